This is an optimization exercise on Yosys and OpenROAD, whose aim is small area, a short achievable clock period and few clock cycles per item, not a production implementation. The RTL was checked by simulation tests, not by an equivalence proof against the original design. Runs are listed by start time; runs that overlapped did not see each other's results, and the first one shown may already differ from the original design. Some runs may be left out. An edit can pass the tests and still lose a function that they never use. Power figures rest on the tool's default switching activity, not on a simulated workload.

==> flow/design.v <==
package mexp_pkg;
   localparam int BASE_WIDTH     = 64;
   localparam int EXP_WIDTH      = 64;
   localparam int RESULT_WIDTH   = 32;
   localparam int CSR_DATA_WIDTH = 32;
   localparam int CSR_ADDR_WIDTH = 3;
   localparam int REQ_DATA_WIDTH = BASE_WIDTH + EXP_WIDTH;
   localparam logic REG_MODULUS = 1'b0;
   localparam logic [CSR_DATA_WIDTH-1:0] MODULUS_RESET = 32'd1000000007;
   typedef enum logic [5:0] {
      S_IDLE   = 6'b000001,
      S_REDUCE = 6'b000010,
      S_FIX    = 6'b000100,
      S_EXP    = 6'b001000,
      S_WAIT   = 6'b010000,
      S_DONE   = 6'b100000
   } state_type;
endpackage
import mexp_pkg::*;
module mexp_mulmod
#(
   parameter int MODULUS_BITS = 32
) (
   input  logic                    clock,
   input  logic                    reset,
   input  logic                    start,
   input  logic [MODULUS_BITS-1:0] a_operand,
   input  logic [MODULUS_BITS-1:0] b_operand,
   input  logic [MODULUS_BITS-1:0] modulus,
   output logic                    done,
   output logic [MODULUS_BITS-1:0] product
);
   localparam int CNT_BITS = (MODULUS_BITS > 1) ? $clog2(MODULUS_BITS) : 1;
   logic                    busy_ff, busy_in;
   logic                    done_ff, done_in;
   logic [CNT_BITS-1:0]     cnt_ff, cnt_in;
   logic [MODULUS_BITS-1:0] acc_ff, acc_in;
   logic [MODULUS_BITS-1:0] a_ff, a_in;
   logic [MODULUS_BITS-1:0] b_ff, b_in;
   logic [MODULUS_BITS:0] mod_ext;
   logic [MODULUS_BITS:0] dbl, dbl_red, sum, sum_red;
   always_comb begin
      mod_ext = {1'b0, modulus};
      dbl     = {acc_ff, 1'b0};
      dbl_red = (dbl >= mod_ext) ? (dbl - mod_ext) : dbl;
      sum     = dbl_red + (b_ff[MODULUS_BITS-1] ? {1'b0, a_ff} : '0);
      sum_red = (sum >= mod_ext) ? (sum - mod_ext) : sum;
   end
   always_comb begin
      busy_in = busy_ff;
      done_in = 1'b0;
      cnt_in  = cnt_ff;
      acc_in  = acc_ff;
      a_in    = a_ff;
      b_in    = b_ff;
      if (start) begin
         busy_in = 1'b1;
         cnt_in  = CNT_BITS'(MODULUS_BITS - 1);
         acc_in  = '0;
         a_in    = a_operand;
         b_in    = b_operand;
      end else if (busy_ff) begin
         acc_in = sum_red[MODULUS_BITS-1:0];
         b_in   = b_ff << 1;
         cnt_in = cnt_ff - 1'b1;
         if (cnt_ff == '0) begin
            busy_in = 1'b0;
            done_in = 1'b1;
         end
      end
   end
   always_ff @(posedge clock) begin
      if (reset) begin
         busy_ff <= 1'b0;
         done_ff <= 1'b0;
      end else begin
         busy_ff <= busy_in;
         done_ff <= done_in;
      end
      cnt_ff <= cnt_in;
      acc_ff <= acc_in;
      a_ff   <= a_in;
      b_ff   <= b_in;
   end
   assign done    = done_ff;
   assign product = acc_ff;
endmodule
import mexp_pkg::*;
module modular_exponentiation
#(
   parameter int MODULUS_BITS  = 32,
   parameter int EXPONENT_BITS = 64
) (
   input  logic                      clock,
   input  logic                      reset,
   input  logic                      req_tvalid,
   output logic                      req_tready,
   input  logic [REQ_DATA_WIDTH-1:0] req_tdata,    
   output logic                      rsp_tvalid,
   input  logic                      rsp_tready,
   output logic [RESULT_WIDTH-1:0]   rsp_tdata,    
   input  logic                      csr_psel,
   input  logic                      csr_penable,
   input  logic                      csr_pwrite,
   input  logic [CSR_ADDR_WIDTH-1:0] csr_paddr,
   input  logic [CSR_DATA_WIDTH-1:0] csr_pwdata,
   output logic [CSR_DATA_WIDTH-1:0] csr_prdata,
   output logic                      csr_pready
);
   localparam int RCNT_BITS = $clog2(BASE_WIDTH);
   mexp_pkg::state_type      state_ff, state_in;
   logic [MODULUS_BITS-1:0]  modulus_ff, modulus_in;
   logic [MODULUS_BITS-1:0]  m_cur_ff, m_cur_in;       
   logic [BASE_WIDTH-1:0]    base_ff, base_in;         
   logic                     neg_ff, neg_in;
   logic [EXPONENT_BITS-1:0] exp_ff, exp_in;
   logic [MODULUS_BITS-1:0]  red_ff, red_in;           
   logic [RCNT_BITS-1:0]     rcnt_ff, rcnt_in;
   logic [MODULUS_BITS-1:0]  res_ff, res_in;           
   logic [MODULUS_BITS-1:0]  x_ff, x_in;               
   logic [MODULUS_BITS-1:0]  result_ff, result_in;
   logic                     rsp_tvalid_ff, rsp_tvalid_in;
   logic [RESULT_WIDTH-1:0]  rsp_data_ff, rsp_data_in;
   logic [BASE_WIDTH-1:0]    req_base;
   logic [EXPONENT_BITS-1:0] req_exp;
   logic                     req_accept;
   logic                     csr_write;
   logic [MODULUS_BITS:0]    red_shift, red_sub, m_ext;
   logic [MODULUS_BITS-1:0]  x_fix;
   logic                     rsp_load;
   logic                     mul_start;
   logic                     mul_done_r, mul_done_s;
   logic [MODULUS_BITS-1:0]  mul_prod_r, mul_prod_s;
   assign req_base   = req_tdata[BASE_WIDTH-1:0];
   assign req_exp    = req_tdata[BASE_WIDTH +: EXPONENT_BITS];
   assign req_tready = (state_ff == S_IDLE);
   assign req_accept = req_tvalid && req_tready;
   assign csr_pready = 1'b1;
   assign csr_write  = csr_psel && csr_penable && csr_pwrite
                       && (csr_paddr[2] == REG_MODULUS);
   assign csr_prdata = (csr_paddr[2] == REG_MODULUS) ? CSR_DATA_WIDTH'(modulus_ff) : '0;
   assign modulus_in = csr_write ? MODULUS_BITS'(csr_pwdata) : modulus_ff;
   always_comb begin
      m_ext     = {1'b0, m_cur_ff};
      red_shift = {red_ff, base_ff[BASE_WIDTH-1]};
      red_sub   = red_shift - m_ext;
      x_fix     = (neg_ff && (red_ff != '0)) ? (m_cur_ff - red_ff) : red_ff;
   end
   mexp_mulmod #(.MODULUS_BITS(MODULUS_BITS)) u_mul_res (
      .clock     (clock),
      .reset     (reset),
      .start     (mul_start),
      .a_operand (res_ff),
      .b_operand (x_ff),
      .modulus   (m_cur_ff),
      .done      (mul_done_r),
      .product   (mul_prod_r)
   );
   mexp_mulmod #(.MODULUS_BITS(MODULUS_BITS)) u_mul_sq (
      .clock     (clock),
      .reset     (reset),
      .start     (mul_start),
      .a_operand (x_ff),
      .b_operand (x_ff),
      .modulus   (m_cur_ff),
      .done      (mul_done_s),
      .product   (mul_prod_s)
   );
   always_comb begin
      state_in  = state_ff;
      m_cur_in  = m_cur_ff;
      base_in   = base_ff;
      neg_in    = neg_ff;
      exp_in    = exp_ff;
      red_in    = red_ff;
      rcnt_in   = rcnt_ff;
      res_in    = res_ff;
      x_in      = x_ff;
      result_in = result_ff;
      mul_start = 1'b0;
      rsp_load  = 1'b0;
      unique case (state_ff)
         S_IDLE: begin
            if (req_accept) begin
               m_cur_in = modulus_ff;
               neg_in   = req_base[BASE_WIDTH-1];
               base_in  = req_base[BASE_WIDTH-1] ? (BASE_WIDTH'(0) - req_base) : req_base;
               exp_in   = req_exp;
               red_in   = '0;
               rcnt_in  = RCNT_BITS'(BASE_WIDTH - 1);
               if (modulus_ff == '0) begin
                  result_in = '0;
                  state_in  = S_DONE;
               end else begin
                  state_in = S_REDUCE;
               end
            end
         end
         S_REDUCE: begin
            red_in  = red_sub[MODULUS_BITS] ? red_shift[MODULUS_BITS-1:0]
                                            : red_sub[MODULUS_BITS-1:0];
            base_in = base_ff << 1;
            rcnt_in = rcnt_ff - 1'b1;
            if (rcnt_ff == '0) begin
               state_in = S_FIX;
            end
         end
         S_FIX: begin
            x_in   = x_fix;
            res_in = MODULUS_BITS'(1);
            if (x_fix == '0) begin
               result_in = '0;
               state_in  = S_DONE;
            end else if (exp_ff[EXPONENT_BITS-1]) begin
               result_in = MODULUS_BITS'(1);
               state_in  = S_DONE;
            end else begin
               state_in = S_EXP;
            end
         end
         S_EXP: begin
            if (exp_ff == '0) begin
               result_in = res_ff;
               state_in  = S_DONE;
            end else begin
               mul_start = 1'b1;
               state_in  = S_WAIT;
            end
         end
         S_WAIT: begin
            if (mul_done_r) begin
               res_in   = exp_ff[0] ? mul_prod_r : res_ff;
               x_in     = mul_prod_s;
               exp_in   = exp_ff >> 1;
               state_in = S_EXP;
            end
         end
         S_DONE: begin
            if (!rsp_tvalid_ff || rsp_tready) begin
               rsp_load = 1'b1;
               state_in = S_IDLE;
            end
         end
         default: begin
            state_in = S_IDLE;
         end
      endcase
   end
   assign rsp_tvalid_in = rsp_load || (rsp_tvalid_ff && !rsp_tready);
   assign rsp_data_in   = rsp_load ? RESULT_WIDTH'(result_ff) : rsp_data_ff;
   always_ff @(posedge clock) begin
      if (reset) begin
         state_ff      <= S_IDLE;
         modulus_ff    <= MODULUS_BITS'(MODULUS_RESET);
         rsp_tvalid_ff <= 1'b0;
      end else begin
         state_ff      <= state_in;
         modulus_ff    <= modulus_in;
         rsp_tvalid_ff <= rsp_tvalid_in;
      end
      m_cur_ff    <= m_cur_in;
      base_ff     <= base_in;
      neg_ff      <= neg_in;
      exp_ff      <= exp_in;
      red_ff      <= red_in;
      rcnt_ff     <= rcnt_in;
      res_ff      <= res_in;
      x_ff        <= x_in;
      result_ff   <= result_in;
      rsp_data_ff <= rsp_data_in;
   end
   assign rsp_tvalid = rsp_tvalid_ff;
   assign rsp_tdata  = rsp_data_ff;
endmodule
==> flow/run.sh <==
#!/bin/bash
# synth_recipe.tcl (not shown) runs the flow's synth.tcl, then flattens the netlist and writes it again
# the make line also repeats each setting of config.mk as NAME=value (left out here)
make -C /OpenROAD-flow-scripts/flow DESIGN_CONFIG=/design/flow/config.mk WORK_HOME=/design/flow/orfs CLKGATE_MAP_FILE= SYNTH_SCRIPT=/design/flow/synth_recipe.tcl finish
==> flow/config.mk <==
export PLATFORM = sky130hd
export DESIGN_NAME = modular_exponentiation
export DESIGN_NICKNAME = modular_exponentiation
export VERILOG_FILES = /design/flow/design.v
export SDC_FILE = /design/flow/constraint.sdc
export NUM_CORES = 4
export LEC_CHECK = 0
export CAP_MARGIN = 20
export CORE_MARGIN = 2
export CORE_UTILIZATION = 40
export SLEW_MARGIN = 20
==> flow/constraint.sdc <==
create_clock -name core_clock -period 10.0 [get_ports {clock}]
set_input_delay 2.0000 -clock core_clock [delete_from_list [all_inputs] [get_ports {clock}]]
set_output_delay 2.0000 -clock core_clock [all_outputs]
set_load 0.01 [all_outputs]
==> notes.md, run 1 <==
- The flow ran to the end and the layout has no timing, DRC or antenna violations.
- The first-pass GRT wire length is 169000 um.
- The final max-slew violation count is 0.
- The sequential-to-total area share from yosys stat is 42.3%.
- The worst setup path is launched from a register.
- The number of cells upsized or downsized after cts is 0.
- Counting the buffers created by CTS gives 67.
- Setup violations remaining at the end of the flow were counted as 0.
- The floorplan step set the die height to 311 um.
- CTS placed an instance of sky130_fd_sc_hd__clkbuf_16 at the clock tree root.
- The critical path in this run is classified as register to register.
- The fraction of the cycle the final worst path needs is 90.4%.
- In the routed design, unresolved DRC markers number 0.
- The area growth from synthesis to final layout is 16.1%.
- The instance count of the mapped netlist is 4128.
- The overall power after layout is 10.4 mW.
- The most instantiated flip-flop cell in the synthesis netlist is sky130_fd_sc_hd__edfxtp_1.
- The total iterations of the first detailed-routing run is 5.
- The number of endpoints with negative hold slack in the final report is 0.
- In this run the static leakage power is 17.8 nW.
- The count of routing violations after the opening detailed-route iteration is 2281.
- The core region is 93500 um2.
- During synthesis, Yosys emitted a total of 2 warnings.
- The clock tree skew after final layout is 37.6 ps.
- The critical path's largest stage delay is 720 ps.
- The cell family contributing the most delay on the critical path is compound AO/OA/AOI/OAI gates.
- The worst setup path is captured at a register.
- The path class of the tightest hold or removal check is register to register.
- The clock tree from TritonCTS is built.
- Measured against its own limit, the worst slew margin works out to 21.6%.
- The endpoint arrival time on the critical path is 9500 ps.
- After detailed routing, the number of vias per cell comes to 5.45.
- The post-detailed-route count of antenna-violating nets is 0.
- The total number of H-tree levels is 3.
- Post-CTS timing repair inserted 0 buffers for setup.
- The slack of the worst reg-to-reg path is 960 ps.
- The number of enable-type register cells in the synthesized netlist is 455.
- The insertion delay of the later-clocked pin in the worst-skew pair is 630 ps.
- The ratio of cells with drive above 1 in the final layout is 5.42%.
- Cells fill 47.0% of the core in the end.
- The worst-case clock buffer depth is 3.
- The number of different library cells in the post-synthesis netlist is 90.
- The proportion of register bits with asynchronous set or reset after synthesis is 0%.
- Entering global routing, the biggest net connects 112 pins.
- Buffers placed on the I/O ports in this run total 233.
- The congestion estimate from routability-driven global placement came to 0.943.
- The number of antenna violations at the first check in global routing is 2.
- CTS saw 571 sinks.
- Dividing total power by cell area gives a power density of 237 nW/um2.
- The maximum net fanout on the critical path is 24.
- The number of global-route vias before repair is 29700.
- STA puts the critical path data required time at 10460 ps.
- In this run the cell area of the synthesized design comes to 37800 um2.
- Among all stages on the critical path, the largest delay is contributed by sky130_fd_sc_hd__a2111oi_2.
- Max-cap violations in this run came to 0.
- The achievable frequency is 0.111 GHz.
- The estimated wirelength of the detail-placed design is 81500 um.
- Setup repair after global routing left no endpoint under its margin.
- The initial standard-cell utilization of the core is 40.4%.
- The total routing resource utilization after global routing is 22.0%.
- The synthesized design contains 571 register bits.
- The count of buffering cells on the critical path with inverters included is 4.
- The clock transition time at the flip-flop clock pins of the worst setup and hold paths is 60 ps.
- Dividing the synthesized area by the synthesized cell count gives 9.16 um2.
- The library cell used most frequently in the layout, excluding fill and tap cells, is sky130_fd_sc_hd__nand2_1.
- For this run the aggregate overflow at the end of global routing stands at 0.
- The total number of nets in the final design is 4775.
- 0 antenna diodes ended up in the layout.
- The number of rows in the core area is 112.
- The worst-margin pin slew is 1160 ps.
- The worst-case IR drop observed on VDD is 133 uV.
- The hold buffer count at cts is 0.
- The total number of vias is 30800.
- The die footprint is 97000 um2.
- The clock period could shrink to 9040 ps.
- The chip width is 311 um.
- In the layout the commonest cells are sky130_fd_sc_hd__nand2_1, sky130_fd_sc_hd__edfxtp_1, sky130_fd_sc_hd__a21oi_1.
- During I/O placement, the number of pins put on the boundary was 237.
- The routed wirelength normalized by instance count is 19.3 um.
- Setup total negative slack on the finished layout was measured at 0 ps.
- The routed design has 109000 um of wire.
[synthesized netlist by cell type (20+ instances only)]
library cell | instances | area [um2]
sky130_fd_sc_hd__nand2_1 | 702 | 2640
sky130_fd_sc_hd__edfxtp_1 | 455 | 13700
sky130_fd_sc_hd__a21oi_1 | 328 | 1640
sky130_fd_sc_hd__o21ai_0 | 280 | 1400
sky130_fd_sc_hd__nor2_1 | 270 | 1010
sky130_fd_sc_hd__ha_1 | 260 | 3250
sky130_fd_sc_hd__xnor2_1 | 153 | 1340
sky130_fd_sc_hd__inv_1 | 143 | 537
sky130_fd_sc_hd__clkbuf_1 | 140 | 526
sky130_fd_sc_hd__and2_1 | 139 | 870
sky130_fd_sc_hd__xor2_1 | 134 | 1170
sky130_fd_sc_hd__a21o_1 | 120 | 901
sky130_fd_sc_hd__dfxtp_1 | 116 | 2320
sky130_fd_sc_hd__mux2i_1 | 82 | 821
sky130_fd_sc_hd__nand3_1 | 78 | 390
sky130_fd_sc_hd__nor3_1 | 62 | 310
sky130_fd_sc_hd__nor2b_1 | 60 | 375
sky130_fd_sc_hd__o21a_1 | 50 | 375
sky130_fd_sc_hd__nor4_1 | 49 | 307
sky130_fd_sc_hd__nand4_1 | 45 | 282
sky130_fd_sc_hd__o31ai_1 | 45 | 338
sky130_fd_sc_hd__nand2b_1 | 38 | 238
sky130_fd_sc_hd__a211oi_1 | 36 | 270
sky130_fd_sc_hd__o21bai_1 | 29 | 218
sky130_fd_sc_hd__or3_1 | 26 | 163
sky130_fd_sc_hd__a31oi_1 | 20 | 125
[routing by layer]
metal | track usage (%) | wire, um
met4 | 5.45 | 2450
met2 | 35.5 | 49200
met3 | 3.39 | 6470
met1 | 30.8 | 50700
met5 | 0 | 13
[state kept, by name, indices dropped and copies added (netlist names), 5 cells and up]
register          count
base_ff              64
u_mul_res.acc_ff     32
rsp_data_ff          32
res_ff               32
red_ff               32
state_ff              6
u_mul_res.cnt_ff      5
result_ff            32
u_mul_sq.acc_ff      32
u_mul_res.b_ff       32
m_cur_ff             32
u_mul_sq.a_ff        32
rcnt_ff               6
u_mul_res.a_ff       32
u_mul_sq.b_ff        32
x_ff                 32
modulus_ff           32
u_mul_sq.cnt_ff       5
exp_ff               64
[area by class of cell]
class | count | area [um2]
Clock inverter | 36 | 339
Timing Repair Buffer | 295 | 2820
Fill cell | 9052 | 49600
Sequential cell | 571 | 16000
Clock buffer | 88 | 1860
Inverter | 145 | 547
Tap cell | 1254 | 1570
Multi-Input combinational cell | 3257 | 20800
[logic make-up (layout without fill, tap and decap cells)]
| logic type | Yosys count | count (layout) | synth area share (%) |
|---|---|---|---|
| simple gates | 1556 | 1556 | 19.2 |
| compound gates | 1048 | 1048 | 17.2 |
| flops | 571 | 571 | 42.3 |
| buf+inv | 300 | 564 | 3.04 |
| xor+xnor | 287 | 287 | 6.65 |
| fa+ha+maj | 268 | 268 | 9.03 |
| mux | 97 | 97 | 2.62 |
| other cells | 1 | 1 | 0.00992 |
[path summary, 6_finish.rpt]
path | startpoint | end | cells past startpoint
setup / recovery | m_cur_ff[3] | u_mul_res.acc_ff[15] | 33
hold / removal | result_ff[9] | rsp_data_ff[9] | 0
setup reg to reg | m_cur_ff[3] | u_mul_res.acc_ff[15] | 33
hold reg to reg | result_ff[9] | rsp_data_ff[9] | 0
[where the power goes]
part / leakage, nW / internal, mW / switching (mW) / total (mW)
combinational: 11.6 / 1.86 / 2.75 / 4.61
clock: 1.05 / 1.43 / 1.04 / 2.47
sequential: 5.10 / 3.08 / 0.224 / 3.30
total: 17.8 / 6.37 / 4.02 / 10.4
[worst register-to-register path: cells and delay by family, from the launching register on]
family          cells  cell delay (ps)
flops               1              450
simple gates        7             1220
mux                 1              230
buf+inv             4              820
compound gates     17             4890
xor+xnor            1              240
fa+ha+maj           3             1050
[metrics by stage]
stage / std cells / hold slack, ps / setup slack, ps / area, um2
2_1_floorplan: 4128 / 400 / 2480 / 37800
3_3_place_gp: 5522 / 403 / 1220 / 41700
3_5_place_dp: 5522 / 405 / 1070 / 41700
4_1_cts: 5646 / 415 / 1030 / 43900
5_1_grt: 5646 / 421 / 207 / 43900
6_report: 5646 / 417 / 961 / 43900
Testbench counts, summed over its fixed seeds: cycles 156,000, items 128.
==> run 2: changes to the inputs <==
==> flow/design.v (replaced) <==
package mexp_pkg;
   localparam int BASE_WIDTH     = 64;
   localparam int EXP_WIDTH      = 64;
   localparam int RESULT_WIDTH   = 32;
   localparam int CSR_DATA_WIDTH = 32;
   localparam int CSR_ADDR_WIDTH = 3;
   localparam int REQ_DATA_WIDTH = BASE_WIDTH + EXP_WIDTH;
   localparam logic REG_MODULUS = 1'b0;
   localparam logic [CSR_DATA_WIDTH-1:0] MODULUS_RESET = 32'd1000000007;
   localparam int DW = 35;
   localparam logic [2:0] S_IDLE = 3'd0;
   localparam logic [2:0] S_NORM = 3'd1;
   localparam logic [2:0] S_RUN  = 3'd2;
   localparam logic [2:0] S_CONV = 3'd3;
   localparam logic [2:0] S_FIN  = 3'd4;
   localparam logic [1:0] OP_RED = 2'd0;    
   localparam logic [1:0] OP_SQ  = 2'd1;    
   localparam logic [1:0] OP_MUL = 2'd2;    
endpackage
import mexp_pkg::*;
module mexp_mulmod (
   input  logic [DW-1:0] s_in,
   input  logic [DW-1:0] c_in,
   input  logic [32:0]   a,        
   input  logic          d_pos,
   input  logic          d_neg,
   input  logic [31:0]   m,        
   input  logic [3:0]    mc,       
   output logic [DW-1:0] s_out,
   output logic [DW-1:0] c_out
);
   logic [DW-1:0] s2, c2, a_ext, t, s1, c1, maj1, u, maj2;
   logic signed [5:0] est, mc6, negthr;
   logic          ge_mc, ge_2, lt_m2, lt_neg;
   always_comb begin
      s2    = {s_in[DW-2:0], 1'b0};
      c2    = {c_in[DW-2:0], 1'b0};
      a_ext = {{(DW-33){a[32]}}, a};
      t     = d_pos ? a_ext : (d_neg ? ~a_ext : '0);
      s1    = s2 ^ c2 ^ t;
      maj1  = (s2 & c2) | (s2 & t) | (c2 & t);
      c1    = {maj1[DW-2:0], d_neg};
      est    = s1[DW-1:DW-6] + c1[DW-1:DW-6];
      mc6    = {2'b00, mc};
      negthr = 6'd0 - mc6 - 6'd2;
      ge_mc  = est >= mc6;
      ge_2   = est >= 6'sd2;
      lt_m2  = est < -6'sd2;
      lt_neg = est < negthr;
      if (ge_mc)       u = ~{2'b00, m, 1'b0};
      else if (ge_2)   u = ~{3'b000, m};
      else if (lt_neg) u = {2'b00, m, 1'b0};
      else if (lt_m2)  u = {3'b000, m};
      else             u = '0;
      s_out = s1 ^ c1 ^ u;
      maj2  = (s1 & c1) | (s1 & u) | (c1 & u);
      c_out = {maj2[DW-2:0], ge_2};
   end
endmodule
import mexp_pkg::*;
module modular_exponentiation
#(
   parameter int MODULUS_BITS  = 32,
   parameter int EXPONENT_BITS = 64
) (
   input  logic                      clock,
   input  logic                      reset,
   input  logic                      req_tvalid,
   output logic                      req_tready,
   input  logic [REQ_DATA_WIDTH-1:0] req_tdata,    
   output logic                      rsp_tvalid,
   input  logic                      rsp_tready,
   output logic [RESULT_WIDTH-1:0]   rsp_tdata,    
   input  logic                      csr_psel,
   input  logic                      csr_penable,
   input  logic                      csr_pwrite,
   input  logic [CSR_ADDR_WIDTH-1:0] csr_paddr,
   input  logic [CSR_DATA_WIDTH-1:0] csr_pwdata,
   output logic [CSR_DATA_WIDTH-1:0] csr_prdata,
   output logic                      csr_pready
);
   logic [2:0]               state_ff, state_in;
   logic [1:0]               op_ff, op_in;
   logic [31:0]              modulus_ff, modulus_in;
   logic [31:0]              m_ff, m_in;            
   logic [4:0]               sh_ff, sh_in;          
   logic [32:0]              x_ff, x_in;            
   logic [32:0]              r_ff, r_in;            
   logic [DW-1:0]            sv_ff, sv_in;          
   logic [DW-1:0]            cv_ff, cv_in;
   logic [EXPONENT_BITS-1:0] e_ff, e_in;
   logic [4:0]               cnt_ff, cnt_in;        
   logic                     first_ff, first_in;    
   logic                     pend_ff, pend_in;      
   logic                     one_ff, one_in;        
   logic                     bool_ff, bool_in;      
   logic                     zero_ff, zero_in;      
   logic                     rsp_tvalid_ff, rsp_tvalid_in;
   logic [BASE_WIDTH-1:0]    req_base;
   logic [EXPONENT_BITS-1:0] req_exp;
   logic                     req_accept;
   logic                     csr_write;
   logic                     red;
   logic [32:0]              b_op, a_op;
   logic [63:0]              dvec;
   logic                     d_hi, d_lo;
   logic [3:0]               mc;
   logic [DW-1:0]            s_fb, c_fb, s_mid, c_mid, s_nxt, c_nxt;
   logic                     fin, sub;
   logic [31:0]              m_half, m_op;
   logic [DW-1:0]            cpa_a, cpa_b, cpa;
   logic                     e_rest_zero;
   assign req_base   = req_tdata[BASE_WIDTH-1:0];
   assign req_exp    = req_tdata[BASE_WIDTH +: EXPONENT_BITS];
   assign req_tready = (state_ff == S_IDLE) && !rsp_tvalid_ff;
   assign req_accept = req_tvalid && req_tready;
   assign csr_pready = 1'b1;
   assign csr_write  = csr_psel && csr_penable && csr_pwrite
                       && (csr_paddr[2] == REG_MODULUS);
   assign csr_prdata = (csr_paddr[2] == REG_MODULUS) ? CSR_DATA_WIDTH'(modulus_ff) : '0;
   assign modulus_in = csr_write ? MODULUS_BITS'(csr_pwdata) : modulus_ff;
   assign red  = (op_ff == OP_RED);
   assign a_op = red ? 33'd1 : x_ff;
   assign b_op = (op_ff == OP_SQ) ? x_ff : r_ff;
   assign dvec = red ? {x_ff[31:0], r_ff[31:0]} : {30'd0, b_op[32], b_op};
   assign d_hi = dvec[{cnt_ff, 1'b1}];
   assign d_lo = dvec[{cnt_ff, 1'b0}];
   assign mc   = {1'b0, m_ff[31:29]} + {3'd0, (m_ff[28:0] != '0)};
   assign s_fb = first_ff ? '0 : sv_ff;
   assign c_fb = first_ff ? '0 : cv_ff;
   mexp_mulmod u_step_hi (
      .s_in  (s_fb),
      .c_in  (c_fb),
      .a     (a_op),
      .d_pos (d_hi && !first_ff),
      .d_neg (d_hi && first_ff),
      .m     (m_ff),
      .mc    (mc),
      .s_out (s_mid),
      .c_out (c_mid)
   );
   mexp_mulmod u_step_lo (
      .s_in  (s_mid),
      .c_in  (c_mid),
      .a     (a_op),
      .d_pos (d_lo),
      .d_neg (1'b0),
      .m     (m_ff),
      .mc    (mc),
      .s_out (s_nxt),
      .c_out (c_nxt)
   );
   assign fin    = (state_ff == S_FIN);
   assign m_half = m_ff >> 1;
   assign m_op   = (sh_ff != '0) ? m_half : m_ff;
   assign sub    = (sh_ff != '0) && !r_ff[32];
   assign cpa_a  = fin ? {{(DW-33){r_ff[32]}}, r_ff} : sv_ff;
   assign cpa_b  = fin ? (sub ? ~{3'd0, m_op} : {3'd0, m_op}) : cv_ff;
   assign cpa    = cpa_a + cpa_b + {{(DW-1){1'b0}}, fin && sub};
   assign e_rest_zero = (e_ff[EXPONENT_BITS-1:1] == '0);
   always_comb begin
      state_in      = state_ff;
      op_in         = op_ff;
      m_in          = m_ff;
      sh_in         = sh_ff;
      x_in          = x_ff;
      r_in          = r_ff;
      sv_in         = s_nxt;
      cv_in         = c_nxt;
      e_in          = e_ff;
      cnt_in        = cnt_ff;
      first_in      = 1'b0;
      pend_in       = pend_ff;
      one_in        = one_ff;
      bool_in       = bool_ff;
      zero_in       = zero_ff;
      rsp_tvalid_in = rsp_tvalid_ff && !rsp_tready;
      case (state_ff)
         S_IDLE: begin
            if (req_accept) begin
               x_in    = {req_base[63], req_base[63:32]};
               r_in    = {1'b0, req_base[31:0]};
               e_in    = req_exp;
               m_in    = modulus_ff;
               sh_in   = '0;
               op_in   = OP_RED;
               cnt_in  = 5'd31;
               first_in = 1'b1;
               pend_in = 1'b0;
               bool_in = 1'b0;
               zero_in = (modulus_ff == '0);
               if (modulus_ff == '0) begin
                  rsp_tvalid_in = 1'b1;
               end else if (modulus_ff[31]) begin
                  state_in = S_RUN;
               end else begin
                  state_in = S_NORM;
               end
            end
         end
         S_NORM: begin
            m_in     = m_ff << 1;
            sh_in    = sh_ff + 5'd1;
            first_in = 1'b1;
            if (m_ff[30]) begin
               state_in = S_RUN;
            end
         end
         S_RUN: begin
            cnt_in = cnt_ff - 5'd1;
            if (first_ff && pend_ff) begin
               r_in    = cpa[32:0];
               pend_in = 1'b0;
            end
            if (cnt_ff == '0) begin
               if (op_ff == OP_MUL && !e_rest_zero) begin
                  op_in    = OP_SQ;
                  cnt_in   = 5'd16;
                  first_in = 1'b1;
                  pend_in  = 1'b1;
                  e_in     = e_ff >> 1;
               end else begin
                  state_in = S_CONV;
               end
            end
         end
         S_CONV: begin
            cnt_in   = 5'd16;
            first_in = 1'b1;
            if (op_ff == OP_MUL) begin
               r_in     = cpa[32:0];
               state_in = S_FIN;
            end else begin
               x_in = cpa[32:0];
               if (op_ff == OP_RED && (e_ff[EXPONENT_BITS-1] || e_ff == '0)) begin
                  bool_in  = 1'b1;
                  r_in     = cpa[32:0];
                  state_in = S_FIN;
               end else begin
                  if (op_ff == OP_RED) begin
                     one_in = 1'b1;
                  end
                  if (e_ff[0] && (op_ff == OP_RED || one_ff)) begin
                     r_in   = cpa[32:0];
                     one_in = 1'b0;
                  end
                  if (e_ff[0] && op_ff == OP_SQ && !one_ff) begin
                     op_in    = OP_MUL;
                     state_in = S_RUN;
                  end else if (e_rest_zero) begin
                     state_in = S_FIN;
                  end else begin
                     op_in    = OP_SQ;
                     e_in     = e_ff >> 1;
                     state_in = S_RUN;
                  end
               end
            end
         end
         S_FIN: begin
            if (sh_ff != '0) begin
               m_in  = m_half;
               sh_in = sh_ff - 5'd1;
               r_in  = cpa[32:0];
            end else begin
               if (r_ff[32]) begin
                  r_in = cpa[32:0];
               end
               rsp_tvalid_in = 1'b1;
               state_in      = S_IDLE;
            end
         end
         default: begin
            state_in = S_IDLE;
         end
      endcase
   end
   always_ff @(posedge clock) begin
      if (reset) begin
         state_ff      <= S_IDLE;
         modulus_ff    <= MODULUS_BITS'(MODULUS_RESET);
         rsp_tvalid_ff <= 1'b0;
      end else begin
         state_ff      <= state_in;
         modulus_ff    <= modulus_in;
         rsp_tvalid_ff <= rsp_tvalid_in;
      end
      op_ff    <= op_in;
      m_ff     <= m_in;
      sh_ff    <= sh_in;
      x_ff     <= x_in;
      r_ff     <= r_in;
      sv_ff    <= sv_in;
      cv_ff    <= cv_in;
      e_ff     <= e_in;
      cnt_ff   <= cnt_in;
      first_ff <= first_in;
      pend_ff  <= pend_in;
      one_ff   <= one_in;
      bool_ff  <= bool_in;
      zero_ff  <= zero_in;
   end
   assign rsp_tvalid = rsp_tvalid_ff;
   assign rsp_tdata  = zero_ff ? '0
                     : bool_ff ? {31'd0, (r_ff[31:0] != '0)}
                     : r_ff[31:0];
endmodule
==> run 2 against run 1 <==
Synthesized area decreased by 39%; setup slack got worse by 680 ps; clock skew decreased by 11 ps; critical path depth increased by 12; synthesized cell count decreased by 36%; design area decreased by 36%; critical path type unchanged.
==> notes.md, run 2 <==
- The number of endpoints with negative hold slack in the final report is 0 (unchanged).
- The type of the setup path with the least slack is register to register.
- For hold timing, the worst endpoint is modulus_ff[21].
- The remaining global-route overflow is 0 (unchanged).
- The total inserted antenna cells is 0 (unchanged).
- The utilization of the core after routing was 50.0% (+3.1 points).
- The worst path required time is 10430 ps (-30 ps).
- The library cells used most frequently in the layout, excluding fill and tap cells, are sky130_fd_sc_hd__nand2_1, sky130_fd_sc_hd__clkdlybuf4s50_1, sky130_fd_sc_hd__edfxtp_1.
- Among all flip-flop cells after synthesis, the most frequent one is sky130_fd_sc_hd__edfxtp_1.
- The synthesized area divided by synthesized cell count is 8.63 um2 (-5.8%).
- The area of the core region is 56500 um2 (-40%).
- The ratio of cells with drive above 1 in the final layout came to 12.1% (+6.7 points).
- The cell with the largest stage delay on the worst path is sky130_fd_sc_hd__fa_2.
- The mapped cell area came to 22900 um2 (-39%).
- The area of all placed cells without fillers is 28300 um2 (-36%).
- The clock period minus worst slack is 9720 ps (+681 ps).
- The achievable frequency was 0.103 GHz (-7.0%).
- The number of antenna violations at the first check in global routing is 1 (-1).
- The synthesized-area fraction occupied by and/or/nand/nor cells is 21.3% (+2.1 points).
- The kind of launch point of the worst setup path is a register.
- TritonCTS built the clock tree.
- In the final layout, the registers with the most flip-flops are e_ff (64), cv_ff (34), sv_ff (34).
- The clock transition time at the flip-flop clock pins of the worst setup and hold paths was 60 ps (about the same).
- The total cell area at the placement stage is 26600 um2 (-36%).
- The overall die height is 243 um (-22%).
- The sequential-to-total area share from yosys stat is 32.5% (-9.8 points).
- The aggregate negative setup slack is 0 ps (unchanged).
- The setup-violating endpoint count in the final report came to 0 (unchanged).
- The critical path's largest stage delay was 590 ps (-130 ps).
- The biggest area contributor in the post-synthesis netlist is sky130_fd_sc_hd__edfxtp_1.
- The proportion of register bits with asynchronous set or reset after synthesis is 0% (unchanged).
- The number of warnings reported in the yosys synthesis log is 2 (unchanged).
- The final max-slew violation count is 0 (unchanged).
- The pin count of the biggest net entering global routing is 73 (-35%).
- The routed wirelength normalized by instance count is 20.9 um (+8.6%).
- The fraction of the cycle the final worst path needs was 97.2% (+6.8 points).
- The number of remaining DRC errors is 0 (unchanged).
- By area the synthesized netlist is led by sky130_fd_sc_hd__edfxtp_1, sky130_fd_sc_hd__fa_1, sky130_fd_sc_hd__nand2_1, sky130_fd_sc_hd__dfxtp_1, sky130_fd_sc_hd__ha_1.
- The count of fill cells added during filler insertion came to 5289 (-42%).
- The estimated wirelength of the detail-placed design came to 56500 um (-31%).
- The capturing element type of the critical path is a register.
- The library cell used most frequently in the layout, excluding fill and tap cells, is sky130_fd_sc_hd__nand2_1.
- The I/O pin count is 237 (unchanged).
- In this run the critical register-to-register path is captured at sv_ff[17].
- The clock tree skew after final layout is 26.7 ps (-10.8 ps).
- Counting instances in the post-synthesis netlist gives the leading cell types as sky130_fd_sc_hd__nand2_1, sky130_fd_sc_hd__edfxtp_1, sky130_fd_sc_hd__clkbuf_1, sky130_fd_sc_hd__inv_1, sky130_fd_sc_hd__o21ai_0.
- The share of cell area taken by muxes after synthesis is 5.89% (+3.3 points).
- The number of enable-type register cells in the synthesized netlist came to 178 (-61%).
- The die footprint is 59300 um2 (-39%).
- The compound-gate portion of the synthesized area is 14.0% (-3.2 points).
- Relative to the synthesized area, the layout overhead comes to 23.3%.
- The post-detailed-route count of antenna-violating nets is 0 (unchanged).
- The largest family of logic cells by synthesized area is simple AND/OR/NAND/NOR gates.
- The instance count along the most critical hold path came to 2 (+2).
- The total iterations of the first detailed-routing run is 6 (+1).
- The worst-margin pin slew is 1030 ps (-129 ps).
- The run finished with no timing, DRC or antenna violations.
- The number of rows in the core area was 87 (-22%).
- The hold path startpoint is modulus_ff[21].
- The number of different library cells in the post-synthesis netlist was 83 (-7.8%).
- The total number of vias is 20200 (-34%).
- The instance count of the mapped netlist was 2658 (-36%).
- The count of routing violations after the opening detailed-route iteration is 1775 (-22%).
- The chip width is 243 um (-22%).
- The worst reg2reg path startpoint is op_ff[1].
- The count of maximum capacitance violations is 0 (unchanged).
- The number of sinks driven by the clock tree is 283 (-50%).
- The post-route worst hold slack was 486 ps (+68.9 ps).
- The normalized max-slew margin is 30.6% (+9.0 points).
- The ratio of routed vias to standard cells is 5.50 (+0.88%).
- The total clock buffers created by CTS is 36 (-46%).
- The slack of the worst reg-to-reg path came to 280 ps (-680 ps).
- The hold buffer count at cts is 0 (unchanged).
- The worst-case clock buffer depth is 3 (unchanged).
- The endpoint arrival time on the critical path is 10150 ps (+650 ps).
- The clock root buffer master is sky130_fd_sc_hd__clkbuf_16.
- The insertion delay of the later-clocked pin in the worst-skew pair is 580 ps (-50 ps).
- The maximum net fanout on the critical path is 16 (-33%).
- The first-pass GRT wire length is 116000 um (-31%).
- Ranked by flip-flop count, first place goes to e_ff.
- The most repeated cell in the gate-level netlist after synthesis is sky130_fd_sc_hd__nand2_1.
- The xor and xnor fraction of the mapped netlist area is 4.74% (-1.9 points).
- The final wirelength came to 76900 um (-29%).
- The adder-cell share of the synthesized area is 15.3% (+6.2 points).
- The total routing resource utilization after global routing was 25.2% (+3.2 points).
- The global placer's final weighted congestion is 0.952 (+0.97%).
- The total number of nets in the final design is 3267 (-32%).
- The flip-flop count of the largest register after layout is 64.
- The number of cells on the worst reg-to-reg path is 45 (+36%).
- The synthesized flop and latch total is 283 (-50%).
- The fraction of post-synthesis cell area in the top cell type by area is 23.3% (-13 points).
- The number of port buffers came to 233 (unchanged).
- The worst min-delay path category is register to register.
- The total number of H-tree levels is 2 (-1).
- The number of global-route vias before repair is 19900 (-33%).
- The initial standard-cell utilization of the core is 40.6% (+0.15 points).
run 2: area by class of cell:
cell class,count,area [um2],share of cell area [%]
Inverter,171,642,2.27
Clock buffer,43,948,3.35
Sequential cell,283,7450,26.3
Multi-Input combinational cell,2010,14400,50.9
Clock inverter,20,186,0.659
Timing Repair Buffer,395,3720,13.2
Tap cell,756,946,3.35
run 2: through the flow:
step / worst slack [ps] / std cells
global placement: -372 / 3595
detailed placement: -370 / 3595
global route: -65.6 / 3678
floorplan: 24.0 / 2658
CTS: 1.51 / 3664
finish: 279 / 3678
run 2: cell families (layout without fill, tap and decap cells):
| group | count (synthesis) | in the layout |
|---|---|---|
| AND/OR/NAND/NOR | 1077 | 1077 |
| AO/OA/AOI/OAI | 500 | 500 |
| buffers and inverters | 365 | 629 |
| flip-flops | 283 | 283 |
| adder cells (fa/ha/maj) | 201 | 201 |
| XOR/XNOR | 121 | 121 |
| multiplexers | 110 | 110 |
| other | 1 | 1 |
run 2: worst max path at each step:
stage                     startpoint        end  slack [ps]  cells after the start
after floorplan             op_ff[1]  sv_ff[12]          20                     44
after CTS                   op_ff[1]  sv_ff[27]           2                     42
after global placement      op_ff[1]  sv_ff[30]        -370                     41
after detailed placement    op_ff[1]  sv_ff[21]        -370                     41
after global routing        op_ff[1]  sv_ff[17]         -70                     45
final                       op_ff[1]  sv_ff[17]         280                     45
run 2: timing repair:
item | in CTS | in global routing
gates cloned | 1 | 3
pin swaps | 3 | 56
hold endpoints to repair | 0 | 0
setup endpoints to repair | 63 | 66
resized for setup | 11 | 57
setup buffers | 5 | 12
run 2: worst max-delay path, delay by kind of cell, from the launching register on:
kind | cells | cell delay (ps)
AOI/OAI and AO/OA | 14 | 2150
xor gates and xnor gates | 3 | 600
adders and majority gates | 9 | 3600
buffers and inverters | 10 | 1300
DFF | 1 | 430
muxes | 3 | 810
and+or+nand+nor | 6 | 640
run 2: routing by layer:
metal	up-vias	track usage (%)	routed length [um]
met4	2	9.67	3170
met2	736	42.3	37100
li1	9483	-	-
met5	-	0	13
met1	9853	32.7	31600
met3	157	4.05	5110
Testbench counts for the RTL of run 2, summed over its fixed seeds: cycles 116,824, items 128.
Power of run 2 is left out: the tool's default activity adds up to more than one toggle a clock period on the data nets, which glitch-free logic cannot reach.
==> run 3: changes to the inputs <==
--- a/flow/design.v
+++ b/flow/design.v
@@ -97,2 +97,3 @@
    logic                     zero_ff, zero_in;      
+   logic                     d_hi_ff, d_lo_ff;      
    logic                     rsp_tvalid_ff, rsp_tvalid_in;
@@ -103,3 +104,4 @@
    logic                     red;
-   logic [32:0]              b_op, a_op;
+   logic [32:0]              b_nxt, a_op;
+   logic                     d_hi_in, d_lo_in;
    logic [63:0]              dvec;
@@ -123,6 +125,9 @@
    assign a_op = red ? 33'd1 : x_ff;
-   assign b_op = (op_ff == OP_SQ) ? x_ff : r_ff;
-   assign dvec = red ? {x_ff[31:0], r_ff[31:0]} : {30'd0, b_op[32], b_op};
-   assign d_hi = dvec[{cnt_ff, 1'b1}];
-   assign d_lo = dvec[{cnt_ff, 1'b0}];
+   assign b_nxt = (op_in == OP_SQ) ? x_in : r_in;
+   assign dvec  = (op_in == OP_RED) ? {x_in[31:0], r_in[31:0]}
+                                    : {30'd0, b_nxt[32], b_nxt};
+   assign d_hi_in = dvec[{cnt_in, 1'b1}];
+   assign d_lo_in = dvec[{cnt_in, 1'b0}];
+   assign d_hi = d_hi_ff;
+   assign d_lo = d_lo_ff;
    assign mc   = {1'b0, m_ff[31:29]} + {3'd0, (m_ff[28:0] != '0)};
@@ -301,2 +306,4 @@
       zero_ff  <= zero_in;
+      d_hi_ff  <= d_hi_in;
+      d_lo_ff  <= d_lo_in;
    end
==> run 3 against run 2 <==
Routed wire length up 22%; clock skew shrank 8.5 ps; global-route usage up 4.7 points; sequential share of layout area decreased by 2.5 points.
==> notes.md, run 3 <==
- The number of port buffers is 233 (unchanged).
- The aggregate negative setup slack was 0 ps (unchanged).
- In this run the critical register-to-register path is launched from op_ff[0].
- The run finished with no timing, DRC or antenna violations.
- The setup-violating endpoint count in the final report was 0 (unchanged).
- The clock transition time at the flip-flop clock pins of the worst setup and hold paths is 60 ps (about the same).
- The worst path required time came to 10430 ps (about the same).
- The flip-flop count of the largest register after layout came to 64 (unchanged).
- The routing usage on met2 is 49.5% (+7.3 points).
- The clock period minus worst slack was 9580 ps (-139 ps).
- The kind of launch point of the worst setup path is a register.
- The insertion delay of the later-clocked pin in the worst-skew pair is 570 ps (about the same).
- The endpoint arrival time on the critical path is 10010 ps (-140 ps).
- The routed wirelength normalized by instance count was 24.0 um (+15%).
- The met1 track demand over resource in global routing is 39.8% (+7.2 points).
- The synthesized area divided by synthesized cell count is 8.05 um2 (-6.7%).
- The number of endpoints with negative hold slack in the final report was 0 (unchanged).
- The proportion of register bits with asynchronous set or reset after synthesis is 0% (unchanged).
- The total number of H-tree levels is 2 (unchanged).
- The count of routing violations after the opening detailed-route iteration is 2540 (+43%).
- The slack of the worst reg-to-reg path was 420 ps (+140 ps).
- The pin count of the biggest net entering global routing is 68 (-6.8%).
- sky130_fd_sc_hd__dfxtp_1 takes more of the synthesized area than any other cell.
- The total number of vias was 23000 (+14%).
- The synthesized flop and latch total is 285 (+0.71%).
- The worst min-delay path category is register to register.
- Clock tree synthesis selected as its root buffer the cell sky130_fd_sc_hd__clkbuf_16.
- The I/O pin count is 237 (unchanged).
- The number of cells on the worst reg-to-reg path is 40 (-11%).
- The most prevalent standard cell on the critical path is sky130_fd_sc_hd__fa_1.
- In this run the critical register-to-register path is captured at sv_ff[21].
- The estimated wirelength of the detail-placed design is 71600 um (+27%).
- Leaving out fill and tap cells, the most frequent cells in the layout are sky130_fd_sc_hd__nand2_1, sky130_fd_sc_hd__clkdlybuf4s50_1, sky130_fd_sc_hd__a21oi_1.
- Leaving out fill and tap cells, the most frequent cell in the layout is sky130_fd_sc_hd__nand2_1.
- The ratio of routed vias to standard cells is 5.91 (+7.4%).
- The commonest cells after synthesis are sky130_fd_sc_hd__nand2_1, sky130_fd_sc_hd__a21oi_1, sky130_fd_sc_hd__inv_1, sky130_fd_sc_hd__clkbuf_1, sky130_fd_sc_hd__dfxtp_1.
- The total routing resource utilization after global routing came to 29.9% (+4.7 points).
- The instance count of the mapped netlist was 2947 (+11%).
- The beginning of the critical path is op_ff[0].
- The fraction of post-synthesis cell area in the top cell type by area was 15.2% (-8.1 points).
- The area of the core region is 58800 um2 (+4.1%).
- The achievable frequency came to 0.104 GHz (+1.5%).
- The chip width came to 247 um (+1.7%).
- The number of remaining DRC errors is 0 (unchanged).
- The number of enable-type register cells in the synthesized netlist is 105 (-41%).
- The clock tree skew after final layout came to 18.3 ps (-8.45 ps).
- The global routing met3 resource utilization is 4.13% (+0.077 points).
- The final max-slew violation count is 0 (unchanged).
- The total iterations of the first detailed-routing run is 6 (unchanged).
- The ratio of cells with drive above 1 in the final layout came to 7.58% (-4.6 points).
- The worst-margin pin slew is 1010 ps (-19.7 ps).
- The die footprint was 61200 um2 (+3.3%).
- The overall die height is 247 um (+1.7%).
- The capturing element type of the critical path is a register.
- The global routing stage identified its most utilized layer as met2.
- The number of rows in the core area was 89 (+2.3%).
- The sequential cell area in the final layout was 6760 um2 (-9.2%).
- The initial standard-cell utilization of the core came to 40.3% (-0.26 points).
- The count of maximum capacitance violations came to 0 (unchanged).
- The mapped cell area came to 23700 um2 (+3.4%).
- The most used flip-flop cell after synthesis is sky130_fd_sc_hd__dfxtp_1.
- The fraction of the cycle the final worst path needs is 95.8% (-1.4 points).
- The maximum net fanout on the critical path came to 16 (unchanged).
- The worst setup path is of the register to register kind.
- The first-pass GRT wire length is 138000 um (+19%).
- The global placer's final weighted congestion came to 0.951 (-0.12%).
- The number of warnings reported in the yosys synthesis log is 2 (unchanged).
- The count of fill cells added during filler insertion was 5725 (+8.2%).
- The critical path's largest stage delay is 650 ps (+60 ps).
- The total clock buffers created by CTS is 37 (+2.8%).
- The area of the multi-input gates was 15500 um2 (+7.8%).
- The clock tree from TritonCTS is built.
- The sequential-to-total area share from yosys stat was 28.5% (-4.0 points).
- The area growth from synthesis to layout is 19.5%.
- The number of different library cells in the post-synthesis netlist came to 95 (+14%).
- The post-detailed-route count of antenna-violating nets is 0 (unchanged).
- The number of sinks driven by the clock tree is 285 (+0.71%).
- The register with the most flip-flops is e_ff.
- The utilization of the core after routing was 48.2% (-1.8 points).
- The worst-case clock buffer depth is 3 (unchanged).
- The remaining global-route overflow is 0 (unchanged).
- The final wirelength is 93600 um (+22%).
- The total number of nets in the final design is 3469 (+6.2%).
- The cell with the largest stage delay on the worst path is sky130_fd_sc_hd__fa_2.
- Ranked by total cell area, the synthesized netlist is headed by sky130_fd_sc_hd__dfxtp_1, sky130_fd_sc_hd__edfxtp_1, sky130_fd_sc_hd__fa_1, sky130_fd_sc_hd__nand2_1, sky130_fd_sc_hd__a21oi_1.
- The normalized max-slew margin is 32.3% (+1.7 points).
- The number of antenna violations at the first check in global routing came to 2 (+1).
- The largest registers in the layout are e_ff (64), cv_ff (34), sv_ff (34).
- The number of global-route vias before repair was 22100 (+11%).
- The capture point of the critical path is sv_ff[21].
- The most repeated cell in the gate-level netlist after synthesis is sky130_fd_sc_hd__nand2_1.
==> run 3: changes by cell type in the layout (fill, tap and decap cells not counted), moves of 34 or more <==
cell,before,now
sky130_fd_sc_hd__a21oi_1,124,207
sky130_fd_sc_hd__dfxtp_1,104,177
sky130_fd_sc_hd__edfxtp_1,178,105
sky130_fd_sc_hd__mux2i_1,77,20
sky130_fd_sc_hd__a221o_1,3,59
sky130_fd_sc_hd__nand2_1,595,651
sky130_fd_sc_hd__buf_4,142,99
sky130_fd_sc_hd__o22ai_1,1,35
==> run 3: worst min-delay path by stage <==
stage | start | endpoint | cells past startpoint
finish | modulus_ff[0] | modulus_ff[0] | 2
global route | modulus_ff[0] | modulus_ff[0] | 2
CTS | modulus_ff[0] | modulus_ff[0] | 2
detailed placement | modulus_ff[0] | modulus_ff[0] | 2
global placement | modulus_ff[0] | modulus_ff[0] | 2
floorplan | x_ff[1] | x_ff[1] | 2
==> run 3: kinds of logic (layout without fill, tap and decap cells) <==
group / after synthesis / in the layout / share of synthesized area (%)
XOR/XNOR: 117 / 117 / 4.35
other: 1 / 2 / 0.0158
AO/OA/AOI/OAI: 778 / 778 / 22.3
buffers and inverters: 415 / 593 / 6.90
AND/OR/NAND/NOR: 1118 / 1118 / 21.7
multiplexers: 29 / 29 / 1.27
adder cells (fa/ha/maj): 204 / 204 / 15.0
flip-flops: 285 / 285 / 28.5
==> run 3: what timing repair did <==
action                                  in CTS  in global routing
setup buffers                                0                  8
hold buffers                                 0                  0
gates resized for setup                      0                 19
hold endpoints to repair                     0                  0
endpoints found under the setup margin       0                 63
==> run 3: per-layer routing <==
metal,share of wire [%],vias up
met1,42,11300
met4,3.9,4
li1,-,10500
met5,0.022,-
met2,47,1031
met3,7.5,175
==> run 3: per-stage QoR <==
stage	worst slack [ps]	instance area, um2	std cells	hold slack (ps)
CTS	195	28200	3889	522
finish	419	28300	3899	518
floorplan	235	23700	2947	449
global placement	176	26900	3822	499
global route	-36.0	28300	3899	544
detailed placement	210	26900	3822	500
==> run 3: final cells by class <==
class	instances	area share, %
multi-input combinational	2247	54.7
sequential	285	23.9
timing repair buffer	337	11.1
clock buffer	48	3.68
tap	773	3.41
inverter	189	2.55
clock inverter	19	0.662
antenna	1	0.00883
==> run 3: worst max-delay path: cells and delay by family, from the launching register on <==
family                   cells  cell delay (ps)
flip-flops                   1              300
adder cells (fa/ha/maj)     12             4990
buffers and inverters        6              670
AO/OA/AOI/OAI               10             1800
multiplexers                 2              440
XOR/XNOR                     1              120
AND/OR/NAND/NOR              9             1130
Testbench counts for the RTL of run 3, summed over its fixed seeds: cycles 116,824, items 128.
Power of run 3 is left out for the same reason.
==> run 4: changes to the inputs <==
--- a/flow/config.mk
+++ b/flow/config.mk
@@ -10,2 +10,3 @@
 export CORE_UTILIZATION = 40
+export SETUP_SLACK_MARGIN = 3
 export SLEW_MARGIN = 20
==> run 4 against run 3 <==
Non-clock buffer count increased by 30; global-route usage increased by 0.85 points; synthesized cell count unchanged; critical path depth increased by 3; sequential share of layout area decreased by 0.68 points; clock skew increased by 3.6 ps; count of clock-buffer cells in the layout increased by 8; register-to-register slack improved by 360 ps; via count increased by 0.79%; maximum frequency increased by 3.9%; critical path type unchanged.
==> notes.md, run 4 <==
- The flip-flop count of the largest register after layout is 64 (unchanged).
- The final wirelength is 95600 um (+2.2%).
- The final max-slew violation count is 0 (unchanged).
- The path class of the tightest hold or removal check is register to register.
- The number of different library cells in the post-synthesis netlist is 95 (unchanged).
- The number of port buffers is 233 (unchanged).
- The total number of nets in the final design came to 3499 (+0.86%).
- The die footprint is 61200 um2 (unchanged).
- On the critical path, the stage with the largest delay is an instance of sky130_fd_sc_hd__fa_2.
- Setup repair after global routing could not meet its margin everywhere.
- The kind of launch point of the worst setup path is a register.
- The synthesized area divided by synthesized cell count is 8.05 um2 (unchanged).
- The global placer's final weighted congestion was 0.937 (-1.5%).
- The ratio of routed vias to standard cells is 5.91 (about the same).
- Sorting the synthesized cells by area gives the leading types as sky130_fd_sc_hd__dfxtp_1, sky130_fd_sc_hd__edfxtp_1, sky130_fd_sc_hd__fa_1, sky130_fd_sc_hd__nand2_1, sky130_fd_sc_hd__a21oi_1.
- The post-detailed-route count of antenna-violating nets was 0 (unchanged).
- The first-pass GRT wire length is 142000 um (+3.2%).
- The instance count of the mapped netlist is 2947 (unchanged).
- The insertion delay of the later-clocked pin in the worst-skew pair is 570 ps (about the same).
- The register with the most flip-flops is e_ff.
- The most prevalent standard cell on the critical path is sky130_fd_sc_hd__buf_12.
- The area of the core region is 58800 um2 (unchanged).
- The chip width is 247 um (unchanged).
- The number of sinks driven by the clock tree was 285 (unchanged).
- The utilization of the core after routing is 49.6% (+1.4 points).
- The cell sitting at the root of the clock tree is a sky130_fd_sc_hd__clkbuf_16.
- The initial standard-cell utilization of the core was 40.3% (unchanged).
- The achievable frequency is 0.108 GHz (+3.9%).
- The routed wirelength normalized by instance count came to 24.3 um (+1.4%).
- The capturing element type of the critical path is a register.
- The total inserted antenna cells is 0 (-1).
- The total routing resource utilization after global routing is 30.8% (+0.85 points).
- The critical path in this run is classified as register to register.
- The count of routing violations after the opening detailed-route iteration is 2336 (-8.0%).
- The largest registers in the layout are e_ff (64), cv_ff (34), sv_ff (34).
- The remaining global-route overflow is 0 (unchanged).
- The clock period minus worst slack is 9220 ps (-359 ps).
- The most repeated cell in the gate-level netlist after synthesis is sky130_fd_sc_hd__nand2_1.
- The flow ran to the end and the layout has no timing, DRC or antenna violations.
- The number of enable-type register cells in the synthesized netlist was 105 (unchanged).
- The total clock buffers created by CTS is 37 (unchanged).
- The fraction of post-synthesis cell area in the top cell type by area was 15.2% (unchanged).
- The pin count of the biggest net entering global routing is 94 (+38%).
- The number of remaining DRC errors is 0 (unchanged).
- The critical path's largest stage delay was 580 ps (-70 ps).
- The most used flip-flop cell after synthesis is sky130_fd_sc_hd__dfxtp_1.
- The total number of vias is 23200 (+0.79%).
- The mapped cell area is 23700 um2 (unchanged).
- The estimated wirelength of the detail-placed design came to 72000 um (+0.62%).
- The normalized max-slew margin is 31.4% (-0.93 points).
- The number of warnings reported in the yosys synthesis log is 2 (unchanged).
- The endpoint arrival time on the critical path is 9660 ps (-350 ps).
- The fraction of the cycle the final worst path needs is 92.2% (-3.6 points).
- The number of global-route vias before repair is 22800 (+2.9%).
- The maximum net fanout on the critical path was 9 (-7).
- The library cells used most frequently in the layout, excluding fill and tap cells, are sky130_fd_sc_hd__nand2_1, sky130_fd_sc_hd__clkdlybuf4s50_1, sky130_fd_sc_hd__a21oi_1.
- The number of rows in the core area is 89 (unchanged).
- The I/O pin count is 237 (unchanged).
- The synthesized flop and latch total was 285 (unchanged).
- The sequential-to-total area share from yosys stat is 28.5% (unchanged).
- The number of endpoints with negative hold slack in the final report is 0 (unchanged).
- The clock transition time at the flip-flop clock pins of the worst setup and hold paths is 60 ps (about the same).
- By count the netlist is led by sky130_fd_sc_hd__nand2_1, sky130_fd_sc_hd__a21oi_1, sky130_fd_sc_hd__inv_1, sky130_fd_sc_hd__clkbuf_1, sky130_fd_sc_hd__dfxtp_1.
- The library cell used most frequently in the layout, excluding fill and tap cells, is sky130_fd_sc_hd__nand2_1.
- The setup-violating endpoint count in the final report is 0 (unchanged).
- The total iterations of the first detailed-routing run is 8 (+2).
- The count of maximum capacitance violations came to 0 (unchanged).
- The worst-case clock buffer depth was 3 (unchanged).
- The hold buffer count at cts was 0 (unchanged).
- The worst path required time was 10430 ps (about the same).
- The post-synthesis cell type with the largest combined area is sky130_fd_sc_hd__dfxtp_1.
- The total number of H-tree levels is 2 (unchanged).
- The aggregate negative setup slack came to 0 ps (unchanged).
- The number of antenna violations at the first check in global routing is 0 (-2).
- The area growth from synthesis to final layout is 23.1%.
- The proportion of register bits with asynchronous set or reset after synthesis is 0% (unchanged).
- The overall die height is 247 um (unchanged).
- The ratio of cells with drive above 1 in the final layout is 11.2% (+3.6 points).
- The worst-margin pin slew was 1030 ps (+16.4 ps).
- The clock tree skew after final layout is 21.9 ps (+3.60 ps).
- The clock tree from TritonCTS is built.
[run 4: cell families (layout without fill, tap and decap cells)]
logic type / count (synthesis) / in the layout / synth area share (%)
AO/OA/AOI/OAI: 778 / 778 / 22.3
XOR/XNOR: 117 / 117 / 4.35
adder cells (fa/ha/maj): 204 / 204 / 15.0
buffers and inverters: 415 / 623 / 6.90
flip-flops: 285 / 285 / 28.5
multiplexers: 29 / 29 / 1.27
other: 1 / 1 / 0.0158
AND/OR/NAND/NOR: 1118 / 1118 / 21.7
[run 4: worst paths after layout]
path | from | end | slack [ps] | cells past startpoint
max | op_ff[1] | sv_ff[16] | 780 | 43
min | modulus_ff[2] | modulus_ff[2] | 520 | 2
max reg2reg | op_ff[1] | sv_ff[16] | 780 | 43
min reg2reg | modulus_ff[2] | modulus_ff[2] | 520 | 2
[run 4: per-stage QoR]
stage                     hold WS, ps  worst slack [ps]  instance area (um2)  std cells
after global placement            498               441                27000       3807
after floorplan                   449              1160                24100       2947
after CTS                         526               826                28900       3915
final                             524               778                29200       3928
after detailed placement          515               394                27000       3807
after global routing              541               434                29200       3928
[run 4: repair_timing]
item                       in CTS  in global routing
resized for setup              64                 24
setup endpoints to repair      68                 68
pin swaps                      85                 24
cloned                          2                  0
hold endpoints to repair        0                  0
setup buffers                  39                 13
[run 4: per-layer routing]
metal	track usage, %	share of wire [%]	wire length (um)
met1	41.1	41	39600
met2	49.7	46	44400
met3	3.78	7.2	6880
met4	14.0	5.0	4770
met5	0	0	0
[run 4: final cells by class]
class,count,area [um2]
Fill cell,5692,29600
Multi-Input combinational cell,2247,15900
Sequential cell,285,6770
Timing Repair Buffer,367,3520
Clock buffer,56,1140
Tap cell,773,967
Inverter,189,731
Clock inverter,11,114
[run 4: worst max-delay path: cells and delay by family, from the launching register on]
kind / cells / cell delay [ps]
multiplexers: 2 / 370
XOR/XNOR: 1 / 120
adder cells (fa/ha/maj): 12 / 4460
flip-flops: 1 / 390
AND/OR/NAND/NOR: 9 / 1050
buffers and inverters: 9 / 930
AO/OA/AOI/OAI: 10 / 1770
Power of run 4 is left out for the same reason.
==> run 5: changes to the inputs <==
--- a/flow/design.v
+++ b/flow/design.v
@@ -24,6 +24,6 @@
    input  logic [32:0]   a,        
-   input  logic          d_pos,
-   input  logic          d_neg,
+   input  logic          d1_pos,
+   input  logic          d1_neg,
+   input  logic          d2_pos,
    input  logic [31:0]   m,        
-   input  logic [3:0]    mc,       
    output logic [DW-1:0] s_out,
@@ -31,28 +31,64 @@
 );
-   logic [DW-1:0] s2, c2, a_ext, t, s1, c1, maj1, u, maj2;
-   logic signed [5:0] est, mc6, negthr;
-   logic          ge_mc, ge_2, lt_m2, lt_neg;
+   localparam int EW = DW - 28;    
+   logic [DW-1:0] a_ext, s2, c2, t1, t2, s1, c1, maj1, u1, sa, ca, majA;
+   logic [DW-1:0] s2b, c2b, sb, cb, majB, u2, maj2;
+   logic signed [EW-1:0] est1, base2, mc, thr_neg;
+   logic signed [EW-1:0] k2 [0:4];
+   logic signed [EW-1:0] est2 [0:4];
+   logic [4:0]    q1, q2;           
+   logic [4:0]    q2c [0:4];
+   function automatic logic [4:0] pick(logic signed [EW-1:0] est,
+                                       logic signed [EW-1:0] mcv,
+                                       logic signed [EW-1:0] thn);
+      logic ge_mc, ge_4, ge_m4, ge_n;
+      ge_mc = est >= mcv;
+      ge_4  = est >= 7'sd4;
+      ge_m4 = est >= -7'sd4;
+      ge_n  = est >= thn;
+      pick = {!ge_n, ge_n && !ge_m4, ge_m4 && !ge_4, ge_4 && !ge_mc, ge_mc};
+   endfunction
+   function automatic logic [DW-1:0] qm(logic [4:0] q, logic [31:0] mv);
+      qm = ({DW{q[0]}} & ~{2'b00, mv, 1'b0})
+           | ({DW{q[1]}} & ~{3'b000, mv})
+           | ({DW{q[3]}} &  {3'b000, mv})
+           | ({DW{q[4]}} &  {2'b00, mv, 1'b0});
+   endfunction
    always_comb begin
-      s2    = {s_in[DW-2:0], 1'b0};
-      c2    = {c_in[DW-2:0], 1'b0};
       a_ext = {{(DW-33){a[32]}}, a};
-      t     = d_pos ? a_ext : (d_neg ? ~a_ext : '0);
-      s1    = s2 ^ c2 ^ t;
-      maj1  = (s2 & c2) | (s2 & t) | (c2 & t);
-      c1    = {maj1[DW-2:0], d_neg};
-      est    = s1[DW-1:DW-6] + c1[DW-1:DW-6];
-      mc6    = {2'b00, mc};
-      negthr = 6'd0 - mc6 - 6'd2;
-      ge_mc  = est >= mc6;
-      ge_2   = est >= 6'sd2;
-      lt_m2  = est < -6'sd2;
-      lt_neg = est < negthr;
-      if (ge_mc)       u = ~{2'b00, m, 1'b0};
-      else if (ge_2)   u = ~{3'b000, m};
-      else if (lt_neg) u = {2'b00, m, 1'b0};
-      else if (lt_m2)  u = {3'b000, m};
-      else             u = '0;
-      s_out = s1 ^ c1 ^ u;
-      maj2  = (s1 & c1) | (s1 & u) | (c1 & u);
-      c_out = {maj2[DW-2:0], ge_2};
+      mc    = EW'({1'b0, m[31:28]}) + EW'(m[27:0] != '0);     
+      thr_neg = -mc - 7'sd4;
+      k2[0] = -(EW'(m[31:26]) + EW'(m[25:0] != '0));
+      k2[1] = -(EW'(m[31:27]) + EW'(m[26:0] != '0));
+      k2[2] = '0;
+      k2[3] = EW'(m[31:27]);
+      k2[4] = EW'(m[31:26]);
+      s2   = {s_in[DW-2:0], 1'b0};
+      c2   = {c_in[DW-2:0], 1'b0};
+      t1   = d1_pos ? a_ext : (d1_neg ? ~a_ext : '0);
+      s1   = s2 ^ c2 ^ t1;
+      maj1 = (s2 & c2) | (s2 & t1) | (c2 & t1);
+      c1   = {maj1[DW-2:0], d1_neg};
+      est1 = s1[DW-1:28] + c1[DW-1:28];
+      q1   = pick(est1, mc, thr_neg);
+      u1   = qm(q1, m);
+      sa   = s1 ^ c1 ^ u1;
+      majA = (s1 & c1) | (s1 & u1) | (c1 & u1);
+      ca   = {majA[DW-2:0], q1[0] | q1[1]};
+      t2   = d2_pos ? a_ext : '0;
+      base2 = s1[DW-2:27] + c1[DW-2:27] + t2[DW-1:28];
+      for (int i = 0; i < 5; i++) begin
+         est2[i] = base2 + k2[i];
+         q2c[i]  = pick(est2[i], mc, thr_neg);
+      end
+      q2 = ({5{q1[0]}} & q2c[0]) | ({5{q1[1]}} & q2c[1]) | ({5{q1[2]}} & q2c[2])
+         | ({5{q1[3]}} & q2c[3]) | ({5{q1[4]}} & q2c[4]);
+      s2b  = {sa[DW-2:0], 1'b0};
+      c2b  = {ca[DW-2:0], 1'b0};
+      sb   = s2b ^ c2b ^ t2;
+      majB = (s2b & c2b) | (s2b & t2) | (c2b & t2);
+      cb   = {majB[DW-2:0], 1'b0};
+      u2   = qm(q2, m);
+      s_out = sb ^ cb ^ u2;
+      maj2  = (sb & cb) | (sb & u2) | (cb & u2);
+      c_out = {maj2[DW-2:0], q2[0] | q2[1]};
    end
@@ -98,2 +134,3 @@
    logic                     d_hi_ff, d_lo_ff;      
+   logic                     d_sgn_ff;              
    logic                     rsp_tvalid_ff, rsp_tvalid_in;
@@ -105,7 +142,6 @@
    logic [32:0]              b_nxt, a_op;
-   logic                     d_hi_in, d_lo_in;
+   logic                     d_hi_in, d_lo_in, d_sgn_in;
    logic [63:0]              dvec;
    logic                     d_hi, d_lo;
-   logic [3:0]               mc;
-   logic [DW-1:0]            s_fb, c_fb, s_mid, c_mid, s_nxt, c_nxt;
+   logic [DW-1:0]            s_fb, c_fb, s_nxt, c_nxt;
    logic                     fin, sub;
@@ -127,3 +163,4 @@
    assign dvec  = (op_in == OP_RED) ? {x_in[31:0], r_in[31:0]}
-                                    : {30'd0, b_nxt[32], b_nxt};
+                                    : {32'd0, b_nxt[31:0]};
+   assign d_sgn_in = b_nxt[32];
    assign d_hi_in = dvec[{cnt_in, 1'b1}];
@@ -132,26 +169,15 @@
    assign d_lo = d_lo_ff;
-   assign mc   = {1'b0, m_ff[31:29]} + {3'd0, (m_ff[28:0] != '0)};
-   assign s_fb = first_ff ? '0 : sv_ff;
-   assign c_fb = first_ff ? '0 : cv_ff;
-   mexp_mulmod u_step_hi (
-      .s_in  (s_fb),
-      .c_in  (c_fb),
-      .a     (a_op),
-      .d_pos (d_hi && !first_ff),
-      .d_neg (d_hi && first_ff),
-      .m     (m_ff),
-      .mc    (mc),
-      .s_out (s_mid),
-      .c_out (c_mid)
-   );
-   mexp_mulmod u_step_lo (
-      .s_in  (s_mid),
-      .c_in  (c_mid),
-      .a     (a_op),
-      .d_pos (d_lo),
-      .d_neg (1'b0),
-      .m     (m_ff),
-      .mc    (mc),
-      .s_out (s_nxt),
-      .c_out (c_nxt)
+   assign s_fb = !first_ff ? sv_ff
+               : (!red && d_sgn_ff) ? ~{{(DW-33){a_op[32]}}, a_op} : '0;
+   assign c_fb = !first_ff ? cv_ff : {{(DW-1){1'b0}}, !red && d_sgn_ff};
+   mexp_mulmod u_mul (
+      .s_in   (s_fb),
+      .c_in   (c_fb),
+      .a      (a_op),
+      .d1_pos (d_hi && !(first_ff && red)),
+      .d1_neg (d_hi && first_ff && red),
+      .d2_pos (d_lo),
+      .m      (m_ff),
+      .s_out  (s_nxt),
+      .c_out  (c_nxt)
    );
@@ -222,3 +248,3 @@
                   op_in    = OP_SQ;
-                  cnt_in   = 5'd16;
+                  cnt_in   = 5'd15;
                   first_in = 1'b1;
@@ -232,3 +258,3 @@
          S_CONV: begin
-            cnt_in   = 5'd16;
+            cnt_in   = 5'd15;
             first_in = 1'b1;
@@ -308,2 +334,3 @@
       d_lo_ff  <= d_lo_in;
+      d_sgn_ff <= d_sgn_in;
    end
--- a/flow/config.mk
+++ b/flow/config.mk
@@ -10,3 +10,2 @@
 export CORE_UTILIZATION = 40
-export SETUP_SLACK_MARGIN = 3
 export SLEW_MARGIN = 20
==> run 5 against run 4 <==
Die area up 4.1%; count of clock-buffer cells in the layout fell by 6; cell count grew 2.1%; clock skew is 15 ps higher; still clean on timing, DRC and antenna.
==> notes.md, run 5 <==
- The flow ran to the end and the layout has no timing, DRC or antenna violations.
- The startpoint identified for the worst hold timing path is modulus_ff[4].
- The post-detailed-route count of antenna-violating nets is 0 (unchanged).
- The chip width is 252 um (+2.0%).
- The largest registers in the layout are e_ff (64), cv_ff (34), sv_ff (34).
- The normalized max-slew margin is 33.0% (+1.6 points).
- The total routing resource utilization after global routing is 28.6% (-2.2 points).
- Setup repair after global routing left no endpoint under its margin.
- The first-pass GRT wire length is 140000 um (-1.8%).
- The sequential cell area in the final layout is 6780 um2 (+0.15%).
- The synthesized area divided by synthesized cell count came to 8.05 um2 (about the same).
- The final max-slew violation count was 0 (unchanged).
- The number of remaining DRC errors is 0 (unchanged).
- The global placer's final weighted congestion is 0.971 (+3.6%).
- The ratio of routed vias to standard cells is 5.84 (-1.1%).
- The mapped cell area came to 24700 um2 (+4.1%).
- The routed wirelength normalized by instance count is 23.1 um (-5.2%).
- The clock tree from TritonCTS is built.
- The most instantiated flip-flop cell in the synthesis netlist is sky130_fd_sc_hd__dfxtp_1.
- The ratio of cells with drive above 1 in the final layout is 4.79% (-6.4 points).
- The remaining global-route overflow is 0 (unchanged).
- The total number of vias is 23400 (+0.99%).
- The clock tree skew after final layout is 37.1 ps (+15.2 ps).
- The final wirelength came to 92500 um (-3.2%).
- The total clock buffers created by CTS is 37 (unchanged).
- The instance count of the mapped netlist is 3066 (+4.0%).
- The most common cell after layout, fill and taps aside is sky130_fd_sc_hd__nand2_1.
- The overall die height is 252 um (+2.0%).
- The count of fill cells added during filler insertion is 5992 (+5.3%).
- Among all cell types in the netlist, the one instantiated most often is sky130_fd_sc_hd__nand2_1.
- The number of different library cells in the post-synthesis netlist is 87 (-8.4%).
- The maximum net fanout on the critical path is 32 (+23).
- Among all stages on the critical path, the largest delay is contributed by sky130_fd_sc_hd__fa_1.
- The worst path required time came to 10450 ps (+20 ps).
- The aggregate negative setup slack was 0 ps (unchanged).
- The synthesized flop and latch total came to 286 (+0.35%).
- The number of endpoints with negative hold slack in the final report is 0 (unchanged).
- The slack of the worst reg-to-reg path is 2210 ps (+1440 ps).
- The area growth from synthesis to final layout is 17.2%.
- The endpoint arrival time on the critical path is 8230 ps (-1430 ps).
- The count of routing violations after the opening detailed-route iteration is 2320 (-0.68%).
- The number of enable-type register cells in the synthesized netlist is 105 (unchanged).
- The number of rows in the core area is 91 (+2.2%).
- The signal on the critical path passes through nor2_1 -> nand2_1 -> buf_4 -> a21boi_0 -> fa_1 -> fa_1 -> ha_1 -> fa_1 -> inv_1 -> ha_1 -> inv_1 -> ha_1 -> a211oi_1 -> xnor2_1 -> ha_1 -> o21ai_0 -> nand2b_1 -> a21oi_1 -> a22oi_1 -> nand3_1 -> buf_4 -> nor2_1 -> o21ai_0 -> fa_1.
- The I/O pin count is 237 (unchanged).
- The fraction of the cycle the final worst path needs was 77.9% (-14 points).
- The critical path's largest stage delay came to 840 ps (+260 ps).
- The setup path with the least slack is of type register to register.
- In the layout the commonest cells are sky130_fd_sc_hd__nand2_1, sky130_fd_sc_hd__inv_1, sky130_fd_sc_hd__clkdlybuf4s50_1.
- The total number of nets in the final design was 3637 (+3.9%).
- The synthesized design spends more area on one cell type than any other, namely sky130_fd_sc_hd__dfxtp_1.
- The area of the core region is 61400 um2 (+4.4%).
- The worst reg2reg path startpoint is op_ff[0].
- The setup-violating endpoint count in the final report is 0 (unchanged).
- The fraction of post-synthesis cell area in the top cell type by area was 14.7% (-0.52 points).
- The number of cells upsized or downsized after cts is 0 (-100%).
- The clock root buffer master is sky130_fd_sc_hd__clkbuf_16.
- The filler-free cell count of the finished design is 4011 (+2.1%).
- The estimated wirelength of the detail-placed design is 71300 um (-0.97%).
- The initial standard-cell utilization of the core is 40.2% (-0.097 points).
- The commonest cells after synthesis are sky130_fd_sc_hd__nand2_1, sky130_fd_sc_hd__inv_1, sky130_fd_sc_hd__o21ai_0, sky130_fd_sc_hd__a21oi_1, sky130_fd_sc_hd__dfxtp_1.
- The sequential-to-total area share from yosys stat is 27.4% (-1.0 points).
- The worst-margin pin slew is 1000 ps (-26.1 ps).
- The flip-flop count of the largest register after layout came to 64 (unchanged).
- The total number of H-tree levels is 2 (unchanged).
- The worst-case clock buffer depth came to 3 (unchanged).
- The clock transition time at the flip-flop clock pins of the worst setup and hold paths came to 60 ps (about the same).
- The number of global-route vias before repair is 23000 (+1.2%).
- The number of sinks driven by the clock tree came to 286 (+0.35%).
- The total iterations of the first detailed-routing run was 6 (-2).
- The number of antenna violations at the first check in global routing was 3 (+3).
- The number of cells on the worst reg-to-reg path is 24 (-44%).
- The kind of launch point of the worst setup path is a register.
- The register with the most flip-flops in the final layout is e_ff.
- The total instance count after detailed placement was 3939 (+3.5%).
- The proportion of register bits with asynchronous set or reset after synthesis is 0% (unchanged).
- The instance count along the most critical hold path is 2 (unchanged).
- The pin count of the biggest net entering global routing is 81 (-14%).
- The die footprint was 63700 um2 (+4.1%).
- The area of the multi-input gates is 16300 um2 (+1.9%).
- The number of post-CTS setup repair buffers is 0 (-100%).
- The number of port buffers was 233 (unchanged).
- The number of warnings reported in the yosys synthesis log is 5 (+3).
- The hold buffer count at cts is 0 (unchanged).
- The post-route worst hold slack is 492 ps (-32.0 ps).
- The worst setup path is captured at a register.
- The count of maximum capacitance violations is 0 (unchanged).
- The worst register-to-register path ends at sv_ff[32].
- The worst min-delay path category is register to register.
- The clock period minus worst slack was 7790 ps (-1440 ps).
- After synthesis, the cell types taking the most area are sky130_fd_sc_hd__dfxtp_1, sky130_fd_sc_hd__edfxtp_1, sky130_fd_sc_hd__fa_1, sky130_fd_sc_hd__nand2_1, sky130_fd_sc_hd__ha_1.
- The insertion delay of the later-clocked pin in the worst-skew pair was 590 ps (+20 ps).
- The destination of the worst hold path is modulus_ff[4].
- The achievable frequency came to 0.128 GHz (+18%).
## run 5: cell types whose count changed in the layout (fill, tap and decap cells not counted), moves of 47 or more
| cell | before | now |
|---|---|---|
| sky130_fd_sc_hd__inv_1 | 177 | 246 |
| sky130_fd_sc_hd__ha_1 | 54 | 136 |
| sky130_fd_sc_hd__buf_4 | 115 | 49 |
| sky130_fd_sc_hd__nor2_1 | 114 | 161 |
| sky130_fd_sc_hd__o21ai_0 | 126 | 190 |
| sky130_fd_sc_hd__nand2_1 | 650 | 596 |
## run 5: final cells by class
class | instances | area share [%]
Multi-Input combinational cell | 2328 | 56.2
Clock buffer | 50 | 3.51
Sequential cell | 286 | 23.4
Tap cell | 790 | 3.41
Timing Repair Buffer | 283 | 9.36
Clock inverter | 18 | 0.856
Inverter | 252 | 3.27
Antenna cell | 4 | 0.0346
## run 5: worst max path at each step
stage           endpoint  startpoint  slack, ps  cells after the start
6_report       sv_ff[32]    op_ff[0]       2210                     24
5_1_grt        sv_ff[32]    op_ff[0]       1840                     24
4_1_cts        sv_ff[31]    op_ff[0]       2390                     22
3_5_place_dp   sv_ff[31]    op_ff[0]       2410                     22
3_3_place_gp   sv_ff[31]    op_ff[0]       2530                     22
2_1_floorplan  sv_ff[12]    op_ff[1]       3200                     23
## run 5: per-stage QoR
step                      instance area, um2  worst slack, ps  utilization (%)
after floorplan                        24700             3200                -
after global placement                 27700             2530             45.1
after detailed placement               27700             2410             45.1
after CTS                              28900             2390             47.2
after global routing                   28900             1840             47.2
final                                  28900             2210             47.2
## run 5: kinds of logic (layout without fill, tap and decap cells)
logic type               count (synthesis)  after routing  share of synthesized area [%]
other                                    2             11                         0.0304
XOR/XNOR                               112            112                           4.03
AND/OR/NAND/NOR                       1083           1083                           19.8
adder cells (fa/ha/maj)                279            279                           18.5
multiplexers                            17             17                          0.770
flip-flops                             286            286                           27.4
AO/OA/AOI/OAI                          830            830                           22.4
buffers and inverters                  457            603                           7.09
## run 5: worst max-delay path: cells and delay by family, from the launching register on
kind | cells | cell delay, ps
compound gates | 6 | 1600
xor+xnor | 1 | 280
fa+ha+maj | 8 | 3520
buf+inv | 4 | 960
flops | 1 | 620
simple gates | 5 | 660
## run 5: layer usage
metal | up-vias | track usage (%) | routed length, um
met1 | 11400 | 36.6 | 38100
li1 | 10900 | - | -
met2 | 938 | 48.2 | 44600
met4 | 0 | 12.0 | 3970
met3 | 189 | 4.13 | 5840
met5 | - | 0 | 0
Testbench counts for the RTL of run 5, summed over its fixed seeds: cycles 110,491, items 128.
Power of run 5 is left out for the same reason.
==> run 6: changes to the inputs <==
--- a/flow/design.v
+++ b/flow/design.v
@@ -24,5 +24,6 @@
    input  logic [32:0]   a,        
-   input  logic          d1_pos,
-   input  logic          d1_neg,
-   input  logic          d2_pos,
+   input  logic          d1,
+   input  logic          i1,
+   input  logic          d2,
+   input  logic          i2,
    input  logic [31:0]   m,        
@@ -31,7 +32,10 @@
 );
-   localparam int EW = DW - 28;    
+   localparam int EW = 8;           
    logic [DW-1:0] a_ext, s2, c2, t1, t2, s1, c1, maj1, u1, sa, ca, majA;
    logic [DW-1:0] s2b, c2b, sb, cb, majB, u2, maj2;
-   logic signed [EW-1:0] est1, base2, mc, thr_neg;
-   logic signed [EW-1:0] k2 [0:4];
+   logic [EW-1:0] a1t, a2t, p1, g1, p2, g2, p3, g3;
+   logic [EW-1:0] p4 [0:4];
+   logic [EW-1:0] g4 [0:4];
+   logic signed [EW-1:0] est1, mc, thr_neg;
+   logic signed [EW-1:0] kq [0:4];
    logic signed [EW-1:0] est2 [0:4];
@@ -42,8 +46,8 @@
                                        logic signed [EW-1:0] thn);
-      logic ge_mc, ge_4, ge_m4, ge_n;
+      logic ge_mc, ge_8, ge_m8, ge_n;
       ge_mc = est >= mcv;
-      ge_4  = est >= 7'sd4;
-      ge_m4 = est >= -7'sd4;
+      ge_8  = est >= 8'sd8;
+      ge_m8 = est >= -8'sd8;
       ge_n  = est >= thn;
-      pick = {!ge_n, ge_n && !ge_m4, ge_m4 && !ge_4, ge_4 && !ge_mc, ge_mc};
+      pick = {!ge_n, ge_n && !ge_m8, ge_m8 && !ge_8, ge_8 && !ge_mc, ge_mc};
    endfunction
@@ -51,23 +55,38 @@
       qm = ({DW{q[0]}} & ~{2'b00, mv, 1'b0})
-           | ({DW{q[1]}} & ~{3'b000, mv})
-           | ({DW{q[3]}} &  {3'b000, mv})
-           | ({DW{q[4]}} &  {2'b00, mv, 1'b0});
+         | ({DW{q[1]}} & ~{3'b000, mv})
+         | ({DW{q[3]}} &  {3'b000, mv})
+         | ({DW{q[4]}} &  {2'b00, mv, 1'b0});
    endfunction
    always_comb begin
-      a_ext = {{(DW-33){a[32]}}, a};
-      mc    = EW'({1'b0, m[31:28]}) + EW'(m[27:0] != '0);     
-      thr_neg = -mc - 7'sd4;
-      k2[0] = -(EW'(m[31:26]) + EW'(m[25:0] != '0));
-      k2[1] = -(EW'(m[31:27]) + EW'(m[26:0] != '0));
-      k2[2] = '0;
-      k2[3] = EW'(m[31:27]);
-      k2[4] = EW'(m[31:26]);
+      a_ext   = {{(DW-33){a[32]}}, a};
+      mc      = EW'({1'b0, m[31:27]}) + EW'(m[26:0] != '0);    
+      thr_neg = -mc - 8'sd8;
+      kq[0] = ~(EW'({1'b0, m[31:25]})) + EW'(m[24:0] == '0);
+      kq[1] = ~(EW'({2'b0, m[31:26]})) + EW'(m[25:0] == '0);
+      kq[2] = '0;
+      kq[3] = EW'({2'b0, m[31:26]});
+      kq[4] = EW'({1'b0, m[31:25]});
+      a1t  = d1 ? a_ext[DW-1:DW-8] : '0;
+      est1 = s_in[DW-2:DW-9] + c_in[DW-2:DW-9] + a1t;
+      q1   = pick(est1, mc, thr_neg);
+      a2t = d1 ? a_ext[DW-2:DW-9] : '0;
+      p1  = s_in[DW-3:DW-10] ^ c_in[DW-3:DW-10] ^ a2t;
+      g1  = {((s_in[DW-4:DW-10] & c_in[DW-4:DW-10]) | (s_in[DW-4:DW-10] & a2t[EW-2:0])
+            | (c_in[DW-4:DW-10] & a2t[EW-2:0])), 1'b0};
+      p2  = d2 ? a_ext[DW-1:DW-8] : '0;
+      p3  = p1 ^ g1 ^ p2;
+      g3  = {((p1[EW-2:0] & g1[EW-2:0]) | (p1[EW-2:0] & p2[EW-2:0])
+            | (g1[EW-2:0] & p2[EW-2:0])), 1'b0};
+      for (int i = 0; i < 5; i++) begin
+         est2[i] = p3 + g3 + kq[i];
+         q2c[i]  = pick(est2[i], mc, thr_neg);
+      end
+      q2 = ({5{q1[0]}} & q2c[0]) | ({5{q1[1]}} & q2c[1]) | ({5{q1[2]}} & q2c[2])
+         | ({5{q1[3]}} & q2c[3]) | ({5{q1[4]}} & q2c[4]);
       s2   = {s_in[DW-2:0], 1'b0};
       c2   = {c_in[DW-2:0], 1'b0};
-      t1   = d1_pos ? a_ext : (d1_neg ? ~a_ext : '0);
+      t1   = d1 ? a_ext : '0;
       s1   = s2 ^ c2 ^ t1;
       maj1 = (s2 & c2) | (s2 & t1) | (c2 & t1);
-      c1   = {maj1[DW-2:0], d1_neg};
-      est1 = s1[DW-1:28] + c1[DW-1:28];
-      q1   = pick(est1, mc, thr_neg);
+      c1   = {maj1[DW-2:0], i1};
       u1   = qm(q1, m);
@@ -76,10 +95,3 @@
       ca   = {majA[DW-2:0], q1[0] | q1[1]};
-      t2   = d2_pos ? a_ext : '0;
-      base2 = s1[DW-2:27] + c1[DW-2:27] + t2[DW-1:28];
-      for (int i = 0; i < 5; i++) begin
-         est2[i] = base2 + k2[i];
-         q2c[i]  = pick(est2[i], mc, thr_neg);
-      end
-      q2 = ({5{q1[0]}} & q2c[0]) | ({5{q1[1]}} & q2c[1]) | ({5{q1[2]}} & q2c[2])
-         | ({5{q1[3]}} & q2c[3]) | ({5{q1[4]}} & q2c[4]);
+      t2   = d2 ? a_ext : '0;
       s2b  = {sa[DW-2:0], 1'b0};
@@ -88,3 +100,3 @@
       majB = (s2b & c2b) | (s2b & t2) | (c2b & t2);
-      cb   = {majB[DW-2:0], 1'b0};
+      cb   = {majB[DW-2:0], i2};
       u2   = qm(q2, m);
@@ -133,4 +145,6 @@
    logic                     zero_ff, zero_in;      
-   logic                     d_hi_ff, d_lo_ff;      
-   logic                     d_sgn_ff;              
+   logic                     dm_hi_ff, dm_lo_ff;    
+   logic                     dr_hi_ff, dr_lo_ff;    
+   logic                     init_red_ff;           
+   logic                     init_neg_ff;           
    logic                     rsp_tvalid_ff, rsp_tvalid_in;
@@ -144,3 +158,2 @@
    logic [63:0]              dvec;
-   logic                     d_hi, d_lo;
    logic [DW-1:0]            s_fb, c_fb, s_nxt, c_nxt;
@@ -160,3 +173,3 @@
    assign red  = (op_ff == OP_RED);
-   assign a_op = red ? 33'd1 : x_ff;
+   assign a_op = x_ff;
    assign b_nxt = (op_in == OP_SQ) ? x_in : r_in;
@@ -167,7 +180,6 @@
    assign d_lo_in = dvec[{cnt_in, 1'b0}];
-   assign d_hi = d_hi_ff;
-   assign d_lo = d_lo_ff;
-   assign s_fb = !first_ff ? sv_ff
-               : (!red && d_sgn_ff) ? ~{{(DW-33){a_op[32]}}, a_op} : '0;
-   assign c_fb = !first_ff ? cv_ff : {{(DW-1){1'b0}}, !red && d_sgn_ff};
+   assign s_fb = ({DW{!first_ff}} & sv_ff)
+               | ({DW{init_red_ff}} & {{(DW-1){x_ff[31]}}, x_ff[30]})
+               | ({DW{init_neg_ff}} & ~{{(DW-33){a_op[32]}}, a_op});
+   assign c_fb = ({DW{!first_ff}} & cv_ff) | {{(DW-1){1'b0}}, init_neg_ff};
    mexp_mulmod u_mul (
@@ -176,5 +188,6 @@
       .a      (a_op),
-      .d1_pos (d_hi && !(first_ff && red)),
-      .d1_neg (d_hi && first_ff && red),
-      .d2_pos (d_lo),
+      .d1     (dm_hi_ff),
+      .i1     (dr_hi_ff),
+      .d2     (dm_lo_ff),
+      .i2     (dr_lo_ff),
       .m      (m_ff),
@@ -217,3 +230,3 @@
                op_in   = OP_RED;
-               cnt_in  = 5'd31;
+               cnt_in  = 5'd30;
                first_in = 1'b1;
@@ -332,5 +345,8 @@
       zero_ff  <= zero_in;
-      d_hi_ff  <= d_hi_in;
-      d_lo_ff  <= d_lo_in;
-      d_sgn_ff <= d_sgn_in;
+      dm_hi_ff <= d_hi_in && (op_in != OP_RED);
+      dm_lo_ff <= d_lo_in && (op_in != OP_RED);
+      dr_hi_ff <= d_hi_in && (op_in == OP_RED);
+      dr_lo_ff <= d_lo_in && (op_in == OP_RED);
+      init_red_ff <= first_in && (op_in == OP_RED);
+      init_neg_ff <= first_in && (op_in != OP_RED) && d_sgn_in;
    end
==> run 6 against run 5 <==
Critical path depth unchanged; cell count grew 3.2%; count of clock-buffer cells in the layout down 4; routed wire length is 8.3% higher; first-iteration DRC count up 14%; clock skew shrank 7.2 ps; via count grew 4.5%; non-clock buffer count is 1 higher; critical endpoint is now sv_ff[33].
==> notes.md, run 6 <==
- The area of the core region is 63300 um2 (+3.2%).
- The maximum net fanout on the critical path is 35 (+9.4%).
- The setup-violating endpoint count in the final report is 0 (unchanged).
- The endpoint arrival time on the critical path is 8630 ps (+400 ps).
- The routing usage on met2 is 49.2% (+0.95 points).
- The ratio of routed vias to standard cells was 5.92 (+1.3%).
- The number of endpoints with negative hold slack in the final report came to 0 (unchanged).
- The chip width was 257 um (+2.0%).
- The total number of vias is 24500 (+4.5%).
- The number of port buffers is 233 (unchanged).
- The xor and xnor fraction of the mapped netlist area is 3.68% (-0.35 points).
- The top cell types in the final layout, fill and taps aside, are sky130_fd_sc_hd__nand2_1, sky130_fd_sc_hd__clkdlybuf4s50_1, sky130_fd_sc_hd__inv_1.
- The normalized max-slew margin is 23.4% (-9.6 points).
- The final wirelength is 100000 um (+8.3%).
- The achievable frequency is 0.122 GHz (-4.9%).
- The total iterations of the first detailed-routing run is 7 (+1).
- The number of post-CTS setup repair buffers is 0 (unchanged).
- The number of different library cells in the post-synthesis netlist came to 107 (+23%).
- The flip-flop count of the largest register after layout was 64 (unchanged).
- The worst-margin pin slew is 1140 ps (+139 ps).
- The worst-case clock buffer depth was 3 (unchanged).
- The flow ran to the end and the layout has no timing, DRC or antenna violations.
- The total cell area at the placement stage is 28700 um2 (+3.7%).
- The total number of H-tree levels came to 2 (unchanged).
- The aggregate negative setup slack was 0 ps (unchanged).
- The total number of nets in the final design was 3732 (+2.6%).
- The estimated wirelength of the detail-placed design is 76500 um (+7.3%).
- The library cell used most frequently in the layout, excluding fill and tap cells, is sky130_fd_sc_hd__nand2_1.
- The routed wirelength normalized by instance count is 24.2 um (+5.0%).
- The area of all placed cells without fillers is 30000 um2 (+3.6%).
- The proportion of register bits with asynchronous set or reset after synthesis came to 0% (unchanged).
- The largest registers in the layout are e_ff (64), cv_ff (34), sv_ff (34).
- The number of remaining DRC errors is 0 (unchanged).
- For this run, the leading register cell type out of synthesis is sky130_fd_sc_hd__dfxtp_1.
- The die footprint is 66300 um2 (+4.0%).
- The sequential-to-total area share from yosys stat is 26.6% (-0.83 points).
- Yosys attributes the largest share of cell area to sky130_fd_sc_hd__dfxtp_1, sky130_fd_sc_hd__edfxtp_1, sky130_fd_sc_hd__fa_1, sky130_fd_sc_hd__nand2_1, sky130_fd_sc_hd__ha_1.
- The clock period minus worst slack came to 8180 ps (+398 ps).
- The worst path required time was 10450 ps (about the same).
- The global routing met3 resource utilization is 4.28% (+0.16 points).
- Compared with the post-synthesis result, the final layout area differs by 16.8%.
- The number of cells upsized or downsized after cts is 0 (unchanged).
- The number of sinks driven by the clock tree was 289 (+1.0%).
- The I/O pin count is 237 (unchanged).
- The most common cell in the synthesized netlist is sky130_fd_sc_hd__nand2_1.
- The synthesized flop and latch total is 289 (+1.0%).
- The total clock buffers created by CTS is 37 (unchanged).
- By count the netlist is led by sky130_fd_sc_hd__nand2_1, sky130_fd_sc_hd__inv_1, sky130_fd_sc_hd__nor2_1, sky130_fd_sc_hd__a21oi_1, sky130_fd_sc_hd__dfxtp_1.
- The compound-gate portion of the synthesized area is 20.9% (-1.4 points).
- The clock tree skew after final layout came to 29.8 ps (-7.23 ps).
- The post-synthesis cell type with the largest combined area is sky130_fd_sc_hd__dfxtp_1.
- The adder-cell share of the synthesized area is 18.7% (+0.22 points).
- The ratio of cells with drive above 1 in the final layout was 5.25% (+0.46 points).
- The post-detailed-route count of antenna-violating nets is 0 (unchanged).
- The worst setup path is captured at a register.
- The initial standard-cell utilization of the core was 40.6% (+0.34 points).
- The synthesized area divided by synthesized cell count is 8.18 um2 (+1.5%).
- After synthesis, the largest family of logic cells by area is compound AO/OA/AOI/OAI gates.
- The number of rows in the core area is 92 (+1.1%).
- The total inserted antenna cells is 0 (-4).
- The instance count of the mapped netlist is 3141 (+2.4%).
- The fraction of post-synthesis cell area in the top cell type by area was 14.3% (-0.34 points).
- The utilization of the core after routing came to 47.4% (+0.21 points).
- The insertion delay of the later-clocked pin in the worst-skew pair was 580 ps (about the same).
- The number of global-route vias before repair was 24100 (+4.7%).
- The final max-slew violation count was 0 (unchanged).
- Counting flops per register, the top entry is e_ff.
- The routing layer with the top usage in global route is met2.
- The mapped cell area is 25700 um2 (+4.0%).
- Setup repair after global routing left no endpoint under its margin.
- The count of routing violations after the opening detailed-route iteration is 2647 (+14%).
- The met1 track demand over resource in global routing was 36.9% (+0.29 points).
- The clock root buffer master is sky130_fd_sc_hd__clkbuf_16.
- The count of maximum capacitance violations was 0 (unchanged).
- The total routing resource utilization after global routing is 29.5% (+0.92 points).
- The global placer's final weighted congestion came to 0.997 (+2.7%).
- The overall die height was 257 um (+2.0%).
- The fraction of the cycle the final worst path needs is 81.8% (+4.0 points).
- The worst min-delay path category is register to register.
- The remaining global-route overflow came to 0 (unchanged).
- The pin count of the biggest net entering global routing is 84 (+3.7%).
- TritonCTS built the clock tree.
- The clock transition time at the flip-flop clock pins of the worst setup and hold paths was 60 ps (about the same).
- The synthesized-area fraction occupied by and/or/nand/nor cells came to 20.2% (+0.36 points).
- The worst setup path is launched from a register.
- The number of antenna violations at the first check in global routing is 0 (-3).
- The share of cell area taken by muxes after synthesis is 3.45% (+2.7 points).
- The number of warnings reported in the yosys synthesis log came to 5 (unchanged).
- The first-pass GRT wire length came to 149000 um (+7.0%).
- The number of enable-type register cells in the synthesized netlist is 105 (unchanged).
- The hold buffer count at cts is 0 (unchanged).
- The worst setup path is of the register to register kind.
[run 6: cell count changes after synthesis, sizes merged, moves of 22 or more]
| cell | delta |
|---|---|
| inv | -39 |
| nor2b | -34 |
| mux2i | +74 |
| a221oi | +22 |
| a21boi | -26 |
| nor2 | +32 |
| a2bb2oi | -29 |
| a21o | +29 |
[run 6: routing by layer]
metal | vias up | share of wire (%)
met2 | 1160 | 47
li1 | 11300 | -
met3 | 263 | 7.3
met1 | 11800 | 39
met4 | 0 | 6.1
met5 | - | 0
[run 6: cell type report]
class                      count  area (um2)
clock buffer                  46        1030
clock inverter                22         233
fill                        6171       33300
inverter                     213         800
multi-input combinational   2440       17300
sequential                   289        6840
tap                          846        1060
timing repair buffer         284        2730
[run 6: final timing paths]
path / from / end / slack [ps] / cells past startpoint
setup reg to reg: m_ff[0] / sv_ff[33] / 1820 / 24
setup / recovery: m_ff[0] / sv_ff[33] / 1820 / 24
hold / removal: modulus_ff[3] / modulus_ff[3] / 490 / 2
hold reg to reg: modulus_ff[3] / modulus_ff[3] / 490 / 2
[run 6: cell families after synthesis]
| logic type | Yosys count |
|---|---|
| muxes | 87 |
| and+or+nand+nor | 1137 |
| DFF | 289 |
| other | 2 |
| xor gates and xnor gates | 108 |
| buffers and inverters | 417 |
| adders and majority gates | 297 |
| AOI/OAI and AO/OA | 804 |
[run 6: per-stage QoR]
step / hold slack, ps / setup slack, ps / instances
3_3_place_gp: 481 / 1760 / 4069
5_1_grt: 523 / 1490 / 4140
6_report: 493 / 1820 / 4140
2_1_floorplan: 457 / 2290 / 3146
4_1_cts: 500 / 1560 / 4138
3_5_place_dp: 491 / 1610 / 4070
[run 6: critical path, stage by stage (launching register included)]
cell and delay (ps):
sky130_fd_sc_hd__edfxtp_1 590, sky130_fd_sc_hd__nor4_1 390, sky130_fd_sc_hd__nand4_1 250, sky130_fd_sc_hd__nor3_1 470
sky130_fd_sc_hd__nand2_1 110, sky130_fd_sc_hd__ha_1 220, sky130_fd_sc_hd__ha_1 220, sky130_fd_sc_hd__xnor2_1 780
sky130_fd_sc_hd__and3_1 330, sky130_fd_sc_hd__xor2_1 780, sky130_fd_sc_hd__ha_1 270, sky130_fd_sc_hd__a21oi_1 70
sky130_fd_sc_hd__o21ai_0 430, sky130_fd_sc_hd__a21oi_1 250, sky130_fd_sc_hd__nor2_4 840, sky130_fd_sc_hd__nand2_1 110
sky130_fd_sc_hd__o211ai_1 230, sky130_fd_sc_hd__fa_1 460, sky130_fd_sc_hd__inv_1 80, sky130_fd_sc_hd__fa_1 170
sky130_fd_sc_hd__xor2_1 190, sky130_fd_sc_hd__xnor2_1 110, sky130_fd_sc_hd__xnor2_1 280, sky130_fd_sc_hd__xnor2_1 140
sky130_fd_sc_hd__xnor2_1 310
Testbench counts for the RTL of run 6, summed over its fixed seeds: cycles 110,363, items 128.
Power of run 6 is left out for the same reason.
==> run 7: changes to the inputs <==
--- a/flow/design.v
+++ b/flow/design.v
@@ -38,16 +38,15 @@
    logic [EW-1:0] g4 [0:4];
-   logic signed [EW-1:0] est1, mc, thr_neg;
-   logic signed [EW-1:0] kq [0:4];
-   logic signed [EW-1:0] est2 [0:4];
+   logic [EW-1:0] est1;
+   logic [EW-1:0] kq [0:4];
+   logic [EW-1:0] est2 [0:4];
+   logic          big;
    logic [4:0]    q1, q2;           
    logic [4:0]    q2c [0:4];
-   function automatic logic [4:0] pick(logic signed [EW-1:0] est,
-                                       logic signed [EW-1:0] mcv,
-                                       logic signed [EW-1:0] thn);
-      logic ge_mc, ge_8, ge_m8, ge_n;
-      ge_mc = est >= mcv;
-      ge_8  = est >= 8'sd8;
-      ge_m8 = est >= -8'sd8;
-      ge_n  = est >= thn;
-      pick = {!ge_n, ge_n && !ge_m8, ge_m8 && !ge_8, ge_8 && !ge_mc, ge_mc};
+   function automatic logic [4:0] pick(logic [EW-1:0] est, logic big);
+      logic neg, ge_t2, ge_m8, ge_tn;
+      neg   = est[7];
+      ge_t2 = !neg && ((est[6:5] != 2'b00) || (!big && est[4] && (est[3:2] != 2'b00)));
+      ge_m8 = !neg || (est[6:3] == 4'b1111);
+      ge_tn = !neg || (est[6:5] == 2'b11) || (big && est[6:3] == 4'b1011);
+      pick  = {!ge_tn, ge_tn && !ge_m8, ge_m8 && neg, !neg && !ge_t2, ge_t2};
    endfunction
@@ -61,4 +60,3 @@
       a_ext   = {{(DW-33){a[32]}}, a};
-      mc      = EW'({1'b0, m[31:27]}) + EW'(m[26:0] != '0);    
-      thr_neg = -mc - 8'sd8;
+      big     = m[30] || m[29];                                
       kq[0] = ~(EW'({1'b0, m[31:25]})) + EW'(m[24:0] == '0);
@@ -70,3 +68,3 @@
       est1 = s_in[DW-2:DW-9] + c_in[DW-2:DW-9] + a1t;
-      q1   = pick(est1, mc, thr_neg);
+      q1   = pick(est1, big);
       a2t = d1 ? a_ext[DW-2:DW-9] : '0;
@@ -81,3 +79,3 @@
          est2[i] = p3 + g3 + kq[i];
-         q2c[i]  = pick(est2[i], mc, thr_neg);
+         q2c[i]  = pick(est2[i], big);
       end
==> run 7 against run 6 <==
Still clean; synthesized cell count fell by 6.6%; clock skew fell by 11 ps; critical path depth fell by 4; sequential share of layout area rose by 0.68 points; utilization fell by 0.25 points; first-iteration DRC count fell by 12%; routed wire length fell by 4.3%; maximum frequency rose by 12%; design area fell by 2.9%; sequential cell count did not move; cell count fell by 5.8%; die area fell by 2.5%; critical path type unchanged; critical endpoint is now sv_ff[32]; highest routed layer unchanged.
==> notes.md, run 7 <==
- The final max-slew violation count is 0 (unchanged).
- The number of sinks driven by the clock tree is 289 (unchanged).
- The fraction of post-synthesis cell area in the top cell type by area is 14.7% (+0.37 points).
- The number of different library cells in the post-synthesis netlist came to 104 (-2.8%).
- The most repeated cell in the gate-level netlist after synthesis is sky130_fd_sc_hd__nand2_1.
- The post-detailed-route count of antenna-violating nets is 0 (unchanged).
- The count of maximum capacitance violations is 0 (unchanged).
- The aggregate negative setup slack is 0 ps (unchanged).
- The insertion delay of the later-clocked pin in the worst-skew pair is 560 ps (-20 ps).
- The routing usage on met2 is 49.8% (+0.62 points).
- The maximum net fanout on the critical path was 32 (-8.6%).
- The met1 track demand over resource in global routing is 37.7% (+0.79 points).
- The number of endpoints with negative hold slack in the final report came to 0 (unchanged).
- The first-pass GRT wire length came to 143000 um (-3.9%).
- The number of global-route vias before repair came to 23300 (-3.5%).
- The normalized max-slew margin is 18.2% (-5.2 points).
- The final wirelength was 96000 um (-4.3%).
- The number of post-CTS setup repair buffers is 0 (unchanged).
- The endpoint arrival time on the critical path came to 7730 ps (-900 ps).
- The synthesized flop and latch total is 289 (unchanged).
- The number of rows in the core area was 91 (-1.1%).
- The worst path required time was 10410 ps (-40 ps).
- The setup-violating endpoint count in the final report is 0 (unchanged).
- The clock tree skew after final layout is 19.1 ps (-10.7 ps).
- The mapped cell area is 25000 um2 (-2.5%).
- The worst-margin pin slew is 1210 ps (+71.8 ps).
- The largest registers in the layout are e_ff (64), cv_ff (34), sv_ff (34).
- The number of antenna violations at the first check in global routing is 2 (+2).
- The total iterations of the first detailed-routing run is 10 (+3).
- The worst setup path is launched from a register.
- The total routing resource utilization after global routing came to 29.4% (-0.10 points).
- The synthesized area divided by synthesized cell count is 8.54 um2 (+4.4%).
- met2 is the most crowded layer.
- The estimated wirelength of the detail-placed design is 73700 um (-3.8%).
- The achievable frequency is 0.137 GHz (+12%).
- The worst-case clock buffer depth came to 3 (unchanged).
- The routed wirelength normalized by instance count came to 24.6 um (+1.6%).
- TritonCTS built the clock tree.
- The number of warnings reported in the yosys synthesis log is 5 (unchanged).
- The remaining global-route overflow is 0 (unchanged).
- The total number of nets in the final design is 3421 (-8.3%).
- More flip-flops sit in one register than any other, and that register is e_ff.
- The area of the core region is 61800 um2 (-2.3%).
- The proportion of register bits with asynchronous set or reset after synthesis is 0% (unchanged).
- The pin count of the biggest net entering global routing is 83 (-1.2%).
- The clock period minus worst slack is 7320 ps (-865 ps).
- The run finished with no timing, DRC or antenna violations.
- STA classifies the critical path endpoint as a register.
- The number of port buffers is 233 (unchanged).
- The count of fill cells added during filler insertion is 6127 (-0.71%).
- Setup repair after global routing left no endpoint under its margin.
- The chip width is 254 um (-1.2%).
- The count of routing violations after the opening detailed-route iteration was 2317 (-12%).
- The clock root buffer master is sky130_fd_sc_hd__clkbuf_16.
- The hold buffer count at cts is 0 (unchanged).
- The ratio of routed vias to standard cells is 5.98 (+1.0%).
- The I/O pin count came to 237 (unchanged).
- The ratio of cells with drive above 1 in the final layout is 9.24% (+4.0 points).
- The post-synthesis cell type with the largest combined area is sky130_fd_sc_hd__dfxtp_1.
- The flip-flop count of the largest register after layout is 64 (unchanged).
- The global routing met3 resource utilization is 3.87% (-0.42 points).
- The type of the setup path with the least slack is register to register.
- In the layout the commonest cells are sky130_fd_sc_hd__nand2_1, sky130_fd_sc_hd__clkdlybuf4s50_1, sky130_fd_sc_hd__inv_1.
- The clock transition time at the flip-flop clock pins of the worst setup and hold paths was 60 ps (about the same).
- The area growth from synthesis to final layout is 16.3%.
- The fraction of the cycle the final worst path needs is 73.2% (-8.6 points).
- The total inserted antenna cells is 0 (unchanged).
- The total number of H-tree levels is 2 (unchanged).
- The overall die height is 254 um (-1.2%).
- Sorting the synthesized cells by how often they occur yields sky130_fd_sc_hd__nand2_1, sky130_fd_sc_hd__inv_1, sky130_fd_sc_hd__dfxtp_1, sky130_fd_sc_hd__o21ai_0, sky130_fd_sc_hd__a21oi_1.
- The die footprint came to 64600 um2 (-2.5%).
- The number of remaining DRC errors is 0 (unchanged).
- The most instantiated flip-flop cell in the synthesis netlist is sky130_fd_sc_hd__dfxtp_1.
- The total clock buffers created by CTS is 37 (unchanged).
- Leaving out fill and tap cells, the most frequent cell in the layout is sky130_fd_sc_hd__nand2_1.
- The instance count of the mapped netlist is 2933 (-6.6%).
- The number of enable-type register cells in the synthesized netlist is 105 (unchanged).
- The number of cells upsized or downsized after cts is 0 (unchanged).
- The global placer's final weighted congestion is 0.994 (-0.28%).
- The initial standard-cell utilization of the core is 40.5% (-0.066 points).
- In the post-synthesis netlist, the biggest area contributors are sky130_fd_sc_hd__dfxtp_1, sky130_fd_sc_hd__edfxtp_1, sky130_fd_sc_hd__fa_1, sky130_fd_sc_hd__nand2_1, sky130_fd_sc_hd__mux2_2.
- The total number of vias is 23300 (-4.9%).
- The worst min-delay path category is register to register.
- The sequential-to-total area share from yosys stat is 27.3% (+0.68 points).
==> run 7: cell count changes in the layout (fill, tap and decap cells not counted), moves of 15 or more <==
cell | before | now
sky130_fd_sc_hd__a21o_1 | 69 | 35
sky130_fd_sc_hd__nand2_1 | 606 | 449
sky130_fd_sc_hd__a222oi_1 | 10 | 43
sky130_fd_sc_hd__a211oi_1 | 40 | 25
sky130_fd_sc_hd__mux2_2 | 2 | 115
sky130_fd_sc_hd__o21ai_0 | 183 | 162
sky130_fd_sc_hd__a21oi_1 | 190 | 149
sky130_fd_sc_hd__nor2_1 | 191 | 136
sky130_fd_sc_hd__ha_1 | 152 | 76
==> run 7: routing by layer <==
metal / wire [um] / up-vias
met5: 0 / -
met4: 4050 / 0
met3: 6490 / 174
met2: 46500 / 991
met1: 38900 / 11500
li1: - / 10700
==> run 7: through the flow <==
step | cell area [um2] | util (%) | cells | worst slack [ps] | hold slack (ps)
after floorplan | 25000 | - | 2933 | 3900 | 457
after global placement | 27900 | 45.1 | 3834 | 2910 | 488
after detailed placement | 27900 | 45.1 | 3834 | 2830 | 499
after CTS | 29100 | 47.1 | 3900 | 2790 | 503
after global routing | 29100 | 47.1 | 3900 | 2350 | 530
final | 29100 | 47.1 | 3900 | 2680 | 507
==> run 7: kinds of logic after synthesis <==
kind of cell / Yosys count / synth area share [%]
fa+ha+maj: 215 / 14.9
flops: 289 / 27.3
simple gates: 955 / 18.2
compound gates: 742 / 20.6
other cells: 1 / 0.0150
xor+xnor: 102 / 3.63
mux: 194 / 8.33
buf+inv: 435 / 7.10
==> run 7: layout make-up <==
class | count | area (um2) | area share [%]
timing repair buffer | 276 | 2650 | 9.08
tap | 837 | 1050 | 3.59
clock buffer | 53 | 1080 | 3.71
inverter | 223 | 837 | 2.87
sequential | 289 | 6840 | 23.5
multi-input combinational | 2209 | 16500 | 56.7
clock inverter | 13 | 168 | 0.575
==> run 7: worst paths after layout <==
path                            slack (ps)       endpoint          start  cells after the start
worst max-delay path                  2680      sv_ff[32]       first_ff                     20
worst min-delay path                   510  modulus_ff[4]  modulus_ff[4]                      2
worst max register to register        2680      sv_ff[32]       first_ff                     20
worst min register to register         510  modulus_ff[4]  modulus_ff[4]                      2
==> run 7: critical path, stage by stage, from the launching register on <==
cell	delay (ps)
sky130_fd_sc_hd__dfxtp_1	850
sky130_fd_sc_hd__inv_2	290
sky130_fd_sc_hd__a221oi_1	420
sky130_fd_sc_hd__fa_1	530
sky130_fd_sc_hd__inv_1	120
sky130_fd_sc_hd__fa_1	420
sky130_fd_sc_hd__ha_1	340
sky130_fd_sc_hd__a21oi_1	110
sky130_fd_sc_hd__xnor2_1	640
sky130_fd_sc_hd__ha_1	480
sky130_fd_sc_hd__a21o_1	200
sky130_fd_sc_hd__a41oi_1	430
sky130_fd_sc_hd__o21bai_1	170
sky130_fd_sc_hd__a21oi_1	270
sky130_fd_sc_hd__xnor2_2	180
sky130_fd_sc_hd__a211oi_1	120
sky130_fd_sc_hd__nor4_4	280
sky130_fd_sc_hd__buf_4	400
sky130_fd_sc_hd__mux2_2	230
sky130_fd_sc_hd__nand2_1	120
sky130_fd_sc_hd__fa_1	520
Testbench counts for the RTL of run 7, summed over its fixed seeds: cycles 110,363, items 128.
Power of run 7 is left out for the same reason.
==> run 8: changes to the inputs <==
--- a/flow/design.v
+++ b/flow/design.v
@@ -61,4 +61,4 @@
       big     = m[30] || m[29];                                
-      kq[0] = ~(EW'({1'b0, m[31:25]})) + EW'(m[24:0] == '0);
-      kq[1] = ~(EW'({2'b0, m[31:26]})) + EW'(m[25:0] == '0);
+      kq[0] = ~(EW'({1'b0, m[31:25]}));
+      kq[1] = ~(EW'({2'b0, m[31:26]}));
       kq[2] = '0;
@@ -148,2 +148,3 @@
    logic                     rsp_tvalid_ff, rsp_tvalid_in;
+   logic                     fph_ff, fph_in;        
    logic [BASE_WIDTH-1:0]    req_base;
@@ -158,3 +159,2 @@
    logic                     fin, sub;
-   logic [31:0]              m_half, m_op;
    logic [DW-1:0]            cpa_a, cpa_b, cpa;
@@ -195,7 +195,5 @@
    assign fin    = (state_ff == S_FIN);
-   assign m_half = m_ff >> 1;
-   assign m_op   = (sh_ff != '0) ? m_half : m_ff;
-   assign sub    = (sh_ff != '0) && !r_ff[32];
+   assign sub    = fph_ff && !r_ff[32];
    assign cpa_a  = fin ? {{(DW-33){r_ff[32]}}, r_ff} : sv_ff;
-   assign cpa_b  = fin ? (sub ? ~{3'd0, m_op} : {3'd0, m_op}) : cv_ff;
+   assign cpa_b  = fin ? ({3'd0, m_ff} ^ {DW{sub}}) : cv_ff;
    assign cpa    = cpa_a + cpa_b + {{(DW-1){1'b0}}, fin && sub};
@@ -215,2 +213,3 @@
       pend_in       = pend_ff;
+      fph_in        = 1'b0;
       one_in        = one_ff;
@@ -302,6 +301,9 @@
          S_FIN: begin
-            if (sh_ff != '0) begin
-               m_in  = m_half;
-               sh_in = sh_ff - 5'd1;
-               r_in  = cpa[32:0];
+            if (fph_ff) begin
+               r_in   = cpa[32:0];
+               fph_in = 1'b0;
+            end else if (sh_ff != '0) begin
+               m_in   = m_ff >> 1;
+               sh_in  = sh_ff - 5'd1;
+               fph_in = 1'b1;
             end else begin
@@ -340,2 +342,3 @@
       pend_ff  <= pend_in;
+      fph_ff   <= fph_in;
       one_ff   <= one_in;
--- a/flow/config.mk
+++ b/flow/config.mk
@@ -10,2 +10,3 @@
 export CORE_UTILIZATION = 40
+export SETUP_SLACK_MARGIN = 4.5
 export SLEW_MARGIN = 20
==> run 8 against run 7 <==
Cell count rose by 4.8%; synthesized cell count up 6.5%; global-route usage increased by 1.1 points; sequential cell count up 1; non-clock buffer count up 66; maximum frequency rose by 22%; synthesized area down 1.6%; utilization up 3.1 points; setup slack better by 1300 ps; clock skew decreased by 8.8 ps; sequential share of layout area down 0.86 points; critical path type unchanged; critical endpoint is now sv_ff[4]; largest cell class unchanged; highest routed layer unchanged.
==> notes.md, run 8 <==
- The I/O pin count is 237 (unchanged).
- The area of the core region is 60600 um2 (-2.0%).
- The final wirelength is 99600 um (+3.8%).
- In this run the critical register-to-register path is launched from first_ff.
- STA classifies the critical path endpoint as a register.
- The worst-margin pin slew is 1210 ps (+0.812 ps).
- The beginning of the critical path is first_ff.
- The worst setup path is launched from a register.
- The remaining global-route overflow came to 0 (unchanged).
- The tree is rooted in a sky130_fd_sc_hd__clkbuf_16.
- The global placer's final weighted congestion came to 0.961 (-3.3%).
- Setup repair after global routing could not meet its margin everywhere.
- The total number of nets in the final design was 3657 (+6.9%).
- The overall die height is 252 um (-0.79%).
- The flip-flop count of the largest register after layout is 64 (unchanged).
- The post-synthesis cell type with the largest combined area is sky130_fd_sc_hd__dfxtp_1.
- The total number of H-tree levels was 2 (unchanged).
- The number of global-route vias before repair is 24200 (+3.9%).
- The instance count of the mapped netlist is 3123 (+6.5%).
- The clock tree from TritonCTS is built.
- The aggregate negative setup slack was 0 ps (unchanged).
- The largest registers in the layout are e_ff (64), cv_ff (34), sv_ff (34).
- The clock transition time at the flip-flop clock pins of the worst setup and hold paths is 60 ps (about the same).
- The endpoint identified for the worst register-to-register timing path is sv_ff[4].
- The final max-slew violation count is 0 (unchanged).
- The routed wirelength normalized by instance count came to 24.4 um (-0.88%).
- The count of routing violations after the opening detailed-route iteration is 2651 (+14%).
- The number of cells on the worst reg-to-reg path came to 22 (+10%).
- The number of different library cells in the post-synthesis netlist is 98 (-5.8%).
- The number of warnings reported in the yosys synthesis log is 5 (unchanged).
- The startpoint identified for the worst hold timing path is modulus_ff[31].
- The number of endpoints with negative hold slack in the final report is 0 (unchanged).
- The register with the most flip-flops is e_ff.
- The synthesized flop and latch total is 290 (+0.35%).
- The number of port buffers came to 233 (unchanged).
- The post-detailed-route count of antenna-violating nets is 0 (unchanged).
- The most repeated cell in the gate-level netlist after synthesis is sky130_fd_sc_hd__nand2_1.
- The sequential-to-total area share from yosys stat is 27.8% (+0.53 points).
- The proportion of register bits with asynchronous set or reset after synthesis is 0% (unchanged).
- The setup-violating endpoint count in the final report came to 0 (unchanged).
- The initial standard-cell utilization of the core is 40.7% (+0.17 points).
- The total number of vias came to 24700 (+6.0%).
- The number of enable-type register cells in the synthesized netlist is 105 (unchanged).
- The slack of the worst reg-to-reg path came to 3990 ps (+1310 ps).
- The fraction of the cycle the final worst path needs is 60.1% (-13 points).
- The number of antenna violations at the first check in global routing was 0 (-2).
- The area growth from synthesis to layout is 23.5%.
- The chip width came to 252 um (-0.79%).
- The achievable frequency is 0.166 GHz (+22%).
- The pin count of the biggest net entering global routing is 92 (+11%).
- The number of remaining DRC errors is 0 (unchanged).
- The clock period minus worst slack is 6010 ps (-1310 ps).
- The worst-case clock buffer depth is 3 (unchanged).
- The type of the setup path with the least slack is register to register.
- The estimated wirelength of the detail-placed design is 71000 um (-3.7%).
- The most used flip-flop cell after synthesis is sky130_fd_sc_hd__dfxtp_1.
- The normalized max-slew margin came to 18.7% (+0.50 points).
- The insertion delay of the later-clocked pin in the worst-skew pair is 570 ps (about the same).
- The endpoint arrival time on the critical path is 6450 ps (-1280 ps).
- The total routing resource utilization after global routing is 30.5% (+1.1 points).
- The run finished with no timing, DRC or antenna violations.
- The commonest cells after synthesis are sky130_fd_sc_hd__nand2_1, sky130_fd_sc_hd__o21ai_0, sky130_fd_sc_hd__a21oi_1, sky130_fd_sc_hd__inv_1, sky130_fd_sc_hd__dfxtp_1.
- The worst path required time is 10440 ps (+30 ps).
- The ratio of routed vias to standard cells is 6.05 (+1.2%).
- The count of maximum capacitance violations is 0 (unchanged).
- The fraction of post-synthesis cell area in the top cell type by area is 15.0% (+0.32 points).
- The library cell used most frequently in the layout, excluding fill and tap cells, is sky130_fd_sc_hd__nand2_1.
- The first-pass GRT wire length is 149000 um (+3.6%).
- The total iterations of the first detailed-routing run is 9 (-1).
- Sorting the synthesized cells by area gives the leading types as sky130_fd_sc_hd__dfxtp_1, sky130_fd_sc_hd__edfxtp_1, sky130_fd_sc_hd__fa_1, sky130_fd_sc_hd__nand2_1, sky130_fd_sc_hd__o21ai_0.
- The worst hold path belongs to the class register to register.
- The total clock buffers created by CTS was 37 (unchanged).
- The number of rows in the core area is 90 (-1.1%).
- The clock tree skew after final layout is 10.3 ps (-8.81 ps).
- The synthesized area divided by synthesized cell count is 7.89 um2 (-7.6%).
- The number of sinks driven by the clock tree is 290 (+0.35%).
- For hold timing, the worst endpoint is modulus_ff[31].
- The instance count along the most critical hold path is 2 (unchanged).
- The ratio of cells with drive above 1 in the final layout is 12.1% (+2.9 points).
- The library cells used most frequently in the layout, excluding fill and tap cells, are sky130_fd_sc_hd__nand2_1, sky130_fd_sc_hd__clkdlybuf4s50_1, sky130_fd_sc_hd__inv_1.
- The mapped cell area was 24600 um2 (-1.6%).
- The die footprint came to 63600 um2 (-1.6%).
- The maximum net fanout on the critical path is 17 (-47%).
[run 8: kinds of logic (layout without fill, tap and decap cells)]
family / after synthesis / in the layout / share of synthesized area, %
and+or+nand+nor: 1189 / 1189 / 21.8
AOI/OAI and AO/OA: 857 / 859 / 23.1
buffers and inverters: 433 / 611 / 7.04
DFF: 290 / 290 / 27.8
adders and majority gates: 211 / 211 / 14.9
xor gates and xnor gates: 97 / 97 / 3.45
muxes: 45 / 45 / 1.86
other: 1 / 2 / 0.0152
[run 8: final cells by class]
type	instances	area (um2)
Clock inverter	15	184
Tap cell	782	978
Clock buffer	51	1070
Timing Repair inverter	2	32.5
Sequential cell	290	6880
Antenna cell	1	2.50
Inverter	201	802
Fill cell	5828	30200
Multi-Input combinational cell	2402	17000
Timing Repair Buffer	342	3470
[run 8: metal layers]
layer | share of wire (%) | up-vias | GRT usage (%)
met5 | 0 | - | 0
met4 | 4.2 | 0 | 11.3
met3 | 8.8 | 203 | 5.59
met2 | 45 | 1163 | 49.0
met1 | 42 | 12000 | 41.1
li1 | - | 11300 | -
[run 8: worst max path at each step]
stage                endpoint  slack [ps]  cells past startpoint
finish               sv_ff[4]        3990                     22
global route        sv_ff[19]        3860                     24
CTS                 sv_ff[21]        4020                     24
detailed placement  sv_ff[21]        2560                     20
global placement    sv_ff[21]        2680                     20
floorplan           sv_ff[29]        4460                     22
[run 8: worst max-delay path: stages, from the launching register on]
cell and delay (ps):
sky130_fd_sc_hd__dfxtp_4 470, sky130_fd_sc_hd__buf_6 130, sky130_fd_sc_hd__o221ai_2 100, sky130_fd_sc_hd__fa_2 630
sky130_fd_sc_hd__inv_2 60, sky130_fd_sc_hd__fa_1 520, sky130_fd_sc_hd__inv_2 50, sky130_fd_sc_hd__fa_2 410
sky130_fd_sc_hd__a21o_1 240, sky130_fd_sc_hd__a21oi_4 210, sky130_fd_sc_hd__xnor2_4 200, sky130_fd_sc_hd__ha_4 290
sky130_fd_sc_hd__o21a_1 110, sky130_fd_sc_hd__o31a_1 120, sky130_fd_sc_hd__o2111a_2 300, sky130_fd_sc_hd__a311oi_4 290
sky130_fd_sc_hd__or3b_4 440, sky130_fd_sc_hd__a21oi_4 150, sky130_fd_sc_hd__nor3_4 110, sky130_fd_sc_hd__buf_12 150
sky130_fd_sc_hd__buf_16 160, sky130_fd_sc_hd__o211ai_1 230, sky130_fd_sc_hd__fa_2 480
[run 8: what timing repair did]
item                       CTS  global route
hold buffers                 0             0
gates cloned                10             0
setup buffers               43            20
setup endpoints to repair   74            72
pin swaps                   86            43
gates resized for setup    163            97
[run 8: metrics by stage]
stage / utilization [%] / area [um2] / hold slack (ps) / std cells / setup slack, ps
after floorplan: - / 25000 / 449 / 3123 / 4460
after global placement: 45.4 / 27500 / 467 / 3946 / 2680
after detailed placement: 45.4 / 27500 / 470 / 3946 / 2560
after CTS: 49.4 / 29900 / 481 / 4065 / 4020
after global routing: 50.2 / 30400 / 509 / 4085 / 3860
final: 50.2 / 30400 / 478 / 4086 / 3990
Testbench counts for the RTL of run 8, summed over its fixed seeds: cycles 110,475, items 128.
Power of run 8 is left out for the same reason.
==> run 9: changes to the inputs <==
--- a/flow/design.v
+++ b/flow/design.v
@@ -35,5 +35,4 @@
    logic [DW-1:0] s2b, c2b, sb, cb, majB, u2, maj2;
-   logic [EW-1:0] a1t, a2t, p1, g1, p2, g2, p3, g3;
-   logic [EW-1:0] p4 [0:4];
-   logic [EW-1:0] g4 [0:4];
+   logic [EW-1:0] a1t, a2t, p2, ta;
+   logic [EW-1:0] tk [0:4];
    logic [EW-1:0] est1;
@@ -70,11 +69,7 @@
       a2t = d1 ? a_ext[DW-2:DW-9] : '0;
-      p1  = s_in[DW-3:DW-10] ^ c_in[DW-3:DW-10] ^ a2t;
-      g1  = {((s_in[DW-4:DW-10] & c_in[DW-4:DW-10]) | (s_in[DW-4:DW-10] & a2t[EW-2:0])
-            | (c_in[DW-4:DW-10] & a2t[EW-2:0])), 1'b0};
       p2  = d2 ? a_ext[DW-1:DW-8] : '0;
-      p3  = p1 ^ g1 ^ p2;
-      g3  = {((p1[EW-2:0] & g1[EW-2:0]) | (p1[EW-2:0] & p2[EW-2:0])
-            | (g1[EW-2:0] & p2[EW-2:0])), 1'b0};
+      ta  = a2t + p2;
       for (int i = 0; i < 5; i++) begin
-         est2[i] = p3 + g3 + kq[i];
+         tk[i]   = ta + kq[i];
+         est2[i] = s_in[DW-3:DW-10] + c_in[DW-3:DW-10] + tk[i];
          q2c[i]  = pick(est2[i], big);
--- a/flow/config.mk
+++ b/flow/config.mk
@@ -10,3 +10,3 @@
 export CORE_UTILIZATION = 40
-export SETUP_SLACK_MARGIN = 4.5
+export SETUP_SLACK_MARGIN = 5
 export SLEW_MARGIN = 20
==> run 9 against run 8 <==
Global-route usage is 0.93 points lower; still clean; register-to-register slack better by 230 ps; first-iteration DRC count decreased by 9.3%; utilization is 1.7 points higher; synthesized cell count fell by 0.35%; non-clock buffer count up 52; sequential share of layout area is 1.4 points lower; hold slack improved by 36 ps; via count increased by 0.98%.
==> notes.md, run 9 <==
- The number of different library cells in the post-synthesis netlist came to 95 (-3.1%).
- The area of all placed cells without fillers is 32600 um2 (+7.0%).
- The maximum net fanout on the critical path came to 8 (-9).
- The ratio of routed vias to standard cells was 5.94 (-1.9%).
- The adder-cell share of the synthesized area came to 17.1% (+2.2 points).
- The top cell types in the final layout, fill and taps aside, are sky130_fd_sc_hd__nand2_1, sky130_fd_sc_hd__clkdlybuf4s50_1, sky130_fd_sc_hd__inv_1.
- The global placer's final weighted congestion is 0.967 (+0.69%).
- The number of remaining DRC errors is 0 (unchanged).
- The share of cell area taken by muxes after synthesis is 3.43% (+1.6 points).
- The remaining global-route overflow is 0 (unchanged).
- The chip width was 255 um (+1.2%).
- The final max-slew violation count is 0 (unchanged).
- The aggregate negative setup slack is 0 ps (unchanged).
- In this design, the largest share of critical-path delay is due to adder cells.
- The setup-violating endpoint count in the final report came to 0 (unchanged).
- The clock period minus worst slack is 5790 ps (-226 ps).
- The first-pass GRT wire length is 150000 um (+0.80%).
- The synthesized area divided by synthesized cell count came to 8.12 um2 (+2.9%).
- The number of sinks driven by the clock tree was 290 (unchanged).
- The instance count of the mapped netlist is 3112 (-0.35%).
- The worst min-delay path category is register to register.
- The slowest stage of the critical path is the sky130_fd_sc_hd__a2111o_2 cell.
- The worst path required time was 10510 ps (+70 ps).
- Setup repair after global routing could not meet its margin everywhere.
- The count of maximum capacitance violations was 0 (unchanged).
- The ratio of cells with drive above 1 in the final layout was 15.2% (+3.1 points).
- The clock tree skew after final layout is 29.5 ps (+19.2 ps).
- The synthesized-area fraction occupied by and/or/nand/nor cells is 20.8% (-1.1 points).
- The I/O pin count is 237 (unchanged).
- The number of enable-type register cells in the synthesized netlist is 105 (unchanged).
- The synthesized flop and latch total was 290 (unchanged).
- The overall die height is 255 um (+1.2%).
- The worst-case clock buffer depth is 3 (unchanged).
- The total routing resource utilization after global routing is 29.6% (-0.93 points).
- The flip-flop count of the largest register after layout was 64 (unchanged).
- The number of port buffers is 233 (unchanged).
- The total inserted antenna cells is 0 (-1).
- The total iterations of the first detailed-routing run is 6 (-3).
- The total number of H-tree levels came to 2 (unchanged).
- The estimated wirelength of the detail-placed design is 70500 um (-0.69%).
- Ranked by total cell area, the synthesized netlist is headed by sky130_fd_sc_hd__dfxtp_1, sky130_fd_sc_hd__fa_1, sky130_fd_sc_hd__edfxtp_1, sky130_fd_sc_hd__nand2_1, sky130_fd_sc_hd__ha_1.
- The area of the core region is 62700 um2 (+3.6%).
- The worst-margin pin slew is 1090 ps (-120 ps).
- The pin count of the biggest net entering global routing is 95 (+3.3%).
- The total cell area at the placement stage was 28500 um2 (+3.4%).
- The fraction of post-synthesis cell area in the top cell type by area is 14.7% (-0.37 points).
- The fraction of the cycle the final worst path needs is 57.9% (-2.3 points).
- The critical path's largest stage delay was 640 ps (about the same).
- The post-synthesis cell type with the largest combined area is sky130_fd_sc_hd__dfxtp_1.
- The compound-gate portion of the synthesized area is 20.5% (-2.6 points).
- The clock root buffer master is sky130_fd_sc_hd__clkbuf_16.
- The die footprint is 65200 um2 (+2.5%).
- The proportion of register bits with asynchronous set or reset after synthesis is 0% (unchanged).
- Compared with the post-synthesis result, the final layout area differs by 28.8%.
- The register with the most flip-flops is e_ff.
- STA classifies the critical path startpoint as a register.
- The number of global-route vias before repair came to 24900 (+2.7%).
- In the final layout, the registers with the most flip-flops are e_ff (64), cv_ff (34), sv_ff (34).
- The endpoint arrival time on the critical path was 6300 ps (-150 ps).
- The flow ran to the end and the layout has no timing, DRC or antenna violations.
- The most common cell after layout, fill and taps aside is sky130_fd_sc_hd__nand2_1.
- The sequential-to-total area share from yosys stat is 27.1% (-0.69 points).
- The count of buffering cells on the critical path with inverters included came to 5 (unchanged).
- The worst setup path is captured at a register.
- In the synthesized netlist, the cells that appear most often are sky130_fd_sc_hd__nand2_1, sky130_fd_sc_hd__inv_1, sky130_fd_sc_hd__nor2_1, sky130_fd_sc_hd__dfxtp_1, sky130_fd_sc_hd__a21oi_1.
- The hold buffer count at cts came to 0 (unchanged).
- The clock transition time at the flip-flop clock pins of the worst setup and hold paths is 60 ps (about the same).
- The type of the setup path with the least slack is register to register.
- The xor and xnor fraction of the mapped netlist area is 3.93% (+0.48 points).
- The post-detailed-route count of antenna-violating nets is 0 (unchanged).
- The most repeated cell in the gate-level netlist after synthesis is sky130_fd_sc_hd__nand2_1.
- The number of endpoints with negative hold slack in the final report came to 0 (unchanged).
- TritonCTS built the clock tree.
- The number of warnings reported in the yosys synthesis log came to 6 (+1).
- The number of antenna violations at the first check in global routing is 0 (unchanged).
- The initial standard-cell utilization of the core was 40.3% (-0.40 points).
- The mapped cell area is 25300 um2 (+2.5%).
- The insertion delay of the later-clocked pin in the worst-skew pair is 570 ps (about the same).
- The most used flip-flop cell after synthesis is sky130_fd_sc_hd__dfxtp_1.
- The count of routing violations after the opening detailed-route iteration came to 2405 (-9.3%).
- The achievable frequency was 0.173 GHz (+3.9%).
- By area, the combinational part of the netlist is dominated by simple AND/OR/NAND/NOR gates.
- The total clock buffers created by CTS is 38 (+2.7%).
- The routed wirelength normalized by instance count is 24.3 um (-0.30%).
- The number of rows in the core area came to 92 (+2.2%).
- The total number of nets in the final design came to 3749 (+2.5%).
- The total number of vias is 25000 (+0.98%).
- The normalized max-slew margin is 26.8% (+8.1 points).
- The final wirelength is 102000 um (+2.6%).
## run 9: cell count changes in the layout (fill, tap and decap cells not counted), sizes merged, moves of 14 or more
cell,change
a21oi,-14
a221oi,-15
a22o,+14
a31oi,+14
buf,+41
fa,+22
ha,+16
inv,+45
mux2i,+42
nand2,-76
nand2b,+30
o211ai,-32
o21ai,-89
o31ai,+28
## run 9: final cells by class
cell class                      instances  area (um2)
Timing Repair inverter                  1        8.76
Fill cell                            5763       30200
Inverter                              246         986
Timing Repair Buffer                  394        4220
Tap cell                              846        1060
Sequential cell                       290        6890
Clock inverter                         17         259
Clock buffer                           53        1040
Multi-Input combinational cell       2359       18100
## run 9: cells by family (layout without fill, tap and decap cells)
logic type | count (synthesis) | after routing
and+or+nand+nor | 1147 | 1149
AOI/OAI and AO/OA | 766 | 767
buffers and inverters | 466 | 711
DFF | 290 | 290
adders and majority gates | 249 | 249
xor gates and xnor gates | 107 | 107
muxes | 86 | 86
other | 1 | 1
## run 9: routing by layer
metal	GRT usage [%]	vias up	share of wire, %
li1	-	11300	-
met1	36.9	12200	39
met2	49.3	1147	47
met3	4.19	288	7.5
met4	16.8	0	6.3
met5	0	-	0
## run 9: tightest hold or removal path, cell delays in order, from the launching register on
cell	delay, ps
sky130_fd_sc_hd__dfxtp_1	340
sky130_fd_sc_hd__nand2_1	70
sky130_fd_sc_hd__a21oi_1	60
## run 9: path summary, 6_finish.rpt
kind	endpoint	cells after the start	slack [ps]	startpoint
worst min register to register	modulus_ff[31]	2	510	modulus_ff[31]
worst max register to register	sv_ff[0]	25	4210	x_ff[31]
worst min-delay path	modulus_ff[31]	2	510	modulus_ff[31]
worst max-delay path	sv_ff[0]	25	4210	x_ff[31]
## run 9: what timing repair did
action                                 in CTS  in global routing
resized for setup                         211                133
endpoints found under the hold margin       0                  0
setup buffers                              66                 43
cloned                                      9                  9
setup endpoints to repair                 128                 80
pin swaps                                  67                 56
## run 9: stage by stage
stage	setup slack (ps)	cells	util (%)	hold slack, ps
after detailed placement	3290	4008	45.4	497
after CTS	4270	4153	50.1	504
after floorplan	4780	3112	-	452
final	4210	4206	51.9	514
after global routing	4020	4206	51.9	515
after global placement	3380	4008	45.4	485
Testbench counts for the RTL of run 9, summed over its fixed seeds: cycles 110,475, items 128.
Power of run 9 is left out for the same reason.
==> run 10: changes to the inputs <==
--- a/flow/config.mk
+++ b/flow/config.mk
@@ -9,3 +9,3 @@
 export CORE_MARGIN = 2
-export CORE_UTILIZATION = 40
+export CORE_UTILIZATION = 55
 export SETUP_SLACK_MARGIN = 5
==> run 10 against run 9 <==
Cell count down 6.0%; sequential share of layout area increased by 0.19 points; clock skew rose by 6.3 ps; die area decreased by 27%; critical path depth is 2 higher; synthesized cell count did not move; hold slack gained 21 ps; count of clock-buffer cells in the layout down 4.
==> notes.md, run 10 <==
- The run finished with no timing, DRC or antenna violations.
- The achievable frequency is 0.171 GHz (-1.3%).
- The fraction of post-synthesis cell area in the top cell type by area is 14.7% (unchanged).
- The initial standard-cell utilization of the core is 55.7% (+15 points).
- Relative to the synthesized area, the layout overhead comes to 27.7%.
- STA classifies the critical path endpoint as a register.
- The I/O pin count is 237 (unchanged).
- The maximum net fanout on the critical path is 8 (unchanged).
- The aggregate negative setup slack came to 0 ps (unchanged).
- The synthesized flop and latch total is 290 (unchanged).
- The clock transition time at the flip-flop clock pins of the worst setup and hold paths is 60 ps (about the same).
- The number of remaining DRC errors is 0 (unchanged).
- The number of different library cells in the post-synthesis netlist is 95 (unchanged).
- The number of port buffers was 233 (unchanged).
- The ratio of routed vias to standard cells was 6.51 (+9.6%).
- By count the netlist is led by sky130_fd_sc_hd__nand2_1, sky130_fd_sc_hd__inv_1, sky130_fd_sc_hd__nor2_1, sky130_fd_sc_hd__dfxtp_1, sky130_fd_sc_hd__a21oi_1.
- The most instantiated flip-flop cell in the synthesis netlist is sky130_fd_sc_hd__dfxtp_1.
- The area of the core region is 45400 um2 (-28%).
- The normalized max-slew margin was 26.7% (-0.15 points).
- The total number of nets in the final design is 3745 (-0.11%).
- The total iterations of the first detailed-routing run is 10 (+4).
- The number of rows in the core area came to 78 (-15%).
- The total clock buffers created by CTS is 37 (-2.6%).
- The number of endpoints with negative hold slack in the final report is 0 (unchanged).
- The area of the multi-input gates is 18200 um2 (+0.41%).
- The proportion of register bits with asynchronous set or reset after synthesis is 0% (unchanged).
- The overall die height is 218 um (-14%).
- The post-detailed-route count of antenna-violating nets was 0 (unchanged).
- The chip width was 218 um (-14%).
- The register with the most flip-flops is e_ff.
- The synthesized area divided by synthesized cell count came to 8.12 um2 (unchanged).
- The number of antenna violations at the first check in global routing is 2 (+2).
- The routed wirelength normalized by instance count is 24.9 um (+2.3%).
- The top cell types in the final layout, fill and taps aside, are sky130_fd_sc_hd__nand2_1, sky130_fd_sc_hd__clkdlybuf4s50_1, sky130_fd_sc_hd__inv_1.
- The number of global-route vias before repair is 25100 (+1.0%).
- The total routing resource utilization after global routing is 40.0% (+10 points).
- The clock tree skew after final layout is 35.8 ps (+6.28 ps).
- Setup repair after global routing could not meet its margin everywhere.
- The tree is rooted in a sky130_fd_sc_hd__clkbuf_16.
- The total number of vias is 25700 (+3.1%).
- The count of fill cells added during filler insertion is 3420 (-41%).
- The pin count of the biggest net entering global routing is 120 (+26%).
- The clock period minus worst slack is 5860 ps (+76.5 ps).
- The setup-violating endpoint count in the final report is 0 (unchanged).
- The worst-case clock buffer depth is 3 (unchanged).
- The estimated wirelength of the detail-placed design is 66700 um (-5.3%).
- The number of sinks driven by the clock tree is 290 (unchanged).
- The flip-flop count of the largest register after layout is 64 (unchanged).
- The most repeated cell in the gate-level netlist after synthesis is sky130_fd_sc_hd__nand2_1.
- The count of maximum capacitance violations is 0 (unchanged).
- The sequential-to-total area share from yosys stat came to 27.1% (unchanged).
- The remaining global-route overflow was 0 (unchanged).
- The mapped cell area is 25300 um2 (unchanged).
- The final max-slew violation count is 0 (unchanged).
- The fraction of the cycle the final worst path needs is 58.6% (+0.76 points).
- The count of routing violations after the opening detailed-route iteration was 3209 (+33%).
- The number of enable-type register cells in the synthesized netlist is 105 (unchanged).
- The endpoint arrival time on the critical path is 6370 ps (+70 ps).
- The worst-margin pin slew came to 1100 ps (+4.89 ps).
- The total number of H-tree levels came to 2 (unchanged).
- TritonCTS built the clock tree.
- The sequential cell area in the final layout is 6890 um2 (unchanged).
- The insertion delay of the later-clocked pin in the worst-skew pair is 580 ps (about the same).
- The worst min-delay path category is register to register.
- The most common cell after layout, fill and taps aside is sky130_fd_sc_hd__nand2_1.
- The ratio of cells with drive above 1 in the final layout is 15.6% (+0.41 points).
- The instance count of the mapped netlist is 3112 (unchanged).
- The largest registers in the layout are e_ff (64), cv_ff (34), sv_ff (34).
- The die footprint came to 47700 um2 (-27%).
- The final wirelength came to 98400 um (-3.8%).
- By area the synthesized netlist is led by sky130_fd_sc_hd__dfxtp_1, sky130_fd_sc_hd__fa_1, sky130_fd_sc_hd__edfxtp_1, sky130_fd_sc_hd__nand2_1, sky130_fd_sc_hd__ha_1.
- The worst path required time is 10510 ps (about the same).
- The critical path in this run is classified as register to register.
- The kind of launch point of the worst setup path is a register.
- The number of warnings reported in the yosys synthesis log is 6 (unchanged).
- Summed over all instances, the cell type with the most area after synthesis is sky130_fd_sc_hd__dfxtp_1.
- The first-pass GRT wire length came to 146000 um (-2.7%).
- The global placer's final weighted congestion is 0.994 (+2.8%).
-- run 10: cell counts after synthesis --
Identical to the previous run, type by type.
-- run 10: cells by family after synthesis --
group | share of synthesized area [%]
compound gates | 20.5
xor+xnor | 3.93
fa+ha+maj | 17.1
buf+inv | 7.12
flops | 27.1
mux | 3.43
other cells | 0.0148
simple gates | 20.8
-- run 10: worst max-delay path: stages, from the launching register on --
cell                       delay, ps
sky130_fd_sc_hd__dfxtp_4         460
sky130_fd_sc_hd__inv_4            90
sky130_fd_sc_hd__buf_12          150
sky130_fd_sc_hd__nand2_4          70
sky130_fd_sc_hd__inv_2            40
sky130_fd_sc_hd__ha_4            150
sky130_fd_sc_hd__buf_4           140
sky130_fd_sc_hd__a21oi_4         150
sky130_fd_sc_hd__nor2b_2          80
sky130_fd_sc_hd__o31ai_2         320
sky130_fd_sc_hd__nor2b_4         230
sky130_fd_sc_hd__xnor2_2         160
sky130_fd_sc_hd__inv_2           110
sky130_fd_sc_hd__fa_1            570
sky130_fd_sc_hd__inv_1           100
sky130_fd_sc_hd__ha_4            300
sky130_fd_sc_hd__inv_1            60
sky130_fd_sc_hd__o21bai_1        210
sky130_fd_sc_hd__a21oi_1         130
sky130_fd_sc_hd__xor2_1          200
sky130_fd_sc_hd__xnor2_2         160
sky130_fd_sc_hd__o311a_1         160
sky130_fd_sc_hd__or4_4           610
sky130_fd_sc_hd__buf_12          170
sky130_fd_sc_hd__buf_16          140
sky130_fd_sc_hd__mux2i_1         190
sky130_fd_sc_hd__nand2_1         110
sky130_fd_sc_hd__fa_2            530
-- run 10: worst paths after layout --
kind / start / end / slack (ps) / depth (start not counted)
hold reg to reg: modulus_ff[10] / modulus_ff[10] / 530 / 2
setup reg to reg: first_ff / sv_ff[20] / 4140 / 27
setup / recovery: first_ff / sv_ff[20] / 4140 / 27
hold / removal: modulus_ff[10] / modulus_ff[10] / 530 / 2
-- run 10: what timing repair did --
item,4_1_cts,5_1_grt
setup buffers,77,25
pin swaps,83,38
setup endpoints to repair,107,76
gates cloned,19,2
hold buffers,0,0
resized for setup,246,99
-- run 10: stage by stage --
| step | cell area (um2) | worst slack, ps | cells | hold slack [ps] | util (%) |
|---|---|---|---|---|---|
| floorplan | 25700 | 4780 | 3112 | 452 | - |
| global route | 32300 | 3970 | 3954 | 557 | 71.1 |
| CTS | 31600 | 4370 | 3926 | 531 | 69.5 |
| detailed placement | 28100 | 3500 | 3763 | 515 | 62.0 |
| global placement | 28100 | 3580 | 3763 | 507 | 62.0 |
| finish | 32300 | 4140 | 3955 | 534 | 71.1 |
-- run 10: area by class of cell --
class,count,share of cell area (%)
multi-input cells,2359,56.3
flip-flops and latches,290,21.4
repair buffers,392,13.1
clock buffers,49,3.30
inverters,246,2.99
well taps,600,2.33
clock inverters,18,0.621
diodes,1,0.00776
-- run 10: per-layer routing --
| metal | vias to the layer above | GRT usage, % | routed length, um |
|---|---|---|---|
| met5 | - | 0 | 13 |
| met4 | 2 | 21.3 | 6180 |
| met3 | 402 | 8.75 | 10000 |
| met2 | 1635 | 63.9 | 45100 |
| met1 | 12400 | 50.6 | 37000 |
| li1 | 11300 | - | - |
Power of run 10 is left out for the same reason.
==> run 11: changes to the inputs <==
--- a/flow/design.v
+++ b/flow/design.v
@@ -24,2 +24,3 @@
    input  logic [32:0]   a,        
+   input  logic [7:0]    a3t,      
    input  logic          d1,
@@ -35,3 +36,3 @@
    logic [DW-1:0] s2b, c2b, sb, cb, majB, u2, maj2;
-   logic [EW-1:0] a1t, a2t, p2, ta;
+   logic [EW-1:0] a1t, ta;
    logic [EW-1:0] tk [0:4];
@@ -68,5 +69,8 @@
       q1   = pick(est1, big);
-      a2t = d1 ? a_ext[DW-2:DW-9] : '0;
-      p2  = d2 ? a_ext[DW-1:DW-8] : '0;
-      ta  = a2t + p2;
+      case ({d1, d2})
+         2'b00:   ta = '0;
+         2'b01:   ta = a_ext[DW-1:DW-8];
+         2'b10:   ta = a_ext[DW-2:DW-9];
+         default: ta = a3t;
+      endcase
       for (int i = 0; i < 5; i++) begin
@@ -140,2 +144,3 @@
    logic                     dr_hi_ff, dr_lo_ff;    
+   logic [7:0]               a3t_ff;                
    logic                     init_red_ff;           
@@ -181,2 +186,3 @@
       .a      (a_op),
+      .a3t    (a3t_ff),
       .d1     (dm_hi_ff),
@@ -345,2 +351,3 @@
       dr_lo_ff <= d_lo_in && (op_in == OP_RED);
+      a3t_ff   <= {x_in[32], x_in[32:26]} + {x_in[32], x_in[32], x_in[32:27]};
       init_red_ff <= first_in && (op_in == OP_RED);
--- a/flow/config.mk
+++ b/flow/config.mk
@@ -9,4 +9,4 @@
 export CORE_MARGIN = 2
-export CORE_UTILIZATION = 55
-export SETUP_SLACK_MARGIN = 5
+export CORE_UTILIZATION = 40
+export SETUP_SLACK_MARGIN = 4.5
 export SLEW_MARGIN = 20
==> run 11 against run 10 <==
Count of clock-buffer cells in the layout grew 1; first-iteration DRC count is 7.3% lower; clock skew fell by 2.6 ps; die area grew 39%; still clean; critical endpoint is now sv_ff[8]; maximum frequency shrank 3.3%; highest routed layer is now met4; non-clock buffer count shrank 34.
==> notes.md, run 11 <==
- The synthesized-area fraction occupied by and/or/nand/nor cells came to 20.4% (-0.30 points).
- The number of enable-type register cells in the synthesized netlist is 105 (unchanged).
- Setup repair after global routing could not meet its margin everywhere.
- Leaving out fill and tap cells, the most frequent cells in the layout are sky130_fd_sc_hd__nand2_1, sky130_fd_sc_hd__inv_1, sky130_fd_sc_hd__clkdlybuf4s50_1.
- In the synthesized netlist, the cells that appear most often are sky130_fd_sc_hd__nand2_1, sky130_fd_sc_hd__inv_1, sky130_fd_sc_hd__dfxtp_1, sky130_fd_sc_hd__nor2_1, sky130_fd_sc_hd__a21oi_1.
- The number of different library cells in the post-synthesis netlist is 102 (+7.4%).
- The chip width was 257 um (+18%).
- The fraction of post-synthesis cell area in the top cell type by area is 15.0% (+0.33 points).
- The instance count of the mapped netlist came to 3172 (+1.9%).
- The worst-case clock buffer depth was 3 (unchanged).
- The insertion delay of the later-clocked pin in the worst-skew pair was 570 ps (about the same).
- The total number of vias is 25500 (-1.0%).
- The sequential-to-total area share from yosys stat is 27.3% (+0.14 points).
- The most instantiated flip-flop cell in the synthesis netlist is sky130_fd_sc_hd__dfxtp_1.
- The utilization of the core after routing is 50.4% (-21 points).
- The total number of nets in the final design is 3777 (+0.85%).
- The ratio of routed vias to standard cells is 6.01 (-7.6%).
- The routed wirelength normalized by instance count is 26.4 um (+6.1%).
- The number of rows in the core area is 92 (+18%).
- The clock tree from TritonCTS is built.
- The post-detailed-route count of antenna-violating nets is 0 (unchanged).
- The register with the most flip-flops is e_ff.
- The slack of the worst reg-to-reg path is 3930 ps (-200 ps).
- The proportion of register bits with asynchronous set or reset after synthesis is 0% (unchanged).
- The cell with the largest stage delay on the worst path is sky130_fd_sc_hd__fa_2.
- The met1 track demand over resource in global routing is 40.6% (-10 points).
- The total routing resource utilization after global routing came to 32.9% (-7.1 points).
- In this run the critical register-to-register path is launched from x_ff[25].
- The achievable frequency is 0.165 GHz (-3.3%).
- The global placer's final weighted congestion is 1.02 (+2.7%).
- The count of buffering cells on the critical path with inverters included was 4 (-5).
- STA classifies the critical path endpoint as a register.
- The worst-margin pin slew came to 1010 ps (-85.4 ps).
- The final wirelength was 112000 um (+14%).
- The filler-free cell count of the finished design came to 4234 (+7.1%).
- The clock root buffer master is sky130_fd_sc_hd__clkbuf_16.
- The routing usage on met2 is 54.3% (-9.6 points).
- The count of maximum capacitance violations is 0 (unchanged).
- The fraction of the cycle the final worst path needs was 60.7% (+2.0 points).
- Relative to the synthesized area, the layout overhead comes to 24.2%.
- The aggregate negative setup slack came to 0 ps (unchanged).
- The number of global-route vias before repair is 25400 (+1.3%).
- The number of antenna violations at the first check in global routing is 3 (+1).
- The normalized max-slew margin came to 32.2% (+5.5 points).
- The area of the core region is 63200 um2 (+39%).
- The flip-flop count of the largest register after layout is 64 (unchanged).
- The I/O pin count is 237 (unchanged).
- The total instance count after detailed placement was 4072 (+8.2%).
- The flow ran to the end and the layout has no timing, DRC or antenna violations.
- The estimated wirelength of the detail-placed design was 79400 um (+19%).
- In the final layout, the registers with the most flip-flops are e_ff (64), cv_ff (34), sv_ff (34).
- The global routing met3 resource utilization is 5.02% (-3.7 points).
- The total clock buffers created by CTS is 38 (+2.7%).
- The initial standard-cell utilization of the core was 40.6% (-15 points).
- The die footprint is 66200 um2 (+39%).
- Leaving out fill and tap cells, the most frequent cell in the layout is sky130_fd_sc_hd__nand2_1.
- The xor and xnor fraction of the mapped netlist area is 3.91% (-0.025 points).
- The worst setup path is launched from a register.
- The total number of H-tree levels came to 2 (unchanged).
- The critical path's largest stage delay is 620 ps (about the same).
- The worst hold path belongs to the class register to register.
- The overall die height came to 257 um (+18%).
- The setup-violating endpoint count in the final report is 0 (unchanged).
- The endpoint identified for the worst register-to-register timing path is sv_ff[8].
- Summed over all instances, the cell type with the most area after synthesis is sky130_fd_sc_hd__dfxtp_1.
- The cell count along the critical path is 25 (-7.4%).
- The compound-gate portion of the synthesized area is 20.8% (+0.31 points).
- The post-place setup slack was 2750 ps (-746 ps).
- The setup slack of the critical path after layout came to 3930 ps (-202 ps).
- met2 is the most crowded layer.
- The count of routing violations after the opening detailed-route iteration was 2975 (-7.3%).
- The clock transition time at the flip-flop clock pins of the worst setup and hold paths is 60 ps (about the same).
- The synthesized area divided by synthesized cell count is 8.09 um2 (-0.40%).
- After synthesis, the largest family of logic cells by area is compound AO/OA/AOI/OAI gates.
- The ratio of cells with drive above 1 in the final layout is 12.0% (-3.6 points).
- The number of remaining DRC errors is 0 (unchanged).
- The synthesized flop and latch total is 297 (+2.4%).
- The final max-slew violation count came to 0 (unchanged).
- The clock period minus worst slack was 6070 ps (+202 ps).
- The remaining global-route overflow is 0 (unchanged).
- The number of port buffers is 233 (unchanged).
- The sequential cell area in the final layout is 7030 um2 (+2.0%).
- The type of the setup path with the least slack is register to register.
- The mapped cell area is 25700 um2 (+1.5%).
- The number of sinks driven by the clock tree is 297 (+2.4%).
- The adder-cell share of the synthesized area is 16.8% (-0.27 points).
- The share of cell area taken by muxes after synthesis was 3.41% (-0.017 points).
- The endpoint arrival time on the critical path is 6570 ps (+200 ps).
- The cell family with the largest share of critical-path delay is adder cells.
- Ranked by total cell area, the synthesized netlist is headed by sky130_fd_sc_hd__dfxtp_1, sky130_fd_sc_hd__fa_1, sky130_fd_sc_hd__edfxtp_1, sky130_fd_sc_hd__nand2_1, sky130_fd_sc_hd__ha_1.
- The number of warnings reported in the yosys synthesis log was 6 (unchanged).
- The worst path required time is 10500 ps (about the same).
- The pin count of the biggest net entering global routing is 76 (-37%).
- The hold buffer count at cts is 0 (unchanged).
- In this run the worst setup path begins at x_ff[25].
- The first-pass GRT wire length is 164000 um (+12%).
- The maximum net fanout on the critical path is 8 (unchanged).
- The number of cells on the worst reg-to-reg path came to 25 (-7.4%).
- The capture point of the critical path is sv_ff[8].
- The count of fill cells added during filler insertion is 6078 (+78%).
- The number of endpoints with negative hold slack in the final report is 0 (unchanged).
- The total iterations of the first detailed-routing run is 8 (-2).
- The area of the multi-input gates came to 17800 um2 (-1.8%).
- The clock tree skew after final layout was 33.2 ps (-2.60 ps).
- Yosys instantiated no cell more often than sky130_fd_sc_hd__nand2_1.
[run 11: cell count changes after synthesis, moves of 11 or more]
cell | before | now
sky130_fd_sc_hd__nand2_1 | 591 | 629
sky130_fd_sc_hd__nand2b_1 | 42 | 17
sky130_fd_sc_hd__o31ai_1 | 37 | 17
sky130_fd_sc_hd__o21a_1 | 23 | 12
sky130_fd_sc_hd__a211oi_1 | 18 | 30
sky130_fd_sc_hd__o21ai_0 | 126 | 163
sky130_fd_sc_hd__inv_1 | 240 | 264
[run 11: timing repair]
item	in CTS	in global routing
pin swaps	113	45
setup buffers	64	11
gates resized for setup	181	67
gates cloned	17	1
setup endpoints to repair	113	75
[run 11: layout make-up]
type,instances,share of cell area [%]
Tap cell,846,3.32
Sequential cell,297,22.1
Inverter,268,3.24
Clock buffer,50,3.19
Antenna cell,1,0.00786
Timing Repair Buffer,358,11.7
Multi-Input combinational cell,2396,56.0
Clock inverter,18,0.515
[run 11: metrics by stage]
step	cell area (um2)	hold WS, ps
final	31900	520
after global routing	31900	541
after global placement	28700	476
after detailed placement	28700	499
after CTS	31400	513
after floorplan	25800	454
[run 11: kinds of logic (layout without fill, tap and decap cells)]
kind of cell	Yosys count	count (layout)
simple gates	1163	1167
compound gates	780	785
buf+inv	488	694
flops	297	297
fa+ha+maj	249	249
xor+xnor	108	108
mux	86	86
other cells	1	2
[run 11: routing by layer]
layer	part of all wire, %	routed length [um]
met5	0	0
met4	6.9	7670
met3	7.6	8490
met2	47	52800
met1	38	42800
[run 11: how the worst min path moves through the flow]
stage,startpoint,to,cells past startpoint
floorplan,r_ff[0],r_ff[0],2
global placement,r_ff[0],r_ff[0],2
detailed placement,r_ff[0],r_ff[0],2
CTS,r_ff[0],r_ff[0],2
global route,r_ff[0],r_ff[0],2
finish,r_ff[0],r_ff[0],2
[run 11: tightest hold or removal path, delay by kind of cell, from the launching register on]
family / cells / cell delay, ps
flops: 1 / 340
compound gates: 1 / 90
buf+inv: 1 / 60
Testbench counts for the RTL of run 11, summed over its fixed seeds: cycles 110,475, items 128.
Power of run 11 is left out for the same reason.
==> run 12: changes to the inputs <==
--- a/flow/config.mk
+++ b/flow/config.mk
@@ -10,3 +10,3 @@
 export CORE_UTILIZATION = 40
-export SETUP_SLACK_MARGIN = 4.5
+export SETUP_SLACK_MARGIN = 4.0
 export SLEW_MARGIN = 20
==> run 12 against run 11 <==
Utilization fell by 1.2 points; clock skew rose by 1.2 ps; sequential share of layout area rose by 0.52 points; cell count fell by 0.73%; non-clock buffer count fell by 31; via count fell by 1.0%; setup slack improved by 22 ps; sequential cell count did not move; synthesized area did not move; routed wire length fell by 0.60%; die area did not move; hold slack got worse by 2.3 ps; critical endpoint is now sv_ff[26].
==> notes.md, run 12 <==
- The number of sinks driven by the clock tree is 297 (unchanged).
- In this run the worst hold path is classified as register to register.
- The total number of nets in the final design is 3745 (-0.85%).
- The proportion of register bits with asynchronous set or reset after synthesis is 0% (unchanged).
- The startpoint identified for the worst hold timing path is r_ff[0].
- TritonCTS built the clock tree.
- The routed wirelength normalized by instance count is 26.4 um (+0.14%).
- The fraction of post-synthesis cell area in the top cell type by area is 15.0% (unchanged).
- Sorting the synthesized cells by area gives the leading types as sky130_fd_sc_hd__dfxtp_1, sky130_fd_sc_hd__fa_1, sky130_fd_sc_hd__edfxtp_1, sky130_fd_sc_hd__nand2_1, sky130_fd_sc_hd__ha_1.
- The aggregate negative setup slack is 0 ps (unchanged).
- The number of rows in the core area is 92 (unchanged).
- The synthesized flop and latch total is 297 (unchanged).
- The normalized max-slew margin is 20.6% (-12 points).
- The achievable frequency is 0.165 GHz (+0.36%).
- The total number of H-tree levels is 2 (unchanged).
- The instance count along the most critical hold path is 2 (unchanged).
- The die footprint is 66200 um2 (unchanged).
- The overall die height came to 257 um (unchanged).
- The count of maximum capacitance violations is 0 (unchanged).
- The count of routing violations after the opening detailed-route iteration is 2669 (-10%).
- The commonest cells after synthesis are sky130_fd_sc_hd__nand2_1, sky130_fd_sc_hd__inv_1, sky130_fd_sc_hd__dfxtp_1, sky130_fd_sc_hd__nor2_1, sky130_fd_sc_hd__a21oi_1.
- Among all stages on the critical path, the largest delay is contributed by sky130_fd_sc_hd__or4_4.
- The clock tree skew after final layout is 34.4 ps (+1.18 ps).
- The number of remaining DRC errors is 0 (unchanged).
- The total clock buffers created by CTS is 39 (+2.6%).
- The number of enable-type register cells in the synthesized netlist is 105 (unchanged).
- The total routing resource utilization after global routing is 32.3% (-0.59 points).
- The number of antenna violations at the first check in global routing is 4 (+1).
- The setup-violating endpoint count in the final report is 0 (unchanged).
- The synthesized area divided by synthesized cell count is 8.09 um2 (unchanged).
- The number of warnings reported in the yosys synthesis log came to 6 (unchanged).
- The number of endpoints with negative hold slack in the final report is 0 (unchanged).
- The number of port buffers is 233 (unchanged).
- The sequential-to-total area share from yosys stat is 27.3% (unchanged).
- The worst-case clock buffer depth is 3 (unchanged).
- The cell family with the largest share of critical-path delay is adder cells.
- From synthesis to final layout, the design area changed by 21.3%.
- The area of the core region is 63200 um2 (unchanged).
- The largest registers in the layout are e_ff (64), cv_ff (34), sv_ff (34).
- The post-detailed-route count of antenna-violating nets is 0 (unchanged).
- The final max-slew violation count is 0 (unchanged).
- The count of fill cells added during filler insertion is 6097 (+0.31%).
- The largest total area in the synthesized netlist belongs to sky130_fd_sc_hd__dfxtp_1.
- The slack of the worst reg-to-reg path came to 3960 ps (+20 ps).
- The hold buffer count at cts is 0 (unchanged).
- The startpoint identified for the worst register-to-register timing path is first_ff.
- The type of the setup path with the least slack is register to register.
- The clock period minus worst slack is 6040 ps (-22.0 ps).
- The worst path required time is 10430 ps (-70 ps).
- The endpoint arrival time on the critical path came to 6470 ps (-100 ps).
- The first-pass GRT wire length is 160000 um (-2.1%).
- The run finished with no timing, DRC or antenna violations.
- The initial standard-cell utilization of the core is 40.6% (unchanged).
- The mapped cell area is 25700 um2 (unchanged).
- The most repeated cell in the gate-level netlist after synthesis is sky130_fd_sc_hd__nand2_1.
- The global placer's final weighted congestion is 0.970 (-5.0%).
- The pin count of the biggest net entering global routing came to 79 (+3.9%).
- Clock tree synthesis selected as its root buffer the cell sky130_fd_sc_hd__clkbuf_16.
- The chip width was 257 um (unchanged).
- Setup repair after global routing could not meet its margin everywhere.
- The clock transition time at the flip-flop clock pins of the worst setup and hold paths is 60 ps (about the same).
- The total number of vias is 25200 (-1.0%).
- The number of different library cells in the post-synthesis netlist was 102 (unchanged).
- The ratio of routed vias to standard cells is 6.00 (-0.32%).
- The instance count of the mapped netlist is 3172 (unchanged).
- The most instantiated flip-flop cell in the synthesis netlist is sky130_fd_sc_hd__dfxtp_1.
- The insertion delay of the later-clocked pin in the worst-skew pair was 580 ps (about the same).
- The ratio of cells with drive above 1 in the final layout was 9.44% (-2.5 points).
- The critical path's largest stage delay came to 670 ps (+50 ps).
- The total inserted antenna cells was 0 (-1).
- The number of global-route vias before repair is 24600 (-3.1%).
- The end of the worst register-to-register path is sv_ff[26].
- The final wirelength was 111000 um (-0.60%).
- The worst-margin pin slew came to 1190 ps (+172 ps).
- The number of cells on the worst reg-to-reg path came to 25 (unchanged).
- The remaining global-route overflow is 0 (unchanged).
- The utilization of the core after routing is 49.2% (-1.2 points).
- The flip-flop count of the largest register after layout came to 64 (unchanged).
- The total iterations of the first detailed-routing run is 7 (-1).
- The maximum net fanout on the critical path is 8 (unchanged).
- The I/O pin count came to 237 (unchanged).
- The destination of the worst hold path is r_ff[0].
- The register with the most flip-flops is e_ff.
- The estimated wirelength of the detail-placed design is 82400 um (+3.7%).
- The most common cell after layout, fill and taps aside is sky130_fd_sc_hd__nand2_1.
- The top cell types in the final layout, fill and taps aside, are sky130_fd_sc_hd__nand2_1, sky130_fd_sc_hd__inv_1, sky130_fd_sc_hd__clkdlybuf4s50_1.
- The count of buffering cells on the critical path with inverters included is 4 (unchanged).
- The capturing element type of the critical path is a register.
- The kind of launch point of the worst setup path is a register.
- The fraction of the cycle the final worst path needs came to 60.4% (-0.22 points).
run 12: cell types whose count changed in the layout (fill, tap and decap cells not counted), moves of 6 or more:
cell	change
sky130_fd_sc_hd__fa_1	+22
sky130_fd_sc_hd__fa_2	-22
sky130_fd_sc_hd__buf_4	-18
sky130_fd_sc_hd__buf_12	-6
sky130_fd_sc_hd__buf_16	-6
run 12: routing by layer:
metal | track usage (%) | vias up | share of wire (%)
li1 | - | 11400 | -
met1 | 41.3 | 12300 | 40
met2 | 53.1 | 1201 | 47
met3 | 4.61 | 242 | 7.4
met4 | 17.1 | 2 | 5.9
met5 | 0 | - | 0.0099
run 12: how the worst max path moves through the flow:
stage / start / end / slack, ps / cells after the start
2_1_floorplan: dm_hi_ff / sv_ff[33] / 4010 / 25
3_3_place_gp: first_ff / sv_ff[25] / 2450 / 22
3_5_place_dp: first_ff / sv_ff[25] / 2380 / 22
4_1_cts: x_ff[31] / sv_ff[18] / 4000 / 24
5_1_grt: first_ff / sv_ff[21] / 3860 / 25
6_report: first_ff / sv_ff[26] / 3960 / 25
run 12: cell families (layout without fill, tap and decap cells):
kind of cell             Yosys count  after routing  synth area share [%]
AO/OA/AOI/OAI                    780            781                  20.8
AND/OR/NAND/NOR                 1163           1169                  20.4
buffers and inverters            488            666                  7.27
flip-flops                       297            297                  27.3
other                              1              1                0.0146
adder cells (fa/ha/maj)          249            249                  16.8
XOR/XNOR                         108            108                  3.91
multiplexers                      86             86                  3.41
run 12: metrics by stage:
step / hold slack, ps / instances / worst slack [ps] / instance area, um2
finish: 518 / 4203 / 3960 / 31100
global route: 536 / 4203 / 3860 / 31100
CTS: 505 / 4169 / 4000 / 30400
detailed placement: 490 / 4072 / 2380 / 28600
global placement: 470 / 4072 / 2450 / 28600
floorplan: 454 / 3172 / 4010 / 25700
run 12: cell type report:
type | count | area, um2 | share of cell area, %
clock buffers | 53 | 1100 | 3.54
well taps | 846 | 1060 | 3.40
clock inverters | 18 | 160 | 0.515
flip-flops and latches | 297 | 7030 | 22.6
inverters | 268 | 1020 | 3.28
multi-input cells | 2394 | 17500 | 56.3
repair buffers | 327 | 3230 | 10.4
run 12: tightest hold or removal path, stage by stage (launching register included):
cell	delay [ps]
sky130_fd_sc_hd__dfxtp_1	340
sky130_fd_sc_hd__a222oi_1	90
sky130_fd_sc_hd__inv_1	60
run 12: timing repair:
item	in CTS	in global routing
setup endpoints to repair	68	70
setup buffers	18	31
pin swaps	20	90
resized for setup	84	92
gates cloned	8	3
Power of run 12 is left out for the same reason.
==> run 13: changes to the inputs <==
--- a/flow/design.v
+++ b/flow/design.v
@@ -156,3 +156,2 @@
    logic                     d_hi_in, d_lo_in, d_sgn_in;
-   logic [63:0]              dvec;
    logic [DW-1:0]            s_fb, c_fb, s_nxt, c_nxt;
@@ -172,8 +171,6 @@
    assign a_op = x_ff;
-   assign b_nxt = (op_in == OP_SQ) ? x_in : r_in;
-   assign dvec  = (op_in == OP_RED) ? {x_in[31:0], r_in[31:0]}
-                                    : {32'd0, b_nxt[31:0]};
+   assign b_nxt = (op_in == OP_SQ || (op_in == OP_RED && cnt_in[4])) ? x_in : r_in;
    assign d_sgn_in = b_nxt[32];
-   assign d_hi_in = dvec[{cnt_in, 1'b1}];
-   assign d_lo_in = dvec[{cnt_in, 1'b0}];
+   assign d_hi_in = b_nxt[{cnt_in[3:0], 1'b1}];
+   assign d_lo_in = b_nxt[{cnt_in[3:0], 1'b0}];
    assign s_fb = ({DW{!first_ff}} & sv_ff)
--- a/flow/config.mk
+++ b/flow/config.mk
@@ -10,3 +10,3 @@
 export CORE_UTILIZATION = 40
-export SETUP_SLACK_MARGIN = 4.0
+export SETUP_SLACK_MARGIN = 4.5
 export SLEW_MARGIN = 20
==> run 13 against run 12 <==
Still clean on timing, DRC and antenna; register-to-register slack better by 220 ps; cell count down 1.8%; first-iteration DRC count is 1.9% lower; hold slack got worse by 11 ps; count of clock-buffer cells in the layout is 4 lower; clock skew down 0.94 ps; setup slack better by 220 ps; critical path depth fell by 1; design area grew 3.7%.
==> notes.md, run 13 <==
- The area growth from synthesis to final layout is 28.6%.
- The most used flip-flop cell after synthesis is sky130_fd_sc_hd__dfxtp_1.
- The number of sinks driven by the clock tree was 297 (unchanged).
- The initial standard-cell utilization of the core came to 40.6% (about the same).
- The proportion of register bits with asynchronous set or reset after synthesis was 0% (unchanged).
- The worst-case clock buffer depth is 3 (unchanged).
- The number of different library cells in the post-synthesis netlist is 103 (+0.98%).
- The final wirelength is 98100 um (-12%).
- The total instance count after detailed placement is 3928 (-3.5%).
- The worst-margin pin slew came to 1040 ps (-147 ps).
- The ratio of routed vias to standard cells came to 5.91 (-1.4%).
- The insertion delay of the later-clocked pin in the worst-skew pair was 580 ps (about the same).
- The most repeated cell in the gate-level netlist after synthesis is sky130_fd_sc_hd__nand2_1.
- The clock tree from TritonCTS is built.
- The chip width is 254 um (-1.1%).
- The aggregate negative setup slack is 0 ps (unchanged).
- The number of rows in the core area is 91 (-1.1%).
- The post-synthesis cell type with the largest combined area is sky130_fd_sc_hd__dfxtp_1.
- Signal routing reaches up to met5.
- The count of maximum capacitance violations is 0 (unchanged).
- The flip-flop count of the largest register after layout is 64 (unchanged).
- The overall die height came to 254 um (-1.1%).
- The estimated wirelength of the detail-placed design was 67000 um (-19%).
- The commonest cells after synthesis are sky130_fd_sc_hd__nand2_1, sky130_fd_sc_hd__inv_1, sky130_fd_sc_hd__dfxtp_1, sky130_fd_sc_hd__nor2_1, sky130_fd_sc_hd__fa_1.
- The met2 wire length is 47600 um (-7.9%).
- The total clock buffers created by CTS is 37 (-5.1%).
- Ranked by flip-flop count, first place goes to e_ff.
- The clock tree skew after final layout was 33.4 ps (-0.942 ps).
- The synthesized flop and latch total came to 297 (unchanged).
- The area of the multi-input gates is 17800 um2 (+1.5%).
- The sequential cell area in the final layout is 7020 um2 (about the same).
- The number of enable-type register cells in the synthesized netlist came to 105 (unchanged).
- By area the synthesized netlist is led by sky130_fd_sc_hd__dfxtp_1, sky130_fd_sc_hd__fa_1, sky130_fd_sc_hd__edfxtp_1, sky130_fd_sc_hd__nand2_1, sky130_fd_sc_hd__ha_1.
- The count of buffering cells on the critical path with inverters included came to 5 (+1).
- Walking the worst path, the cells encountered are buf_12 -> clkinvlp_4 -> o22ai_4 -> nor2_4 -> inv_2 -> ha_4 -> fa_2 -> inv_4 -> fa_1 -> and2_4 -> fa_2 -> a21o_1 -> a21oi_2 -> o21bai_1 -> a21oi_2 -> xnor2_2 -> xnor2_2 -> a2111oi_2 -> or4_4 -> a21o_4 -> buf_12 -> mux2i_1 -> nand2_1 -> fa_2.
- The worst min-delay path category is register to register.
- The capturing element type of the critical path is a register.
- The routed length on met1 is 37200 um (-17%).
- The slack of the worst reg-to-reg path is 4170 ps (+220 ps).
- The global placer's final weighted congestion is 0.962 (-0.88%).
- The first-pass GRT wire length is 144000 um (-10%).
- The number of warnings reported in the yosys synthesis log is 6 (unchanged).
- The run finished with no timing, DRC or antenna violations.
- The number of port buffers is 233 (unchanged).
- The met3 wirelength from detailed routing was 6760 um (-18%).
- The clock transition time at the flip-flop clock pins of the worst setup and hold paths is 70 ps (about the same).
- The most common cell after layout, fill and taps aside is sky130_fd_sc_hd__nand2_1.
- The area of the core region came to 61800 um2 (-2.2%).
- The total iterations of the first detailed-routing run is 9 (+2).
- The utilization of the core after routing is 52.2% (+2.9 points).
- The routed wirelength normalized by instance count is 23.8 um (-10%).
- The largest registers in the layout are e_ff (64), cv_ff (34), sv_ff (34).
- The clock root buffer master is sky130_fd_sc_hd__clkbuf_16.
- The critical path's largest stage delay is 610 ps (-60 ps).
- The total number of nets in the final design came to 3678 (-1.8%).
- The number of global-route vias before repair came to 24000 (-2.8%).
- The post-detailed-route count of antenna-violating nets is 0 (unchanged).
- Setup repair after global routing could not meet its margin everywhere.
- The sequential-to-total area share from yosys stat came to 27.9% (+0.62 points).
- The maximum net fanout on the critical path was 8 (unchanged).
- The mapped cell area is 25100 um2 (-2.2%).
- The worst path required time was 10510 ps (+80 ps).
- The total number of H-tree levels is 2 (unchanged).
- The critical path in this run is classified as register to register.
- The number of endpoints with negative hold slack in the final report was 0 (unchanged).
- The pin count of the biggest net entering global routing is 109 (+38%).
- The post-route worst hold slack is 507 ps (-10.7 ps).
- The number of antenna violations at the first check in global routing is 2 (-2).
- The setup-violating endpoint count in the final report came to 0 (unchanged).
- The total routing resource utilization after global routing was 29.3% (-3.0 points).
- The normalized max-slew margin is 30.7% (+10 points).
- The I/O pin count is 237 (unchanged).
- The total number of vias is 24400 (-3.2%).
- The final max-slew violation count is 0 (unchanged).
- The clock period minus worst slack was 5830 ps (-215 ps).
- The fraction of the cycle the final worst path needs was 58.3% (-2.2 points).
- The worst setup path is launched from a register.
- The endpoint arrival time on the critical path was 6330 ps (-140 ps).
- The fraction of post-synthesis cell area in the top cell type by area came to 15.3% (+0.34 points).
- The ratio of cells with drive above 1 in the final layout is 15.3% (+5.9 points).
- The number of remaining DRC errors is 0 (unchanged).
- The achievable frequency is 0.172 GHz (+3.7%).
- The most prevalent standard cell on the critical path is sky130_fd_sc_hd__fa_2.
- The count of fill cells added during filler insertion came to 5735 (-5.9%).
- The synthesized area divided by synthesized cell count is 8.27 um2 (+2.3%).
- The die footprint was 64700 um2 (-2.2%).
- The remaining global-route overflow is 0 (unchanged).
- In the layout the commonest cells are sky130_fd_sc_hd__nand2_1, sky130_fd_sc_hd__inv_1, sky130_fd_sc_hd__clkdlybuf4s50_1.
- The cell with the largest stage delay on the worst path is sky130_fd_sc_hd__fa_2.
- The count of routing violations after the opening detailed-route iteration is 2618 (-1.9%).
- The cell family with the largest share of critical-path delay is adder cells.
- The filler-free cell count of the finished design is 4127 (-1.8%).
- The instance count of the mapped netlist was 3031 (-4.4%).
run 13: cell count changes after synthesis, moves of 14 or more:
cell | before | now
sky130_fd_sc_hd__nand2b_1 | 17 | 48
sky130_fd_sc_hd__a21oi_1 | 180 | 158
sky130_fd_sc_hd__nand2_1 | 629 | 600
sky130_fd_sc_hd__a211oi_1 | 30 | 16
sky130_fd_sc_hd__o31ai_1 | 17 | 36
sky130_fd_sc_hd__nor3_1 | 53 | 35
sky130_fd_sc_hd__clkbuf_1 | 163 | 137
sky130_fd_sc_hd__o21ai_0 | 163 | 117
run 13: layout make-up:
type                    count  share of cell area, %
multi-input cells        2277                   55.2
diodes                      1                0.00776
flip-flops and latches    297                   21.8
well taps                 837                   3.25
clock inverters            19                  0.458
repair buffers            389                   13.0
clock buffers              49                   3.17
inverters                 258                   3.17
run 13: worst paths after layout:
path / from / endpoint / cells after the start
hold / removal: fph_ff / fph_ff / 1
setup / recovery: init_neg_ff / sv_ff[12] / 24
setup reg to reg: init_neg_ff / sv_ff[12] / 24
hold reg to reg: fph_ff / fph_ff / 1
run 13: repair_timing:
| item | in CTS | in global routing |
|---|---|---|
| pin swaps | 113 | 76 |
| resized for setup | 268 | 121 |
| setup endpoints to repair | 133 | 74 |
| gates cloned | 19 | 5 |
| hold buffers | 0 | 0 |
| setup buffers | 69 | 37 |
run 13: stage by stage:
stage | area, um2 | setup WS (ps)
after CTS | 31300 | 4300
after global placement | 28000 | 2020
after global routing | 32300 | 3940
after detailed placement | 28000 | 1950
final | 32300 | 4170
after floorplan | 25100 | 4380
run 13: kinds of logic after synthesis:
logic type / count (synthesis) / share of synthesized area, %
and+or+nand+nor: 1111 / 20.2
other: 1 / 0.0150
DFF: 297 / 27.9
xor gates and xnor gates: 106 / 3.87
adders and majority gates: 248 / 17.2
muxes: 89 / 3.65
AOI/OAI and AO/OA: 715 / 20.1
buffers and inverters: 464 / 7.13
run 13: metal layers:
| layer | vias to the layer above | global-route usage [%] |
|---|---|---|
| li1 | 11000 | - |
| met1 | 12000 | 35.2 |
| met2 | 1136 | 49.6 |
| met3 | 287 | 4.42 |
| met4 | 2 | 17.8 |
| met5 | - | 0 |
Testbench counts for the RTL of run 13, summed over its fixed seeds: cycles 110,475, items 128.
Power of run 13 is left out for the same reason.
==> run 14: changes to the inputs <==
==> flow/design.v: back to that of run 8 <==
--- a/flow/config.mk
+++ b/flow/config.mk
@@ -12 +12,2 @@
 export SLEW_MARGIN = 20
+export TNS_END_PERCENT = 5
==> run 14 against run 13 <==
Critical path type unchanged; cell count shrank 1.6%; critical path depth shrank 1; count of clock-buffer cells in the layout increased by 4; synthesized cell count increased by 3.0%; still clean; die area down 1.7%; maximum frequency shrank 2.0%; highest routed layer unchanged; largest cell class unchanged; clock skew increased by 2.9 ps.
==> notes.md, run 14 <==
- The run finished with no timing, DRC or antenna violations.
- The critical path's largest stage delay is 590 ps (-20 ps).
- The I/O pin count was 237 (unchanged).
- The number of enable-type register cells in the synthesized netlist is 105 (unchanged).
- For hold timing, the worst endpoint is modulus_ff[31].
- The instance count of the mapped netlist is 3123 (+3.0%).
- The global placer's final weighted congestion came to 0.974 (+1.3%).
- The total number of vias was 24300 (-0.26%).
- The synthesized area divided by synthesized cell count is 7.89 um2 (-4.6%).
- The ratio of cells with drive above 1 in the final layout is 8.54% (-6.8 points).
- The estimated wirelength of the detail-placed design came to 70400 um (+5.0%).
- The clock period minus worst slack came to 5950 ps (+121 ps).
- The die footprint came to 63600 um2 (-1.7%).
- The number of antenna violations at the first check in global routing came to 1 (-1).
- The maximum net fanout on the critical path came to 8 (unchanged).
- In the synthesized netlist, the cells that appear most often are sky130_fd_sc_hd__nand2_1, sky130_fd_sc_hd__o21ai_0, sky130_fd_sc_hd__a21oi_1, sky130_fd_sc_hd__inv_1, sky130_fd_sc_hd__dfxtp_1.
- The flip-flop count of the largest register after layout is 64 (unchanged).
- The cell with the largest stage delay on the worst path is sky130_fd_sc_hd__fa_2.
- Among cell families on the critical path, the largest total delay comes from adder cells.
- The pin count of the biggest net entering global routing is 91 (-17%).
- The fraction of post-synthesis cell area in the top cell type by area is 15.0% (-0.30 points).
- The chip width is 252 um (-0.85%).
- The number of different library cells in the post-synthesis netlist is 98 (-4.9%).
- From synthesis to final layout, the design area changed by 20.3%.
- The number of sinks driven by the clock tree is 290 (-2.4%).
- The worst path required time was 10460 ps (-50 ps).
- The achievable frequency is 0.168 GHz (-2.0%).
- The synthesized flop and latch total is 290 (-2.4%).
- The ratio of routed vias to standard cells came to 5.99 (+1.4%).
- The number of global-route vias before repair came to 23900 (-0.10%).
- The capturing element type of the critical path is a register.
- The final max-slew violation count is 0 (unchanged).
- The largest registers in the layout are e_ff (64), cv_ff (34), sv_ff (34).
- The clock tree skew after final layout is 36.3 ps (+2.90 ps).
- The worst-case clock buffer depth was 3 (unchanged).
- The setup-violating endpoint count in the final report is 0 (unchanged).
- The count of buffering cells on the critical path with inverters included is 6 (+1).
- The first-pass GRT wire length is 146000 um (+1.1%).
- The number of rows in the core area is 90 (-1.1%).
- The instance count along the most critical hold path was 2 (+1).
- Setup repair after global routing could not meet its margin everywhere.
- The total number of H-tree levels is 2 (unchanged).
- The total iterations of the first detailed-routing run is 7 (-2).
- The most common cell after layout, fill and taps aside is sky130_fd_sc_hd__nand2_1.
- The clock tree from TritonCTS is built.
- The number of warnings reported in the yosys synthesis log is 5 (-1).
- The utilization of the core after routing is 49.0% (-3.2 points).
- The total number of nets in the final design was 3630 (-1.3%).
- The worst min-delay path category is register to register.
- The register with the most flip-flops in the final layout is e_ff.
- The total routing resource utilization after global routing is 29.8% (+0.48 points).
- The total instance count after detailed placement is 3952 (+0.61%).
- The number of remaining DRC errors came to 0 (unchanged).
- The number of endpoints with negative hold slack in the final report was 0 (unchanged).
- The initial standard-cell utilization of the core was 40.7% (+0.12 points).
- The post-detailed-route count of antenna-violating nets is 0 (unchanged).
- In the synthesized netlist the dominant register cell turns out to be sky130_fd_sc_hd__dfxtp_1.
- The overall die height is 252 um (-0.85%).
- The number of cells on the worst reg-to-reg path is 23 (-4.2%).
- The worst register-to-register path begins at first_ff.
- The total clock buffers created by CTS is 38 (+2.7%).
- The sequential-to-total area share from yosys stat is 27.8% (-0.078 points).
- The post-route worst hold slack is 480 ps (-26.8 ps).
- The slack of the worst reg-to-reg path is 4050 ps (-120 ps).
- The number of port buffers is 233 (unchanged).
- By startpoint and endpoint, the worst setup path is classified as register to register.
- The insertion delay of the later-clocked pin in the worst-skew pair is 580 ps (about the same).
- In this run the critical register-to-register path is captured at sv_ff[31].
- The count of routing violations after the opening detailed-route iteration is 2607 (-0.42%).
- In the layout the commonest cells are sky130_fd_sc_hd__nand2_1, sky130_fd_sc_hd__clkdlybuf4s50_1, sky130_fd_sc_hd__o21ai_0.
- The post-synthesis cell type with the largest combined area is sky130_fd_sc_hd__dfxtp_1.
- The aggregate negative setup slack is 0 ps (unchanged).
- The fraction of the cycle the final worst path needs is 59.5% (+1.2 points).
- The area of the core region is 60600 um2 (-2.0%).
- The count of fill cells added during filler insertion is 5827 (+1.6%).
- STA classifies the critical path startpoint as a register.
- The normalized max-slew margin is 22.1% (-8.7 points).
- The routed wirelength normalized by instance count came to 23.7 um (-0.44%).
- The endpoint arrival time on the critical path is 6410 ps (+80 ps).
- The remaining global-route overflow is 0 (unchanged).
- The proportion of register bits with asynchronous set or reset after synthesis is 0% (unchanged).
- The filler-free cell count of the finished design is 4061 (-1.6%).
- The final wirelength was 96100 um (-2.0%).
- The mapped cell area is 24600 um2 (-1.7%).
- The clock transition time at the flip-flop clock pins of the worst setup and hold paths is 60 ps (about the same).
- The hold path startpoint is modulus_ff[31].
- The count of maximum capacitance violations is 0 (unchanged).
- Walking the worst path, the cells encountered are buf_12 -> o221ai_4 -> fa_2 -> inv_2 -> fa_1 -> inv_1 -> ha_2 -> fa_2 -> ha_4 -> o21ba_4 -> or3_4 -> and2_4 -> o41a_1 -> a2111oi_4 -> o32ai_2 -> nor4b_4 -> buf_6 -> buf_12 -> buf_16 -> nand2_1 -> o21ai_1 -> o211ai_1 -> fa_1.
- Yosys instantiated no cell more often than sky130_fd_sc_hd__nand2_1.
- The root buffer cell chosen for the clock tree is sky130_fd_sc_hd__clkbuf_16.
- In the post-synthesis netlist, the biggest area contributors are sky130_fd_sc_hd__dfxtp_1, sky130_fd_sc_hd__edfxtp_1, sky130_fd_sc_hd__fa_1, sky130_fd_sc_hd__nand2_1, sky130_fd_sc_hd__o21ai_0.
- The worst-margin pin slew was 1160 ps (+123 ps).
[run 14: cell type report]
type	instances	area [um2]	area share, %
clock inverter	16	186	0.629
sequential	290	6880	23.2
timing repair buffer	318	3170	10.7
antenna	1	2.50	0.00844
multi-input combinational	2400	16600	55.9
tap	782	978	3.30
clock buffer	53	1080	3.63
inverter	201	786	2.65
[run 14: cell families (layout without fill, tap and decap cells)]
kind of cell	count (synthesis)	in the layout	synth area share [%]
multiplexers	45	45	1.86
buffers and inverters	433	588	7.04
flip-flops	290	290	27.8
adder cells (fa/ha/maj)	211	211	14.9
AO/OA/AOI/OAI	857	857	23.1
other	1	2	0.0152
XOR/XNOR	97	97	3.45
AND/OR/NAND/NOR	1189	1189	21.8
[run 14: stage by stage]
step	cell area (um2)	worst slack (ps)
finish	29700	4050
global route	29700	3790
CTS	29500	4090
detailed placement	27400	2480
global placement	27400	2570
floorplan	24700	4100
[run 14: how the worst max path moves through the flow]
stage              from        end  slack (ps)  cells past startpoint
2_1_floorplan  dm_hi_ff  sv_ff[26]        4100                     22
3_3_place_gp   first_ff  sv_ff[21]        2570                     21
3_5_place_dp   first_ff  sv_ff[17]        2480                     21
4_1_cts        x_ff[31]  sv_ff[20]        4090                     25
5_1_grt        first_ff  sv_ff[33]        3790                     23
6_report       first_ff  sv_ff[31]        4050                     23
[run 14: layer usage]
| layer | wire length, um | global-route usage [%] | part of all wire (%) |
|---|---|---|---|
| met1 | 41900 | 40.8 | 44 |
| met2 | 43800 | 47.7 | 46 |
| met3 | 7150 | 4.89 | 7.4 |
| met4 | 3280 | 10.2 | 3.4 |
| met5 | 13 | 0 | 0.014 |
[run 14: what timing repair did]
item / 4_1_cts / 5_1_grt
cloned: 4 / 0
resized for setup: 110 / 36
hold buffers: 0 / 0
endpoints found under the setup margin: 105 / 73
setup buffers: 29 / 6
pin swaps: 62 / 40
[run 14: worst min-delay path, stage by stage, from the launching register on]
cell                      delay [ps]
sky130_fd_sc_hd__dfxtp_1         320
sky130_fd_sc_hd__nand2_1          60
sky130_fd_sc_hd__a21oi_1          50
Testbench counts for the RTL of run 14, summed over its fixed seeds: cycles 110,475, items 128.
Power of run 14 is left out for the same reason.
==> run 15: changes to the inputs <==
==> flow/design.v: back to that of run 13 <==
==> run 15 against run 14 <==
Utilization increased by 1.6 points; global-route usage down 1.0 points; die area up 1.7%; maximum frequency grew 1.8%; non-clock buffer count grew 35; cell count increased by 0.66%; synthesized area up 1.8%.
==> notes.md, run 15 <==
- The flow ran to the end and the layout has no timing, DRC or antenna violations.
- The most repeated cell in the gate-level netlist after synthesis is sky130_fd_sc_hd__nand2_1.
- The mapped cell area is 25100 um2 (+1.8%).
- The number of rows in the core area is 91 (+1.1%).
- The I/O pin count is 237 (unchanged).
- Grouping stages by cell kind, the critical path spends the most delay in adder cells.
- The fraction of the cycle the final worst path needs was 58.4% (-1.1 points).
- The count of routing violations after the opening detailed-route iteration is 2332 (-11%).
- The kind of launch point of the worst setup path is a register.
- The normalized max-slew margin is 30.9% (+8.8 points).
- The flip-flop count of the largest register after layout was 64 (unchanged).
- The clock tree skew after final layout is 32.3 ps (-4.03 ps).
- The number of port buffers is 233 (unchanged).
- The number of remaining DRC errors came to 0 (unchanged).
- The endpoint arrival time on the critical path is 6280 ps (-130 ps).
- The proportion of register bits with asynchronous set or reset after synthesis is 0% (unchanged).
- The ratio of cells with drive above 1 in the final layout is 11.7% (+3.1 points).
- The synthesized flop and latch total was 297 (+2.4%).
- The synthesized area divided by synthesized cell count was 8.27 um2 (+4.8%).
- The initial standard-cell utilization of the core is 40.6% (-0.12 points).
- The count of maximum capacitance violations is 0 (unchanged).
- The area growth from synthesis to final layout is 24.6%.
- The achievable frequency was 0.171 GHz (+1.8%).
- The total number of vias came to 24000 (-1.5%).
- The total inserted antenna cells is 0 (-1).
- The number of warnings reported in the yosys synthesis log is 6 (+1).
- The sequential-to-total area share from yosys stat is 27.9% (+0.078 points).
- The library cells used most frequently in the layout, excluding fill and tap cells, are sky130_fd_sc_hd__nand2_1, sky130_fd_sc_hd__inv_1, sky130_fd_sc_hd__clkdlybuf4s50_1.
- The most instantiated flip-flop cell in the synthesis netlist is sky130_fd_sc_hd__dfxtp_1.
- The worst-margin pin slew came to 1010 ps (-151 ps).
- The largest registers in the layout are e_ff (64), cv_ff (34), sv_ff (34).
- The setup-violating endpoint count in the final report is 0 (unchanged).
- The most common cell after layout, fill and taps aside is sky130_fd_sc_hd__nand2_1.
- Setup repair after global routing could not meet its margin everywhere.
- The die footprint is 64700 um2 (+1.7%).
- The estimated wirelength of the detail-placed design is 67000 um (-4.7%).
- STA classifies the critical path endpoint as a register.
- The total iterations of the first detailed-routing run was 8 (+1).
- By startpoint and endpoint, the worst setup path is classified as register to register.
- The pin count of the biggest net entering global routing is 109 (+20%).
- The post-route worst hold slack is 520 ps (+39.5 ps).
- The instance count of the mapped netlist is 3031 (-2.9%).
- The maximum net fanout on the critical path is 8 (unchanged).
- The total number of nets in the final design is 3640 (+0.28%).
- The number of endpoints with negative hold slack in the final report is 0 (unchanged).
- The number of sinks driven by the clock tree is 297 (+2.4%).
- The remaining global-route overflow is 0 (unchanged).
- The total clock buffers created by CTS is 37 (-2.6%).
- The number of global-route vias before repair came to 23700 (-1.1%).
- The worst min-delay path category is register to register.
- The total routing resource utilization after global routing is 28.8% (-1.0 points).
- The overall die height was 254 um (+0.86%).
- By area the synthesized netlist is led by sky130_fd_sc_hd__dfxtp_1, sky130_fd_sc_hd__fa_1, sky130_fd_sc_hd__edfxtp_1, sky130_fd_sc_hd__nand2_1, sky130_fd_sc_hd__ha_1.
- The final max-slew violation count is 0 (unchanged).
- By count the netlist is led by sky130_fd_sc_hd__nand2_1, sky130_fd_sc_hd__inv_1, sky130_fd_sc_hd__dfxtp_1, sky130_fd_sc_hd__nor2_1, sky130_fd_sc_hd__fa_1.
- The clock root buffer master is sky130_fd_sc_hd__clkbuf_16.
- The first-pass GRT wire length is 141000 um (-2.9%).
- The global placer's final weighted congestion came to 0.962 (-1.3%).
- The total number of H-tree levels was 2 (unchanged).
- The clock transition time at the flip-flop clock pins of the worst setup and hold paths is 60 ps (about the same).
- The clock tree from TritonCTS is built.
- The biggest area contributor in the post-synthesis netlist is sky130_fd_sc_hd__dfxtp_1.
- The number of different library cells in the post-synthesis netlist is 103 (+5.1%).
- The register with the most flip-flops is e_ff.
- The count of buffering cells on the critical path with inverters included is 7 (+1).
- The routed wirelength normalized by instance count is 23.5 um (-0.90%).
- The insertion delay of the later-clocked pin in the worst-skew pair is 580 ps (about the same).
- The worst path required time is 10430 ps (-30 ps).
- The critical path's largest stage delay is 590 ps (about the same).
- The area of the core region came to 61800 um2 (+2.1%).
- The post-detailed-route count of antenna-violating nets is 0 (unchanged).
- The fraction of post-synthesis cell area in the top cell type by area is 15.3% (+0.30 points).
- The ratio of routed vias to standard cells was 5.87 (-2.1%).
- The chip width is 254 um (+0.86%).
- The final wirelength is 95900 um (-0.24%).
- The aggregate negative setup slack came to 0 ps (unchanged).
- The cell with the largest stage delay on the worst path is sky130_fd_sc_hd__fa_2.
- The worst-case clock buffer depth is 3 (unchanged).
- The setup slack of the critical path after layout came to 4160 ps (+106 ps).
- The clock period minus worst slack was 5840 ps (-106 ps).
- The number of antenna violations at the first check in global routing was 2 (+1).
- The post-place setup slack was 1950 ps (-524 ps).
- The number of enable-type register cells in the synthesized netlist is 105 (unchanged).
## run 15: changes by cell type after synthesis, moves of 17 or more
cell,delta
sky130_fd_sc_hd__inv_1,+56
sky130_fd_sc_hd__buf_2,-28
sky130_fd_sc_hd__o211ai_1,-28
sky130_fd_sc_hd__a21o_1,+21
sky130_fd_sc_hd__a21oi_1,-39
sky130_fd_sc_hd__fa_1,+22
sky130_fd_sc_hd__o31ai_1,+27
sky130_fd_sc_hd__mux2i_1,+43
sky130_fd_sc_hd__o21ai_0,-99
sky130_fd_sc_hd__nand2b_1,+36
sky130_fd_sc_hd__nand2_1,-67
sky130_fd_sc_hd__nor3_1,-17
## run 15: kinds of logic after synthesis
logic type               share of synthesized area, %
AND/OR/NAND/NOR                                  20.2
multiplexers                                     3.65
other                                          0.0150
adder cells (fa/ha/maj)                          17.2
XOR/XNOR                                         3.87
AO/OA/AOI/OAI                                    20.1
buffers and inverters                            7.13
flip-flops                                       27.9
## run 15: routing by layer
metal	track usage, %	wire, um	up-vias
li1	-	-	10900
met1	34.6	36300	11800
met2	49.2	46700	1020
met3	4.26	6960	250
met4	16.2	5960	4
met5	0	19	-
## run 15: timing repair
action | in CTS | in global routing
resized for setup | 208 | 42
pin swaps | 63 | 20
hold buffers | 0 | 0
setup buffers | 60 | 15
endpoints found under the setup margin | 133 | 77
gates cloned | 12 | 5
## run 15: worst min-delay path, cell delays in order (launching register included)
cell                      delay [ps]
sky130_fd_sc_hd__dfxtp_1         350
sky130_fd_sc_hd__nand2_1          70
sky130_fd_sc_hd__a21oi_1          50
## run 15: final cells by class
| type | count | area (um2) |
|---|---|---|
| Clock inverter | 19 | 148 |
| Tap cell | 837 | 1050 |
| Sequential cell | 297 | 7020 |
| Clock buffer | 49 | 1020 |
| Multi-Input combinational cell | 2275 | 17300 |
| Fill cell | 5863 | 30600 |
| Inverter | 258 | 1020 |
| Timing Repair Buffer | 353 | 3690 |
## run 15: path summary, 6_finish.rpt
check                           cells after the start  slack, ps            from        endpoint
worst min-delay path                                2        520  modulus_ff[12]  modulus_ff[12]
worst min register to register                      2        520  modulus_ff[12]  modulus_ff[12]
worst max-delay path                               26       4160     init_neg_ff        sv_ff[9]
worst max register to register                     26       4160     init_neg_ff        sv_ff[9]
## run 15: metrics by stage
step / area (um2) / util [%] / instances
2_1_floorplan: 25100 / - / 3031
3_3_place_gp: 28000 / 45.3 / 3928
3_5_place_dp: 28000 / 45.3 / 3928
4_1_cts: 30800 / 49.9 / 4068
5_1_grt: 31300 / 50.5 / 4088
6_report: 31300 / 50.5 / 4088
Testbench counts for the RTL of run 15, summed over its fixed seeds: cycles 110,475, items 128.
Power of run 15 is left out for the same reason.
==> run 16: changes to the inputs <==
==> flow/design.v: back to that of run 8 <==
--- a/flow/config.mk
+++ b/flow/config.mk
@@ -10,3 +10,3 @@
 export CORE_UTILIZATION = 40
-export SETUP_SLACK_MARGIN = 4.5
+export SETUP_SLACK_MARGIN = 5
 export SLEW_MARGIN = 20
==> run 16 against run 15 <==
Sequential share of layout area up 0.31 points; die area down 1.7%; clock skew up 4.3 ps.
==> notes.md, run 16 <==
- The flow ran to the end and the layout has no timing, DRC or antenna violations.
- The aggregate negative setup slack is 0 ps (unchanged).
- The global placer's final weighted congestion is 0.974 (+1.3%).
- The hold buffer count at cts is 0 (unchanged).
- The final max-slew violation count is 0 (unchanged).
- The count of routing violations after the opening detailed-route iteration is 2612 (+12%).
- The overall die height is 252 um (-0.85%).
- The remaining global-route overflow is 0 (unchanged).
- The total inserted antenna cells is 0 (unchanged).
- The worst setup path is launched from a register.
- The worst min-delay path category is register to register.
- The number of global-route vias before repair is 23900 (+1.2%).
- In this run the most critical hold path is launched from modulus_ff[31].
- The maximum net fanout on the critical path is 8 (unchanged).
- The normalized max-slew margin is 15.2% (-16 points).
- Leaving out fill and tap cells, the most frequent cells in the layout are sky130_fd_sc_hd__nand2_1, sky130_fd_sc_hd__clkdlybuf4s50_1, sky130_fd_sc_hd__o21ai_0, sky130_fd_sc_hd__inv_1, sky130_fd_sc_hd__a21oi_1.
- The post-detailed-route count of antenna-violating nets is 0 (unchanged).
- The synthesized area divided by synthesized cell count is 7.89 um2 (-4.6%).
- The register with the most flip-flops in the final layout is e_ff.
- Setup repair after global routing could not meet its margin everywhere.
- The number of rows in the core area is 90 (-1.1%).
- The synthesized flop and latch total was 290 (-2.4%).
- The clock transition time at the flip-flop clock pins of the worst setup and hold paths is 60 ps (about the same).
- The total clock buffers created by CTS came to 38 (+2.7%).
- By area the synthesized netlist is led by sky130_fd_sc_hd__dfxtp_1, sky130_fd_sc_hd__edfxtp_1, sky130_fd_sc_hd__fa_1, sky130_fd_sc_hd__nand2_1, sky130_fd_sc_hd__o21ai_0.
- The worst setup path is of the register to register kind.
- The instance count of the mapped netlist is 3123 (+3.0%).
- The routed wirelength normalized by instance count is 24.0 um (+2.4%).
- Yosys instantiated no cell more often than sky130_fd_sc_hd__nand2_1.
- The die footprint came to 63600 um2 (-1.7%).
- The worst reg2reg path startpoint is first_ff.
- The worst-margin pin slew is 1260 ps (+254 ps).
- The total number of nets in the final design is 3658 (+0.49%).
- The fraction of post-synthesis cell area in the top cell type by area is 15.0% (-0.30 points).
- The capturing element type of the critical path is a register.
- The fraction of the cycle the final worst path needs came to 59.4% (+0.96 points).
- The clock tree skew after final layout is 36.6 ps (+4.28 ps).
- The flip-flop count of the largest register after layout is 64 (unchanged).
- The final wirelength is 98200 um (+2.4%).
- The estimated wirelength of the detail-placed design is 70400 um (+5.0%).
- The first-pass GRT wire length is 146000 um (+3.0%).
- The area of the core region was 60600 um2 (-2.0%).
- The area growth from synthesis to final layout is 22.6%.
- The number of endpoints with negative hold slack in the final report is 0 (unchanged).
- The number of port buffers is 233 (unchanged).
- The total number of vias is 24600 (+2.7%).
- The number of antenna violations at the first check in global routing was 1 (-1).
- The chip width is 252 um (-0.85%).
- By count the netlist is led by sky130_fd_sc_hd__nand2_1, sky130_fd_sc_hd__o21ai_0, sky130_fd_sc_hd__a21oi_1, sky130_fd_sc_hd__inv_1, sky130_fd_sc_hd__dfxtp_1.
- The worst path required time was 10460 ps (+30 ps).
- The setup-violating endpoint count in the final report came to 0 (unchanged).
- The sequential-to-total area share from yosys stat was 27.8% (-0.078 points).
- The worst-case clock buffer depth is 3 (unchanged).
- TritonCTS built the clock tree.
- The proportion of register bits with asynchronous set or reset after synthesis is 0% (unchanged).
- The total routing resource utilization after global routing is 29.8% (+1.0 points).
- The endpoint arrival time on the critical path is 6400 ps (+120 ps).
- The ratio of cells with drive above 1 in the final layout is 10.3% (-1.4 points).
- The mapped cell area is 24600 um2 (-1.7%).
- The total iterations of the first detailed-routing run came to 6 (-2).
- The most used flip-flop cell after synthesis is sky130_fd_sc_hd__dfxtp_1.
- The clock period minus worst slack is 5940 ps (+96.1 ps).
- The I/O pin count was 237 (unchanged).
- The tree is rooted in a sky130_fd_sc_hd__clkbuf_16.
- The pin count of the biggest net entering global routing came to 91 (-17%).
- The post-synthesis cell type with the largest combined area is sky130_fd_sc_hd__dfxtp_1.
- The number of different library cells in the post-synthesis netlist is 98 (-4.9%).
- The library cell used most frequently in the layout, excluding fill and tap cells, is sky130_fd_sc_hd__nand2_1.
- The beginning of the critical path is first_ff.
- The total number of H-tree levels is 2 (unchanged).
- The number of remaining DRC errors was 0 (unchanged).
- The count of maximum capacitance violations was 0 (unchanged).
- The achievable frequency is 0.168 GHz (-1.6%).
- The number of sinks driven by the clock tree was 290 (-2.4%).
- The ratio of routed vias to standard cells is 6.02 (+2.7%).
- The initial standard-cell utilization of the core is 40.7% (+0.12 points).
- The insertion delay of the later-clocked pin in the worst-skew pair is 580 ps (about the same).
- The largest registers in the layout are e_ff (64), cv_ff (34), sv_ff (34).
- The number of enable-type register cells in the synthesized netlist is 105 (unchanged).
- The number of warnings reported in the yosys synthesis log is 5 (-1).
run 16: worst max-delay path, stage by stage, from the launching register on:
cell and delay (ps):
sky130_fd_sc_hd__dfxtp_2 340, sky130_fd_sc_hd__buf_12 150, sky130_fd_sc_hd__o221ai_4 120, sky130_fd_sc_hd__fa_2 580
sky130_fd_sc_hd__inv_2 40, sky130_fd_sc_hd__fa_1 470, sky130_fd_sc_hd__inv_1 40, sky130_fd_sc_hd__ha_2 190
sky130_fd_sc_hd__fa_2 440, sky130_fd_sc_hd__a21o_1 220, sky130_fd_sc_hd__a21oi_4 210, sky130_fd_sc_hd__xnor2_4 150
sky130_fd_sc_hd__ha_4 310, sky130_fd_sc_hd__o21a_1 130, sky130_fd_sc_hd__o31a_1 190, sky130_fd_sc_hd__o2111a_2 290
sky130_fd_sc_hd__a41oi_1 160, sky130_fd_sc_hd__and4_2 310, sky130_fd_sc_hd__nor4b_4 280, sky130_fd_sc_hd__buf_6 180
sky130_fd_sc_hd__buf_12 100, sky130_fd_sc_hd__buf_16 140, sky130_fd_sc_hd__nand2_1 60, sky130_fd_sc_hd__o21ai_1 80
sky130_fd_sc_hd__o211ai_1 120, sky130_fd_sc_hd__fa_1 480
run 16: path summary, 6_finish.rpt:
path / endpoint / slack, ps / depth (start not counted)
worst min register to register: modulus_ff[31] / 480 / 2
worst max-delay path: sv_ff[31] / 4060 / 25
worst min-delay path: modulus_ff[31] / 480 / 2
worst max register to register: sv_ff[31] / 4060 / 25
run 16: final cells by class:
type / instances / area [um2]
well taps: 782 / 978
multi-input cells: 2401 / 16800
flip-flops and latches: 290 / 6880
clock inverters: 16 / 186
repair buffers: 343 / 3480
inverters: 201 / 806
fillers: 5775 / 30400
clock buffers: 53 / 1080
repair inverters: 2 / 16.3
run 16: cells by family (layout without fill, tap and decap cells):
logic type	Yosys count	after routing	synth area share, %
and+or+nand+nor	1189	1190	21.8
AOI/OAI and AO/OA	857	857	23.1
buffers and inverters	433	615	7.04
DFF	290	290	27.8
adders and majority gates	211	211	14.9
xor gates and xnor gates	97	97	3.45
muxes	45	45	1.86
other	1	1	0.0152
run 16: metal layers:
layer	track usage, %	share of wire (%)
met5	0	0.013
met4	10.2	3.7
met3	4.90	8.4
met2	47.7	45
met1	40.8	43
run 16: timing repair:
action | CTS | global route
resized for setup | 111 | 101
pin swaps | 63 | 50
endpoints found under the setup margin | 125 | 127
cloned | 4 | 7
hold endpoints to repair | 0 | 0
setup buffers | 29 | 27
run 16: stage by stage:
stage	hold WS [ps]	instances	area [um2]	utilization, %	setup WS (ps)
final	481	4088	30200	49.9	4060
after global routing	503	4088	30200	49.9	3790
after CTS	482	4054	29500	48.7	4090
after detailed placement	476	3952	27400	45.3	2480
after global placement	475	3952	27400	45.3	2570
after floorplan	449	3123	24700	-	4100
Testbench counts for the RTL of run 16, summed over its fixed seeds: cycles 110,475, items 128.
Power of run 16 is left out for the same reason.
==> run 17: changes to the inputs <==
--- a/flow/config.mk
+++ b/flow/config.mk
@@ -10,3 +10,4 @@
 export CORE_UTILIZATION = 40
-export SETUP_SLACK_MARGIN = 5
+export PLACE_DENSITY = 0.7
+export SETUP_SLACK_MARGIN = 4.5
 export SLEW_MARGIN = 20
==> run 17 against run 16 <==
Register-to-register slack got worse by 150 ps; non-clock buffer count rose by 3; hold slack got worse by 1.8 ps; design area fell by 0.56%; count of clock-buffer cells in the layout fell by 4; routed wire length fell by 4.2%; highest routed layer is now met4.
==> notes.md, run 17 <==
- The flow ran to the end and the layout has no timing, DRC or antenna violations.
- The library cells used most frequently in the layout, excluding fill and tap cells, are sky130_fd_sc_hd__nand2_1, sky130_fd_sc_hd__clkdlybuf4s50_1, sky130_fd_sc_hd__o21ai_0.
- The total number of H-tree levels came to 2 (unchanged).
- The post-detailed-route count of antenna-violating nets was 0 (unchanged).
- The remaining global-route overflow was 0 (unchanged).
- The number of cells on the worst reg-to-reg path is 24 (-4.0%).
- Ranked by flip-flop count, first place goes to e_ff.
- The worst hold path belongs to the class register to register.
- The most repeated cell in the gate-level netlist after synthesis is sky130_fd_sc_hd__nand2_1.
- The number of endpoints with negative hold slack in the final report is 0 (unchanged).
- The worst-case clock buffer depth is 3 (unchanged).
- Among all stages on the critical path, the largest delay is contributed by sky130_fd_sc_hd__fa_2.
- The synthesized area divided by synthesized cell count was 7.89 um2 (unchanged).
- The number of enable-type register cells in the synthesized netlist is 105 (unchanged).
- The insertion delay of the later-clocked pin in the worst-skew pair is 590 ps (about the same).
- The slack of the worst reg-to-reg path is 3910 ps (-150 ps).
- The area of all placed cells without fillers came to 30000 um2 (-0.56%).
- TritonCTS built the clock tree.
- Sorting the synthesized cells by area gives the leading types as sky130_fd_sc_hd__dfxtp_1, sky130_fd_sc_hd__edfxtp_1, sky130_fd_sc_hd__fa_1, sky130_fd_sc_hd__nand2_1, sky130_fd_sc_hd__o21ai_0.
- The total number of vias is 24700 (+0.49%).
- The fraction of post-synthesis cell area in the top cell type by area came to 15.0% (unchanged).
- The signal on the critical path passes through buf_12 -> buf_12 -> o221ai_2 -> fa_2 -> inv_1 -> fa_1 -> inv_2 -> ha_1 -> a21o_1 -> a21oi_4 -> nand3b_1 -> nand3_4 -> ha_4 -> or2_2 -> o2111a_2 -> a311oi_4 -> buf_4 -> or3b_4 -> a21oi_4 -> nor3_4 -> clkbuf_16 -> buf_6 -> o211ai_1 -> fa_1.
- The most common cell after layout, fill and taps aside is sky130_fd_sc_hd__nand2_1.
- The I/O pin count is 237 (unchanged).
- The worst path required time is 10460 ps (about the same).
- The global placer's final weighted congestion came to 0.985 (+1.2%).
- The setup slack of the critical path after layout is 3910 ps (-147 ps).
- The number of sinks driven by the clock tree is 290 (unchanged).
- The instance count of the mapped netlist is 3123 (unchanged).
- The critical path's largest stage delay came to 640 ps (+60 ps).
- The number of antenna violations at the first check in global routing was 0 (-1).
- The clock transition time at the flip-flop clock pins of the worst setup and hold paths is 70 ps (about the same).
- The most instantiated flip-flop cell in the synthesis netlist is sky130_fd_sc_hd__dfxtp_1.
- The area of the core region is 60600 um2 (unchanged).
- The worst hold path terminates at modulus_ff[31].
- The total routing resource utilization after global routing is 28.4% (-1.4 points).
- The number of different library cells in the post-synthesis netlist is 98 (unchanged).
- The routed wirelength normalized by instance count is 23.0 um (-4.2%).
- The instance count along the most critical hold path is 2 (unchanged).
- The fraction of the cycle the final worst path needs was 60.9% (+1.5 points).
- The flip-flop count of the largest register after layout is 64 (unchanged).
- The pin count of the biggest net entering global routing was 84 (-7.7%).
- The post-place setup slack came to 2460 ps (-20.4 ps).
- The proportion of register bits with asynchronous set or reset after synthesis was 0% (unchanged).
- The count of maximum capacitance violations is 0 (unchanged).
- The worst hold path begins at modulus_ff[31].
- On the critical path the largest part of the delay comes from adder cells.
- The ratio of routed vias to standard cells is 6.05 (+0.51%).
- The chip width is 252 um (unchanged).
- The global routing met3 resource utilization is 6.84% (+1.9 points).
- The first-pass GRT wire length is 140000 um (-3.6%).
- The number of global-route vias before repair is 23400 (-2.2%).
- The estimated wirelength of the detail-placed design is 66600 um (-5.4%).
- The worst-margin pin slew came to 1180 ps (-81.1 ps).
- The aggregate negative setup slack is 0 ps (unchanged).
- The critical path is of the register to register type.
- The clock tree skew after final layout is 31.7 ps (-4.84 ps).
- The overall die height is 252 um (unchanged).
- The number of port buffers came to 233 (unchanged).
- Sorting the synthesized cells by how often they occur yields sky130_fd_sc_hd__nand2_1, sky130_fd_sc_hd__o21ai_0, sky130_fd_sc_hd__a21oi_1, sky130_fd_sc_hd__inv_1, sky130_fd_sc_hd__dfxtp_1.
- The initial standard-cell utilization of the core came to 40.7% (unchanged).
- STA classifies the critical path endpoint as a register.
- The number of rows in the core area is 90 (unchanged).
- The largest registers in the layout are e_ff (64), cv_ff (34), sv_ff (34).
- The count of routing violations after the opening detailed-route iteration is 3098 (+19%).
- The achievable frequency is 0.164 GHz (-2.4%).
- The worst register-to-register path ends at sv_ff[24].
- The total cell area at the placement stage was 27400 um2 (about the same).
- The ratio of cells with drive above 1 in the final layout is 9.26% (-1.0 points).
- The kind of launch point of the worst setup path is a register.
- The clock period minus worst slack is 6090 ps (+147 ps).
- The number of warnings reported in the yosys synthesis log is 5 (unchanged).
- The die footprint is 63600 um2 (unchanged).
- The number of remaining DRC errors is 0 (unchanged).
- The area growth from synthesis to final layout is 21.9%.
- Setup repair after global routing could not meet its margin everywhere.
- The total number of nets in the final design is 3658 (unchanged).
- The final max-slew violation count is 0 (unchanged).
- The worst register-to-register path begins at first_ff.
- The mapped cell area came to 24600 um2 (unchanged).
- The maximum net fanout on the critical path is 7 (-1).
- The synthesized flop and latch total came to 290 (unchanged).
- The total iterations of the first detailed-routing run is 7 (+1).
- The sequential-to-total area share from yosys stat was 27.8% (unchanged).
- The endpoint arrival time on the critical path came to 6540 ps (+140 ps).
- Summed over all instances, the cell type with the most area after synthesis is sky130_fd_sc_hd__dfxtp_1.
- The root buffer cell chosen for the clock tree is sky130_fd_sc_hd__clkbuf_16.
- The routing layer with the top usage in global route is met2.
- The total clock buffers created by CTS is 37 (-2.6%).
- The normalized max-slew margin was 20.6% (+5.4 points).
- The count of buffering cells on the critical path with inverters included is 7 (+1).
- The total inserted antenna cells is 0 (unchanged).
- The final wirelength came to 94100 um (-4.2%).
- The setup-violating endpoint count in the final report came to 0 (unchanged).
- The met1 track demand over resource in global routing is 38.6% (-2.2 points).
- The routing usage on met2 is 43.7% (-3.9 points).
-- run 17: area by class of cell --
class	count	area, um2
fillers	5787	30500
repair buffers	346	3530
clock buffers	49	1010
inverters	201	783
multi-input cells	2400	16600
flip-flops and latches	290	6870
clock inverters	18	241
well taps	782	978
repair inverters	1	8.76
-- run 17: how the worst max path moves through the flow --
stage	startpoint	end	depth (start not counted)
2_1_floorplan	dm_hi_ff	sv_ff[26]	22
3_3_place_gp	first_ff	sv_ff[22]	24
3_5_place_dp	first_ff	sv_ff[7]	24
4_1_cts	first_ff	sv_ff[0]	25
5_1_grt	first_ff	sv_ff[4]	26
6_report	first_ff	sv_ff[24]	24
-- run 17: metal layers --
metal  up-vias  wire, um
li1      11300         -
met3       246     10500
met2      1386     41300
met1     11800     38400
met4         0      3870
met5         -         0
-- run 17: through the flow --
stage	utilization, %	hold WS (ps)	cells
floorplan	-	449	3123
global placement	45.3	472	3952
detailed placement	45.3	477	3953
CTS	48.7	484	4055
global route	49.6	525	4087
finish	49.6	479	4087
-- run 17: logic make-up after synthesis --
group / after synthesis / share of synthesized area, %
DFF: 290 / 27.8
AOI/OAI and AO/OA: 857 / 23.1
muxes: 45 / 1.86
buffers and inverters: 433 / 7.04
other: 1 / 0.0152
xor gates and xnor gates: 97 / 3.45
and+or+nand+nor: 1189 / 21.8
adders and majority gates: 211 / 14.9
-- run 17: what timing repair did --
item	in CTS	in global routing
hold buffers	0	0
pin swaps	59	28
cloned	6	2
setup endpoints to repair	73	73
gates resized for setup	112	48
setup buffers	29	30
-- run 17: worst reg2reg max path: cells and delay by family (launching register included) --
| kind | cells | cell delay, ps |
|---|---|---|
| fa+ha+maj | 5 | 2160 |
| buf+inv | 7 | 880 |
| compound gates | 7 | 1490 |
| flops | 1 | 340 |
| simple gates | 5 | 1070 |
Power of run 17 is left out for the same reason.
==> run 18: changes to the inputs <==
--- a/flow/config.mk
+++ b/flow/config.mk
@@ -10,4 +10,3 @@
 export CORE_UTILIZATION = 40
-export PLACE_DENSITY = 0.7
-export SETUP_SLACK_MARGIN = 4.5
+export SETUP_SLACK_MARGIN = 4.0
 export SLEW_MARGIN = 20
==> run 18 against run 17 <==
Die area unchanged; maximum frequency decreased by 0.87%; clock skew decreased by 2.9 ps; first-iteration DRC count decreased by 12%; critical path type unchanged; critical path depth decreased by 6; cell count decreased by 0.66%; routed wire length increased by 3.5%; still clean.
==> notes.md, run 18 <==
- The flow ran to the end and the layout has no timing, DRC or antenna violations.
- The total number of H-tree levels was 2 (unchanged).
- Sorting the synthesized cells by how often they occur yields sky130_fd_sc_hd__nand2_1, sky130_fd_sc_hd__o21ai_0, sky130_fd_sc_hd__a21oi_1, sky130_fd_sc_hd__inv_1, sky130_fd_sc_hd__dfxtp_1.
- The fraction of the cycle the final worst path needs is 61.4% (+0.53 points).
- The estimated wirelength of the detail-placed design was 70400 um (+5.7%).
- The most repeated cell in the gate-level netlist after synthesis is sky130_fd_sc_hd__nand2_1.
- The total number of vias came to 24600 (-0.61%).
- The fraction of post-synthesis cell area in the top cell type by area is 15.0% (unchanged).
- The first-pass GRT wire length came to 145000 um (+3.1%).
- The clock tree skew after final layout is 28.8 ps (-2.90 ps).
- The final wirelength came to 97300 um (+3.5%).
- The hold buffer count at cts came to 0 (unchanged).
- Setup repair after global routing could not meet its margin everywhere.
- The chip width is 252 um (unchanged).
- Leaving out fill and tap cells, the most frequent cell in the layout is sky130_fd_sc_hd__nand2_1.
- The type of the setup path with the least slack is register to register.
- Ranked by flip-flop count, first place goes to e_ff.
- The flip-flop count of the largest register after layout is 64 (unchanged).
- The clock transition time at the flip-flop clock pins of the worst setup and hold paths was 60 ps (about the same).
- The min-delay analysis places its worst path in the category register to register.
- In the layout the commonest cells are sky130_fd_sc_hd__nand2_1, sky130_fd_sc_hd__clkdlybuf4s50_1, sky130_fd_sc_hd__o21ai_0.
- The post-place setup slack was 2650 ps (+197 ps).
- The kind of launch point of the worst setup path is a register.
- The number of remaining DRC errors is 0 (unchanged).
- The routed wirelength normalized by instance count came to 24.0 um (+4.2%).
- The number of port buffers is 233 (unchanged).
- The global placer's final weighted congestion is 0.989 (+0.41%).
- The clock period minus worst slack was 6140 ps (+53.5 ps).
- For hold timing, the worst endpoint is modulus_ff[31].
- In this run the critical register-to-register path is launched from state_ff[0].
- The number of enable-type register cells in the synthesized netlist is 105 (unchanged).
- The initial standard-cell utilization of the core is 40.7% (unchanged).
- The remaining global-route overflow is 0 (unchanged).
- The synthesized area divided by synthesized cell count is 7.89 um2 (unchanged).
- The number of different library cells in the post-synthesis netlist is 98 (unchanged).
- The slack of the worst reg-to-reg path came to 3860 ps (-50 ps).
- The clock root buffer master is sky130_fd_sc_hd__clkbuf_16.
- The number of rows in the core area is 90 (unchanged).
- The total clock buffers created by CTS is 36 (-2.7%).
- The sequential-to-total area share from yosys stat is 27.8% (unchanged).
- The number of antenna violations at the first check in global routing is 0 (unchanged).
- The clock tree from TritonCTS is built.
- The number of global-route vias before repair is 23800 (+1.4%).
- The pin count of the biggest net entering global routing is 93 (+11%).
- The proportion of register bits with asynchronous set or reset after synthesis is 0% (unchanged).
- The ratio of routed vias to standard cells is 6.06 (about the same).
- The I/O pin count came to 237 (unchanged).
- The total number of nets in the final design was 3632 (-0.71%).
- The endpoint arrival time on the critical path is 6560 ps (+20 ps).
- The normalized max-slew margin was 36.1% (+15 points).
- The area growth from synthesis to final layout is 19.8%.
- In the final layout, the registers with the most flip-flops are e_ff (64), cv_ff (34), sv_ff (34).
- The setup-violating endpoint count in the final report was 0 (unchanged).
- The end of the worst register-to-register path is dr_lo_ff.
- The most instantiated flip-flop cell in the synthesis netlist is sky130_fd_sc_hd__dfxtp_1.
- The ratio of cells with drive above 1 in the final layout is 7.96% (-1.3 points).
- The instance count along the most critical hold path came to 2 (unchanged).
- The mapped cell area is 24600 um2 (unchanged).
- The maximum net fanout on the critical path is 92 (+85).
- The count of maximum capacitance violations is 0 (unchanged).
- The area of the core region is 60600 um2 (unchanged).
- The worst-case clock buffer depth is 3 (unchanged).
- The number of cells on the worst reg-to-reg path is 18 (-25%).
- The aggregate negative setup slack is 0 ps (unchanged).
- The worst setup path is captured at a register.
- The synthesized flop and latch total is 290 (unchanged).
- The die footprint came to 63600 um2 (unchanged).
- The total iterations of the first detailed-routing run was 8 (+1).
- The total routing resource utilization after global routing came to 29.5% (+1.1 points).
- The biggest area contributor in the post-synthesis netlist is sky130_fd_sc_hd__dfxtp_1.
- The instance count of the mapped netlist is 3123 (unchanged).
- The count of routing violations after the opening detailed-route iteration is 2718 (-12%).
- By area the synthesized netlist is led by sky130_fd_sc_hd__dfxtp_1, sky130_fd_sc_hd__edfxtp_1, sky130_fd_sc_hd__fa_1, sky130_fd_sc_hd__nand2_1, sky130_fd_sc_hd__o21ai_0.
- The setup slack of the critical path after layout was 3860 ps (-53.5 ps).
- The post-detailed-route count of antenna-violating nets came to 0 (unchanged).
- The worst path required time is 10420 ps (-40 ps).
- The final max-slew violation count is 0 (unchanged).
- The number of sinks driven by the clock tree is 290 (unchanged).
- The insertion delay of the later-clocked pin in the worst-skew pair was 570 ps (-20 ps).
- The overall die height came to 252 um (unchanged).
- The worst-margin pin slew came to 949 ps (-234 ps).
- The achievable frequency is 0.163 GHz (-0.87%).
- The number of warnings reported in the yosys synthesis log is 5 (unchanged).
- The startpoint identified for the worst hold timing path is modulus_ff[31].
- The number of endpoints with negative hold slack in the final report is 0 (unchanged).
## run 18: cell types whose count changed in the layout (fill, tap and decap cells not counted), moves of 4 or more
cell	before	now
sky130_fd_sc_hd__buf_4	83	66
sky130_fd_sc_hd__o21ai_1	30	18
sky130_fd_sc_hd__buf_12	12	6
sky130_fd_sc_hd__buf_16	5	1
sky130_fd_sc_hd__clkinv_2	8	4
sky130_fd_sc_hd__o21ai_0	193	208
sky130_fd_sc_hd__nand2_1	660	664
sky130_fd_sc_hd__inv_2	7	3
## run 18: timing repair
action,in CTS,in global routing
resized for setup,79,36
setup buffers,20,11
gates cloned,4,3
pin swaps,32,13
setup endpoints to repair,71,72
hold endpoints to repair,0,0
## run 18: kinds of logic after synthesis
kind of cell,Yosys count,share of synthesized area [%]
simple gates,1189,21.8
compound gates,857,23.1
buf+inv,433,7.04
flops,290,27.8
fa+ha+maj,211,14.9
xor+xnor,97,3.45
mux,45,1.86
other cells,1,0.0152
## run 18: routing by layer
layer	global-route usage, %	up-vias	share of wire (%)
met4	11.3	0	4.0
met2	47.0	1257	45
met1	40.4	11900	42
met5	0	-	0
li1	-	11300	-
met3	4.35	213	8.9
## run 18: critical path: stages, from the launching register on
cell                        delay (ps)
sky130_fd_sc_hd__dfxtp_2           410
sky130_fd_sc_hd__nor2_1            400
sky130_fd_sc_hd__nand2_2           280
sky130_fd_sc_hd__buf_6             340
sky130_fd_sc_hd__a21oi_1           340
sky130_fd_sc_hd__fa_1              250
sky130_fd_sc_hd__inv_1              70
sky130_fd_sc_hd__fa_1              480
sky130_fd_sc_hd__a211o_1           360
sky130_fd_sc_hd__a2111oi_4         510
sky130_fd_sc_hd__o21a_1            300
sky130_fd_sc_hd__o311a_1           240
sky130_fd_sc_hd__o21ai_0           120
sky130_fd_sc_hd__xnor2_1           390
sky130_fd_sc_hd__o21ai_0           440
sky130_fd_sc_hd__o2111a_1          370
sky130_fd_sc_hd__a211oi_1          370
sky130_fd_sc_hd__o211ai_1          120
sky130_fd_sc_hd__nor3b_2           190
## run 18: worst max path at each step
stage           startpoint         to  cells past startpoint
2_1_floorplan     first_ff  sv_ff[26]                     22
3_3_place_gp      x_ff[31]  sv_ff[20]                     19
3_5_place_dp      x_ff[31]  sv_ff[21]                     19
4_1_cts        init_neg_ff  sv_ff[20]                     22
5_1_grt        init_neg_ff  sv_ff[24]                     23
6_report       state_ff[0]   dr_lo_ff                     18
## run 18: stage by stage
stage,cell area (um2),utilization (%),std cells,hold slack (ps)
global placement,27400,45.2,3954,477
global route,29500,48.7,4059,509
detailed placement,27400,45.2,3955,481
CTS,29300,48.3,4043,489
finish,29500,48.8,4060,489
floorplan,24600,-,3123,449
## run 18: final cells by class
| class | count | area [um2] |
|---|---|---|
| fillers | 5882 | 31000 |
| inverters | 201 | 768 |
| diodes | 1 | 2.50 |
| multi-input cells | 2402 | 16600 |
| well taps | 782 | 978 |
| clock buffers | 52 | 1050 |
| repair buffers | 320 | 3200 |
| clock inverters | 12 | 119 |
| flip-flops and latches | 290 | 6870 |
Power of run 18 is left out for the same reason.
==> run 19: changes to the inputs <==
--- a/flow/config.mk
+++ b/flow/config.mk
@@ -10,4 +10,4 @@
 export CORE_UTILIZATION = 40
-export SETUP_SLACK_MARGIN = 4.0
+export SETUP_SLACK_MARGIN = 4.75
 export SLEW_MARGIN = 20
-export TNS_END_PERCENT = 5
+export TNS_END_PERCENT = 2
==> run 19 against run 18 <==
Via count shrank 1.5%; global-route usage increased by 0.29 points; setup slack better by 190 ps; sequential cell count is the same; synthesized cell count is the same; first-iteration DRC count shrank 0.66%; synthesized area did not move; register-to-register slack improved by 190 ps; still clean; largest cell class unchanged; highest routed layer is now met5; design area up 0.21%.
==> notes.md, run 19 <==
- The area growth from synthesis to final layout is 20.1%.
- The ratio of cells with drive above 1 in the final layout is 8.19% (+0.22 points).
- The number of sinks driven by the clock tree is 290 (unchanged).
- The total clock buffers created by CTS was 38 (+5.6%).
- The number of global-route vias before repair came to 23900 (+0.77%).
- The first-pass GRT wire length is 146000 um (+0.60%).
- The routed wirelength normalized by instance count is 23.6 um (-1.4%).
- The synthesized flop and latch total is 290 (unchanged).
- The register with the most flip-flops is e_ff.
- The total number of nets in the final design is 3626 (-0.17%).
- The number of port buffers is 233 (unchanged).
- The area of the multi-input gates was 16600 um2 (about the same).
- The clock tree skew after final layout is 35.6 ps (+6.74 ps).
- The number of cells on the worst reg-to-reg path was 23 (+5).
- The most instantiated flip-flop cell in the synthesis netlist is sky130_fd_sc_hd__dfxtp_1.
- The clock period minus worst slack is 5950 ps (-191 ps).
- The final max-slew violation count is 0 (unchanged).
- By instance count, the leading cell after synthesis is sky130_fd_sc_hd__nand2_1.
- The instance count of the mapped netlist is 3123 (unchanged).
- The ratio of routed vias to standard cells is 5.97 (-1.4%).
- The kind of launch point of the worst setup path is a register.
- The endpoint arrival time on the critical path is 6400 ps (-160 ps).
- The fraction of the cycle the final worst path needs was 59.5% (-1.9 points).
- The number of rows in the core area is 90 (unchanged).
- The fraction of post-synthesis cell area in the top cell type by area came to 15.0% (unchanged).
- The sequential-to-total area share from yosys stat was 27.8% (unchanged).
- The count of maximum capacitance violations came to 0 (unchanged).
- The mapped cell area is 24600 um2 (unchanged).
- The chip width is 252 um (unchanged).
- The remaining global-route overflow is 0 (unchanged).
- The worst-margin pin slew is 1160 ps (+215 ps).
- The estimated wirelength of the detail-placed design is 70400 um (about the same).
- The post-detailed-route count of antenna-violating nets is 0 (unchanged).
- The aggregate negative setup slack is 0 ps (unchanged).
- The worst setup path is captured at a register.
- The synthesized area divided by synthesized cell count is 7.89 um2 (unchanged).
- In the layout the commonest cells are sky130_fd_sc_hd__nand2_1, sky130_fd_sc_hd__clkdlybuf4s50_1, sky130_fd_sc_hd__o21ai_0.
- In the synthesized netlist, the cells that appear most often are sky130_fd_sc_hd__nand2_1, sky130_fd_sc_hd__o21ai_0, sky130_fd_sc_hd__a21oi_1, sky130_fd_sc_hd__inv_1, sky130_fd_sc_hd__dfxtp_1.
- The overall die height is 252 um (unchanged).
- The I/O pin count came to 237 (unchanged).
- The initial standard-cell utilization of the core is 40.7% (unchanged).
- The largest registers in the layout are e_ff (64), cv_ff (34), sv_ff (34).
- The die footprint is 63600 um2 (unchanged).
- The total number of vias is 24200 (-1.5%).
- The clock root buffer master is sky130_fd_sc_hd__clkbuf_16.
- The pin count of the biggest net entering global routing is 91 (-2.2%).
- The most common cell after layout, fill and taps aside is sky130_fd_sc_hd__nand2_1.
- The clock transition time at the flip-flop clock pins of the worst setup and hold paths is 60 ps (about the same).
- The maximum net fanout on the critical path is 8 (-91%).
- The run finished with no timing, DRC or antenna violations.
- The count of fill cells added during filler insertion is 5826 (-0.95%).
- The proportion of register bits with asynchronous set or reset after synthesis is 0% (unchanged).
- The number of enable-type register cells in the synthesized netlist is 105 (unchanged).
- The type of the setup path with the least slack is register to register.
- The flip-flop count of the largest register after layout is 64 (unchanged).
- The post-synthesis cell type with the largest combined area is sky130_fd_sc_hd__dfxtp_1.
- By area the synthesized netlist is led by sky130_fd_sc_hd__dfxtp_1, sky130_fd_sc_hd__edfxtp_1, sky130_fd_sc_hd__fa_1, sky130_fd_sc_hd__nand2_1, sky130_fd_sc_hd__o21ai_0.
- The worst-case clock buffer depth is 3 (unchanged).
- TritonCTS built the clock tree.
- The number of warnings reported in the yosys synthesis log was 5 (unchanged).
- The achievable frequency is 0.168 GHz (+3.2%).
- The hold buffer count at cts was 0 (unchanged).
- Setup repair after global routing could not meet its margin everywhere.
- The number of remaining DRC errors was 0 (unchanged).
- The instance count along the most critical hold path is 2 (unchanged).
- The normalized max-slew margin is 21.9% (-14 points).
- The worst path required time came to 10450 ps (+30 ps).
- The sequential cell area in the final layout is 6880 um2 (+0.13%).
- The number of different library cells in the post-synthesis netlist is 98 (unchanged).
- The global placer's final weighted congestion is 0.974 (-1.6%).
- The total iterations of the first detailed-routing run came to 9 (+1).
- The total number of H-tree levels is 2 (unchanged).
- The setup-violating endpoint count in the final report is 0 (unchanged).
- The count of routing violations after the opening detailed-route iteration is 2700 (-0.66%).
- The area of the core region is 60600 um2 (unchanged).
- The number of antenna violations at the first check in global routing is 1 (+1).
- The final wirelength is 95900 um (-1.5%).
- The total inserted antenna cells came to 0 (-1).
- The number of endpoints with negative hold slack in the final report is 0 (unchanged).
- The total routing resource utilization after global routing was 29.8% (+0.29 points).
- In this run the worst hold path is classified as register to register.
- The insertion delay of the later-clocked pin in the worst-skew pair is 580 ps (about the same).
==> run 19: cell counts after synthesis <==
No cell type changed its count.
==> run 19: cells by family (layout without fill, tap and decap cells) <==
| family | after synthesis | count (layout) | synth area share, % |
|---|---|---|---|
| multiplexers | 45 | 45 | 1.86 |
| XOR/XNOR | 97 | 97 | 3.45 |
| flip-flops | 290 | 290 | 27.8 |
| adder cells (fa/ha/maj) | 211 | 211 | 14.9 |
| buffers and inverters | 433 | 584 | 7.04 |
| AO/OA/AOI/OAI | 857 | 857 | 23.1 |
| other | 1 | 1 | 0.0152 |
| AND/OR/NAND/NOR | 1189 | 1189 | 21.8 |
==> run 19: per-layer routing <==
layer | GRT usage (%) | part of all wire (%) | up-vias | routed length (um)
met1 | 40.7 | 42 | 11700 | 40700
met5 | 0 | 0.014 | - | 13
met4 | 10.1 | 3.4 | 2 | 3280
met3 | 4.91 | 8.5 | 179 | 8200
li1 | - | - | 11200 | -
met2 | 47.8 | 46 | 1096 | 43700
==> run 19: cell type report <==
cell class                 instances  share of cell area [%]
clock inverter                    16                   0.630
inverter                         201                    2.65
clock buffer                      53                    3.64
timing repair buffer             314                    10.6
tap                              782                    3.31
multi-input combinational       2400                    55.9
sequential                       290                    23.2
==> run 19: repair_timing <==
action	in CTS	in global routing
cloned	4	0
setup buffers	26	5
gates resized for setup	108	28
setup endpoints to repair	116	79
pin swaps	59	39
==> run 19: through the flow <==
stage	hold WS, ps	utilization (%)	cells	instance area [um2]	setup WS [ps]
after global placement	475	45.3	3952	27400	2570
final	484	48.9	4056	29600	4050
after global routing	503	48.9	4056	29600	3820
after CTS	482	48.6	4051	29500	4080
after floorplan	449	-	3123	24700	4100
after detailed placement	476	45.3	3952	27400	2480
==> run 19: worst paths after layout <==
check                                    start              to  slack, ps
worst max register to register        first_ff        sv_ff[3]       4050
worst min register to register  modulus_ff[31]  modulus_ff[31]        480
worst max-delay path                  first_ff        sv_ff[3]       4050
worst min-delay path            modulus_ff[31]  modulus_ff[31]        480
==> run 19: worst max-delay path, stage by stage, from the launching register on <==
cell and delay, ps:
sky130_fd_sc_hd__dfxtp_2 340, sky130_fd_sc_hd__buf_12 170, sky130_fd_sc_hd__o221ai_4 120, sky130_fd_sc_hd__fa_2 590
sky130_fd_sc_hd__inv_2 40, sky130_fd_sc_hd__fa_1 470, sky130_fd_sc_hd__inv_1 40, sky130_fd_sc_hd__ha_2 190
sky130_fd_sc_hd__fa_2 550, sky130_fd_sc_hd__ha_4 300, sky130_fd_sc_hd__o21ba_4 160, sky130_fd_sc_hd__or3_4 340
sky130_fd_sc_hd__and2_4 180, sky130_fd_sc_hd__o41a_1 400, sky130_fd_sc_hd__a2111oi_4 270, sky130_fd_sc_hd__o32ai_2 140
sky130_fd_sc_hd__nor4b_4 360, sky130_fd_sc_hd__buf_6 180, sky130_fd_sc_hd__buf_12 100, sky130_fd_sc_hd__buf_16 130
sky130_fd_sc_hd__nand2_2 50, sky130_fd_sc_hd__o21ai_1 80, sky130_fd_sc_hd__o211ai_1 130, sky130_fd_sc_hd__fa_1 470
Power of run 19 is left out for the same reason.

## separate check: timing with driven ports
No port has a modelled driver above. Below, the same layouts with a new extraction and two added sets of constraints. Step 1 (the two cells are an assumption about what drives the block):
set clk [get_ports {clock}]
set_driving_cell -lib_cell sky130_fd_sc_hd__clkbuf_16 $clk
set_driving_cell -lib_cell sky130_fd_sc_hd__buf_2 [delete_from_list [all_inputs] $clk]
Step 2 times the ports against the registers' clock, not the clock port: input delays grow and output delays shrink by t, the midpoint of the rising clock arrivals with the driver on. Three values: ideal ports, drivers, drivers and shift; two values: the first two.
run	t, ns	setup WS [ns]	clock arrival spread, ns	worst slew at a driven data input, ns
run 1	0.690	0.961 / 0.961 / 0.961	0.038 / 0.038	0.07
run 2	0.625	0.279 / 0.279 / 0.279	0.026 / 0.026	0.06
run 3	0.624	0.419 / 0.419 / 0.419	0.018 / 0.018	0.10
run 4	0.628	0.778 / 0.778 / 0.778	0.022 / 0.022	0.09
run 5	0.635	2.214 / 2.214 / 2.214	0.041 / 0.041	0.10
run 6	0.627	1.817 / 1.817 / 1.817	0.033 / 0.033	0.06
run 7	0.607	2.681 / 2.681 / 2.681	0.019 / 0.019	0.06
run 8	0.627	3.987 / 3.987 / 3.987	0.010 / 0.010	0.08
run 9	0.621	4.214 / 4.214 / 4.214	0.029 / 0.030	0.07
run 10	0.621	4.137 / 4.137 / 4.137	0.036 / 0.036	0.07
run 11	0.620	3.935 / 3.935 / 3.935	0.033 / 0.034	0.05
run 12	0.627	3.957 / 3.957 / 3.482	0.035 / 0.035	0.06
run 13	0.633	4.172 / 4.172 / 3.868	0.034 / 0.033	0.06
run 14	0.626	4.051 / 4.051 / 3.649	0.037 / 0.036	0.07
run 15	0.630	4.156 / 4.156 / 3.590	0.032 / 0.032	0.06
run 16	0.627	4.060 / 4.060 / 4.060	0.037 / 0.036	0.08
run 17	0.641	3.913 / 3.913 / 3.418	0.033 / 0.033	0.06
run 18	0.619	3.860 / 3.860 / 3.860	0.029 / 0.029	0.06
run 19	0.623	4.051 / 4.051 / 3.611	0.036 / 0.036	0.08
After both steps every run listed still meets setup and hold. The setup slack of run 15, which loses most, moves by 0.000 ns with the drivers and by -0.566 ns with both steps.
